This design comes from an exercise in tuning for a short achievable clock period and few clock cycles on the open sky130 flow, not from production work. Only simulation tests tie the RTL to the original design; equivalence was not proved. The runs stand in the order in which they began. Some may have run side by side, so a run need not build on the results above it, and the first need not be the original design. Some runs may be left out. An edit can pass the tests and still lose a function that they never use. Power figures rest on the tool's default switching activity, not on a simulated workload.

**flow/config.mk**
```make
export PLATFORM = sky130hd
export DESIGN_NAME = rv_core
export DESIGN_NICKNAME = rv_core
export VERILOG_FILES = /design/flow/design.v
export SDC_FILE = /design/flow/constraint.sdc
export NUM_CORES = 4
export LEC_CHECK = 0
export ABC_CLOCK_PERIOD_IN_PS = 3000
export CAP_MARGIN = 20
export CORE_MARGIN = 2
export CORE_UTILIZATION = 40
export SETUP_SLACK_MARGIN = 3.5
export SLEW_MARGIN = 20
```
**flow/constraint.sdc**
```tcl
create_clock -name core_clock -period 7.0 [get_ports {i_clk}]
set_input_delay 1.4000 -clock core_clock [delete_from_list [all_inputs] [get_ports {i_clk}]]
set_output_delay 1.4000 -clock core_clock [all_outputs]
set_load 0.01 [all_outputs]
```
**flow/design.v**
```verilog
`default_nettype none
`default_nettype wire
`default_nettype none
package rv_pkg;
  localparam logic [4:0] OPC_LOAD   = 5'b00000;
  localparam logic [4:0] OPC_OP_IMM = 5'b00100;
  localparam logic [4:0] OPC_AUIPC  = 5'b00101;
  localparam logic [4:0] OPC_STORE  = 5'b01000;
  localparam logic [4:0] OPC_OP     = 5'b01100;
  localparam logic [4:0] OPC_LUI    = 5'b01101;
  localparam logic [4:0] OPC_BRANCH = 5'b11000;
  localparam logic [4:0] OPC_JALR   = 5'b11001;
  localparam logic [4:0] OPC_JAL    = 5'b11011;
endpackage
`default_nettype wire
`default_nettype none
module rv_regfile (
  input  logic        i_clk,
  input  logic        i_rst,
  input  logic        i_we,
  input  logic [4:0]  i_rd,
  input  logic [31:0] i_wdata,
  input  logic [4:0]  i_rs1,
  input  logic [4:0]  i_rs2,
  output logic [31:0] o_rs1_data,
  output logic [31:0] o_rs2_data
);
  logic [31:0] regs [1:31];
  always_ff @(posedge i_clk) begin
    if (!i_rst && i_we && (i_rd != 5'd0)) begin
      regs[i_rd] <= i_wdata;
    end
  end
  always_comb begin
    if (i_rs1 == 5'd0)                 o_rs1_data = 32'd0;
    else if (i_we && (i_rs1 == i_rd))  o_rs1_data = i_wdata;
    else                               o_rs1_data = regs[i_rs1];
    if (i_rs2 == 5'd0)                 o_rs2_data = 32'd0;
    else if (i_we && (i_rs2 == i_rd))  o_rs2_data = i_wdata;
    else                               o_rs2_data = regs[i_rs2];
  end
endmodule
`default_nettype wire
`default_nettype none
module rv_core (
  input  logic        i_clk,
  input  logic        i_rst,
  input  logic        i_valid_i,
  input  logic        i_valid_d,
  input  logic [31:0] i_data_in_i,
  input  logic [31:0] i_data_in_d,
  output logic [31:0] o_addr_i,
  output logic [31:0] o_addr_d,
  output logic [3:0]  o_we_d,
  output logic        o_rd_d,
  output logic [31:0] o_data_out_d
);
  localparam int S_ADD  = 0;
  localparam int S_SUB  = 1;
  localparam int S_SLL  = 2;
  localparam int S_SRL  = 3;
  localparam int S_SRA  = 4;
  localparam int S_SLT  = 5;
  localparam int S_SLTU = 6;
  localparam int S_XOR  = 7;
  localparam int S_OR   = 8;
  localparam int S_AND  = 9;
  localparam int S_PC4  = 10;
  localparam int NSEL   = 11;
  logic ce;
  assign ce = i_valid_i && i_valid_d;
  logic [31:0] pc;
  logic        d_valid;
  logic [31:0] d_pc;
  logic [31:0] d_insn;
  logic [31:0]     e_a;
  logic [31:0]     e_b;
  logic [31:0]     e_sd;
  logic            e_fa;
  logic            e_fb;
  logic            e_fsd;
  logic [NSEL-1:0] e_sel;
  logic [2:0]      e_f3;
  logic [31:0]     e_pc4;
  logic [31:0]     e_target;
  logic            e_pred;
  logic            e_br;
  logic            e_jalr;
  logic            e_load;
  logic            e_store;
  logic            e_wen;
  logic [4:0]      e_rd;
  logic [31:0] m_result;
  logic [31:0] m_wdata;
  logic [3:0]  m_we;
  logic [2:0]  m_f3;
  logic        m_load;
  logic        m_wen;
  logic [4:0]  m_rd;
  logic        w_wen;
  logic [4:0]  w_rd;
  logic [31:0] w_data;
  logic [31:0] op_a;
  logic [31:0] op_b;
  logic [31:0] sd;
  logic [31:0] sum;
  logic [31:0] diff;
  logic        lt;
  logic        ltu;
  logic        eq;
  logic        taken;
  logic [31:0] result;
  logic        ex_redirect;
  logic [31:0] ex_target;
  logic [3:0]  be;
  logic [31:0] wdata;
  assign op_a = e_fa  ? m_result : e_a;
  assign op_b = e_fb  ? m_result : e_b;
  assign sd   = e_fsd ? m_result : e_sd;
  assign sum  = op_a + op_b;
  assign diff = op_a - op_b;
  assign lt   = $signed(op_a) < $signed(op_b);
  assign ltu  = op_a < op_b;
  assign eq   = op_a == op_b;
  always_comb begin
    result = 32'd0;
    if (e_sel[S_ADD])  result = result | sum;
    if (e_sel[S_SUB])  result = result | diff;
    if (e_sel[S_SLL])  result = result | (op_a << op_b[4:0]);
    if (e_sel[S_SRL])  result = result | (op_a >> op_b[4:0]);
    if (e_sel[S_SRA])  result = result | $unsigned($signed(op_a) >>> op_b[4:0]);
    if (e_sel[S_SLT])  result = result | {31'd0, lt};
    if (e_sel[S_SLTU]) result = result | {31'd0, ltu};
    if (e_sel[S_XOR])  result = result | (op_a ^ op_b);
    if (e_sel[S_OR])   result = result | (op_a | op_b);
    if (e_sel[S_AND])  result = result | (op_a & op_b);
    if (e_sel[S_PC4])  result = result | e_pc4;
  end
  always_comb begin
    case (e_f3[2:1])
      2'b00:   taken = eq;
      2'b10:   taken = lt;
      2'b11:   taken = ltu;
      default: taken = 1'b0;
    endcase
    taken = taken ^ e_f3[0];
  end
  assign ex_redirect = e_jalr || (e_br && (taken != e_pred));
  assign ex_target   = e_jalr ? {sum[31:1], 1'b0} : (taken ? e_target : e_pc4);
  always_comb begin
    case (e_f3[1:0])
      2'b00: begin
        be    = 4'b0001 << sum[1:0];
        wdata = {4{sd[7:0]}};
      end
      2'b01: begin
        be    = sum[1] ? 4'b1100 : 4'b0011;
        wdata = {2{sd[15:0]}};
      end
      default: begin
        be    = 4'b1111;
        wdata = sd;
      end
    endcase
  end
  logic [31:0] ld_shift;
  logic [31:0] ld_data;
  logic [31:0] ma_value;
  assign o_addr_d     = m_result;
  assign o_rd_d       = m_load;
  assign o_we_d       = m_we;
  assign o_data_out_d = m_wdata;
  assign ld_shift = i_data_in_d >> {m_result[1:0], 3'b000};
  always_comb begin
    case (m_f3)
      3'b000:  ld_data = {{24{ld_shift[7]}}, ld_shift[7:0]};
      3'b001:  ld_data = {{16{ld_shift[15]}}, ld_shift[15:0]};
      3'b100:  ld_data = {24'd0, ld_shift[7:0]};
      3'b101:  ld_data = {16'd0, ld_shift[15:0]};
      default: ld_data = ld_shift;
    endcase
  end
  assign ma_value = m_load ? ld_data : m_result;
  logic [4:0]  opc;
  logic [4:0]  rs1;
  logic [4:0]  rs2;
  logic [4:0]  rd;
  logic [2:0]  f3;
  logic        is_lui, is_auipc, is_jal, is_jalr, is_br, is_load, is_store, is_opimm, is_op;
  logic        use_rs1;
  logic        use_rs2;
  logic        writes;
  logic [31:0] imm_i, imm_s, imm_b, imm_u, imm_j;
  logic [31:0] imm;
  logic [31:0] rf_rs1;
  logic [31:0] rf_rs2;
  logic [31:0] rs1_v;
  logic [31:0] rs2_v;
  logic        ex_hit1, ex_hit2;
  logic        id_stall;
  logic        id_pred;
  logic [31:0] id_target;
  logic        alt;
  logic [NSEL-1:0] sel;
  assign opc = d_insn[6:2];
  assign rs1 = d_insn[19:15];
  assign rs2 = d_insn[24:20];
  assign rd  = d_insn[11:7];
  assign f3  = d_insn[14:12];
  assign is_lui   = opc == rv_pkg::OPC_LUI;
  assign is_auipc = opc == rv_pkg::OPC_AUIPC;
  assign is_jal   = opc == rv_pkg::OPC_JAL;
  assign is_jalr  = opc == rv_pkg::OPC_JALR;
  assign is_br    = opc == rv_pkg::OPC_BRANCH;
  assign is_load  = opc == rv_pkg::OPC_LOAD;
  assign is_store = opc == rv_pkg::OPC_STORE;
  assign is_opimm = opc == rv_pkg::OPC_OP_IMM;
  assign is_op    = opc == rv_pkg::OPC_OP;
  assign use_rs1 = is_jalr || is_br || is_load || is_store || is_opimm || is_op;
  assign use_rs2 = is_br || is_store || is_op;
  assign writes  = (is_lui || is_auipc || is_jal || is_jalr || is_load || is_opimm || is_op) &&
                   (rd != 5'd0);
  assign imm_i = {{20{d_insn[31]}}, d_insn[31:20]};
  assign imm_s = {{20{d_insn[31]}}, d_insn[31:25], d_insn[11:7]};
  assign imm_b = {{19{d_insn[31]}}, d_insn[31], d_insn[7], d_insn[30:25], d_insn[11:8], 1'b0};
  assign imm_u = {d_insn[31:12], 12'd0};
  assign imm_j = {{11{d_insn[31]}}, d_insn[31], d_insn[19:12], d_insn[20], d_insn[30:21], 1'b0};
  assign imm = is_store ? imm_s : (is_lui || is_auipc) ? imm_u : imm_i;
  rv_regfile regfile_i (
    .i_clk      (i_clk),
    .i_rst      (i_rst),
    .i_we       (w_wen),
    .i_rd       (w_rd),
    .i_wdata    (w_data),
    .i_rs1      (rs1),
    .i_rs2      (rs2),
    .o_rs1_data (rf_rs1),
    .o_rs2_data (rf_rs2)
  );
  assign rs1_v = (m_wen && (m_rd == rs1)) ? ma_value : rf_rs1;
  assign rs2_v = (m_wen && (m_rd == rs2)) ? ma_value : rf_rs2;
  assign ex_hit1 = e_wen && (e_rd == rs1);
  assign ex_hit2 = e_wen && (e_rd == rs2);
  assign id_stall = d_valid && e_load && ((use_rs1 && ex_hit1) || (use_rs2 && ex_hit2));
  assign id_pred   = d_valid && (is_jal || (is_br && d_insn[31]));
  assign id_target = d_pc + (is_jal ? imm_j : imm_b);
  assign alt = d_insn[30] && (is_op || (f3 == 3'b101));
  always_comb begin
    sel = '0;
    if (is_jal || is_jalr) begin
      sel[S_PC4] = 1'b1;
    end else if (is_op || is_opimm) begin
      case (f3)
        3'b000:  sel[(alt && is_op) ? S_SUB : S_ADD] = 1'b1;
        3'b001:  sel[S_SLL] = 1'b1;
        3'b010:  sel[S_SLT] = 1'b1;
        3'b011:  sel[S_SLTU] = 1'b1;
        3'b100:  sel[S_XOR] = 1'b1;
        3'b101:  sel[alt ? S_SRA : S_SRL] = 1'b1;
        3'b110:  sel[S_OR] = 1'b1;
        default: sel[S_AND] = 1'b1;
      endcase
    end else begin
      sel[S_ADD] = 1'b1;
    end
  end
  assign o_addr_i = pc;
  always_ff @(posedge i_clk) begin
    if (i_rst) begin
      pc      <= 32'h0000_0000;
      d_valid <= 1'b0;
    end else if (ce) begin
      if (ex_redirect) begin
        pc      <= ex_target;
        d_valid <= 1'b0;
      end else if (!id_stall) begin
        if (id_pred) begin
          pc      <= id_target;
          d_valid <= 1'b0;
        end else begin
          pc      <= pc + 32'd4;
          d_valid <= 1'b1;
        end
      end
    end
  end
  always_ff @(posedge i_clk) begin
    if (ce && !ex_redirect && !id_stall) begin
      d_pc   <= pc;
      d_insn <= i_data_in_i;
    end
  end
  always_ff @(posedge i_clk) begin
    if (i_rst) begin
      e_br    <= 1'b0;
      e_jalr  <= 1'b0;
      e_load  <= 1'b0;
      e_store <= 1'b0;
      e_wen   <= 1'b0;
    end else if (ce) begin
      if (ex_redirect || id_stall || !d_valid) begin
        e_br    <= 1'b0;
        e_jalr  <= 1'b0;
        e_load  <= 1'b0;
        e_store <= 1'b0;
        e_wen   <= 1'b0;
      end else begin
        e_br    <= is_br;
        e_jalr  <= is_jalr;
        e_load  <= is_load;
        e_store <= is_store;
        e_wen   <= writes;
      end
    end
  end
  always_ff @(posedge i_clk) begin
    if (ce) begin
      e_a      <= is_auipc ? d_pc : is_lui ? 32'd0 : rs1_v;
      e_b      <= (is_op || is_br) ? rs2_v : imm;
      e_sd     <= rs2_v;
      e_fa     <= use_rs1 && ex_hit1;
      e_fb     <= (is_op || is_br) && ex_hit2;
      e_fsd    <= ex_hit2;
      e_sel    <= sel;
      e_f3     <= f3;
      e_pc4    <= d_pc + 32'd4;
      e_target <= id_target;
      e_pred   <= id_pred;
      e_rd     <= rd;
    end
  end
  always_ff @(posedge i_clk) begin
    if (i_rst) begin
      m_load <= 1'b0;
      m_we   <= 4'd0;
      m_wen  <= 1'b0;
      w_wen  <= 1'b0;
    end else if (ce) begin
      m_load <= e_load;
      m_we   <= e_store ? be : 4'd0;
      m_wen  <= e_wen;
      w_wen  <= m_wen;
    end
  end
  always_ff @(posedge i_clk) begin
    if (ce) begin
      m_result <= result;
      m_wdata  <= wdata;
      m_f3     <= e_f3;
      m_rd     <= e_rd;
      w_rd     <= m_rd;
      w_data   <= ma_value;
    end
  end
endmodule
`default_nettype wire
```
**flow/run.sh**
```bash
#!/bin/bash
# synth_recipe.tcl (not shown) runs the flow's synth.tcl, then flattens the netlist and writes it again
# the make line also repeats each setting of config.mk as NAME=value (left out here)
make -C /OpenROAD-flow-scripts/flow DESIGN_CONFIG=/design/flow/config.mk WORK_HOME=/design/flow/orfs CLKGATE_MAP_FILE= SYNTH_SCRIPT=/design/flow/synth_recipe.tcl finish
```
==> results of run 1 <==
[worst min-delay path by stage]
stage	from	endpoint	slack, ps
2_1_floorplan	d_insn[13]	e_f3[1]	420
3_3_place_gp	m_we[1]	m_we[1]	450
3_5_place_dp	m_we[1]	m_we[1]	450
4_1_cts	m_we[1]	m_we[1]	460
5_1_grt	m_we[1]	m_we[1]	490
6_report	m_we[1]	m_we[1]	460
[layout make-up]
class / count / area, sq um / share of cell area
diodes: 4 / 10.0 / 0.000109
clock buffers: 184 / 3920 / 0.0426
clock inverters: 92 / 1010 / 0.0110
inverters: 142 / 568 / 0.00617
multi-input cells: 3489 / 34700 / 0.377
flip-flops and latches: 1400 / 41500 / 0.451
well taps: 2495 / 3120 / 0.0339
repair buffers: 630 / 7180 / 0.0780
[routing by layer]
layer  GRT usage  vias up  routed length [um]
met5           0        -                  43
met3      0.0614      756               27200
li1            -    22500                   -
met1       0.377    27900              107000
met4       0.181        6               21800
met2       0.469     3283              136000
[per-stage QoR]
| step | area (sq um) | cells | worst slack, ps | hold WS, ps | total power, mW |
|---|---|---|---|---|---|
| 2_1_floorplan | 76100 | 5450 | 2530 | 424 | 11.3 |
| 3_3_place_gp | 80500 | 7838 | 766 | 451 | 12.3 |
| 3_5_place_dp | 80500 | 7839 | 737 | 450 | 12.3 |
| 4_1_cts | 89900 | 8323 | 2460 | 459 | 20.7 |
| 5_1_grt | 92000 | 8433 | 2220 | 489 | 21.4 |
| 6_report | 92000 | 8436 | 2290 | 456 | 20.9 |
[cell usage in the layout (no fill, tap or decap), types with 57 or more instances in the layout]
cell type,count
sky130_fd_sc_hd__mux2i_1,174
sky130_fd_sc_hd__nor2_1,369
sky130_fd_sc_hd__buf_4,281
sky130_fd_sc_hd__xor2_1,58
sky130_fd_sc_hd__edfxtp_1,1345
sky130_fd_sc_hd__o21ai_0,204
sky130_fd_sc_hd__clkdlybuf4s50_1,155
sky130_fd_sc_hd__nand3_1,79
sky130_fd_sc_hd__nand2_1,365
sky130_fd_sc_hd__clkbuf_16,155
sky130_fd_sc_hd__a211oi_1,81
sky130_fd_sc_hd__mux4_2,557
sky130_fd_sc_hd__buf_12,57
sky130_fd_sc_hd__a21oi_1,326
sky130_fd_sc_hd__inv_1,119
sky130_fd_sc_hd__xnor2_1,82
sky130_fd_sc_hd__ha_1,80
[tightest hold or removal path, cell delays in order (launching register included)]
cell                      delay, ps
sky130_fd_sc_hd__dfxtp_1        310
sky130_fd_sc_hd__nand2_1         50
sky130_fd_sc_hd__a21oi_1         50
[kinds of logic (layout without fill, tap and decap cells)]
family,after synthesis,after routing,synth area share
adders and majority gates,132,132,0.0223
and+or+nand+nor,1135,1135,0.0673
other,0,4,0
DFF,1400,1400,0.551
AOI/OAI and AO/OA,1230,1231,0.107
muxes,840,840,0.205
buffers and inverters,562,1048,0.0291
xor gates and xnor gates,151,151,0.0176
[power by group through the flow]
| stage | clock, mW | sequential (mW) | combinational (mW) |
|---|---|---|---|
| 3_3_place_gp | 0 | 9.69 | 2.63 |
| 2_1_floorplan | 0 | 9.52 | 1.78 |
| 3_5_place_dp | 0 | 9.69 | 2.63 |
| 5_1_grt | 8.49 | 9.47 | 3.46 |
| 6_report | 8.06 | 9.47 | 3.34 |
| 4_1_cts | 8.15 | 9.48 | 3.07 |
[state kept, by name, summed over array words and instances (netlist names), 4 cells and up, named ones only]
register / flops
d_pc: 32
e_sd: 32
e_a: 32
d_insn: 30
w_data: 32
m_wdata: 32
e_target: 31
m_rd: 5
regfile_i.regs: 992
w_rd: 5
m_result: 32
m_we: 4
e_pc4: 32
e_b: 32
e_sel: 11
e_rd: 5
pc: 32
[repair_timing]
action                                 CTS  global route
resized for setup                      453           217
gates cloned                            26             5
setup endpoints to repair              767           334
endpoints found under the hold margin    0             0
setup buffers                          182            87
hold buffers                             0             0
pin swaps                              101           120
==> metrics.sh, run 1 <==
SLEW_VIOLATIONS=0
SYNTH_CELLS=5450
CRITPATHMAXFANOUT=10
SYNTH_EDF_COUNT=1345
SYN2LAYOUT_AREA_GROWTH_PCT=22.3
DIEAREA_SQ_UM=192000
GRT_PASS1_WL_UM=403000
INITIAL_CORE_UTIL=0.401
CP-START-KIND='flip-flop'
CTS-ROOT-BUF='sky130_fd_sc_hd__clkbuf_16'
WORST_PATH_LARGEST_CELL_DELAY_PS=520
NUMBER_OF_WARNINGS_PRINTED_DURING_YOSYS_SYNTHESIS=2
SYNTH.CELL_AREA_SQ_UM=75200
ROW_COUNT=159
CLKSLEWWORSTSETUPHOLDPATHS_PS=60
CAP_VIOL_MAX_COUNT=0
CLKSINKCOUNT=1400
PORT_BUFFERS=166
TIMING.CRITICAL_PATH.TO_TYPE='flip-flop'
CP_NUM_BUF_INV=6
COUNT_OF_ENDPOINTS_FAILING_SETUP_IN_THE_FINAL_REPORT=0
GRT.OVERFLOW.TOTAL=0
LAYOUT.FILLER_CELLS=15900
DETAIL-ROUTE-ANTENNA-NETS=0
MAX-VDD-IR-DROP_mV=0.225
ACHIEVABLE-FREQUENCY_GHz=0.212
DEEPEST_CLOCK_PATH_BUFFER_COUNT=3
WORST_EP_REQUIRED_TIME_PS=7680
GPL.FINAL_WEIGHTED_CONGESTION=0.992
WORSTSETUPSTARTPOINT='e_fb'
NUM_VIAS=54400
WORSTPATHARRIVAL_PS=5390
SYNTH_FF_TYPE='sky130_fd_sc_hd__edfxtp_1'
DESIGN.PORTCOUNT=169
POWER.CLOCK.FRACTION=0.386
PORTION_OF_SYNTHESIZED_CELL_AREA_OCCUPIED_BY_THE_LEADING_CELL_TYPE=0.537
REGTOREGSETUPSLACK_PS=2290
R2R_CELLS=18
HEIGHT_OF_THE_CHIP_UM=438
CLOCK_SKEW_PS=56.0
POWER.SHARE.SEQUENTIAL=0.454
SYNTH.AVG_CELL_AREA_SQ_UM=13.8
FINALNETCOUNT=6013
GRT_MAX_DEGREE=153
WIRELENGTH_UM=292000
NUMBER_OF_DISTINCT_LIBRARY_CELLS_AFTER_SYNTHESIS=98
ASYNCSETRESETFLOPFRACSYNTH=0
TRITONCTS.NUM_BUFFERS=150
SLEW-LIMIT-HEADROOM=0.165
FRACTION_OF_FINAL_LAYOUT_CELLS_SIZED_BEYOND_DRIVE_STRENGTH_1=0.298
CTS_TREE='built'
POST_DRT_VIA_CELL_RATIO=6.45
DRT_FIRST_ITER_VIOLATIONS=7098
TRANSITION_TIME_OF_THE_TIGHTEST_SLEW_CHECK_PIN_PS=1220
FLIP_FLOP_AND_LATCH_COUNT_AFTER_SYNTHESIS=1400
CHIPWIDTH_UM=438
DP_WIRELENGTH_UM=187000
TOTAL_COUNT_OF_HOLD_CHECK_FAILURES_IN_THE_FINAL_REPORT=0
INITIAL_ANTENNA_VIOLATION_COUNT=13
CORE_REGION_AREA_SQ_UM=187000
HOLD-PATH-CELL-COUNT=2
FINAL.MIN_CLOCK_PERIOD_PS=4710
YOSYS-TOP-CELLS-COUNT='sky130_fd_sc_hd__edfxtp_1 (1345), sky130_fd_sc_hd__mux4_2 (557), sky130_fd_sc_hd__nor2_1 (419)'
STAGES_ON_THE_WORST_SETUP_PATH=18
SYNTH_NETS=5650
CRITICAL_PATH.TOP_DELAY_FAMILY='simple AND/OR/NAND/NOR gates'
GRT_PASS1_VIAS=52600
FIRST_PASS_ITERS=9
CTS_HTREE_LEVELS=4
FINISH.UTILIZATION=0.491
P_INT_mW=15.2
SETUP-TNS-FINAL_PS=0
SYNTH_AREA_LEADER='sky130_fd_sc_hd__edfxtp_1'
OUTCOME='no timing/DRC/antenna violations'
LEADING_CELL_TYPE_BY_NUMBER_OF_INSTANCES_AFTER_SYNTHESIS='sky130_fd_sc_hd__edfxtp_1'
SYNTH.TOP_CELLS.BY_AREA='sky130_fd_sc_hd__edfxtp_1 (54%), sky130_fd_sc_hd__mux4_2 (17%), sky130_fd_sc_hd__mux2i_1 (3.4%)'
SYNTH.YOSYS.SEQ_AREA_SHARE=0.551
CRITPATHKIND='flip-flop to flip-flop'
WL_PER_CELL_UM=34.6
CRIT_SLOWEST_CELL='sky130_fd_sc_hd__or4_4'
FIN_CRIT_SH=0.672
SWSHARE=0.271
GRT_SETUP_UNREPAIRED='yes'
TRACK_USAGE=0.297
P_SWITCHING_mW=5.66
LEAKAGE_POWER_SUMMED_OVER_ALL_CELLS_nW=30.3
HOLD_PATH.CLASS='flip-flop to flip-flop'
WORST_R2R_STARTPOINT='e_fb'
TIMING.CRITICAL_PATH.CELLS='buf_6 > buf_4 > buf_4 > mux2i_4 > ha_4 > nor4_4 > nand4_1 > or4_4 > o211ai_1 > a21oi_1 > nand4b_4 > o21a_1 > o21a_4 > nor3_4 > buf_12 > buf_12 > buf_16 > mux2_4'
DETAIL_ROUTE.DRC_VIOLATIONS=0
SHARE_COMB_OF_TOTAL_POWER=0.160
PWR_DENSITY_CELL_nW_PER_UM2=227
CLOCK_LATENCY_PS=830
Testbench counts, summed over its fixed seeds: cycles 13,754.
==> run 2: changes to the inputs <==
--- a/flow/design.v
+++ b/flow/design.v
@@ -69,2 +69,5 @@
   localparam int NSEL   = 11;
+  localparam int BTB_IB = 4;
+  localparam int BTB_N  = 1 << BTB_IB;
+  localparam int BTB_TW = 8;
   logic ce;
@@ -72,2 +75,7 @@
   logic [31:0] pc;
+  logic              btb_v   [BTB_N];
+  logic [BTB_TW-1:0] btb_tag [BTB_N];
+  logic [31:2]       btb_tgt [BTB_N];
+  logic        d_bp;
+  logic [31:0] d_bpt;
   logic        d_valid;
@@ -86,2 +94,5 @@
   logic            e_pred;
+  logic [31:0]     e_pnext;
+  logic [31:0]     e_pc;
+  logic            e_jal;
   logic            e_br;
@@ -119,7 +130,31 @@
   assign sd   = e_fsd ? m_result : e_sd;
-  assign sum  = op_a + op_b;
-  assign diff = op_a - op_b;
-  assign lt   = $signed(op_a) < $signed(op_b);
-  assign ltu  = op_a < op_b;
-  assign eq   = op_a == op_b;
+  logic [31:0] sum_ee, sum_me, sum_em, sum_mm;
+  logic [31:0] dif_ee, dif_me, dif_em;
+  logic        lt_ee, lt_me, lt_em;
+  logic        ltu_ee, ltu_me, ltu_em;
+  logic        eq_ee, eq_me, eq_em;
+  assign sum_ee = e_a + e_b;
+  assign sum_me = m_result + e_b;
+  assign sum_em = e_a + m_result;
+  assign sum_mm = {m_result[30:0], 1'b0};
+  assign dif_ee = e_a - e_b;
+  assign dif_me = m_result - e_b;
+  assign dif_em = e_a - m_result;
+  assign lt_ee  = $signed(e_a) < $signed(e_b);
+  assign lt_me  = $signed(m_result) < $signed(e_b);
+  assign lt_em  = $signed(e_a) < $signed(m_result);
+  assign ltu_ee = e_a < e_b;
+  assign ltu_me = m_result < e_b;
+  assign ltu_em = e_a < m_result;
+  assign eq_ee  = e_a == e_b;
+  assign eq_me  = m_result == e_b;
+  assign eq_em  = e_a == m_result;
+  always_comb begin
+    case ({e_fa, e_fb})
+      2'b00: begin sum = sum_ee; diff = dif_ee; lt = lt_ee; ltu = ltu_ee; eq = eq_ee; end
+      2'b10: begin sum = sum_me; diff = dif_me; lt = lt_me; ltu = ltu_me; eq = eq_me; end
+      2'b01: begin sum = sum_em; diff = dif_em; lt = lt_em; ltu = ltu_em; eq = eq_em; end
+      default: begin sum = sum_mm; diff = 32'd0; lt = 1'b0; ltu = 1'b0; eq = 1'b1; end
+    endcase
+  end
   always_comb begin
@@ -147,4 +182,16 @@
   end
-  assign ex_redirect = e_jalr || (e_br && (taken != e_pred));
-  assign ex_target   = e_jalr ? {sum[31:1], 1'b0} : (taken ? e_target : e_pc4);
+  logic        act_taken;
+  logic        tgt_ok;
+  logic        jalr_ok;
+  logic [31:1] j_need;
+  logic [30:1] j_cout;
+  logic        j_c1;
+  assign j_need = op_a[31:1] ^ op_b[31:1] ^ e_pnext[31:1];
+  assign j_cout = (op_a[30:1] & op_b[30:1]) | (j_need[30:1] & (op_a[30:1] ^ op_b[30:1]));
+  assign j_c1   = op_a[0] & op_b[0];
+  assign jalr_ok = (j_need[1] == j_c1) && (j_need[31:2] == j_cout[30:1]);
+  assign tgt_ok  = e_pnext == e_target;
+  assign act_taken   = e_jal || e_jalr || (e_br && taken);
+  assign ex_redirect = e_pred ? (!act_taken || !(e_jalr ? jalr_ok : tgt_ok)) : act_taken;
+  assign ex_target   = !act_taken ? e_pc4 : e_jalr ? {sum[31:1], 1'b0} : e_target;
   always_comb begin
@@ -244,3 +291,3 @@
   assign id_stall = d_valid && e_load && ((use_rs1 && ex_hit1) || (use_rs2 && ex_hit2));
-  assign id_pred   = d_valid && (is_jal || (is_br && d_insn[31]));
+  assign id_pred   = d_valid && !d_bp && (is_jal || (is_br && d_insn[31]));
   assign id_target = d_pc + (is_jal ? imm_j : imm_b);
@@ -267,2 +314,8 @@
   assign o_addr_i = pc;
+  logic [BTB_IB-1:0] f_idx;
+  logic              f_hit;
+  logic [31:0]       f_tgt;
+  assign f_idx = pc[BTB_IB+1:2];
+  assign f_hit = btb_v[f_idx] && (btb_tag[f_idx] == pc[BTB_IB+BTB_TW+1:BTB_IB+2]);
+  assign f_tgt = {btb_tgt[f_idx], 2'b00};
   always_ff @(posedge i_clk) begin
@@ -280,3 +333,3 @@
         end else begin
-          pc      <= pc + 32'd4;
+          pc      <= f_hit ? f_tgt : pc + 32'd4;
           d_valid <= 1'b1;
@@ -287,5 +340,7 @@
   always_ff @(posedge i_clk) begin
-    if (ce && !ex_redirect && !id_stall) begin
+    if (ce && !id_stall) begin
       d_pc   <= pc;
       d_insn <= i_data_in_i;
+      d_bp   <= f_hit;
+      d_bpt  <= f_tgt;
     end
@@ -295,3 +350,5 @@
       e_br    <= 1'b0;
+      e_jal   <= 1'b0;
       e_jalr  <= 1'b0;
+      e_pred  <= 1'b0;
       e_load  <= 1'b0;
@@ -302,2 +359,4 @@
         e_br    <= 1'b0;
+        e_jal   <= 1'b0;
+        e_pred  <= 1'b0;
         e_jalr  <= 1'b0;
@@ -308,2 +367,4 @@
         e_br    <= is_br;
+        e_jal   <= is_jal;
+        e_pred  <= d_bp || id_pred;
         e_jalr  <= is_jalr;
@@ -327,5 +388,39 @@
       e_target <= id_target;
-      e_pred   <= id_pred;
+      e_pnext  <= d_bp ? d_bpt : id_target;
+      e_pc     <= d_pc;
       e_rd     <= rd;
     end
+  end
+  logic              u_we;
+  logic              u_taken;
+  logic [BTB_IB-1:0] u_idx;
+  logic [BTB_TW-1:0] u_tag;
+  logic [31:2]       u_tgt;
+  always_ff @(posedge i_clk) begin
+    if (i_rst) begin
+      u_we <= 1'b0;
+    end else if (ce) begin
+      u_we <= e_br || e_jal || e_jalr;
+    end
+  end
+  always_ff @(posedge i_clk) begin
+    if (ce) begin
+      u_taken <= act_taken;
+      u_idx   <= e_pc[BTB_IB+1:2];
+      u_tag   <= e_pc[BTB_IB+BTB_TW+1:BTB_IB+2];
+      u_tgt   <= ex_target[31:2];
+    end
+  end
+  always_ff @(posedge i_clk) begin
+    if (i_rst) begin
+      for (int i = 0; i < BTB_N; i++) btb_v[i] <= 1'b0;
+    end else if (ce && u_we) begin
+      btb_v[u_idx] <= u_taken;
+    end
+  end
+  always_ff @(posedge i_clk) begin
+    if (ce && u_we && u_taken) begin
+      btb_tag[u_idx] <= u_tag;
+      btb_tgt[u_idx] <= u_tgt;
+    end
   end
==> run 2 against run 1 <==
Net effect: still clean; sequential share of layout area up 1.0 points; critical path depth down 1; combinational power up 86%; sequential cell count up 748; cell area up 51%; worst setup slack better by 66 ps; clock-buffer cell count up 87.
==> metrics.sh, run 2 <==
TRITONCTS.NUM_BUFFERS=228
SLEW_VIOLATIONS=0
WL_PER_CELL_UM=35.8
PORTION_OF_SYNTHESIZED_CELL_AREA_OCCUPIED_BY_THE_LEADING_CELL_TYPE=0.557
FIN_AREA_SQ_UM=139000
MET2_USAGE=0.462
INITIAL_ANTENNA_VIOLATION_COUNT=23
CTS-ROOT-BUF='sky130_fd_sc_hd__clkbuf_16'
DESIGN.PORTCOUNT=169
CP-START-KIND='flip-flop'
HEIGHT_OF_THE_CHIP_UM=534
SYN2LAYOUT_AREA_GROWTH_PCT=23.1
MAX-VDD-IR-DROP_mV=0.263
CRITICAL_PATH.TOP_DELAY_FAMILY='compound AO/OA/AOI/OAI gates'
REGTOREGSETUPSLACK_PS=2360
CLKSINKCOUNT=2148
GRT_SETUP_UNREPAIRED='yes'
SYNTH.TOP_CELLS.BY_AREA='sky130_fd_sc_hd__edfxtp_1 (56%), sky130_fd_sc_hd__mux4_2 (15%), sky130_fd_sc_hd__ha_1 (2.9%)'
FIRST_PASS_ITERS=6
CHIPWIDTH_UM=534
SYNTH_EDF_COUNT=2086
GRT.OVERFLOW.TOTAL=0
NUM_VIAS=80900
COUNT_OF_ENDPOINTS_FAILING_SETUP_IN_THE_FINAL_REPORT=0
HOLD-PATH-CELL-COUNT=0
FRACTION_OF_FINAL_LAYOUT_CELLS_SIZED_BEYOND_DRIVE_STRENGTH_1=0.306
PORT_BUFFERS=166
INSTANCES_NO_FILL=12600
TRANSITION_TIME_OF_THE_TIGHTEST_SLEW_CHECK_PIN_PS=1220
GRT_PASS1_VIAS=77400
NUMBER_OF_WARNINGS_PRINTED_DURING_YOSYS_SYNTHESIS=2
TIMING.HOLD.WORST_ENDPOINT='u_idx[3]'
WORST_SLACK_PS=2360
FINAL.MIN_CLOCK_PERIOD_PS=4640
CP_NUM_BUF_INV=6
SYNTH_AREA_LEADER='sky130_fd_sc_hd__edfxtp_1'
HOLD_PATH.CLASS='flip-flop to flip-flop'
CLOCK_LATENCY_PS=970
GRT_MAX_DEGREE=125
CTS_TREE='built'
LAYOUT_COMMONEST_CELL='sky130_fd_sc_hd__edfxtp_1'
GLOBALROUTEMET1UTIL=0.406
DP_WIRELENGTH_UM=289000
NUMBER_OF_DISTINCT_LIBRARY_CELLS_AFTER_SYNTHESIS=98
REGTOREGENDPOINT='u_tgt[24]'
YOSYS-TOP-CELLS-COUNT='sky130_fd_sc_hd__edfxtp_1 (2086), sky130_fd_sc_hd__mux4_2 (742), sky130_fd_sc_hd__nand2_1 (616)'
WORSTPATHARRIVAL_PS=5240
LEADING_CELL_TYPE_BY_NUMBER_OF_INSTANCES_AFTER_SYNTHESIS='sky130_fd_sc_hd__edfxtp_1'
OUTCOME='no timing/DRC/antenna violations'
CLOCK_SKEW_PS=142
SEQ_AREA_SQ_UM=64000
HOLDBUFCOUNTCTS=0
DRT_FIRST_ITER_VIOLATIONS=11800
WIRELENGTH_UM=451000
POST_DRT_VIA_CELL_RATIO=6.41
SYNTH.AVG_CELL_AREA_SQ_UM=14.1
SLEW-LIMIT-HEADROOM=0.187
WORST_EP_REQUIRED_TIME_PS=7590
LARGEST_REG_FLOPS=992
CRITPATHKIND='flip-flop to flip-flop'
LAYOUT.FILLER_CELLS=23600
PWR_DENSITY_CELL_nW_PER_UM2=243
MOST-COMMON-LAYOUT-CELLS='sky130_fd_sc_hd__edfxtp_1 (2086), sky130_fd_sc_hd__mux4_2 (742), sky130_fd_sc_hd__nand2_1 (557)'
SYNTH.YOSYS.SEQ_AREA_SHARE=0.568
ASYNCSETRESETFLOPFRACSYNTH=0
WORST_PATH_LARGEST_CELL_DELAY_PS=520
HOLD_PATH.STARTPOINT='e_pc[5]'
DEEPEST_CLOCK_PATH_BUFFER_COUNT=4
LEAKAGE_POWER_SUMMED_OVER_ALL_CELLS_nW=47.1
FLIP_FLOP_AND_LATCH_COUNT_AFTER_SYNTHESIS=2148
CRIT_SLOWEST_CELL='sky130_fd_sc_hd__edfxtp_1'
INITIAL_CORE_UTIL=0.402
SYNTH_CELLS=7984
SYNTH.CELL_AREA_SQ_UM=113000
REG_TOP3='regfile_i.regs x992, btb_tgt x480, btb_tag x128'
DIEAREA_SQ_UM=286000
SYNTH_FF_TYPE='sky130_fd_sc_hd__edfxtp_1'
R2R_CELLS=17
CORE_REGION_AREA_SQ_UM=280000
TIMING.CRITICAL_PATH.CELLS='buf_4 > inv_1 > ha_1 > a21oi_1 > o21ai_0 > o21ba_2 > o311ai_4 > a21oi_1 > nor3b_1 > o32a_4 > mux2i_4 > buf_12 > buf_12 > inv_16 > o211ai_1 > nand2_2 > buf_6'
PLACE_WORST_SETUP_SLACK_PS=1260
CRITPATHMAXFANOUT=8
DP_CELLS=11600
BUSIEST_LAYER='met2'
MULTI_INPUT_COMB_AREA_SQ_UM=50400
SYNTH_NETS=8350
ACHIEVABLE-FREQUENCY_GHz=0.215
TIMING.CRITICAL_PATH.TO_TYPE='flip-flop'
TOTAL_COUNT_OF_HOLD_CHECK_FAILURES_IN_THE_FINAL_REPORT=0
REGISTERS.TOP_BY_FF_COUNT='regfile_i.regs'
GPL.FINAL_WEIGHTED_CONGESTION=1.05
TRACK_USAGE=0.306
ROW_COUNT=194
FIN_CRIT_SH=0.663
GROUTE.LAYER.MET3.USAGE=0.0673
PLACED_AREA_SQ_UM=120000
SETUP-TNS-FINAL_PS=0
CTS_HTREE_LEVELS=4
CAP_VIOL_MAX_COUNT=0
DETAIL-ROUTE-ANTENNA-NETS=0
GRT_PASS1_WL_UM=615000
DETAIL_ROUTE.DRC_VIOLATIONS=0
WORST_R2R_STARTPOINT='m_result[7]'
FINALNETCOUNT=9046
CLKSLEWWORSTSETUPHOLDPATHS_PS=60
-- run 2: changes by cell type after synthesis, moves of 97 or more --
cell	before	now
sky130_fd_sc_hd__nor2_1	419	516
sky130_fd_sc_hd__inv_1	135	253
sky130_fd_sc_hd__mux4_2	557	742
sky130_fd_sc_hd__o21ai_0	255	354
sky130_fd_sc_hd__edfxtp_1	1345	2086
sky130_fd_sc_hd__nand2_1	383	616
sky130_fd_sc_hd__ha_1	129	262
-- run 2: cells by family (layout without fill, tap and decap cells) --
family	count (synthesis)	in the layout	synth area share
simple gates	1693	1697	0.0676
xor+xnor	311	311	0.0242
mux	1101	1101	0.182
buf+inv	785	1666	0.0274
flops	2148	2148	0.568
other cells	0	12	0
compound gates	1648	1648	0.0955
fa+ha+maj	298	298	0.0355
-- run 2: metal layers --
layer	up-vias	share of wire
li1	33100	-
met1	41700	0.38
met2	5043	0.44
met3	1035	0.11
met4	6	0.073
met5	-	0.000075
-- run 2: repair_timing --
item | 4_1_cts | 5_1_grt
cloned | 39 | 9
endpoints found under the hold margin | 0 | 0
gates resized for setup | 872 | 382
setup buffers | 354 | 147
pin swaps | 225 | 171
endpoints found under the setup margin | 1123 | 454
-- run 2: worst max path at each step --
stage	slack, ps	depth (start not counted)	end	start
2_1_floorplan	2890	7	btb_tag[14][0]	i_valid_i
3_3_place_gp	1390	16	m_result[31]	e_fb
3_5_place_dp	1260	16	m_result[31]	e_fb
4_1_cts	2520	19	pc[24]	m_result[0]
5_1_grt	2330	20	pc[31]	e_fb
6_report	2360	17	u_tgt[24]	m_result[7]
-- run 2: layout make-up --
cell class | instances | area share
sequential | 2148 | 0.462
clock buffer | 271 | 0.0427
tap | 3724 | 0.0336
multi-input combinational | 5055 | 0.364
clock inverter | 148 | 0.0133
antenna | 12 | 0.000217
timing repair inverter | 5 | 0.000578
timing repair buffer | 983 | 0.0761
inverter | 259 | 0.00760
-- run 2: through the flow --
stage / hold WS [ps] / util / power, mW
3_5_place_dp: 405 / 0.428 / 19.8
4_1_cts: 415 / 0.483 / 33.1
6_report: 410 / 0.495 / 33.6
3_3_place_gp: 404 / 0.427 / 19.8
2_1_floorplan: 400 / - / 17.8
5_1_grt: 428 / 0.495 / 34.4
-- run 2: report_power, final --
| group | internal, mW | switching, mW |
|---|---|---|
| Combinational | 2.53 | 3.69 |
| Clock | 7.37 | 5.36 |
| Sequential | 14.3 | 0.353 |
| Total | 24.2 | 9.40 |
Testbench counts for the RTL of run 2, summed over its fixed seeds: cycles 12,311.
==> run 3: changes to the inputs <==
--- a/flow/config.mk
+++ b/flow/config.mk
@@ -7,3 +7,3 @@
 export LEC_CHECK = 0
-export ABC_CLOCK_PERIOD_IN_PS = 3000
+export ABC_CLOCK_PERIOD_IN_PS = 2500
 export CAP_MARGIN = 20
@@ -11,3 +11,4 @@
 export CORE_UTILIZATION = 40
-export SETUP_SLACK_MARGIN = 3.5
+export PLACE_DENSITY = 0.65
+export SETUP_SLACK_MARGIN = 4.0
 export SLEW_MARGIN = 20
==> run 3 against run 2 <==
Net effect: still clean; non-clock buffer count rose by 351; synthesized area unchanged; power rose by 2.7%; worst hold slack got worse by 1.8 ps; synthesized cell count stayed put; worst setup slack improved by 98 ps; sequential share of layout area is 2.1 points lower; clock skew is 3.8 ps higher; critical path depth unchanged.
==> metrics.sh, run 3 <==
DRT_FIRST_ITER_VIOLATIONS=12600
LEADING_CELL_TYPE_BY_NUMBER_OF_INSTANCES_AFTER_SYNTHESIS='sky130_fd_sc_hd__edfxtp_1'
WIRELENGTH_UM=471000
SYNTH_FF_TYPE='sky130_fd_sc_hd__edfxtp_1'
SYNTH.YOSYS.SEQ_AREA_SHARE=0.568
WORSTSETUPSTARTPOINT='e_a[19]'
TRACK_USAGE=0.316
TRANSITION_TIME_OF_THE_TIGHTEST_SLEW_CHECK_PIN_PS=1180
HOLD_PATH.STARTPOINT='e_pc[6]'
TIMING.CRITICAL_PATH.CELLS='ha_1 > a21o_1 > o311ai_1 > o211a_1 > nand3_1 > nor3b_2 > o32a_4 > buf_6 > mux2i_4 > buf_6 > a21oi_4 > buf_12 > buf_6 > nor2_4 > buf_6 > buf_12 > a32o_1'
OUTCOME='no timing/DRC/antenna violations'
MOST_USED_CELL_ALONG_THE_CRITICAL_PATH='sky130_fd_sc_hd__buf_6'
LAYOUT_COMMONEST_CELL='sky130_fd_sc_hd__edfxtp_1'
CRITPATHMAXFANOUT=7
CTS_TREE='built'
LAYOUT.FILLER_CELLS=22600
INITIAL_CORE_UTIL=0.402
WORST_R2R_STARTPOINT='e_a[19]'
CP-START-KIND='flip-flop'
CRIT_SLOWEST_CELL='sky130_fd_sc_hd__edfxtp_1'
HEIGHT_OF_THE_CHIP_UM=534
FIN_CRIT_SH=0.649
SYN2LAYOUT_AREA_GROWTH_PCT=29.2
SLEW-LIMIT-HEADROOM=0.215
TRITONCTS.NUM_BUFFERS=227
GRT_PASS1_VIAS=80100
CHIPWIDTH_UM=534
PORTION_OF_SYNTHESIZED_CELL_AREA_OCCUPIED_BY_THE_LEADING_CELL_TYPE=0.557
NUMBER_OF_WARNINGS_PRINTED_DURING_YOSYS_SYNTHESIS=2
SYNTH_NETS=8350
ASYNCSETRESETFLOPFRACSYNTH=0
TOTAL_COUNT_OF_HOLD_CHECK_FAILURES_IN_THE_FINAL_REPORT=0
WORST_EP_REQUIRED_TIME_PS=7840
ROW_COUNT=194
FINAL.MIN_CLOCK_PERIOD_PS=4540
MOST-COMMON-LAYOUT-CELLS='sky130_fd_sc_hd__edfxtp_1 (2086), sky130_fd_sc_hd__mux4_2 (742), sky130_fd_sc_hd__buf_4 (683)'
ACHIEVABLE-FREQUENCY_GHz=0.220
SYNTH.TOP_CELLS.BY_AREA='sky130_fd_sc_hd__edfxtp_1 (56%), sky130_fd_sc_hd__mux4_2 (15%), sky130_fd_sc_hd__ha_1 (2.9%)'
FIN_AREA_SQ_UM=145000
TIMING.CRITICAL_PATH.TO_TYPE='flip-flop'
GPL.FINAL_WEIGHTED_CONGESTION=1.08
FLIP_FLOP_AND_LATCH_COUNT_AFTER_SYNTHESIS=2148
DIEAREA_SQ_UM=286000
POST_DRT_VIA_CELL_RATIO=6.53
CRITPATHKIND='flip-flop to flip-flop'
SETUP-TNS-FINAL_PS=0
YOSYS-TOP-CELLS-COUNT='sky130_fd_sc_hd__edfxtp_1 (2086), sky130_fd_sc_hd__mux4_2 (742), sky130_fd_sc_hd__nand2_1 (616)'
DESIGN.PORTCOUNT=169
CTS_HTREE_LEVELS=4
HOLDBUFCOUNTCTS=0
INITIAL_ANTENNA_VIOLATION_COUNT=23
PORT_BUFFERS=166
SYNTH.AVG_CELL_AREA_SQ_UM=14.1
FIRST_PASS_ITERS=8
PLACED_AREA_SQ_UM=120000
SYNTH_AREA_LEADER='sky130_fd_sc_hd__edfxtp_1'
GRT.OVERFLOW.TOTAL=0
SYNTH_EDF_COUNT=2086
LARGEST_REG_FLOPS=992
DP_WIRELENGTH_UM=293000
COUNT_OF_ENDPOINTS_FAILING_SETUP_IN_THE_FINAL_REPORT=0
FINALNETCOUNT=9412
CLKSLEWWORSTSETUPHOLDPATHS_PS=60
SYNTH_CELLS=7984
GRT_SETUP_UNREPAIRED='yes'
LEAKAGE_POWER_SUMMED_OVER_ALL_CELLS_nW=50.3
WORST_PATH_LARGEST_CELL_DELAY_PS=800
DETAIL_ROUTE.DRC_VIOLATIONS=0
SLEW_VIOLATIONS=0
WL_PER_CELL_UM=36.3
PWR_DENSITY_CELL_nW_PER_UM2=237
HOLD_PATH.CLASS='flip-flop to flip-flop'
CAP_VIOL_MAX_COUNT=0
MAX-VDD-IR-DROP_mV=0.238
REGISTERS.TOP_BY_FF_COUNT='regfile_i.regs'
DETAIL-ROUTE-ANTENNA-NETS=0
REG_TOP3='regfile_i.regs x992, btb_tgt x480, btb_tag x128'
FRACTION_OF_FINAL_LAYOUT_CELLS_SIZED_BEYOND_DRIVE_STRENGTH_1=0.369
GRT_MAX_DEGREE=103
NUMBER_OF_DISTINCT_LIBRARY_CELLS_AFTER_SYNTHESIS=98
SYNTH.CELL_AREA_SQ_UM=113000
WORSTPATHARRIVAL_PS=5380
GRT_PASS1_WL_UM=635000
CLOCK_LATENCY_PS=980
DEEPEST_CLOCK_PATH_BUFFER_COUNT=4
CORE_REGION_AREA_SQ_UM=280000
CLOCK_SKEW_PS=145
NUM_VIAS=84800
CLKSINKCOUNT=2148
CTS-ROOT-BUF='sky130_fd_sc_hd__clkbuf_16'
run 3: changes by cell type in the layout (fill, tap and decap cells not counted), sizes merged, moves of 5 or more:
cell,previous run,this run
dlygate4sd2,28,5
inv,259,264
buf,793,1198
clkbuf,281,295
clkdlybuf4s50,131,61
clkdlybuf4s15,4,26
run 3: per-layer routing:
metal / part of all wire / global-route usage
met1: 0.35 / 0.408
met5: 0.00011 / 0
met2: 0.44 / 0.479
met4: 0.086 / 0.215
met3: 0.12 / 0.0679
run 3: path summary, 6_finish.rpt:
check        depth (start not counted)  slack (ps)       end
min                                  0         410  u_tag[0]
max reg2reg                         17        2460    pc[12]
min reg2reg                          0         410  u_tag[0]
max                                 17        2460    pc[12]
run 3: kinds of logic (layout without fill, tap and decap cells):
group / count (synthesis) / in the layout / share of synthesized area
flip-flops: 2148 / 2148 / 0.568
AND/OR/NAND/NOR: 1693 / 1707 / 0.0676
AO/OA/AOI/OAI: 1648 / 1648 / 0.0955
multiplexers: 1101 / 1103 / 0.182
buffers and inverters: 785 / 2026 / 0.0274
XOR/XNOR: 311 / 311 / 0.0242
adder cells (fa/ha/maj): 298 / 298 / 0.0355
other: 0 / 15 / 0
run 3: timing repair:
action | 4_1_cts | 5_1_grt
cloned | 81 | 23
setup endpoints to repair | 1905 | 441
endpoints found under the hold margin | 0 | 0
resized for setup | 1691 | 627
setup buffers | 527 | 251
pin swaps | 267 | 349
run 3: power by group:
part / leakage, nW / internal [mW] / switching (mW)
sequential: 19.5 / 14.3 / 0.333
clock: 3.82 / 7.45 / 5.37
combinational: 27.0 / 3.05 / 4.01
run 3: final cells by class:
| type | count | area, sq um | area share |
|---|---|---|---|
| antenna | 15 | 37.5 | 0.000258 |
| clock buffer | 273 | 5970 | 0.0411 |
| clock inverter | 151 | 1920 | 0.0132 |
| inverter | 259 | 1120 | 0.00769 |
| multi-input combinational | 5067 | 52200 | 0.359 |
| sequential | 2148 | 64100 | 0.441 |
| tap | 3724 | 4660 | 0.0320 |
| timing repair buffer | 1334 | 15300 | 0.106 |
| timing repair inverter | 9 | 123 | 0.000843 |
run 3: worst max-delay path, delay by kind of cell (launching register included):
kind / cells / cell delay (ps)
mux: 1 / 190
compound gates: 6 / 1900
simple gates: 3 / 350
fa+ha+maj: 1 / 460
buf+inv: 6 / 800
flops: 1 / 800
run 3: stage by stage:
step	utilization	power (mW)	setup WS [ps]	hold WS, ps	std cells
after CTS	0.500	33.7	2520	407	12700
final	0.520	34.5	2460	408	13000
after global routing	0.520	35.3	2370	416	13000
after global placement	0.428	19.8	1280	402	11600
after floorplan	-	17.8	2940	400	7984
after detailed placement	0.429	19.8	1130	405	11600
==> run 4: changes to the inputs <==
--- a/flow/design.v
+++ b/flow/design.v
@@ -72,2 +72,3 @@
   localparam int BTB_TW = 8;
+  localparam bit FETCH_PRED = 1'b0;
   logic ce;
@@ -89,2 +90,6 @@
   logic            e_fsd;
+  logic            e_s_ee;
+  logic            e_s_me;
+  logic            e_s_em;
+  logic            e_s_mm;
   logic [NSEL-1:0] e_sel;
@@ -151,10 +156,8 @@
   assign eq_em  = e_a == m_result;
-  always_comb begin
-    case ({e_fa, e_fb})
-      2'b00: begin sum = sum_ee; diff = dif_ee; lt = lt_ee; ltu = ltu_ee; eq = eq_ee; end
-      2'b10: begin sum = sum_me; diff = dif_me; lt = lt_me; ltu = ltu_me; eq = eq_me; end
-      2'b01: begin sum = sum_em; diff = dif_em; lt = lt_em; ltu = ltu_em; eq = eq_em; end
-      default: begin sum = sum_mm; diff = 32'd0; lt = 1'b0; ltu = 1'b0; eq = 1'b1; end
-    endcase
-  end
+  assign sum  = ({32{e_s_ee}} & sum_ee) | ({32{e_s_me}} & sum_me) |
+                ({32{e_s_em}} & sum_em) | ({32{e_s_mm}} & sum_mm);
+  assign diff = ({32{e_s_ee}} & dif_ee) | ({32{e_s_me}} & dif_me) | ({32{e_s_em}} & dif_em);
+  assign lt   = (e_s_ee & lt_ee) | (e_s_me & lt_me) | (e_s_em & lt_em);
+  assign ltu  = (e_s_ee & ltu_ee) | (e_s_me & ltu_me) | (e_s_em & ltu_em);
+  assign eq   = (e_s_ee & eq_ee) | (e_s_me & eq_me) | (e_s_em & eq_em) | e_s_mm;
   always_comb begin
@@ -291,3 +294,3 @@
   assign id_stall = d_valid && e_load && ((use_rs1 && ex_hit1) || (use_rs2 && ex_hit2));
-  assign id_pred   = d_valid && !d_bp && (is_jal || (is_br && d_insn[31]));
+  assign id_pred   = !FETCH_PRED && d_valid && !d_bp && (is_jal || (is_br && d_insn[31]));
   assign id_target = d_pc + (is_jal ? imm_j : imm_b);
@@ -320,2 +323,41 @@
   assign f_tgt = {btb_tgt[f_idx], 2'b00};
+  logic        f_jal;
+  logic        f_bbr;
+  logic [31:0] f_jal_tgt;
+  logic [31:0] f_br_tgt;
+  logic        f_sp;
+  logic [31:0] f_sp_tgt;
+  logic        f_bp;
+  logic [31:0] f_bpt;
+  assign f_jal     = i_data_in_i[6:2] == rv_pkg::OPC_JAL;
+  assign f_bbr     = (i_data_in_i[6:2] == rv_pkg::OPC_BRANCH) && i_data_in_i[31];
+  logic [21:0] f_jal_lo;
+  logic [13:0] f_br_lo;
+  logic [31:21] pc_hi_j, pc_hi_jp, pc_hi_jm;
+  logic [31:13] pc_hi_b, pc_hi_bp, pc_hi_bm;
+  assign f_jal_lo = {1'b0, pc[20:0]} + {1'b0, i_data_in_i[31], i_data_in_i[19:12],
+                                        i_data_in_i[20], i_data_in_i[30:21], 1'b0};
+  assign f_br_lo  = {1'b0, pc[12:0]} + {1'b0, i_data_in_i[31], i_data_in_i[7],
+                                        i_data_in_i[30:25], i_data_in_i[11:8], 1'b0};
+  assign pc_hi_j  = pc[31:21];
+  assign pc_hi_jp = pc[31:21] + 11'd1;
+  assign pc_hi_jm = pc[31:21] - 11'd1;
+  assign pc_hi_b  = pc[31:13];
+  assign pc_hi_bp = pc[31:13] + 19'd1;
+  assign pc_hi_bm = pc[31:13] - 19'd1;
+  logic f_jp, f_jm, f_j0, f_bp1, f_bm1, f_b0;
+  assign f_jp  = !i_data_in_i[31] &&  f_jal_lo[21];
+  assign f_jm  =  i_data_in_i[31] && !f_jal_lo[21];
+  assign f_j0  = !(f_jp || f_jm);
+  assign f_bp1 = !i_data_in_i[31] &&  f_br_lo[13];
+  assign f_bm1 =  i_data_in_i[31] && !f_br_lo[13];
+  assign f_b0  = !(f_bp1 || f_bm1);
+  assign f_jal_tgt = {({11{f_jp}} & pc_hi_jp) | ({11{f_jm}} & pc_hi_jm) | ({11{f_j0}} & pc_hi_j),
+                      f_jal_lo[20:0]};
+  assign f_br_tgt  = {({19{f_bp1}} & pc_hi_bp) | ({19{f_bm1}} & pc_hi_bm) | ({19{f_b0}} & pc_hi_b),
+                      f_br_lo[12:0]};
+  assign f_sp      = FETCH_PRED && (f_jal || f_bbr);
+  assign f_sp_tgt  = ({32{f_jal}} & f_jal_tgt) | ({32{f_bbr}} & f_br_tgt);
+  assign f_bp      = f_sp || f_hit;
+  assign f_bpt     = f_sp ? f_sp_tgt : f_tgt;
   always_ff @(posedge i_clk) begin
@@ -333,3 +375,3 @@
         end else begin
-          pc      <= f_hit ? f_tgt : pc + 32'd4;
+          pc      <= f_bp ? f_bpt : pc + 32'd4;
           d_valid <= 1'b1;
@@ -343,4 +385,4 @@
       d_insn <= i_data_in_i;
-      d_bp   <= f_hit;
-      d_bpt  <= f_tgt;
+      d_bp   <= f_bp;
+      d_bpt  <= f_bpt;
     end
@@ -383,2 +425,6 @@
       e_fb     <= (is_op || is_br) && ex_hit2;
+      e_s_ee   <= !(use_rs1 && ex_hit1) && !((is_op || is_br) && ex_hit2);
+      e_s_me   <=  (use_rs1 && ex_hit1) && !((is_op || is_br) && ex_hit2);
+      e_s_em   <= !(use_rs1 && ex_hit1) &&  ((is_op || is_br) && ex_hit2);
+      e_s_mm   <=  (use_rs1 && ex_hit1) &&  ((is_op || is_br) && ex_hit2);
       e_fsd    <= ex_hit2;
--- a/flow/config.mk
+++ b/flow/config.mk
@@ -7,3 +7,3 @@
 export LEC_CHECK = 0
-export ABC_CLOCK_PERIOD_IN_PS = 2500
+export ABC_CLOCK_PERIOD_IN_PS = 3000
 export CAP_MARGIN = 20
@@ -11,4 +11,3 @@
 export CORE_UTILIZATION = 40
-export PLACE_DENSITY = 0.65
-export SETUP_SLACK_MARGIN = 4.0
+export SETUP_SLACK_MARGIN = 3.5
 export SLEW_MARGIN = 20
==> run 4 against run 3 <==
Net effect: first-iteration DRC count shrank 3.7%; synthesized area is 0.66% higher; combinational power shrank 33%; wire length is 0.42% higher; non-clock buffer count fell by 344; power is 8.5% lower; clock power is 3% lower; core utilization shrank 2.8 points; fmax is 4.9% lower; die area grew 0.65%.
==> metrics.sh, run 4 <==
DESIGN.PORTCOUNT=169
CLOCK_LATENCY_PS=990
REGTOREGSETUPSLACK_PS=2220
SLEW_VIOLATIONS=0
WORSTPATHARRIVAL_PS=5510
FLIP_FLOP_AND_LATCH_COUNT_AFTER_SYNTHESIS=2152
LAYOUT_COMMONEST_CELL='sky130_fd_sc_hd__edfxtp_1'
REGISTERS.TOP_BY_FF_COUNT='regfile_i.regs'
DEEPEST_CLOCK_PATH_BUFFER_COUNT=4
ACHIEVABLE-FREQUENCY_GHz=0.209
GLOBALROUTEMET1UTIL=0.436
NUMBER_OF_WARNINGS_PRINTED_DURING_YOSYS_SYNTHESIS=2
NUMBER_OF_DISTINCT_LIBRARY_CELLS_AFTER_SYNTHESIS=95
FRACTION_OF_FINAL_LAYOUT_CELLS_SIZED_BEYOND_DRIVE_STRENGTH_1=0.306
CLOCK_SKEW_PS=128
CORE_REGION_AREA_SQ_UM=282000
DP_WIRELENGTH_UM=320000
TIMING.CRITICAL_PATH.TO_TYPE='flip-flop'
GRT.OVERFLOW.TOTAL=0
CAP_VIOL_MAX_COUNT=0
SYNTH_EDF_COUNT=2090
CLKSLEWWORSTSETUPHOLDPATHS_PS=60
FIN_CRIT_SH=0.682
ROW_COUNT=195
FIRST_PASS_ITERS=6
SYNTH_AREA_LEADER='sky130_fd_sc_hd__edfxtp_1'
STAGES_ON_THE_WORST_SETUP_PATH=18
TRITONCTS.NUM_BUFFERS=228
CTS_HTREE_LEVELS=4
WORST_SLACK_PS=2220
LEADING_CELL_TYPE_BY_NUMBER_OF_INSTANCES_AFTER_SYNTHESIS='sky130_fd_sc_hd__edfxtp_1'
ASYNCSETRESETFLOPFRACSYNTH=0
SYNTH_FF_TYPE='sky130_fd_sc_hd__edfxtp_1'
CTS_TREE='built'
MOST-COMMON-LAYOUT-CELLS='sky130_fd_sc_hd__edfxtp_1 (2090), sky130_fd_sc_hd__mux4_2 (746), sky130_fd_sc_hd__nor2_1 (594)'
TRANSITION_TIME_OF_THE_TIGHTEST_SLEW_CHECK_PIN_PS=1280
GRT_SETUP_UNREPAIRED='yes'
PWR_DENSITY_CELL_nW_PER_UM2=227
PORTION_OF_SYNTHESIZED_CELL_AREA_OCCUPIED_BY_THE_LEADING_CELL_TYPE=0.554
INITIAL_ANTENNA_VIOLATION_COUNT=31
SYN2LAYOUT_AREA_GROWTH_PCT=22.7
OUTCOME='no timing/DRC/antenna violations'
CTS-ROOT-BUF='sky130_fd_sc_hd__clkbuf_16'
FINALNETCOUNT=9187
DETAIL-ROUTE-ANTENNA-NETS=0
MET2_USAGE=0.491
LEAKAGE_POWER_SUMMED_OVER_ALL_CELLS_nW=46.8
WORSTSETUPSTARTPOINT='e_b[24]'
INITIAL_CORE_UTIL=0.402
GRT_PASS1_WL_UM=640000
CRITPATHKIND='flip-flop to flip-flop'
GRT_PASS1_VIAS=78000
PORT_BUFFERS=166
GRT_MAX_DEGREE=157
SYNTH_CELLS=8117
BUSIEST_LAYER='met2'
WIRELENGTH_UM=473000
COUNT_OF_ENDPOINTS_FAILING_SETUP_IN_THE_FINAL_REPORT=0
CP-START-KIND='flip-flop'
GPL.FINAL_WEIGHTED_CONGESTION=1.02
HOLDBUFCOUNTCTS=0
TOTAL_COUNT_OF_HOLD_CHECK_FAILURES_IN_THE_FINAL_REPORT=0
R2R_CELLS=18
CRITICAL_PATH.TOP_DELAY_FAMILY='compound AO/OA/AOI/OAI gates'
PLACE_WORST_SETUP_SLACK_PS=971
MAX-VDD-IR-DROP_mV=0.304
SYNTH.TOP_CELLS.BY_AREA='sky130_fd_sc_hd__edfxtp_1 (55%), sky130_fd_sc_hd__mux4_2 (15%), sky130_fd_sc_hd__ha_1 (3.2%)'
HEIGHT_OF_THE_CHIP_UM=536
WORST_EP_REQUIRED_TIME_PS=7740
DRT_FIRST_ITER_VIOLATIONS=12100
SYNTH.YOSYS.SEQ_AREA_SHARE=0.565
POST_DRT_VIA_CELL_RATIO=6.43
SYNTH.AVG_CELL_AREA_SQ_UM=14.0
CRIT_SLOWEST_CELL='sky130_fd_sc_hd__ha_2'
GROUTE.LAYER.MET3.USAGE=0.0583
REG_TOP3='regfile_i.regs x992, btb_tgt x480, btb_tag x128'
LARGEST_REG_FLOPS=992
WORST_PATH_LARGEST_CELL_DELAY_PS=460
CHIPWIDTH_UM=536
CLKSINKCOUNT=2152
TIMING.CRITICAL_PATH.CELLS='buf_4 > inv_1 > ha_2 > nand2_1 > nor3_4 > buf_6 > nand4_1 > nand3_2 > a31oi_4 > mux2_4 > a211o_1 > a211o_4 > nor2_4 > clkinv_4 > o311a_4 > nand2_8 > buf_12 > o32ai_4'
DIEAREA_SQ_UM=287000
SYNTH_NETS=8508
WL_PER_CELL_UM=37.2
SETUP-TNS-FINAL_PS=0
HOLD_PATH.CLASS='flip-flop to flip-flop'
DETAIL_ROUTE.DRC_VIOLATIONS=0
CRITPATHMAXFANOUT=6
SLEW-LIMIT-HEADROOM=0.121
YOSYS-TOP-CELLS-COUNT='sky130_fd_sc_hd__edfxtp_1 (2090), sky130_fd_sc_hd__mux4_2 (746), sky130_fd_sc_hd__nor2_1 (677)'
TRACK_USAGE=0.321
SYNTH.CELL_AREA_SQ_UM=113000
CP_NUM_BUF_INV=5
NUM_VIAS=81800
WORST_R2R_STARTPOINT='e_b[24]'
FINAL.MIN_CLOCK_PERIOD_PS=4780
-- run 4: what timing repair did --
| item | in CTS | in global routing |
|---|---|---|
| gates resized for setup | 784 | 371 |
| endpoints found under the setup margin | 674 | 501 |
| setup buffers | 359 | 125 |
| pin swaps | 180 | 143 |
| cloned | 19 | 10 |
| endpoints found under the hold margin | 0 | 0 |
-- run 4: logic make-up (layout without fill, tap and decap cells) --
logic type      count (synthesis)  in the layout  share of synthesized area
flops                        2152           2152                      0.565
simple gates                 1698           1704                     0.0675
compound gates               1670           1670                     0.0962
mux                          1067           1067                      0.178
buf+inv                       874           1738                     0.0298
xor+xnor                      333            333                     0.0258
fa+ha+maj                     323            323                     0.0381
other cells                     0              7                          0
-- run 4: cell type report --
class / instances / area (sq um)
fill: 24300 / 143000
sequential: 2152 / 64100
multi-input combinational: 5097 / 50900
timing repair buffer: 990 / 10400
clock buffer: 267 / 5890
tap: 3743 / 4680
clock inverter: 154 / 1640
inverter: 326 / 1310
antenna: 7 / 17.5
timing repair inverter: 1 / 5.00
-- run 4: where the power goes --
part | internal (mW) | total, mW | switching, mW
Combinational | 1.87 | 4.70 | 2.83
Sequential | 14.2 | 14.5 | 0.243
Clock | 7.06 | 12.4 | 5.33
-- run 4: metal layers --
layer	vias to the layer above	wire [um]
met3	997	44400
li1	33300	-
met5	-	75
met4	12	31700
met1	42700	185000
met2	4805	212000
-- run 4: stage by stage --
stage / cells / total power [mW] / area, sq um / utilization / hold slack, ps
after floorplan: 8117 / 16.9 / 114000 / - / 400
after global placement: 11800 / 18.5 / 121000 / 0.428 / 412
after detailed placement: 11800 / 18.6 / 121000 / 0.429 / 417
after CTS: 12600 / 31.3 / 136000 / 0.481 / 433
after global routing: 12700 / 32.3 / 139000 / 0.492 / 445
final: 12700 / 31.6 / 139000 / 0.493 / 444
-- run 4: how the worst min path moves through the flow --
stage,from,endpoint,depth (start not counted)
2_1_floorplan,e_pc[2],u_idx[0],0
3_3_place_gp,e_pc[13],u_tag[7],0
3_5_place_dp,e_pc[9],u_tag[3],0
4_1_cts,e_pc[13],u_tag[7],0
5_1_grt,e_pc[13],u_tag[7],0
6_report,e_pc[13],u_tag[7],0
Testbench counts for the RTL of run 4, summed over its fixed seeds: cycles 12,311.
==> run 5: changes to the inputs <==
--- a/flow/design.v
+++ b/flow/design.v
@@ -72,3 +72,3 @@
   localparam int BTB_TW = 8;
-  localparam bit FETCH_PRED = 1'b0;
+  localparam bit FETCH_PRED = 1'b1;
   logic ce;
@@ -331,15 +331,12 @@
   logic [31:0] f_bpt;
-  assign f_jal     = i_data_in_i[6:2] == rv_pkg::OPC_JAL;
+  assign f_jal     = (i_data_in_i[6:2] == rv_pkg::OPC_JAL) &&
+                     ((i_data_in_i[19:12] == {8{i_data_in_i[31]}}));
   assign f_bbr     = (i_data_in_i[6:2] == rv_pkg::OPC_BRANCH) && i_data_in_i[31];
-  logic [21:0] f_jal_lo;
+  logic [13:0] f_jal_lo;
   logic [13:0] f_br_lo;
-  logic [31:21] pc_hi_j, pc_hi_jp, pc_hi_jm;
   logic [31:13] pc_hi_b, pc_hi_bp, pc_hi_bm;
-  assign f_jal_lo = {1'b0, pc[20:0]} + {1'b0, i_data_in_i[31], i_data_in_i[19:12],
-                                        i_data_in_i[20], i_data_in_i[30:21], 1'b0};
+  assign f_jal_lo = {1'b0, pc[12:0]} + {1'b0, i_data_in_i[31], i_data_in_i[20],
+                                        i_data_in_i[30:21], 1'b0};
   assign f_br_lo  = {1'b0, pc[12:0]} + {1'b0, i_data_in_i[31], i_data_in_i[7],
                                         i_data_in_i[30:25], i_data_in_i[11:8], 1'b0};
-  assign pc_hi_j  = pc[31:21];
-  assign pc_hi_jp = pc[31:21] + 11'd1;
-  assign pc_hi_jm = pc[31:21] - 11'd1;
   assign pc_hi_b  = pc[31:13];
@@ -348,4 +345,4 @@
   logic f_jp, f_jm, f_j0, f_bp1, f_bm1, f_b0;
-  assign f_jp  = !i_data_in_i[31] &&  f_jal_lo[21];
-  assign f_jm  =  i_data_in_i[31] && !f_jal_lo[21];
+  assign f_jp  = !i_data_in_i[31] &&  f_jal_lo[13];
+  assign f_jm  =  i_data_in_i[31] && !f_jal_lo[13];
   assign f_j0  = !(f_jp || f_jm);
@@ -354,4 +351,4 @@
   assign f_b0  = !(f_bp1 || f_bm1);
-  assign f_jal_tgt = {({11{f_jp}} & pc_hi_jp) | ({11{f_jm}} & pc_hi_jm) | ({11{f_j0}} & pc_hi_j),
-                      f_jal_lo[20:0]};
+  assign f_jal_tgt = {({19{f_jp}} & pc_hi_bp) | ({19{f_jm}} & pc_hi_bm) | ({19{f_j0}} & pc_hi_b),
+                      f_jal_lo[12:0]};
   assign f_br_tgt  = {({19{f_bp1}} & pc_hi_bp) | ({19{f_bm1}} & pc_hi_bm) | ({19{f_b0}} & pc_hi_b),
==> run 5 against run 4 <==
Net effect: register-to-register slack improved by 170 ps; die area grew 2.2%; fmax increased by 3.8%; core utilization up 0.24 points; worst setup slack improved by 170 ps; worst hold slack worse by 26 ps; cell area up 2.7%; sequential share of layout area decreased by 1.1 points; combinational power grew 8.1%; still clean on timing, DRC and antenna; global-route usage down 2.1 points.
==> metrics.sh, run 5 <==
HOLDBUFCOUNTCTS=0
WL_PER_CELL_UM=35.0
INSTANCES_NO_FILL=13100
CHIPWIDTH_UM=542
DIEAREA_SQ_UM=294000
GRT_SETUP_UNREPAIRED='yes'
GLOBALROUTEMET1UTIL=0.411
ASYNCSETRESETFLOPFRACSYNTH=0
FIN_CRIT_SH=0.658
SYNTH_FF_TYPE='sky130_fd_sc_hd__edfxtp_1'
LEADING_CELL_TYPE_BY_NUMBER_OF_INSTANCES_AFTER_SYNTHESIS='sky130_fd_sc_hd__edfxtp_1'
WORST_PATH_LARGEST_CELL_DELAY_PS=470
WORST_EP_REQUIRED_TIME_PS=7770
POST_DRT_VIA_CELL_RATIO=6.47
CRIT_SLOWEST_CELL='sky130_fd_sc_hd__fa_1'
YOSYS-TOP-CELLS-COUNT='sky130_fd_sc_hd__edfxtp_1 (2092), sky130_fd_sc_hd__mux4_2 (746), sky130_fd_sc_hd__nor2_1 (637)'
CLOCK_SKEW_PS=85.4
SYNTH.AVG_CELL_AREA_SQ_UM=13.7
DETAIL-ROUTE-ANTENNA-NETS=0
SHARE_COMB_OF_TOTAL_POWER=0.159
TIMING.CRITICAL_PATH.TO_TYPE='flip-flop'
TIMING.HOLD.WORST_ENDPOINT='u_idx[3]'
SYNTH.YOSYS.SEQ_AREA_SHARE=0.553
POWER.SHARE.SEQUENTIAL=0.456
GRT_PASS1_VIAS=80200
CRITPATHMAXFANOUT=29
SYNTH_CELLS=8481
HOLD_PATH.STARTPOINT='e_pc[5]'
DP_CELLS=12100
WORSTSETUPSTARTPOINT='e_fb'
CLOCK_LATENCY_PS=930
SYN2LAYOUT_AREA_GROWTH_PCT=23.2
GROUTE.LAYER.MET3.USAGE=0.0621
SYNTH.TOP_CELLS.BY_AREA='sky130_fd_sc_hd__edfxtp_1 (54%), sky130_fd_sc_hd__mux4_2 (15%), sky130_fd_sc_hd__ha_1 (3.3%)'
MOST-COMMON-LAYOUT-CELLS='sky130_fd_sc_hd__edfxtp_1 (2092), sky130_fd_sc_hd__mux4_2 (746), sky130_fd_sc_hd__nor2_1 (571)'
DEEPEST_CLOCK_PATH_BUFFER_COUNT=4
ROW_COUNT=197
CP-START-KIND='flip-flop'
COUNT_OF_ENDPOINTS_FAILING_SETUP_IN_THE_FINAL_REPORT=0
REGTOREGSETUPSLACK_PS=2400
NUMBER_OF_DISTINCT_LIBRARY_CELLS_AFTER_SYNTHESIS=101
CLKSINKCOUNT=2154
POWER.CLOCK.FRACTION=0.385
PORT_BUFFERS=166
SYNTH_AREA_LEADER='sky130_fd_sc_hd__edfxtp_1'
DETAIL_ROUTE.DRC_VIOLATIONS=0
INITIAL_CORE_UTIL=0.402
FRACTION_OF_FINAL_LAYOUT_CELLS_SIZED_BEYOND_DRIVE_STRENGTH_1=0.314
SWSHARE=0.268
INITIAL_ANTENNA_VIOLATION_COUNT=29
LAYOUT_COMMONEST_CELL='sky130_fd_sc_hd__edfxtp_1'
NUMBER_OF_WARNINGS_PRINTED_DURING_YOSYS_SYNTHESIS=2
MULTI_INPUT_COMB_AREA_SQ_UM=54300
NUM_VIAS=84900
CTS_HTREE_LEVELS=4
PORTION_OF_SYNTHESIZED_CELL_AREA_OCCUPIED_BY_THE_LEADING_CELL_TYPE=0.542
OUTCOME='no timing/DRC/antenna violations'
MAX-VDD-IR-DROP_mV=0.213
ACHIEVABLE-FREQUENCY_GHz=0.217
SYNTH.CELL_AREA_SQ_UM=116000
GRT.OVERFLOW.TOTAL=0
SLEW-LIMIT-HEADROOM=0.167
TOTAL_COUNT_OF_HOLD_CHECK_FAILURES_IN_THE_FINAL_REPORT=0
MET2_USAGE=0.448
HEIGHT_OF_THE_CHIP_UM=542
P_INT_mW=23.4
FINAL.MIN_CLOCK_PERIOD_PS=4600
CLKSLEWWORSTSETUPHOLDPATHS_PS=60
SLEW_VIOLATIONS=0
TIMING.CRITICAL_PATH.CELLS='buf_12 > clkbuf_16 > nand2_1 > o21a_1 > inv_1 > fa_1 > xor2_2 > nand4_1 > nor4_1 > nand3_1 > o31ai_4 > buf_4 > nand2_1 > inv_1 > o31ai_4 > buf_4 > a21oi_4 > nor2_4 > buf_6 > a311oi_2'
TRANSITION_TIME_OF_THE_TIGHTEST_SLEW_CHECK_PIN_PS=1250
DRT_FIRST_ITER_VIOLATIONS=12900
LAYOUT.FILLER_CELLS=24300
FINISH.UTILIZATION=0.495
HOLD-PATH-CELL-COUNT=0
LEAKAGE_POWER_SUMMED_OVER_ALL_CELLS_nW=48.2
POWER_mW=31.9
REG_TOP3='regfile_i.regs x992, btb_tgt x480, btb_tag x128'
FINALNETCOUNT=9561
CTS_TREE='built'
GRT_MAX_DEGREE=140
REGISTERS.TOP_BY_FF_COUNT='regfile_i.regs'
SEQ_AREA_SQ_UM=64200
CAP_VIOL_MAX_COUNT=0
CRITPATHKIND='flip-flop to flip-flop'
TRITONCTS.NUM_BUFFERS=227
FLIP_FLOP_AND_LATCH_COUNT_AFTER_SYNTHESIS=2154
PWR_DENSITY_CELL_nW_PER_UM2=224
R2R_CELLS=20
SYNTH_NETS=8897
DP_WIRELENGTH_UM=300000
CTS-ROOT-BUF='sky130_fd_sc_hd__clkbuf_16'
P_SWITCHING_mW=8.55
WORSTPATHARRIVAL_PS=5380
GPL.FINAL_WEIGHTED_CONGESTION=0.991
WIRELENGTH_UM=460000
FIRST_PASS_ITERS=7
SETUP-TNS-FINAL_PS=0
WORST_R2R_STARTPOINT='e_fb'
BUSIEST_LAYER='met2'
GRT_PASS1_WL_UM=625000
DESIGN.PORTCOUNT=169
CORE_REGION_AREA_SQ_UM=288000
SYNTH_EDF_COUNT=2092
HOLD_PATH.CLASS='flip-flop to flip-flop'
TRACK_USAGE=0.300
LARGEST_REG_FLOPS=992
run 5: cell count changes after synthesis, sizes merged, moves of 23 or more:
cell,previous run,this run
nand2,474,574
a21oi,509,575
a221oi,35,88
clkbuf,361,413
a211oi,172,126
nor2,679,638
ha,286,309
run 5: layout make-up:
| class | count | area share |
|---|---|---|
| Antenna cell | 15 | 0.000263 |
| Clock buffer | 277 | 0.0418 |
| Clock inverter | 139 | 0.0103 |
| Inverter | 329 | 0.00930 |
| Multi-Input combinational cell | 5422 | 0.381 |
| Sequential cell | 2154 | 0.450 |
| Tap cell | 3781 | 0.0332 |
| Timing Repair Buffer | 1009 | 0.0743 |
| Timing Repair inverter | 2 | 0.000254 |
run 5: metal layers:
layer,share of wire,wire length (um),up-vias
met3,0.10,47900,971
met4,0.065,29700,14
met2,0.44,203000,5295
met1,0.39,179000,43800
met5,0.00022,103,-
li1,-,-,34800
run 5: timing repair:
action,4_1_cts,5_1_grt
setup buffers,324,195
gates cloned,18,22
endpoints found under the setup margin,994,504
pin swaps,275,237
resized for setup,1102,462
run 5: kinds of logic (layout without fill, tap and decap cells):
family / Yosys count / in the layout / share of synthesized area
xor+xnor: 350 / 350 / 0.0265
other cells: 0 / 15 / 0
fa+ha+maj: 348 / 348 / 0.0401
buf+inv: 915 / 1756 / 0.0309
simple gates: 1811 / 1821 / 0.0710
flops: 2154 / 2154 / 0.553
compound gates: 1833 / 1833 / 0.104
mux: 1070 / 1070 / 0.174
run 5: through the flow:
| step | setup WS [ps] | hold WS, ps | area (sq um) |
|---|---|---|---|
| floorplan | 2150 | 400 | 116000 |
| global placement | 754 | 410 | 123000 |
| detailed placement | 746 | 412 | 123000 |
| CTS | 2430 | 420 | 138000 |
| global route | 2360 | 439 | 143000 |
| finish | 2400 | 418 | 143000 |
run 5: critical path, delay by kind of cell (launching register included):
kind	cells	cell delay, ps
compound gates	5	1160
simple gates	6	910
fa+ha+maj	1	470
flops	1	410
xor+xnor	1	300
buf+inv	7	1150
run 5: power by group through the flow:
stage	Combinational, mW	Sequential [mW]	Clock, mW
CTS	4.60	14.6	12.4
detailed placement	3.96	14.9	0
global route	5.26	14.6	12.9
finish	5.08	14.5	12.3
floorplan	2.61	14.7	0
global placement	3.95	14.9	0
run 5: how the worst max path moves through the flow:
stage / cells past startpoint / slack (ps) / endpoint
floorplan: 23 / 2150 / pc[28]
global placement: 22 / 750 / pc[28]
detailed placement: 21 / 750 / pc[25]
CTS: 16 / 2430 / pc[2]
global route: 19 / 2360 / pc[14]
finish: 20 / 2400 / flip-flop
Testbench counts for the RTL of run 5, summed over its fixed seeds: cycles 11,981.
==> run 6: changes to the inputs <==
--- a/flow/design.v
+++ b/flow/design.v
@@ -100,2 +100,3 @@
   logic [31:0]     e_pnext;
+  logic [5:0]      e_bk;
   logic [31:0]     e_pc;
@@ -129,3 +130,2 @@
   logic        ex_redirect;
-  logic [31:0] ex_target;
   logic [3:0]  be;
@@ -176,11 +176,11 @@
   end
-  always_comb begin
-    case (e_f3[2:1])
-      2'b00:   taken = eq;
-      2'b10:   taken = lt;
-      2'b11:   taken = ltu;
-      default: taken = 1'b0;
-    endcase
-    taken = taken ^ e_f3[0];
-  end
+  logic tk_ee, tk_me, tk_em, tk_mm;
+  assign tk_ee = (e_bk[0] & eq_ee) | (e_bk[1] & !eq_ee) | (e_bk[2] & lt_ee) |
+                 (e_bk[3] & !lt_ee) | (e_bk[4] & ltu_ee) | (e_bk[5] & !ltu_ee);
+  assign tk_me = (e_bk[0] & eq_me) | (e_bk[1] & !eq_me) | (e_bk[2] & lt_me) |
+                 (e_bk[3] & !lt_me) | (e_bk[4] & ltu_me) | (e_bk[5] & !ltu_me);
+  assign tk_em = (e_bk[0] & eq_em) | (e_bk[1] & !eq_em) | (e_bk[2] & lt_em) |
+                 (e_bk[3] & !lt_em) | (e_bk[4] & ltu_em) | (e_bk[5] & !ltu_em);
+  assign tk_mm = e_bk[0] | e_bk[3] | e_bk[5];
+  assign taken = (e_s_ee & tk_ee) | (e_s_me & tk_me) | (e_s_em & tk_em) | (e_s_mm & tk_mm);
   logic        act_taken;
@@ -196,5 +196,13 @@
   assign tgt_ok  = e_pnext == e_target;
+  logic        r_fix;
+  logic [31:0] t_fix;
+  logic        r_t;
+  logic        r_n;
+  assign r_fix = (e_jal && !(e_pred && tgt_ok)) || (e_jalr && !(e_pred && jalr_ok)) ||
+                 (e_pred && !e_br && !e_jal && !e_jalr);
+  assign t_fix = e_jalr ? {sum[31:1], 1'b0} : e_jal ? e_target : e_pc4;
+  assign r_t   = e_br && !(e_pred && tgt_ok);
+  assign r_n   = e_br && e_pred;
   assign act_taken   = e_jal || e_jalr || (e_br && taken);
-  assign ex_redirect = e_pred ? (!act_taken || !(e_jalr ? jalr_ok : tgt_ok)) : act_taken;
-  assign ex_target   = !act_taken ? e_pc4 : e_jalr ? {sum[31:1], 1'b0} : e_target;
+  assign ex_redirect = r_fix || (taken ? r_t : r_n);
   always_comb begin
@@ -359,2 +367,8 @@
   assign f_bpt     = f_sp ? f_sp_tgt : f_tgt;
+  logic [31:0] pc_seq;
+  logic [31:0] pc_t;
+  logic [31:0] pc_n;
+  assign pc_seq = id_stall ? pc : id_pred ? id_target : f_bp ? f_bpt : pc + 32'd4;
+  assign pc_t   = r_fix ? t_fix : r_t ? e_target : pc_seq;
+  assign pc_n   = r_fix ? t_fix : r_n ? e_pc4 : pc_seq;
   always_ff @(posedge i_clk) begin
@@ -364,14 +378,4 @@
     end else if (ce) begin
-      if (ex_redirect) begin
-        pc      <= ex_target;
-        d_valid <= 1'b0;
-      end else if (!id_stall) begin
-        if (id_pred) begin
-          pc      <= id_target;
-          d_valid <= 1'b0;
-        end else begin
-          pc      <= f_bp ? f_bpt : pc + 32'd4;
-          d_valid <= 1'b1;
-        end
-      end
+      pc      <= taken ? pc_t : pc_n;
+      d_valid <= !ex_redirect && (id_stall ? d_valid : !id_pred);
     end
@@ -431,3 +435,5 @@
       e_target <= id_target;
-      e_pnext  <= d_bp ? d_bpt : id_target;
+      e_pnext  <= d_bpt;
+      e_bk     <= {f3 == 3'b111, f3 == 3'b110, f3 == 3'b101, f3 == 3'b100, f3 == 3'b001,
+                   f3 == 3'b000};
       e_pc     <= d_pc;
@@ -453,3 +459,3 @@
       u_tag   <= e_pc[BTB_IB+BTB_TW+1:BTB_IB+2];
-      u_tgt   <= ex_target[31:2];
+      u_tgt   <= e_jalr ? sum[31:2] : e_target[31:2];
     end
--- a/flow/config.mk
+++ b/flow/config.mk
@@ -7,7 +7,8 @@
 export LEC_CHECK = 0
-export ABC_CLOCK_PERIOD_IN_PS = 3000
+export ABC_CLOCK_PERIOD_IN_PS = 2500
 export CAP_MARGIN = 20
 export CORE_MARGIN = 2
-export CORE_UTILIZATION = 40
-export SETUP_SLACK_MARGIN = 3.5
+export CORE_UTILIZATION = 55
+export PLACE_DENSITY = 0.65
+export SETUP_SLACK_MARGIN = 4.0
 export SLEW_MARGIN = 20
==> run 6 against run 5 <==
Net effect: still clean; worst hold slack got worse by 2.7 ps; core utilization increased by 22 points; register-to-register slack improved by 60 ps; clock skew increased by 6.8 ps; fmax decreased by 0.75%; wire length increased by 9.6%; via count increased by 9.4%; power increased by 3.3%; synthesized cell count increased by 2.5%; largest power group unchanged; highest routed layer unchanged.
==> metrics.sh, run 6 <==
PORT_BUFFERS=166
FINALNETCOUNT=10200
TIMING.CRITICAL_PATH.CELLS='buf_8 > ha_4 > fa_2 > a21o_1 > a21o_1 > a221o_1 > a31o_4 > a21o_1 > nand2_2 > nand2b_4 > ha_4 > buf_6 > a221oi_2 > a21oi_1 > a22oi_1 > nand2_1 > mux2_4 > a22oi_2 > nor3_2 > a2111oi_2 > a211oi_1'
TOP_LAYER_USED='met5'
SLEW-LIMIT-HEADROOM=0.0998
WORST_PATH_LARGEST_CELL_DELAY_PS=340
TRACK_USAGE=0.443
GRT_MAX_DEGREE=75
FLIP_FLOP_AND_LATCH_COUNT_AFTER_SYNTHESIS=2160
WL_MET2_UM=222000
CRITPATHMAXFANOUT=6
TRANSITION_TIME_OF_THE_TIGHTEST_SLEW_CHECK_PIN_PS=1340
PLACED_AREA_SQ_UM=123000
SYNTH_CELLS=8695
SYNTH.AVG_CELL_AREA_SQ_UM=13.5
REGISTERS.TOP_BY_FF_COUNT='regfile_i.regs'
NUMBER_OF_DISTINCT_LIBRARY_CELLS_AFTER_SYNTHESIS=91
R2R_CELLS=18
SYNTH_AREA_LEADER='sky130_fd_sc_hd__edfxtp_1'
PORTION_OF_SYNTHESIZED_CELL_AREA_OCCUPIED_BY_THE_LEADING_CELL_TYPE=0.537
DIEAREA_SQ_UM=217000
SHARE_COMB_OF_TOTAL_POWER=0.186
CP-START-KIND='input pin'
ROW_COUNT=169
WORSTPATHARRIVAL_PS=5370
MOST_USED_CELL_ALONG_THE_CRITICAL_PATH='sky130_fd_sc_hd__a21o_1'
SYNTH.CELL_AREA_SQ_UM=117000
FIRST_PASS_ITERS=14
SYN2LAYOUT_AREA_GROWTH_PCT=29.4
CHIPWIDTH_UM=466
REGTOREGSETUPSLACK_PS=2460
HOLDBUFCOUNTCTS=0
NUMBER_OF_WARNINGS_PRINTED_DURING_YOSYS_SYNTHESIS=2
POST_DRT_VIA_CELL_RATIO=7.23
WL_PER_CELL_UM=39.2
COUNT_OF_ENDPOINTS_FAILING_SETUP_IN_THE_FINAL_REPORT=0
LARGEST_REG_FLOPS=992
ASYNCSETRESETFLOPFRACSYNTH=0
SYNTH_EDF_COUNT=2098
STAGES_ON_THE_WORST_SETUP_PATH=21
CRIT_SLOWEST_CELL='sky130_fd_sc_hd__a221o_1'
GRT_SETUP_UNREPAIRED='yes'
FIN_CRIT_SH=0.663
P_INT_mW=23.8
POWER.CLOCK.FRACTION=0.371
DETAIL-ROUTE-ANTENNA-NETS=0
INITIAL_CORE_UTIL=0.553
SLEW_VIOLATIONS=0
SYNTH.YOSYS.SEQ_AREA_SHARE=0.548
HEIGHT_OF_THE_CHIP_UM=466
FIN_AREA_SQ_UM=152000
OUTCOME='no timing/DRC/antenna violations'
PWR_DENSITY_CELL_nW_PER_UM2=217
CORE_REGION_AREA_SQ_UM=212000
WHS_PS=416
CAP_VIOL_MAX_COUNT=0
WIRELENGTH_UM=504000
CLOCK_SKEW_PS=92.2
FRACTION_OF_FINAL_LAYOUT_CELLS_SIZED_BEYOND_DRIVE_STRENGTH_1=0.380
TIMING.CRITICAL_PATH.TO_TYPE='flip-flop'
SETUP-TNS-FINAL_PS=0
M1WIRELENGTH_UM=173000
DEEPEST_CLOCK_PATH_BUFFER_COUNT=3
AMOUNT_OF_WIRE_ON_MET3_AFTER_DETAILED_ROUTING_UM=63100
REG_TOP3='regfile_i.regs x992, btb_tgt x480, btb_tag x128'
CTS_TREE='built'
FINISH.UTILIZATION=0.716
CLKSLEWWORSTSETUPHOLDPATHS_PS=70
LEADING_CELL_TYPE_BY_NUMBER_OF_INSTANCES_AFTER_SYNTHESIS='sky130_fd_sc_hd__edfxtp_1'
LEAKAGE_POWER_SUMMED_OVER_ALL_CELLS_nW=52.9
CLOCK_LATENCY_PS=940
CRITPATHKIND='input pin to flip-flop'
DP_WIRELENGTH_UM=301000
P_SWITCHING_mW=9.18
ACHIEVABLE-FREQUENCY_GHz=0.216
INSTANCES_NO_FILL=12800
TRITONCTS.NUM_BUFFERS=219
SWSHARE=0.279
HOLD_PATH.CLASS='flip-flop to flip-flop'
DP_CELLS=11300
TOTAL_COUNT_OF_HOLD_CHECK_FAILURES_IN_THE_FINAL_REPORT=0
DETAIL_ROUTE.DRC_VIOLATIONS=0
GRT.OVERFLOW.TOTAL=0
YOSYS-TOP-CELLS-COUNT='sky130_fd_sc_hd__edfxtp_1 (2098), sky130_fd_sc_hd__mux4_2 (734), sky130_fd_sc_hd__nor2_1 (690)'
SYNTH_NETS=9111
MAX-VDD-IR-DROP_mV=0.297
POWER.SHARE.SEQUENTIAL=0.443
SYNTH_FF_TYPE='sky130_fd_sc_hd__edfxtp_1'
NUM_VIAS=92900
CLKSINKCOUNT=2160
HOLD-PATH-CELL-COUNT=0
CTS-ROOT-BUF='sky130_fd_sc_hd__clkbuf_16'
GPL.FINAL_WEIGHTED_CONGESTION=1.03
MOST-COMMON-LAYOUT-CELLS='sky130_fd_sc_hd__edfxtp_1 (2098), sky130_fd_sc_hd__buf_4 (763), sky130_fd_sc_hd__mux4_2 (735)'
CP_NUM_BUF_INV=2
DRT_FIRST_ITER_VIOLATIONS=14700
GRT_PASS1_VIAS=86900
SYNTH.TOP_CELLS.BY_AREA='sky130_fd_sc_hd__edfxtp_1 (54%), sky130_fd_sc_hd__mux4_2 (14%), sky130_fd_sc_hd__ha_1 (3.3%)'
FINAL.MIN_CLOCK_PERIOD_PS=4640
LAYOUT_COMMONEST_CELL='sky130_fd_sc_hd__edfxtp_1'
GRT_PASS1_WL_UM=672000
DESIGN.PORTCOUNT=169
INITIAL_ANTENNA_VIOLATION_COUNT=24
WORST_EP_REQUIRED_TIME_PS=7730
CRITICAL_PATH.TOP_DELAY_FAMILY='compound AO/OA/AOI/OAI gates'
CTS_HTREE_LEVELS=4
run 6: power groups by stage:
stage | clock network [mW] | logic, mW | registers, mW
final | 12.2 | 6.14 | 14.6
after global routing | 12.7 | 6.31 | 14.6
after CTS | 12.1 | 5.35 | 14.6
after detailed placement | 0 | 4.07 | 15.0
after global placement | 0 | 4.05 | 15.0
after floorplan | 0 | 2.74 | 14.7
run 6: worst reg2reg max path, cell delays in order, from the launching register on:
cell	delay, ps
sky130_fd_sc_hd__edfxtp_1	410
sky130_fd_sc_hd__buf_8	190
sky130_fd_sc_hd__buf_6	150
sky130_fd_sc_hd__buf_16	160
sky130_fd_sc_hd__nand2_1	70
sky130_fd_sc_hd__o21a_2	170
sky130_fd_sc_hd__inv_2	60
sky130_fd_sc_hd__fa_1	550
sky130_fd_sc_hd__xor2_2	300
sky130_fd_sc_hd__nand4_1	220
sky130_fd_sc_hd__nor4_4	370
sky130_fd_sc_hd__a31oi_4	160
sky130_fd_sc_hd__or3_4	440
sky130_fd_sc_hd__buf_12	150
sky130_fd_sc_hd__a21o_4	230
sky130_fd_sc_hd__o22ai_4	320
sky130_fd_sc_hd__nand4_1	170
sky130_fd_sc_hd__buf_6	190
sky130_fd_sc_hd__o21ai_1	110
run 6: final timing paths:
kind,from,endpoint
setup / recovery,i_data_in_i[21],pc[15]
setup reg to reg,e_fb,e_jalr
hold reg to reg,d_bpt[2],e_pnext[2]
hold / removal,d_bpt[2],e_pnext[2]
run 6: what timing repair did:
action                      CTS  global route
gates resized for setup    2001           692
setup endpoints to repair  2037           538
setup buffers               658           322
pin swaps                   379           327
cloned                       61            28
run 6: stage by stage:
step	power, mW	setup WS, ps
floorplan	17.5	1910
global placement	19.0	780
detailed placement	19.1	754
CTS	32.1	2470
global route	33.6	2340
finish	33.0	2360
run 6: routing by layer:
| layer | up-vias | track usage |
|---|---|---|
| li1 | 36700 | - |
| met1 | 46600 | 0.582 |
| met2 | 7678 | 0.664 |
| met3 | 1946 | 0.102 |
| met4 | 14 | 0.294 |
| met5 | - | 0 |
run 6: final cells by class:
class	count	area [sq um]
Sequential cell	2160	64400
Timing Repair Buffer	1498	17100
Timing Repair inverter	3	35.0
Inverter	344	1410
Clock inverter	139	1550
Tap cell	2821	3530
Fill cell	13600	60200
Antenna cell	17	42.5
Clock buffer	275	5790
Multi-Input combinational cell	5592	58000
run 6: cell families (layout without fill, tap and decap cells):
kind of cell | count (synthesis) | count (layout) | synth area share
muxes | 1100 | 1100 | 0.173
AOI/OAI and AO/OA | 1963 | 1963 | 0.112
other | 0 | 17 | 0
xor gates and xnor gates | 307 | 307 | 0.0229
adders and majority gates | 348 | 348 | 0.0396
DFF | 2160 | 2160 | 0.548
buffers and inverters | 952 | 2259 | 0.0313
and+or+nand+nor | 1865 | 1874 | 0.0734
Testbench counts for the RTL of run 6, summed over its fixed seeds: cycles 11,981.
==> run 7: changes to the inputs <==
==> flow/design.v: back to that of run 5 <==
==> run 7 against run 6 <==
Net effect: core utilization is 1.4 points lower; sequential power barely moved; synthesized cell count decreased by 2.5%; global-route usage decreased by 2.4 points; die area shrank 1.3%; largest power group unchanged.
==> metrics.sh, run 7 <==
OUTCOME='no timing/DRC/antenna violations'
WORST_EP_REQUIRED_TIME_PS=7720
DETAIL-ROUTE-ANTENNA-NETS=0
TRANSITION_TIME_OF_THE_TIGHTEST_SLEW_CHECK_PIN_PS=1180
SYNTH.AVG_CELL_AREA_SQ_UM=13.7
COUNT_OF_ENDPOINTS_FAILING_SETUP_IN_THE_FINAL_REPORT=0
MAX-VDD-IR-DROP_mV=0.318
HOLD-PATH-CELL-COUNT=0
HEIGHT_OF_THE_CHIP_UM=463
WIRELENGTH_UM=463000
DIEAREA_SQ_UM=214000
SETUP-TNS-FINAL_PS=0
REGTOREGSETUPSLACK_PS=2310
PLACE_WORST_SETUP_SLACK_PS=610
SLEW-LIMIT-HEADROOM=0.214
SYNTH.YOSYS.SEQ_AREA_SHARE=0.553
PWR_DENSITY_CELL_nW_PER_UM2=218
WORST_R2R_STARTPOINT='e_b[18]'
DRT_FIRST_ITER_VIOLATIONS=14500
CTS-ROOT-BUF='sky130_fd_sc_hd__clkbuf_16'
CRITPATHKIND='flip-flop to flip-flop'
LEADING_CELL_TYPE_BY_NUMBER_OF_INSTANCES_AFTER_SYNTHESIS='sky130_fd_sc_hd__edfxtp_1'
SYNTH.TOP_CELLS.BY_AREA='sky130_fd_sc_hd__edfxtp_1 (54%), sky130_fd_sc_hd__mux4_2 (15%), sky130_fd_sc_hd__ha_1 (3.3%)'
INITIAL_ANTENNA_VIOLATION_COUNT=17
SYNTH_AREA_LEADER='sky130_fd_sc_hd__edfxtp_1'
CLKSINKCOUNT=2154
CHIPWIDTH_UM=463
DESIGN.PORTCOUNT=169
SYNTH.CELL_AREA_SQ_UM=116000
CP-START-KIND='flip-flop'
TIMING.HOLD.WORST_ENDPOINT='u_tag[0]'
NUMBER_OF_WARNINGS_PRINTED_DURING_YOSYS_SYNTHESIS=2
GRT_PASS1_VIAS=83600
HOLD_PATH.STARTPOINT='e_pc[6]'
GRT_SETUP_UNREPAIRED='yes'
INITIAL_CORE_UTIL=0.553
TIMING.CRITICAL_PATH.TO_TYPE='flip-flop'
CRITPATHMAXFANOUT=10
R2R_CELLS=16
GRT_MAX_DEGREE=75
FIRST_PASS_ITERS=9
FIN_CRIT_SH=0.670
GPL.FINAL_WEIGHTED_CONGESTION=1.07
CTS_HTREE_LEVELS=4
LEAKAGE_POWER_SUMMED_OVER_ALL_CELLS_nW=50.8
NUM_VIAS=88600
PORTION_OF_SYNTHESIZED_CELL_AREA_OCCUPIED_BY_THE_LEADING_CELL_TYPE=0.542
PORT_BUFFERS=166
FLIP_FLOP_AND_LATCH_COUNT_AFTER_SYNTHESIS=2154
LAYOUT_COMMONEST_CELL='sky130_fd_sc_hd__edfxtp_1'
ROW_COUNT=168
NUMBER_OF_DISTINCT_LIBRARY_CELLS_AFTER_SYNTHESIS=101
SYNTH_FF_TYPE='sky130_fd_sc_hd__edfxtp_1'
TRITONCTS.NUM_BUFFERS=217
SYNTH_NETS=8897
WORSTPATHARRIVAL_PS=5410
SYNTH_EDF_COUNT=2092
MOST-COMMON-LAYOUT-CELLS='sky130_fd_sc_hd__edfxtp_1 (2092), sky130_fd_sc_hd__mux4_2 (746), sky130_fd_sc_hd__buf_4 (690)'
GRT_PASS1_WL_UM=633000
CAP_VIOL_MAX_COUNT=0
FINALNETCOUNT=9885
REGISTERS.TOP_BY_FF_COUNT='regfile_i.regs'
WORST_SLACK_PS=2310
ASYNCSETRESETFLOPFRACSYNTH=0
YOSYS-TOP-CELLS-COUNT='sky130_fd_sc_hd__edfxtp_1 (2092), sky130_fd_sc_hd__mux4_2 (746), sky130_fd_sc_hd__nor2_1 (637)'
FINAL.MIN_CLOCK_PERIOD_PS=4690
CLKSLEWWORSTSETUPHOLDPATHS_PS=70
WL_PER_CELL_UM=37.1
REG_TOP3='regfile_i.regs x992, btb_tgt x480, btb_tag x128'
HOLD_PATH.CLASS='flip-flop to flip-flop'
SYNTH_CELLS=8481
FRACTION_OF_FINAL_LAYOUT_CELLS_SIZED_BEYOND_DRIVE_STRENGTH_1=0.367
POST_DRT_VIA_CELL_RATIO=7.10
SLEW_VIOLATIONS=0
CLOCK_SKEW_PS=45.4
CLOCK_LATENCY_PS=900
GRT.OVERFLOW.TOTAL=0
CORE_REGION_AREA_SQ_UM=209000
DP_WIRELENGTH_UM=282000
TOTAL_COUNT_OF_HOLD_CHECK_FAILURES_IN_THE_FINAL_REPORT=0
DETAIL_ROUTE.DRC_VIOLATIONS=0
SYN2LAYOUT_AREA_GROWTH_PCT=26.8
DEEPEST_CLOCK_PATH_BUFFER_COUNT=3
REGTOREGENDPOINT='pc[14]'
ACHIEVABLE-FREQUENCY_GHz=0.213
TRACK_USAGE=0.419
LARGEST_REG_FLOPS=992
CTS_TREE='built'
[run 7: changes by cell type after synthesis, moves of 22 or more]
| cell | previous run | this run |
|---|---|---|
| sky130_fd_sc_hd__a221o_1 | 50 | 24 |
| sky130_fd_sc_hd__a22oi_1 | 72 | 44 |
| sky130_fd_sc_hd__a21oi_1 | 517 | 573 |
| sky130_fd_sc_hd__nor2_1 | 690 | 637 |
| sky130_fd_sc_hd__clkbuf_1 | 479 | 412 |
| sky130_fd_sc_hd__nand2_1 | 483 | 573 |
| sky130_fd_sc_hd__mux2_2 | 51 | 79 |
| sky130_fd_sc_hd__buf_2 | 30 | 54 |
| sky130_fd_sc_hd__xnor2_1 | 178 | 218 |
| sky130_fd_sc_hd__nand2b_1 | 67 | 43 |
| sky130_fd_sc_hd__a211oi_1 | 176 | 123 |
| sky130_fd_sc_hd__mux2i_1 | 313 | 245 |
| sky130_fd_sc_hd__o21a_1 | 73 | 51 |
[run 7: power breakdown]
part | total [mW] | internal [mW] | switching, mW
registers | 14.5 | 14.2 | 0.288
logic | 5.67 | 2.46 | 3.21
clock network | 11.8 | 6.59 | 5.19
total | 32.0 | 23.3 | 8.69
[run 7: cells by family (layout without fill, tap and decap cells)]
kind of cell,Yosys count,after routing,synth area share
and+or+nand+nor,1811,1826,0.0710
AOI/OAI and AO/OA,1833,1834,0.104
muxes,1070,1070,0.174
other,0,13,0
DFF,2154,2154,0.553
xor gates and xnor gates,350,350,0.0265
buffers and inverters,915,2073,0.0309
adders and majority gates,348,348,0.0401
[run 7: timing repair]
action | CTS | global route
gates resized for setup | 1872 | 559
cloned | 73 | 12
setup buffers | 606 | 238
setup endpoints to repair | 1703 | 801
pin swaps | 353 | 302
hold buffers | 0 | 0
[run 7: cell type report]
type	instances	area [sq um]
flip-flops and latches	2154	64200
repair buffers	1338	15100
diodes	13	32.5
repair inverters	1	8.76
inverters	329	1340
fillers	13900	62500
multi-input cells	5428	55500
well taps	2805	3510
clock inverters	129	1350
clock buffers	276	5740
[run 7: worst max-delay path by stage]
stage | cells after the start | start | slack, ps | end
global placement | 22 | i_data_in_i[21] | 670 | pc[25]
CTS | 18 | e_b[31] | 2340 | pc[3]
global route | 17 | m_result[26] | 2280 | pc[9]
finish | 16 | e_b[18] | 2310 | pc[14]
floorplan | 23 | i_data_in_i[8] | 2150 | pc[28]
detailed placement | 22 | i_data_in_i[21] | 610 | pc[25]
[run 7: through the flow]
step | hold WS, ps | cell area [sq um] | cells | util | total power, mW
2_1_floorplan | 400 | 117000 | 8481 | - | 17.3
5_1_grt | 419 | 147000 | 12500 | 0.701 | 32.7
3_3_place_gp | 408 | 121000 | 11100 | 0.580 | 18.7
4_1_cts | 406 | 142000 | 12200 | 0.678 | 31.4
3_5_place_dp | 406 | 122000 | 11100 | 0.581 | 18.7
6_report | 399 | 147000 | 12500 | 0.702 | 32.0
[run 7: metal layers]
metal | vias up | track usage | part of all wire | wire length [um]
met2 | 7070 | 0.605 | 0.43 | 199000
li1 | 35500 | - | - | -
met1 | 44800 | 0.579 | 0.36 | 169000
met4 | 8 | 0.218 | 0.065 | 30000
met3 | 1277 | 0.119 | 0.14 | 64400
met5 | - | 0 | 0.00038 | 175
[run 7: critical path, stage by stage, from the launching register on]
cell                        delay, ps
sky130_fd_sc_hd__edfxtp_1         580
sky130_fd_sc_hd__inv_2            170
sky130_fd_sc_hd__ha_4             380
sky130_fd_sc_hd__and3_1           320
sky130_fd_sc_hd__a221oi_2         110
sky130_fd_sc_hd__o21a_1           220
sky130_fd_sc_hd__o311ai_4         340
sky130_fd_sc_hd__a21oi_2           70
sky130_fd_sc_hd__mux2i_2          190
sky130_fd_sc_hd__nand4bb_4        350
sky130_fd_sc_hd__o311a_4          400
sky130_fd_sc_hd__or4_4            520
sky130_fd_sc_hd__buf_6            160
sky130_fd_sc_hd__and2_4           210
sky130_fd_sc_hd__buf_8            160
sky130_fd_sc_hd__a211oi_4         230
sky130_fd_sc_hd__a221oi_2          90
Testbench counts for the RTL of run 7, summed over its fixed seeds: cycles 11,981.
==> run 8: changes to the inputs <==
--- a/flow/design.v
+++ b/flow/design.v
@@ -100,2 +100,5 @@
   logic [31:0]     e_pnext;
+  logic [5:0]      e_bk;
+  logic [3:0]      e_ra;
+  logic [2:0]      e_rs;
   logic [31:0]     e_pc;
@@ -129,3 +132,2 @@
   logic        ex_redirect;
-  logic [31:0] ex_target;
   logic [3:0]  be;
@@ -162,25 +164,28 @@
   assign eq   = (e_s_ee & eq_ee) | (e_s_me & eq_me) | (e_s_em & eq_em) | e_s_mm;
+  logic [31:0] res_other;
   always_comb begin
-    result = 32'd0;
-    if (e_sel[S_ADD])  result = result | sum;
-    if (e_sel[S_SUB])  result = result | diff;
-    if (e_sel[S_SLL])  result = result | (op_a << op_b[4:0]);
-    if (e_sel[S_SRL])  result = result | (op_a >> op_b[4:0]);
-    if (e_sel[S_SRA])  result = result | $unsigned($signed(op_a) >>> op_b[4:0]);
-    if (e_sel[S_SLT])  result = result | {31'd0, lt};
-    if (e_sel[S_SLTU]) result = result | {31'd0, ltu};
-    if (e_sel[S_XOR])  result = result | (op_a ^ op_b);
-    if (e_sel[S_OR])   result = result | (op_a | op_b);
-    if (e_sel[S_AND])  result = result | (op_a & op_b);
-    if (e_sel[S_PC4])  result = result | e_pc4;
-  end
-  always_comb begin
-    case (e_f3[2:1])
-      2'b00:   taken = eq;
-      2'b10:   taken = lt;
-      2'b11:   taken = ltu;
-      default: taken = 1'b0;
-    endcase
-    taken = taken ^ e_f3[0];
+    res_other = 32'd0;
+    if (e_sel[S_SLL])  res_other = res_other | (op_a << op_b[4:0]);
+    if (e_sel[S_SRL])  res_other = res_other | (op_a >> op_b[4:0]);
+    if (e_sel[S_SRA])  res_other = res_other | $unsigned($signed(op_a) >>> op_b[4:0]);
+    if (e_sel[S_SLT])  res_other = res_other | {31'd0, lt};
+    if (e_sel[S_SLTU]) res_other = res_other | {31'd0, ltu};
+    if (e_sel[S_XOR])  res_other = res_other | (op_a ^ op_b);
+    if (e_sel[S_OR])   res_other = res_other | (op_a | op_b);
+    if (e_sel[S_AND])  res_other = res_other | (op_a & op_b);
+    if (e_sel[S_PC4])  res_other = res_other | e_pc4;
   end
+  assign result = ({32{e_ra[0]}} & sum_ee) | ({32{e_ra[1]}} & sum_me) |
+                  ({32{e_ra[2]}} & sum_em) | ({32{e_ra[3]}} & sum_mm) |
+                  ({32{e_rs[0]}} & dif_ee) | ({32{e_rs[1]}} & dif_me) |
+                  ({32{e_rs[2]}} & dif_em) | res_other;
+  logic tk_ee, tk_me, tk_em, tk_mm;
+  assign tk_ee = (e_bk[0] & eq_ee) | (e_bk[1] & !eq_ee) | (e_bk[2] & lt_ee) |
+                 (e_bk[3] & !lt_ee) | (e_bk[4] & ltu_ee) | (e_bk[5] & !ltu_ee);
+  assign tk_me = (e_bk[0] & eq_me) | (e_bk[1] & !eq_me) | (e_bk[2] & lt_me) |
+                 (e_bk[3] & !lt_me) | (e_bk[4] & ltu_me) | (e_bk[5] & !ltu_me);
+  assign tk_em = (e_bk[0] & eq_em) | (e_bk[1] & !eq_em) | (e_bk[2] & lt_em) |
+                 (e_bk[3] & !lt_em) | (e_bk[4] & ltu_em) | (e_bk[5] & !ltu_em);
+  assign tk_mm = e_bk[0] | e_bk[3] | e_bk[5];
+  assign taken = (e_s_ee & tk_ee) | (e_s_me & tk_me) | (e_s_em & tk_em) | (e_s_mm & tk_mm);
   logic        act_taken;
@@ -196,5 +201,13 @@
   assign tgt_ok  = e_pnext == e_target;
+  logic        r_fix;
+  logic [31:0] t_fix;
+  logic        r_t;
+  logic        r_n;
+  assign r_fix = (e_jal && !(e_pred && tgt_ok)) || (e_jalr && !(e_pred && jalr_ok)) ||
+                 (e_pred && !e_br && !e_jal && !e_jalr);
+  assign t_fix = e_jalr ? {sum[31:1], 1'b0} : e_jal ? e_target : e_pc4;
+  assign r_t   = e_br && !(e_pred && tgt_ok);
+  assign r_n   = e_br && e_pred;
   assign act_taken   = e_jal || e_jalr || (e_br && taken);
-  assign ex_redirect = e_pred ? (!act_taken || !(e_jalr ? jalr_ok : tgt_ok)) : act_taken;
-  assign ex_target   = !act_taken ? e_pc4 : e_jalr ? {sum[31:1], 1'b0} : e_target;
+  assign ex_redirect = r_fix || (taken ? r_t : r_n);
   always_comb begin
@@ -359,2 +372,8 @@
   assign f_bpt     = f_sp ? f_sp_tgt : f_tgt;
+  logic [31:0] pc_seq;
+  logic [31:0] pc_t;
+  logic [31:0] pc_n;
+  assign pc_seq = id_stall ? pc : id_pred ? id_target : f_bp ? f_bpt : pc + 32'd4;
+  assign pc_t   = r_fix ? t_fix : r_t ? e_target : pc_seq;
+  assign pc_n   = r_fix ? t_fix : r_n ? e_pc4 : pc_seq;
   always_ff @(posedge i_clk) begin
@@ -364,14 +383,4 @@
     end else if (ce) begin
-      if (ex_redirect) begin
-        pc      <= ex_target;
-        d_valid <= 1'b0;
-      end else if (!id_stall) begin
-        if (id_pred) begin
-          pc      <= id_target;
-          d_valid <= 1'b0;
-        end else begin
-          pc      <= f_bp ? f_bpt : pc + 32'd4;
-          d_valid <= 1'b1;
-        end
-      end
+      pc      <= taken ? pc_t : pc_n;
+      d_valid <= !ex_redirect && (id_stall ? d_valid : !id_pred);
     end
@@ -428,2 +437,9 @@
       e_sel    <= sel;
+      e_ra     <= {4{sel[S_ADD]}} & {  (use_rs1 && ex_hit1) &&  ((is_op || is_br) && ex_hit2),
+                                      !(use_rs1 && ex_hit1) &&  ((is_op || is_br) && ex_hit2),
+                                       (use_rs1 && ex_hit1) && !((is_op || is_br) && ex_hit2),
+                                      !(use_rs1 && ex_hit1) && !((is_op || is_br) && ex_hit2)};
+      e_rs     <= {3{sel[S_SUB]}} & {!(use_rs1 && ex_hit1) &&  ((is_op || is_br) && ex_hit2),
+                                       (use_rs1 && ex_hit1) && !((is_op || is_br) && ex_hit2),
+                                      !(use_rs1 && ex_hit1) && !((is_op || is_br) && ex_hit2)};
       e_f3     <= f3;
@@ -431,3 +447,5 @@
       e_target <= id_target;
-      e_pnext  <= d_bp ? d_bpt : id_target;
+      e_pnext  <= d_bpt;
+      e_bk     <= {f3 == 3'b111, f3 == 3'b110, f3 == 3'b101, f3 == 3'b100, f3 == 3'b001,
+                   f3 == 3'b000};
       e_pc     <= d_pc;
@@ -453,3 +471,3 @@
       u_tag   <= e_pc[BTB_IB+BTB_TW+1:BTB_IB+2];
-      u_tgt   <= ex_target[31:2];
+      u_tgt   <= e_jalr ? sum[31:2] : e_target[31:2];
     end
==> run 8 against run 7 <==
Net effect: still clean on timing, DRC and antenna; clock-buffer cell count up 1; first-iteration DRC count up 3.3%; clock skew up 21 ps; critical path depth down 2; global-route usage up 3.5 points; power up 4.7%; critical endpoint unchanged.
==> metrics.sh, run 8 <==
OUTCOME='no timing/DRC/antenna violations'
GRT_PASS1_WL_UM=690000
SYNTHSIMPLEGATEAREAFRAC=0.0731
REGTOREGENDPOINT='pc[14]'
FLIP_FLOP_AND_LATCH_COUNT_AFTER_SYNTHESIS=2165
SYNTH.YOSYS.SEQ_AREA_SHARE=0.545
HEIGHT_OF_THE_CHIP_UM=468
NUMBER_OF_DISTINCT_LIBRARY_CELLS_AFTER_SYNTHESIS=100
CTS-ROOT-BUF='sky130_fd_sc_hd__clkbuf_16'
INITIAL_CORE_UTIL=0.552
SYNTH.CELL_AREA_SQ_UM=118000
SYNTH.AVG_CELL_AREA_SQ_UM=13.5
CTS_HTREE_LEVELS=4
GRT_PASS1_VIAS=89200
SYNTH.MUX.AREA_FRACTION=0.175
CAP_VIOL_MAX_COUNT=0
ASYNCSETRESETFLOPFRACSYNTH=0
PWR_DENSITY_CELL_nW_PER_UM2=217
R2R_CELLS=14
INSTANCES_NO_FILL=13000
LEADING_CELL_TYPE_BY_NUMBER_OF_INSTANCES_AFTER_SYNTHESIS='sky130_fd_sc_hd__edfxtp_1'
PORT_BUFFERS=166
CP-START-KIND='flip-flop'
DETAIL-ROUTE-ANTENNA-NETS=0
CHIPWIDTH_UM=468
LAYOUT_COMMONEST_CELL='sky130_fd_sc_hd__edfxtp_1'
INITIAL_ANTENNA_VIOLATION_COUNT=21
SLEW-LIMIT-HEADROOM=0.201
CLOCK_SKEW_PS=66.2
LARGEST_REG_FLOPS=992
NUMBER_OF_WARNINGS_PRINTED_DURING_YOSYS_SYNTHESIS=2
DIEAREA_SQ_UM=219000
DP_WIRELENGTH_UM=307000
GRT_MAX_DEGREE=88
TOTAL_COUNT_OF_HOLD_CHECK_FAILURES_IN_THE_FINAL_REPORT=0
COUNT_OF_ENDPOINTS_FAILING_SETUP_IN_THE_FINAL_REPORT=0
DETAIL_ROUTE.DRC_VIOLATIONS=0
WORSTSETUPSTARTPOINT='e_b[31]'
DRT_FIRST_ITER_VIOLATIONS=15000
REGISTERS.TOP_BY_FF_COUNT='regfile_i.regs'
POST_DRT_VIA_CELL_RATIO=7.25
SETUP-TNS-FINAL_PS=0
DESIGN.PORTCOUNT=169
SYNTH_CELLS=8775
SYNTH_FF_TYPE='sky130_fd_sc_hd__edfxtp_1'
FINAL.MIN_CLOCK_PERIOD_PS=4440
YOSYS.AREA_SHARE.XOR_XNOR=0.0230
SYN2LAYOUT_AREA_GROWTH_PCT=30.6
CRIT_SLOWEST_CELL='sky130_fd_sc_hd__nor4_1'
TIMING.HOLD.WORST_ENDPOINT='e_pnext[31]'
WORST_R2R_STARTPOINT='e_b[31]'
SYNTH_NETS=9191
CLKSINKCOUNT=2165
SYNTH_AREA_LEADER='sky130_fd_sc_hd__edfxtp_1'
NUM_VIAS=94600
CLOCK_LATENCY_PS=920
MOST-COMMON-LAYOUT-CELLS='sky130_fd_sc_hd__edfxtp_1 (2103), sky130_fd_sc_hd__buf_4 (871), sky130_fd_sc_hd__mux4_2 (738)'
FIN_CRIT_SH=0.634
LAYOUT.FILLER_CELLS=13800
CRITPATHKIND='flip-flop to flip-flop'
POWER_mW=33.5
FINALNETCOUNT=10400
HOLD_PATH.CLASS='flip-flop to flip-flop'
PLACED_AREA_SQ_UM=124000
TRACK_USAGE=0.453
SYNTH.TOP_CELLS.BY_AREA='sky130_fd_sc_hd__edfxtp_1 (53%), sky130_fd_sc_hd__mux4_2 (14%), sky130_fd_sc_hd__ha_1 (3.3%)'
WORST_EP_REQUIRED_TIME_PS=7720
CORE_REGION_AREA_SQ_UM=214000
TRITONCTS.NUM_BUFFERS=220
SYNTH_EDF_COUNT=2103
FRACTION_OF_FINAL_LAYOUT_CELLS_SIZED_BEYOND_DRIVE_STRENGTH_1=0.392
DP_CELLS=11500
WORST_PATH_LARGEST_CELL_DELAY_PS=610
SEQ_AREA_SQ_UM=64600
HOLD-PATH-CELL-COUNT=0
MULTI_INPUT_COMB_AREA_SQ_UM=59300
TIMING.CRITICAL_PATH.TO_TYPE='flip-flop'
LARGEST_FAMILY_OF_LOGIC_CELLS_BY_SYNTHESIZED_AREA='multiplexers'
SYNTH-COMPOUND-AREA-SHARE=0.113
REG_TOP3='regfile_i.regs x992, btb_tgt x480, btb_tag x128'
GPL.FINAL_WEIGHTED_CONGESTION=1.05
SLEW_VIOLATIONS=0
GRT.OVERFLOW.TOTAL=0
WORSTPATHARRIVAL_PS=5150
TRANSITION_TIME_OF_THE_TIGHTEST_SLEW_CHECK_PIN_PS=1200
FIRST_PASS_ITERS=10
WIRELENGTH_UM=511000
MAX-VDD-IR-DROP_mV=0.298
FIN_AREA_SQ_UM=154000
HOLD_PATH.STARTPOINT='d_bpt[31]'
REGTOREGSETUPSLACK_PS=2560
TIMING.CRITICAL_PATH.CELLS='inv_2 > ha_4 > nand4_1 > or3_4 > nor4_4 > mux2i_1 > nand2_1 > mux2_4 > a221o_4 > nor2_4 > buf_4 > nor2_1 > nor4_1 > a221oi_2'
WL_PER_CELL_UM=39.2
GRT_SETUP_UNREPAIRED='yes'
YOSYS-TOP-CELLS-COUNT='sky130_fd_sc_hd__edfxtp_1 (2103), sky130_fd_sc_hd__mux4_2 (738), sky130_fd_sc_hd__nand2_1 (612)'
SYNTH-ADDER-AREA-SHARE=0.0393
PORTION_OF_SYNTHESIZED_CELL_AREA_OCCUPIED_BY_THE_LEADING_CELL_TYPE=0.534
DEEPEST_CLOCK_PATH_BUFFER_COUNT=3
ROW_COUNT=170
CTS_TREE='built'
ACHIEVABLE-FREQUENCY_GHz=0.225
CLKSLEWWORSTSETUPHOLDPATHS_PS=70
LEAKAGE_POWER_SUMMED_OVER_ALL_CELLS_nW=53.5
CRITPATHMAXFANOUT=5
run 8: cell types whose count changed in the layout (fill, tap and decap cells not counted), moves of 39 or more:
cell,previous run,this run
sky130_fd_sc_hd__mux2i_1,174,255
sky130_fd_sc_hd__xor2_1,125,83
sky130_fd_sc_hd__buf_4,690,871
sky130_fd_sc_hd__a21oi_2,134,91
sky130_fd_sc_hd__nor2_1,499,460
sky130_fd_sc_hd__buf_6,222,293
run 8: where the power goes:
part           total, mW  switching [mW]  internal (mW)
sequential          14.6           0.299           14.3
combinational       6.31            3.54           2.78
clock               12.6            5.41           7.14
total               33.5            9.24           24.3
run 8: what timing repair did:
action,CTS,global route
setup buffers,758,309
setup endpoints to repair,1967,757
resized for setup,2277,608
hold buffers,0,0
pin swaps,447,355
gates cloned,64,13
hold endpoints to repair,0,0
run 8: critical path: cells and delay by family, from the launching register on:
kind	cells	cell delay, ps
flip-flops	1	590
multiplexers	2	550
adder cells (fa/ha/maj)	1	300
AND/OR/NAND/NOR	7	1880
AO/OA/AOI/OAI	2	590
buffers and inverters	2	320
run 8: worst max-delay path by stage:
stage               cells past startpoint  endpoint  slack [ps]
floorplan                              20    pc[30]        2220
global placement                       21    pc[14]        1080
detailed placement                     21    pc[14]        1030
CTS                                    14    e_jalr        2710
global route                           14    pc[14]        2580
finish                                 14    pc[14]        2560
run 8: per-layer routing:
metal | track usage | vias to the layer above | wire (um)
li1 | - | 37300 | -
met1 | 0.576 | 47600 | 172000
met2 | 0.678 | 7796 | 226000
met3 | 0.114 | 1917 | 64100
met4 | 0.332 | 8 | 48600
met5 | 0 | - | 62
run 8: final cells by class:
cell class	count	area share
Sequential cell	2165	0.418
Clock inverter	140	0.0113
Tap cell	2838	0.0230
Multi-Input combinational cell	5657	0.384
Timing Repair inverter	2	0.000211
Antenna cell	11	0.000178
Inverter	335	0.00916
Clock buffer	277	0.0378
Timing Repair Buffer	1618	0.116
run 8: cells by family (layout without fill, tap and decap cells):
group | after synthesis | in the layout
buf+inv | 961 | 2372
compound gates | 1979 | 1980
mux | 1138 | 1138
xor+xnor | 310 | 310
flops | 2165 | 2165
other cells | 0 | 11
fa+ha+maj | 348 | 348
simple gates | 1874 | 1881
run 8: metrics by stage:
stage,setup slack [ps],hold WS [ps],util
6_report,2560,418,0.721
4_1_cts,2710,419,0.693
3_5_place_dp,1030,405,0.581
5_1_grt,2580,423,0.721
3_3_place_gp,1080,400,0.580
2_1_floorplan,2220,400,-
Testbench counts for the RTL of run 8, summed over its fixed seeds: cycles 11,981.
==> run 9: changes to the inputs <==
--- a/flow/config.mk
+++ b/flow/config.mk
@@ -12,3 +12,3 @@
 export PLACE_DENSITY = 0.65
-export SETUP_SLACK_MARGIN = 4.0
+export SETUP_SLACK_MARGIN = 2.9
 export SLEW_MARGIN = 20
==> run 9 against run 8 <==
Net effect: critical path depth rose by 4; cell area is 10% lower; non-clock buffer count down 787; synthesized area did not move; register-to-register slack gained 40 ps; combinational power is 24% lower.
==> metrics.sh, run 9 <==
OUTCOME='no timing/DRC/antenna violations'
SLEW_VIOLATIONS=0
SYN2LAYOUT_AREA_GROWTH_PCT=17.0
CHIPWIDTH_UM=468
REG_TOP3='regfile_i.regs x992, btb_tgt x480, btb_tag x128'
SYNTH.TOP_CELLS.BY_AREA='sky130_fd_sc_hd__edfxtp_1 (53%), sky130_fd_sc_hd__mux4_2 (14%), sky130_fd_sc_hd__ha_1 (3.3%)'
SYNTH.YOSYS.SEQ_AREA_SHARE=0.545
DESIGN.PORTCOUNT=169
SLEW-LIMIT-HEADROOM=0.194
HOLD_PATH.CLASS='flip-flop to flip-flop'
COUNT_OF_ENDPOINTS_FAILING_SETUP_IN_THE_FINAL_REPORT=0
CLKSINKCOUNT=2165
MAX-VDD-IR-DROP_mV=0.280
GRT.OVERFLOW.TOTAL=0
FLIP_FLOP_AND_LATCH_COUNT_AFTER_SYNTHESIS=2165
CP-START-KIND='flip-flop'
GPL.FINAL_WEIGHTED_CONGESTION=1.03
CTS-ROOT-BUF='sky130_fd_sc_hd__clkbuf_16'
LARGEST_REG_FLOPS=992
HOLD_PATH.STARTPOINT='e_pc[13]'
NUMBER_OF_DISTINCT_LIBRARY_CELLS_AFTER_SYNTHESIS=100
SYNTH.CELL_AREA_SQ_UM=118000
WORST_R2R_STARTPOINT='e_fa'
SYNTH_EDF_COUNT=2103
DETAIL_ROUTE.DRC_VIOLATIONS=0
POST_DRT_VIA_CELL_RATIO=7.13
FIRST_PASS_ITERS=12
WORST_EP_REQUIRED_TIME_PS=7730
HEIGHT_OF_THE_CHIP_UM=468
LEAKAGE_POWER_SUMMED_OVER_ALL_CELLS_nW=46.8
WORSTSETUPSTARTPOINT='e_fa'
CORE_REGION_AREA_SQ_UM=214000
ASYNCSETRESETFLOPFRACSYNTH=0
WIRELENGTH_UM=460000
FINAL.MIN_CLOCK_PERIOD_PS=4400
SYNTH_FF_TYPE='sky130_fd_sc_hd__edfxtp_1'
CRITPATHMAXFANOUT=5
CAP_VIOL_MAX_COUNT=0
GRT_SETUP_UNREPAIRED='yes'
GRT_PASS1_VIAS=83000
INITIAL_CORE_UTIL=0.552
CLOCK_LATENCY_PS=950
REGISTERS.TOP_BY_FF_COUNT='regfile_i.regs'
DP_WIRELENGTH_UM=309000
TRANSITION_TIME_OF_THE_TIGHTEST_SLEW_CHECK_PIN_PS=1200
ACHIEVABLE-FREQUENCY_GHz=0.227
GRT_PASS1_WL_UM=633000
LEADING_CELL_TYPE_BY_NUMBER_OF_INSTANCES_AFTER_SYNTHESIS='sky130_fd_sc_hd__edfxtp_1'
FRACTION_OF_FINAL_LAYOUT_CELLS_SIZED_BEYOND_DRIVE_STRENGTH_1=0.256
PWR_DENSITY_CELL_nW_PER_UM2=228
PORTION_OF_SYNTHESIZED_CELL_AREA_OCCUPIED_BY_THE_LEADING_CELL_TYPE=0.534
INITIAL_ANTENNA_VIOLATION_COUNT=20
YOSYS-TOP-CELLS-COUNT='sky130_fd_sc_hd__edfxtp_1 (2103), sky130_fd_sc_hd__mux4_2 (738), sky130_fd_sc_hd__nand2_1 (612)'
ROW_COUNT=170
FIN_CRIT_SH=0.628
TOTAL_COUNT_OF_HOLD_CHECK_FAILURES_IN_THE_FINAL_REPORT=0
TRITONCTS.NUM_BUFFERS=217
LAYOUT_COMMONEST_CELL='sky130_fd_sc_hd__edfxtp_1'
SYNTH_AREA_LEADER='sky130_fd_sc_hd__edfxtp_1'
WORSTPATHARRIVAL_PS=5130
CLOCK_SKEW_PS=95.0
TRACK_USAGE=0.414
CRITPATHKIND='flip-flop to flip-flop'
FINALNETCOUNT=9615
SETUP-TNS-FINAL_PS=0
CLKSLEWWORSTSETUPHOLDPATHS_PS=60
GRT_MAX_DEGREE=156
NUM_VIAS=87300
DRT_FIRST_ITER_VIOLATIONS=12800
WL_PER_CELL_UM=37.6
PORT_BUFFERS=166
TIMING.CRITICAL_PATH.TO_TYPE='flip-flop'
MOST-COMMON-LAYOUT-CELLS='sky130_fd_sc_hd__edfxtp_1 (2103), sky130_fd_sc_hd__mux4_2 (738), sky130_fd_sc_hd__nand2_1 (595)'
SYNTH.AVG_CELL_AREA_SQ_UM=13.5
SYNTH_CELLS=8775
NUMBER_OF_WARNINGS_PRINTED_DURING_YOSYS_SYNTHESIS=2
DEEPEST_CLOCK_PATH_BUFFER_COUNT=3
POWER_mW=31.5
CTS_TREE='built'
DETAIL-ROUTE-ANTENNA-NETS=0
DIEAREA_SQ_UM=219000
CTS_HTREE_LEVELS=4
SYNTH_NETS=9191
-- run 9: cell count changes in the layout (fill, tap and decap cells not counted), sizes merged, moves of 2 or more --
cell	change
clkinvlp	+7
diode	+2
clkinv	+7
bufinv	-14
inv	+10
bufbuf	-15
nor2	-4
dlygate4sd2	-32
buf	-820
clkdlybuf4s15	-24
clkdlybuf4s50	+115
clkbuf	-28
-- run 9: per-layer routing --
metal	track usage	vias up	wire length, um
li1	-	35600	-
met1	0.543	44500	167000
met2	0.627	5971	208000
met3	0.0905	1277	49500
met4	0.267	8	35600
met5	0	-	57
-- run 9: power by group --
group,switching [mW],leakage [nW],internal [mW],total (mW)
sequential,0.346,19.3,14.3,14.7
clock,5.38,3.53,6.64,12.0
combinational,2.88,23.9,1.91,4.79
total,8.60,46.8,22.9,31.5
-- run 9: layout make-up --
cell class              count  area (sq um)
diodes                     13          32.5
clock buffers             261          5690
clock inverters           152          1660
fillers                 15500         75900
inverters                 335          1310
multi-input cells        5649         53700
flip-flops and latches   2165         64500
well taps                2838          3550
repair buffers            831          7920
-- run 9: what timing repair did --
item / in CTS / in global routing
endpoints found under the hold margin: 0 / 0
endpoints found under the setup margin: 165 / 112
pin swaps: 100 / 143
setup buffers: 248 / 96
hold buffers: 0 / 0
cloned: 3 / 2
gates resized for setup: 464 / 295
-- run 9: worst paths after layout --
path | to | slack (ps) | cells past startpoint
setup reg to reg | flip-flop | 2600 | 18
hold / removal | u_tag[7] | 380 | 0
hold reg to reg | u_tag[7] | 380 | 0
setup / recovery | flip-flop | 2600 | 18
-- run 9: cells by family (layout without fill, tap and decap cells) --
kind of cell    after synthesis  after routing  share of synthesized area
mux                        1138           1138                      0.175
buf+inv                     961           1579                     0.0320
other cells                   0             13                          0
simple gates               1874           1874                     0.0731
xor+xnor                    310            310                     0.0230
fa+ha+maj                   348            348                     0.0393
compound gates             1979           1979                      0.113
flops                      2165           2165                      0.545
-- run 9: critical path: stages (launching register included) --
cell and delay, ps:
sky130_fd_sc_hd__edfxtp_1 500, sky130_fd_sc_hd__buf_4 180, sky130_fd_sc_hd__buf_4 180, sky130_fd_sc_hd__mux2i_1 220, sky130_fd_sc_hd__buf_4 180, sky130_fd_sc_hd__inv_1 110, sky130_fd_sc_hd__fa_1 550, sky130_fd_sc_hd__xor2_2 280
sky130_fd_sc_hd__nand4_1 260, sky130_fd_sc_hd__nor4_2 230, sky130_fd_sc_hd__a31oi_2 180, sky130_fd_sc_hd__a211oi_4 240, sky130_fd_sc_hd__buf_6 150, sky130_fd_sc_hd__clkinvlp_4 170, sky130_fd_sc_hd__buf_6 180, sky130_fd_sc_hd__nor2_4 190
sky130_fd_sc_hd__nand2_4 160, sky130_fd_sc_hd__a211oi_1 240, sky130_fd_sc_hd__nor4_1 90
-- run 9: through the flow --
stage,setup WS [ps],cells,hold slack [ps],area [sq um],utilization
after floorplan,2220,8775,400,119000,-
after global placement,1120,11400,402,124000,0.579
after detailed placement,1110,11500,405,124000,0.580
after CTS,2740,12100,369,136000,0.634
after global routing,2570,12200,382,138000,0.645
final,2600,12200,382,138000,0.646
==> run 10: changes to the inputs <==
--- a/flow/design.v
+++ b/flow/design.v
@@ -76,2 +76,6 @@
   logic [31:0] pc;
+  logic [31:0] pc_tr;
+  logic [31:0] pc_nr;
+  logic        tk_r;
+  logic        k_r;
   logic              btb_v   [BTB_N];
@@ -81,2 +85,4 @@
   logic [31:0] d_bpt;
+  logic [31:0] d_tgt;
+  logic        d_valid_q;
   logic        d_valid;
@@ -98,2 +104,3 @@
   logic [31:0]     e_target;
+  logic            e_pred_q;
   logic            e_pred;
@@ -104,7 +111,13 @@
   logic [31:0]     e_pc;
+  logic            e_jal_q;
   logic            e_jal;
+  logic            e_br_q;
   logic            e_br;
+  logic            e_jalr_q;
   logic            e_jalr;
+  logic            e_load_q;
   logic            e_load;
+  logic            e_store_q;
   logic            e_store;
+  logic            e_wen_q;
   logic            e_wen;
@@ -290,3 +303,3 @@
   assign imm_j = {{11{d_insn[31]}}, d_insn[31], d_insn[19:12], d_insn[20], d_insn[30:21], 1'b0};
-  assign imm = is_store ? imm_s : (is_lui || is_auipc) ? imm_u : imm_i;
+  assign imm = is_store ? imm_s : (is_lui || is_auipc) ? imm_u : is_jal ? imm_j : imm_i;
   rv_regfile regfile_i (
@@ -308,3 +321,5 @@
   assign id_pred   = !FETCH_PRED && d_valid && !d_bp && (is_jal || (is_br && d_insn[31]));
-  assign id_target = d_pc + (is_jal ? imm_j : imm_b);
+  logic jal_small;
+  assign jal_small = d_insn[19:12] == {8{d_insn[31]}};
+  assign id_target = d_tgt;
   assign alt = d_insn[30] && (is_op || (f3 == 3'b101));
@@ -330,44 +345,67 @@
   assign o_addr_i = pc;
-  logic [BTB_IB-1:0] f_idx;
-  logic              f_hit;
-  logic [31:0]       f_tgt;
-  assign f_idx = pc[BTB_IB+1:2];
-  assign f_hit = btb_v[f_idx] && (btb_tag[f_idx] == pc[BTB_IB+BTB_TW+1:BTB_IB+2]);
-  assign f_tgt = {btb_tgt[f_idx], 2'b00};
   logic        f_jal;
   logic        f_bbr;
-  logic [31:0] f_jal_tgt;
-  logic [31:0] f_br_tgt;
   logic        f_sp;
-  logic [31:0] f_sp_tgt;
+  assign f_jal = (i_data_in_i[6:2] == rv_pkg::OPC_JAL) &&
+                 ((i_data_in_i[19:12] == {8{i_data_in_i[31]}}));
+  assign f_bbr = (i_data_in_i[6:2] == rv_pkg::OPC_BRANCH) && i_data_in_i[31];
+  assign f_sp  = FETCH_PRED && (f_jal || f_bbr);
+  logic        fc_bp  [2];
+  logic [31:0] fc_bpt [2];
+  logic [31:0] fc_seq [2];
+  logic [31:0] fc_tgt [2];
+  logic        f_jop;
+  assign f_jop = i_data_in_i[6:2] == rv_pkg::OPC_JAL;
+  for (genvar c = 0; c < 2; c++) begin : g_fc
+    logic [31:0]       p;
+    logic [BTB_IB-1:0] idx;
+    logic              hit;
+    logic [31:0]       btgt;
+    logic [13:0]       jal_lo;
+    logic [13:0]       br_lo;
+    logic [31:13]      hi, hip, him;
+    logic              jp, jm, j0, bp1, bm1, b0;
+    logic [31:0]       jal_tgt;
+    logic [31:0]       br_tgt;
+    logic [31:0]       sp_tgt;
+    logic [12:0]       jl, bl;
+    logic [7:0]        jl_lo, bl_lo;
+    logic [5:0]        jl_h0, jl_h1, bl_h0, bl_h1;
+    assign p    = (c == 1) ? pc_tr : pc_nr;
+    assign idx  = p[BTB_IB+1:2];
+    assign hit  = btb_v[idx] && (btb_tag[idx] == p[BTB_IB+BTB_TW+1:BTB_IB+2]);
+    assign btgt = {btb_tgt[idx], 2'b00};
+    assign jal_lo = {1'b0, p[12:0]} + {1'b0, i_data_in_i[31], i_data_in_i[20],
+                                      i_data_in_i[30:21], 1'b0};
+    assign br_lo  = {1'b0, p[12:0]} + {1'b0, i_data_in_i[31], i_data_in_i[7],
+                                      i_data_in_i[30:25], i_data_in_i[11:8], 1'b0};
+    assign hi  = p[31:13];
+    assign hip = p[31:13] + 19'd1;
+    assign him = p[31:13] - 19'd1;
+    assign jp  = !i_data_in_i[31] &&  jal_lo[13];
+    assign jm  =  i_data_in_i[31] && !jal_lo[13];
+    assign j0  = !(jp || jm);
+    assign bp1 = !i_data_in_i[31] &&  br_lo[13];
+    assign bm1 =  i_data_in_i[31] && !br_lo[13];
+    assign b0  = !(bp1 || bm1);
+    assign jal_tgt = {({19{jp}} & hip) | ({19{jm}} & him) | ({19{j0}} & hi), jal_lo[12:0]};
+    assign br_tgt  = {({19{bp1}} & hip) | ({19{bm1}} & him) | ({19{b0}} & hi), br_lo[12:0]};
+    assign jl_lo = {1'b0, p[6:0]} + {1'b0, i_data_in_i[26:25], i_data_in_i[24:21], 1'b0};
+    assign jl_h0 = p[12:7] + {i_data_in_i[31], i_data_in_i[20], i_data_in_i[30:27]};
+    assign jl_h1 = p[12:7] + {i_data_in_i[31], i_data_in_i[20], i_data_in_i[30:27]} + 6'd1;
+    assign bl_lo = {1'b0, p[6:0]} + {1'b0, i_data_in_i[26:25], i_data_in_i[11:8], 1'b0};
+    assign bl_h0 = p[12:7] + {i_data_in_i[31], i_data_in_i[7], i_data_in_i[30:27]};
+    assign bl_h1 = p[12:7] + {i_data_in_i[31], i_data_in_i[7], i_data_in_i[30:27]} + 6'd1;
+    assign jl = {({6{jl_lo[7]}} & jl_h1) | ({6{!jl_lo[7]}} & jl_h0), jl_lo[6:0]};
+    assign bl = {({6{bl_lo[7]}} & bl_h1) | ({6{!bl_lo[7]}} & bl_h0), bl_lo[6:0]};
+    assign sp_tgt  = {p[31:13], ({13{f_jal}} & jl) | ({13{f_bbr}} & bl)};
+    assign fc_bp[c]  = f_sp || hit;
+    assign fc_bpt[c] = f_sp ? sp_tgt : btgt;
+    assign fc_seq[c] = f_sp ? sp_tgt : hit ? btgt : p + 32'd4;
+    assign fc_tgt[c] = f_jop ? jal_tgt : br_tgt;
+  end
   logic        f_bp;
   logic [31:0] f_bpt;
-  assign f_jal     = (i_data_in_i[6:2] == rv_pkg::OPC_JAL) &&
-                     ((i_data_in_i[19:12] == {8{i_data_in_i[31]}}));
-  assign f_bbr     = (i_data_in_i[6:2] == rv_pkg::OPC_BRANCH) && i_data_in_i[31];
-  logic [13:0] f_jal_lo;
-  logic [13:0] f_br_lo;
-  logic [31:13] pc_hi_b, pc_hi_bp, pc_hi_bm;
-  assign f_jal_lo = {1'b0, pc[12:0]} + {1'b0, i_data_in_i[31], i_data_in_i[20],
-                                        i_data_in_i[30:21], 1'b0};
-  assign f_br_lo  = {1'b0, pc[12:0]} + {1'b0, i_data_in_i[31], i_data_in_i[7],
-                                        i_data_in_i[30:25], i_data_in_i[11:8], 1'b0};
-  assign pc_hi_b  = pc[31:13];
-  assign pc_hi_bp = pc[31:13] + 19'd1;
-  assign pc_hi_bm = pc[31:13] - 19'd1;
-  logic f_jp, f_jm, f_j0, f_bp1, f_bm1, f_b0;
-  assign f_jp  = !i_data_in_i[31] &&  f_jal_lo[13];
-  assign f_jm  =  i_data_in_i[31] && !f_jal_lo[13];
-  assign f_j0  = !(f_jp || f_jm);
-  assign f_bp1 = !i_data_in_i[31] &&  f_br_lo[13];
-  assign f_bm1 =  i_data_in_i[31] && !f_br_lo[13];
-  assign f_b0  = !(f_bp1 || f_bm1);
-  assign f_jal_tgt = {({19{f_jp}} & pc_hi_bp) | ({19{f_jm}} & pc_hi_bm) | ({19{f_j0}} & pc_hi_b),
-                      f_jal_lo[12:0]};
-  assign f_br_tgt  = {({19{f_bp1}} & pc_hi_bp) | ({19{f_bm1}} & pc_hi_bm) | ({19{f_b0}} & pc_hi_b),
-                      f_br_lo[12:0]};
-  assign f_sp      = FETCH_PRED && (f_jal || f_bbr);
-  assign f_sp_tgt  = ({32{f_jal}} & f_jal_tgt) | ({32{f_bbr}} & f_br_tgt);
-  assign f_bp      = f_sp || f_hit;
-  assign f_bpt     = f_sp ? f_sp_tgt : f_tgt;
+  assign f_bp  = tk_r ? fc_bp[1]  : fc_bp[0];
+  assign f_bpt = tk_r ? fc_bpt[1] : fc_bpt[0];
   logic [31:0] pc_seq;
@@ -375,14 +413,29 @@
   logic [31:0] pc_n;
-  assign pc_seq = id_stall ? pc : id_pred ? id_target : f_bp ? f_bpt : pc + 32'd4;
-  assign pc_t   = r_fix ? t_fix : r_t ? e_target : pc_seq;
-  assign pc_n   = r_fix ? t_fix : r_n ? e_pc4 : pc_seq;
+  assign pc_seq = tk_r ? fc_seq[1] : fc_seq[0];
+  assign pc_t   = (r_fix || r_t || id_stall) ? (r_fix ? t_fix : r_t ? e_target : pc) : pc_seq;
+  assign pc_n   = (r_fix || r_n || id_stall) ? (r_fix ? t_fix : r_n ? e_pc4 : pc) : pc_seq;
+  assign pc = tk_r ? pc_tr : pc_nr;
   always_ff @(posedge i_clk) begin
     if (i_rst) begin
-      pc      <= 32'h0000_0000;
-      d_valid <= 1'b0;
+      pc_tr     <= 32'h0000_0000;
+      pc_nr     <= 32'h0000_0000;
+      tk_r      <= 1'b0;
+      k_r       <= 1'b0;
+      d_valid_q <= 1'b0;
     end else if (ce) begin
-      pc      <= taken ? pc_t : pc_n;
-      d_valid <= !ex_redirect && (id_stall ? d_valid : !id_pred);
+      pc_tr     <= pc_t;
+      pc_nr     <= pc_n;
+      tk_r      <= taken;
+      k_r       <= ex_redirect;
+      d_valid_q <= id_stall ? d_valid : !id_pred;
     end
   end
+  assign d_valid = d_valid_q && !k_r;
+  assign e_br    = e_br_q && !k_r;
+  assign e_jal   = e_jal_q && !k_r;
+  assign e_jalr  = e_jalr_q && !k_r;
+  assign e_pred  = e_pred_q && !k_r;
+  assign e_load  = e_load_q && !k_r;
+  assign e_store = e_store_q && !k_r;
+  assign e_wen   = e_wen_q && !k_r;
   always_ff @(posedge i_clk) begin
@@ -393,2 +446,3 @@
       d_bpt  <= f_bpt;
+      d_tgt  <= tk_r ? fc_tgt[1] : fc_tgt[0];
     end
@@ -397,26 +451,26 @@
     if (i_rst) begin
-      e_br    <= 1'b0;
-      e_jal   <= 1'b0;
-      e_jalr  <= 1'b0;
-      e_pred  <= 1'b0;
-      e_load  <= 1'b0;
-      e_store <= 1'b0;
-      e_wen   <= 1'b0;
+      e_br_q    <= 1'b0;
+      e_jal_q   <= 1'b0;
+      e_jalr_q  <= 1'b0;
+      e_pred_q  <= 1'b0;
+      e_load_q  <= 1'b0;
+      e_store_q <= 1'b0;
+      e_wen_q   <= 1'b0;
     end else if (ce) begin
-      if (ex_redirect || id_stall || !d_valid) begin
-        e_br    <= 1'b0;
-        e_jal   <= 1'b0;
-        e_pred  <= 1'b0;
-        e_jalr  <= 1'b0;
-        e_load  <= 1'b0;
-        e_store <= 1'b0;
-        e_wen   <= 1'b0;
+      if (id_stall || !d_valid) begin
+        e_br_q    <= 1'b0;
+        e_jal_q   <= 1'b0;
+        e_pred_q  <= 1'b0;
+        e_jalr_q  <= 1'b0;
+        e_load_q  <= 1'b0;
+        e_store_q <= 1'b0;
+        e_wen_q   <= 1'b0;
       end else begin
-        e_br    <= is_br;
-        e_jal   <= is_jal;
-        e_pred  <= d_bp || id_pred;
-        e_jalr  <= is_jalr;
-        e_load  <= is_load;
-        e_store <= is_store;
-        e_wen   <= writes;
+        e_br_q    <= is_br;
+        e_jal_q   <= is_jal && jal_small;
+        e_pred_q  <= d_bp || id_pred;
+        e_jalr_q  <= is_jalr || (is_jal && !jal_small);
+        e_load_q  <= is_load;
+        e_store_q <= is_store;
+        e_wen_q   <= writes;
       end
@@ -426,3 +480,3 @@
     if (ce) begin
-      e_a      <= is_auipc ? d_pc : is_lui ? 32'd0 : rs1_v;
+      e_a      <= (is_auipc || is_jal) ? d_pc : is_lui ? 32'd0 : rs1_v;
       e_b      <= (is_op || is_br) ? rs2_v : imm;
--- a/flow/config.mk
+++ b/flow/config.mk
@@ -12,3 +12,3 @@
 export PLACE_DENSITY = 0.65
-export SETUP_SLACK_MARGIN = 2.9
+export SETUP_SLACK_MARGIN = 4.0
 export SLEW_MARGIN = 20
==> run 10 against run 9 <==
Net effect: power grew 17%; fmax grew 1.5%; sequential power grew 3%; highest routed layer unchanged; final cell count grew 20%; cell area grew 23%; non-clock buffer count grew 815; core utilization grew 7.5 points; still clean; wire length grew 31%.
==> metrics.sh, run 10 <==
OUTCOME='no timing/DRC/antenna violations'
TRANSITION_TIME_OF_THE_TIGHTEST_SLEW_CHECK_PIN_PS=1190
DETAIL_ROUTE.DRC_VIOLATIONS=0
FINISH.UTILIZATION=0.721
TIMING.CRITICAL_PATH.CELLS='buf_6 > buf_12 > clkinvlp_4 > ha_4 > inv_2 > fa_2 > a211oi_2 > o311a_1 > or3_4 > a21oi_4 > o211a_1 > nor4_2 > o31ai_2 > o221ai_4 > a2111oi_4 > buf_6 > buf_6 > mux2i_1 > a211oi_1'
TIMING.CRITICAL_PATH.TO_TYPE='flip-flop'
FINALNETCOUNT=11700
WIRELENGTH_UM=605000
WL_PER_CELL_UM=41.3
SYN2LAYOUT_AREA_GROWTH_PCT=30.3
ASYNCSETRESETFLOPFRACSYNTH=0
CRIT_SLOWEST_CELL='sky130_fd_sc_hd__or3_4'
REGTOREGENDPOINT='k_r'
LARGEST_FAMILY_OF_LOGIC_CELLS_BY_SYNTHESIZED_AREA='multiplexers'
REG_TOP3='regfile_i.regs x992, btb_tgt x480, btb_tag x128'
COUNT_OF_ENDPOINTS_FAILING_SETUP_IN_THE_FINAL_REPORT=0
SYNTH.AVG_CELL_AREA_SQ_UM=12.8
CLOCK_LATENCY_PS=980
INITIAL_ANTENNA_VIOLATION_COUNT=51
SYNTH.CELL_AREA_SQ_UM=130000
CORE_REGION_AREA_SQ_UM=235000
DESIGN.PORTCOUNT=169
GRT.OVERFLOW.TOTAL=0
FIN_CRIT_SH=0.619
DP_CELLS=13000
SYNTH.YOSYS.SEQ_AREA_SHARE=0.507
NUM_VIAS=110000
TOTAL_COUNT_OF_HOLD_CHECK_FAILURES_IN_THE_FINAL_REPORT=0
CRIT_PATH_END='k_r'
R2R_CELLS=19
SYNTH-ADDER-AREA-SHARE=0.0357
CHIPWIDTH_UM=491
MAX-VDD-IR-DROP_mV=0.358
NUMBER_OF_WARNINGS_PRINTED_DURING_YOSYS_SYNTHESIS=6
SLEW_VIOLATIONS=0
HOLD_PATH.CLASS='flip-flop to flip-flop'
NUMBER_OF_DISTINCT_LIBRARY_CELLS_AFTER_SYNTHESIS=102
DP_WIRELENGTH_UM=358000
TRACK_USAGE=0.483
SYNTHSIMPLEGATEAREAFRAC=0.0778
PORTION_OF_SYNTHESIZED_CELL_AREA_OCCUPIED_BY_THE_LEADING_CELL_TYPE=0.492
SYNTH_CELLS=10200
LAYOUT.FILLER_CELLS=15200
CLKSINKCOUNT=2234
SYNTH-COMPOUND-AREA-SHARE=0.122
CRITPATHMAXFANOUT=5
YOSYS-TOP-CELLS-COUNT='sky130_fd_sc_hd__edfxtp_1 (2134), sky130_fd_sc_hd__mux4_2 (940), sky130_fd_sc_hd__a21oi_1 (777)'
PORT_BUFFERS=166
FIRST_PASS_ITERS=9
SYNTH.MUX.AREA_FRACTION=0.198
HEIGHT_OF_THE_CHIP_UM=491
MULTI_INPUT_COMB_AREA_SQ_UM=69700
WORSTPATHARRIVAL_PS=5070
SLEW-LIMIT-HEADROOM=0.184
DEEPEST_CLOCK_PATH_BUFFER_COUNT=3
FIN_AREA_SQ_UM=170000
GRT_SETUP_UNREPAIRED='yes'
GRT_MAX_DEGREE=159
STAGES_ON_THE_WORST_SETUP_PATH=19
FINAL.MIN_CLOCK_PERIOD_PS=4330
MOST_USED_CELL_ALONG_THE_CRITICAL_PATH='sky130_fd_sc_hd__buf_6'
DRT_FIRST_ITER_VIOLATIONS=18800
CRITPATHKIND='flip-flop to flip-flop'
POWER_mW=36.8
SYNTH.TOP_CELLS.BY_AREA='sky130_fd_sc_hd__edfxtp_1 (49%), sky130_fd_sc_hd__mux4_2 (16%), sky130_fd_sc_hd__mux2i_1 (3.1%)'
WORST_PATH_LARGEST_CELL_DELAY_PS=460
SETUP-TNS-FINAL_PS=0
ROW_COUNT=178
REGISTERS.TOP_BY_FF_COUNT='regfile_i.regs'
GRT_PASS1_WL_UM=814000
FLIP_FLOP_AND_LATCH_COUNT_AFTER_SYNTHESIS=2234
CAP_VIOL_MAX_COUNT=0
LAYOUT_COMMONEST_CELL='sky130_fd_sc_hd__edfxtp_1'
CLKSLEWWORSTSETUPHOLDPATHS_PS=60
YOSYS.AREA_SHARE.XOR_XNOR=0.0241
LEAKAGE_POWER_SUMMED_OVER_ALL_CELLS_nW=59.0
INSTANCES_NO_FILL=14600
HOLDBUFCOUNTCTS=0
DIEAREA_SQ_UM=241000
SEQ_AREA_SQ_UM=66200
LEADING_CELL_TYPE_BY_NUMBER_OF_INSTANCES_AFTER_SYNTHESIS='sky130_fd_sc_hd__edfxtp_1'
POST_DRT_VIA_CELL_RATIO=7.51
SYNTH_AREA_LEADER='sky130_fd_sc_hd__edfxtp_1'
CTS_HTREE_LEVELS=4
SYNTH_NETS=10600
PLACED_AREA_SQ_UM=136000
CLOCK_SKEW_PS=124
SYNTH_FF_TYPE='sky130_fd_sc_hd__edfxtp_1'
SYNTH_EDF_COUNT=2134
CTS-ROOT-BUF='sky130_fd_sc_hd__clkbuf_16'
GRT_PASS1_VIAS=103000
REGTOREGSETUPSLACK_PS=2670
TRITONCTS.NUM_BUFFERS=233
WORST_SLACK_PS=2670
CP_NUM_BUF_INV=6
WORSTSETUPSTARTPOINT='m_result[0]'
MOST-COMMON-LAYOUT-CELLS='sky130_fd_sc_hd__edfxtp_1 (2134), sky130_fd_sc_hd__mux4_2 (940), sky130_fd_sc_hd__buf_4 (801)'
FRACTION_OF_FINAL_LAYOUT_CELLS_SIZED_BEYOND_DRIVE_STRENGTH_1=0.388
DETAIL-ROUTE-ANTENNA-NETS=0
CRITICAL_PATH.TOP_DELAY_FAMILY='compound AO/OA/AOI/OAI gates'
WHS_PS=411
CTS_TREE='built'
GPL.FINAL_WEIGHTED_CONGESTION=1.06
LARGEST_REG_FLOPS=992
PLACE_WORST_SETUP_SLACK_PS=957
PWR_DENSITY_CELL_nW_PER_UM2=217
INITIAL_CORE_UTIL=0.553
ACHIEVABLE-FREQUENCY_GHz=0.231
WORST_EP_REQUIRED_TIME_PS=7740
WORST_R2R_STARTPOINT='m_result[0]'
CP-START-KIND='flip-flop'
## run 10: changes by cell type after synthesis, moves of 31 or more
cell	before	now
sky130_fd_sc_hd__nand3_1	143	190
sky130_fd_sc_hd__a21oi_1	504	777
sky130_fd_sc_hd__mux2i_1	360	398
sky130_fd_sc_hd__nor2_1	579	771
sky130_fd_sc_hd__xor2_1	98	141
sky130_fd_sc_hd__nand2_1	612	647
sky130_fd_sc_hd__o21ai_0	354	395
sky130_fd_sc_hd__inv_1	321	370
sky130_fd_sc_hd__mux4_2	738	940
sky130_fd_sc_hd__nor3_1	92	132
sky130_fd_sc_hd__o22ai_1	57	92
sky130_fd_sc_hd__dfxtp_1	62	100
sky130_fd_sc_hd__edfxtp_1	2103	2134
sky130_fd_sc_hd__clkbuf_1	434	589
## run 10: repair_timing
item	4_1_cts	5_1_grt
gates cloned	118	17
pin swaps	468	393
setup buffers	750	300
setup endpoints to repair	1716	807
gates resized for setup	2452	754
## run 10: how the worst min path moves through the flow
stage / slack (ps) / depth (start not counted) / end / startpoint
after floorplan: 400 / 0 / e_pnext[0] / d_bpt[0]
after global placement: 400 / 0 / u_tag[1] / e_pc[7]
after detailed placement: 400 / 0 / e_pnext[31] / d_bpt[31]
after CTS: 390 / 0 / e_pnext[8] / d_bpt[8]
after global routing: 410 / 0 / e_pnext[8] / d_bpt[8]
final: 410 / 0 / e_pnext[8] / d_bpt[8]
## run 10: area by class of cell
type / count / share of cell area
inverters: 382 / 0.00918
clock buffers: 284 / 0.0357
well taps: 3150 / 0.0232
flip-flops and latches: 2234 / 0.390
clock inverters: 155 / 0.0112
repair inverters: 2 / 0.000103
multi-input cells: 6755 / 0.411
diodes: 35 / 0.000516
repair buffers: 1646 / 0.119
## run 10: cells by family after synthesis
kind of cell	after synthesis
XOR/XNOR	359
AND/OR/NAND/NOR	2225
buffers and inverters	1177
AO/OA/AOI/OAI	2421
multiplexers	1398
flip-flops	2234
adder cells (fa/ha/maj)	347
## run 10: metal layers
metal,share of wire,GRT usage,vias up,wire (um)
met2,0.42,0.685,10100,253000
met3,0.16,0.190,2590,97300
met4,0.094,0.341,50,56700
li1,-,-,42500,-
met1,0.33,0.608,54800,197000
met5,0.0011,0,-,679
## run 10: where the power goes
part	switching (mW)	internal (mW)	total [mW]	leakage, nW
combinational	4.80	3.69	8.49	35.0
sequential	0.374	14.8	15.2	20.1
clock	5.85	7.32	13.2	3.86
total	11.0	25.8	36.8	59.0
Testbench counts for the RTL of run 10, summed over its fixed seeds: cycles 11,981.
==> run 11: changes to the inputs <==
--- a/flow/config.mk
+++ b/flow/config.mk
@@ -12,3 +12,3 @@
 export PLACE_DENSITY = 0.65
-export SETUP_SLACK_MARGIN = 4.0
+export SETUP_SLACK_MARGIN = 2.9
 export SLEW_MARGIN = 20
==> run 11 against run 10 <==
Net effect: non-clock buffer count down 801; clock power about the same; fmax is 1.1% higher; global-route usage is 5.6 points lower; core utilization shrank 7.5 points; wire length shrank 12%; power shrank 5.7%; worst setup slack better by 48 ps; cell area shrank 10%; die area unchanged; clock skew fell by 34 ps; worst hold slack worse by 6.8 ps; largest cell class is now flip-flops and latches.
==> metrics.sh, run 11 <==
DETAIL-ROUTE-ANTENNA-NETS=0
PLACE_WORST_SETUP_SLACK_PS=773
CP-START-KIND='flip-flop'
CTS-ROOT-BUF='sky130_fd_sc_hd__clkbuf_16'
DEEPEST_CLOCK_PATH_BUFFER_COUNT=3
FRACTION_OF_FINAL_LAYOUT_CELLS_SIZED_BEYOND_DRIVE_STRENGTH_1=0.262
TOP_LAYER_USED='met5'
SHARE_COMB_OF_TOTAL_POWER=0.187
DETAIL_ROUTE.DRC_VIOLATIONS=0
PORT_BUFFERS=166
SLEW-LIMIT-HEADROOM=0.111
CLKSLEWWORSTSETUPHOLDPATHS_PS=70
GRT_PASS1_VIAS=95000
HOLD_PATH.CLASS='flip-flop to flip-flop'
CTS_TREE='built'
SETUP-TNS-FINAL_PS=0
WIRELENGTH_UM=532000
CLOCK_SKEW_PS=89.9
GPL.FINAL_WEIGHTED_CONGESTION=1.05
SLEW_VIOLATIONS=0
REG_TOP3='regfile_i.regs x992, btb_tgt x480, btb_tag x128'
TIMING.CRITICAL_PATH.TO_TYPE='flip-flop'
SYNTH.CELL_AREA_SQ_UM=130000
PORTION_OF_SYNTHESIZED_CELL_AREA_OCCUPIED_BY_THE_LEADING_CELL_TYPE=0.492
TRITONCTS.NUM_BUFFERS=231
WL_PER_CELL_UM=38.5
WL_MET2_UM=234000
FINALNETCOUNT=10900
SYNTH.MUX.AREA_FRACTION=0.198
TIMING.CRITICAL_PATH.CELLS='buf_6 > buf_16 > mux2i_1 > inv_1 > fa_1 > xnor2_2 > nor4_4 > nand4_1 > nor4_4 > o21ai_4 > buf_12 > nor2_4 > nand2_8 > o211a_1 > nor3_4'
GRT_PASS1_WL_UM=727000
DESIGN.PORTCOUNT=169
CHIPWIDTH_UM=491
SYNTH.YOSYS.SEQ_AREA_SHARE=0.507
INITIAL_ANTENNA_VIOLATION_COUNT=51
DRT_FIRST_ITER_VIOLATIONS=15800
P_INT_mW=24.7
ACHIEVABLE-FREQUENCY_GHz=0.233
CRITPATHKIND='flip-flop to flip-flop'
ROW_COUNT=178
WORST_EP_REQUIRED_TIME_PS=7780
CAP_VIOL_MAX_COUNT=0
SYNTH_NETS=10600
WORST_PATH_LARGEST_CELL_DELAY_PS=450
DP_CELLS=13000
MAX-VDD-IR-DROP_mV=0.257
MOST_USED_CELL_ALONG_THE_CRITICAL_PATH='sky130_fd_sc_hd__nor4_4'
SYNTH.AVG_CELL_AREA_SQ_UM=12.8
NUMBER_OF_DISTINCT_LIBRARY_CELLS_AFTER_SYNTHESIS=102
HEIGHT_OF_THE_CHIP_UM=491
SWSHARE=0.289
YOSYS.AREA_SHARE.XOR_XNOR=0.0241
POST_DRT_VIA_CELL_RATIO=7.34
LARGEST_REG_FLOPS=992
CORE_REGION_AREA_SQ_UM=235000
LARGEST_FAMILY_OF_LOGIC_CELLS_BY_SYNTHESIZED_AREA='multiplexers'
LEAKAGE_POWER_SUMMED_OVER_ALL_CELLS_nW=51.8
TRACK_USAGE=0.427
SYNTH_FF_TYPE='sky130_fd_sc_hd__edfxtp_1'
SYNTH.TOP_CELLS.BY_AREA='sky130_fd_sc_hd__edfxtp_1 (49%), sky130_fd_sc_hd__mux4_2 (16%), sky130_fd_sc_hd__mux2i_1 (3.1%)'
INSTANCES_NO_FILL=13800
YOSYS-TOP-CELLS-COUNT='sky130_fd_sc_hd__edfxtp_1 (2134), sky130_fd_sc_hd__mux4_2 (940), sky130_fd_sc_hd__a21oi_1 (777)'
SYNTH-COMPOUND-AREA-SHARE=0.122
SYNTH-ADDER-AREA-SHARE=0.0357
SYNTHSIMPLEGATEAREAFRAC=0.0778
GRT.OVERFLOW.TOTAL=0
MOST-COMMON-LAYOUT-CELLS='sky130_fd_sc_hd__edfxtp_1 (2134), sky130_fd_sc_hd__mux4_2 (940), sky130_fd_sc_hd__a21oi_1 (731)'
POWER.SHARE.SEQUENTIAL=0.439
PWR_DENSITY_CELL_nW_PER_UM2=228
WORSTPATHARRIVAL_PS=5070
CRITPATHMAXFANOUT=8
DIEAREA_SQ_UM=241000
LAYOUT_COMMONEST_CELL='sky130_fd_sc_hd__edfxtp_1'
POWER.CLOCK.FRACTION=0.374
TOTAL_COUNT_OF_HOLD_CHECK_FAILURES_IN_THE_FINAL_REPORT=0
FIN_CRIT_SH=0.612
P_SWITCHING_mW=10.0
CLKSINKCOUNT=2234
M1WIRELENGTH_UM=187000
ASYNCSETRESETFLOPFRACSYNTH=0
FLIP_FLOP_AND_LATCH_COUNT_AFTER_SYNTHESIS=2234
FIRST_PASS_ITERS=8
REGISTERS.TOP_BY_FF_COUNT='regfile_i.regs'
WORST_SLACK_PS=2710
OUTCOME='no timing/DRC/antenna violations'
CLOCK_LATENCY_PS=960
WHS_PS=404
LEADING_CELL_TYPE_BY_NUMBER_OF_INSTANCES_AFTER_SYNTHESIS='sky130_fd_sc_hd__edfxtp_1'
CRIT_SLOWEST_CELL='sky130_fd_sc_hd__fa_1'
CTS_HTREE_LEVELS=4
HOLDBUFCOUNTCTS=0
TRANSITION_TIME_OF_THE_TIGHTEST_SLEW_CHECK_PIN_PS=1320
NUM_VIAS=101000
INITIAL_CORE_UTIL=0.553
SYN2LAYOUT_AREA_GROWTH_PCT=16.8
DP_WIRELENGTH_UM=360000
NUMBER_OF_WARNINGS_PRINTED_DURING_YOSYS_SYNTHESIS=6
GRT_MAX_DEGREE=170
SYNTH_AREA_LEADER='sky130_fd_sc_hd__edfxtp_1'
FINAL.MIN_CLOCK_PERIOD_PS=4290
LAYOUT.FILLER_CELLS=17300
SYNTH_EDF_COUNT=2134
AMOUNT_OF_WIRE_ON_MET3_AFTER_DETAILED_ROUTING_UM=70400
COUNT_OF_ENDPOINTS_FAILING_SETUP_IN_THE_FINAL_REPORT=0
SYNTH_CELLS=10200
GRT_SETUP_UNREPAIRED='yes'
## run 11: cell counts after synthesis
No cell type changed its count.
## run 11: final timing paths
check | from | end | slack [ps] | cells past startpoint
worst max-delay path | e_fa | flip-flop | 2710 | 15
worst min-delay path | d_bpt[12] | e_pnext[12] | 400 | 0
worst max register to register | e_fa | flip-flop | 2710 | 15
worst min register to register | d_bpt[12] | e_pnext[12] | 400 | 0
## run 11: per-layer routing
metal	GRT usage	vias to the layer above
met2	0.629	7746
met3	0.127	1735
li1	-	40800
met5	0	-
met1	0.557	51200
met4	0.269	36
## run 11: area by class of cell
cell class	instances	area (sq um)	area share
inverter	382	1470	0.00965
timing repair buffer	845	8430	0.0554
clock inverter	152	1920	0.0126
multi-input combinational	6754	64100	0.421
clock buffer	276	6050	0.0398
sequential	2234	66200	0.435
tap	3150	3940	0.0259
antenna	32	80.1	0.000526
## run 11: kinds of logic after synthesis
kind of cell | after synthesis
and+or+nand+nor | 2225
DFF | 2234
AOI/OAI and AO/OA | 2421
adders and majority gates | 347
buffers and inverters | 1177
xor gates and xnor gates | 359
muxes | 1398
## run 11: metrics by stage
step / power (mW) / util / area [sq um]
final: 34.7 / 0.646 / 152000
after global routing: 35.5 / 0.646 / 152000
after CTS: 34.2 / 0.629 / 148000
after detailed placement: 21.0 / 0.578 / 136000
after global placement: 21.0 / 0.578 / 136000
after floorplan: 18.9 / - / 131000
## run 11: timing repair
| action | 4_1_cts | 5_1_grt |
|---|---|---|
| gates resized for setup | 477 | 479 |
| endpoints found under the setup margin | 262 | 253 |
| cloned | 9 | 12 |
| setup buffers | 187 | 164 |
| pin swaps | 84 | 158 |
## run 11: power by group through the flow
stage | sequential, mW | combinational [mW] | clock [mW]
after floorplan | 15.2 | 3.68 | 0
after global placement | 15.6 | 5.39 | 0
after detailed placement | 15.6 | 5.43 | 0
after CTS | 15.3 | 5.90 | 13.0
after global routing | 15.3 | 6.69 | 13.6
final | 15.3 | 6.48 | 13.0
## run 11: critical path: cells and delay by family, from the launching register on
| kind | cells | cell delay (ps) |
|---|---|---|
| and+or+nand+nor | 6 | 1490 |
| buffers and inverters | 4 | 780 |
| adders and majority gates | 1 | 450 |
| AOI/OAI and AO/OA | 2 | 440 |
| muxes | 1 | 410 |
| DFF | 1 | 390 |
| xor gates and xnor gates | 1 | 160 |
==> run 12: changes to the inputs <==
--- a/flow/design.v
+++ b/flow/design.v
@@ -29,3 +29,3 @@
   always_ff @(posedge i_clk) begin
-    if (!i_rst && i_we && (i_rd != 5'd0)) begin
+    if (i_we && (i_rd != 5'd0)) begin
       regs[i_rd] <= i_wdata;
@@ -69,3 +69,3 @@
   localparam int NSEL   = 11;
-  localparam int BTB_IB = 4;
+  localparam int BTB_IB = 5;
   localparam int BTB_N  = 1 << BTB_IB;
@@ -85,3 +85,3 @@
   logic [31:0] d_bpt;
-  logic [31:0] d_tgt;
+  logic [13:0] d_tlo;
   logic        d_valid_q;
@@ -323,3 +323,8 @@
   assign jal_small = d_insn[19:12] == {8{d_insn[31]}};
-  assign id_target = d_tgt;
+  logic [31:13] d_hi, d_hip, d_him;
+  assign d_hi  = d_pc[31:13];
+  assign d_hip = d_pc[31:13] + 19'd1;
+  assign d_him = d_pc[31:13] - 19'd1;
+  assign id_target = {(!d_insn[31] && d_tlo[13]) ? d_hip :
+                      (d_insn[31] && !d_tlo[13]) ? d_him : d_hi, d_tlo[12:0]};
   assign alt = d_insn[30] && (is_op || (f3 == 3'b101));
@@ -355,3 +360,3 @@
   logic [31:0] fc_seq [2];
-  logic [31:0] fc_tgt [2];
+  logic [13:0] fc_tlo [2];
   logic        f_jop;
@@ -365,6 +370,2 @@
     logic [13:0]       br_lo;
-    logic [31:13]      hi, hip, him;
-    logic              jp, jm, j0, bp1, bm1, b0;
-    logic [31:0]       jal_tgt;
-    logic [31:0]       br_tgt;
     logic [31:0]       sp_tgt;
@@ -381,13 +382,2 @@
                                       i_data_in_i[30:25], i_data_in_i[11:8], 1'b0};
-    assign hi  = p[31:13];
-    assign hip = p[31:13] + 19'd1;
-    assign him = p[31:13] - 19'd1;
-    assign jp  = !i_data_in_i[31] &&  jal_lo[13];
-    assign jm  =  i_data_in_i[31] && !jal_lo[13];
-    assign j0  = !(jp || jm);
-    assign bp1 = !i_data_in_i[31] &&  br_lo[13];
-    assign bm1 =  i_data_in_i[31] && !br_lo[13];
-    assign b0  = !(bp1 || bm1);
-    assign jal_tgt = {({19{jp}} & hip) | ({19{jm}} & him) | ({19{j0}} & hi), jal_lo[12:0]};
-    assign br_tgt  = {({19{bp1}} & hip) | ({19{bm1}} & him) | ({19{b0}} & hi), br_lo[12:0]};
     assign jl_lo = {1'b0, p[6:0]} + {1'b0, i_data_in_i[26:25], i_data_in_i[24:21], 1'b0};
@@ -404,3 +394,3 @@
     assign fc_seq[c] = f_sp ? sp_tgt : hit ? btgt : p + 32'd4;
-    assign fc_tgt[c] = f_jop ? jal_tgt : br_tgt;
+    assign fc_tlo[c] = f_jop ? jal_lo : br_lo;
   end
@@ -446,3 +436,3 @@
       d_bpt  <= f_bpt;
-      d_tgt  <= tk_r ? fc_tgt[1] : fc_tgt[0];
+      d_tlo  <= tk_r ? fc_tlo[1] : fc_tlo[0];
     end
@@ -509,2 +499,4 @@
   logic              u_we;
+  logic              u_jmp;
+  logic              u_br;
   logic              u_taken;
@@ -522,3 +514,4 @@
     if (ce) begin
-      u_taken <= act_taken;
+      u_jmp   <= e_jal || e_jalr;
+      u_br    <= e_br;
       u_idx   <= e_pc[BTB_IB+1:2];
@@ -528,2 +521,3 @@
   end
+  assign u_taken = u_jmp || (u_br && tk_r);
   always_ff @(posedge i_clk) begin
==> run 12 against run 11 <==
Net effect: cell area is 19% higher; largest cell class unchanged; sequential cell count is 611 higher; register-to-register slack worse by 170 ps; power is 23% higher.
==> metrics.sh, run 12 <==
CP_NUM_BUF_INV=4
POWER.CLOCK.FRACTION=0.377
ASYNCSETRESETFLOPFRACSYNTH=0
HOLDBUFCOUNTCTS=0
CLKSLEWWORSTSETUPHOLDPATHS_PS=70
SYNTH.TOP_CELLS.BY_AREA='sky130_fd_sc_hd__edfxtp_1 (53%), sky130_fd_sc_hd__mux4_2 (18%), sky130_fd_sc_hd__mux2i_1 (2.9%)'
DESIGN.PORTCOUNT=169
LAYOUT.FILLER_CELLS=20200
TIMING.CRITICAL_PATH.TO_TYPE='flip-flop'
SYNTH_FF_TYPE='sky130_fd_sc_hd__edfxtp_1'
DETAIL-ROUTE-ANTENNA-NETS=0
WIRELENGTH_UM=642000
FIN_CRIT_SH=0.637
CRIT_SLOWEST_CELL='sky130_fd_sc_hd__edfxtp_1'
DP_CELLS=14500
LAYOUT_COMMONEST_CELL='sky130_fd_sc_hd__edfxtp_1'
MAX-VDD-IR-DROP_mV=0.268
ROW_COUNT=195
DRT_FIRST_ITER_VIOLATIONS=19100
GRT_PASS1_WL_UM=872000
NUMBER_OF_DISTINCT_LIBRARY_CELLS_AFTER_SYNTHESIS=107
FIRST_PASS_ITERS=9
COUNT_OF_ENDPOINTS_FAILING_SETUP_IN_THE_FINAL_REPORT=0
SEQ_AREA_SQ_UM=84500
FINAL.MIN_CLOCK_PERIOD_PS=4460
WORSTPATHARRIVAL_PS=5100
POST_DRT_VIA_CELL_RATIO=7.44
PORTION_OF_SYNTHESIZED_CELL_AREA_OCCUPIED_BY_THE_LEADING_CELL_TYPE=0.527
MOST-COMMON-LAYOUT-CELLS='sky130_fd_sc_hd__edfxtp_1 (2743), sky130_fd_sc_hd__mux4_2 (1267), sky130_fd_sc_hd__nand2_1 (671)'
LARGEST_REG_FLOPS=992
TRACK_USAGE=0.438
OUTCOME='no timing/DRC/antenna violations'
LEAKAGE_POWER_SUMMED_OVER_ALL_CELLS_nW=60.2
REGISTERS.TOP_BY_FF_COUNT='regfile_i.regs'
REG_TOP3='regfile_i.regs x992, btb_tgt x960, btb_tag x256'
PORT_BUFFERS=166
HEIGHT_OF_THE_CHIP_UM=537
PWR_DENSITY_CELL_nW_PER_UM2=236
FRACTION_OF_FINAL_LAYOUT_CELLS_SIZED_BEYOND_DRIVE_STRENGTH_1=0.275
HOLD_PATH.CLASS='flip-flop to flip-flop'
CTS-ROOT-BUF='sky130_fd_sc_hd__clkbuf_16'
TRANSITION_TIME_OF_THE_TIGHTEST_SLEW_CHECK_PIN_PS=1370
CP-START-KIND='flip-flop'
GPL.FINAL_WEIGHTED_CONGESTION=1.04
CTS_TREE='built'
SYNTH_NETS=11400
WORST_EP_REQUIRED_TIME_PS=7640
WHS_PS=380
GRT_PASS1_VIAS=109000
INSTANCES_NO_FILL=15400
FINISH.UTILIZATION=0.641
TOTAL_COUNT_OF_HOLD_CHECK_FAILURES_IN_THE_FINAL_REPORT=0
CRITICAL_PATH.TOP_DELAY_FAMILY='compound AO/OA/AOI/OAI gates'
CAP_VIOL_MAX_COUNT=0
SETUP-TNS-FINAL_PS=0
YOSYS-TOP-CELLS-COUNT='sky130_fd_sc_hd__edfxtp_1 (2743), sky130_fd_sc_hd__mux4_2 (1267), sky130_fd_sc_hd__nor2_1 (726)'
POWER.SHARE.SEQUENTIAL=0.452
SYNTH.AVG_CELL_AREA_SQ_UM=14.2
CTS_HTREE_LEVELS=5
SYNTH.CELL_AREA_SQ_UM=156000
PLACE_WORST_SETUP_SLACK_PS=1090
WORST_SLACK_PS=2540
SHARE_COMB_OF_TOTAL_POWER=0.171
DEEPEST_CLOCK_PATH_BUFFER_COUNT=4
GRT.OVERFLOW.TOTAL=0
FIN_AREA_SQ_UM=181000
CLKSINKCOUNT=2845
POWER_mW=42.7
DIEAREA_SQ_UM=288000
CLOCK_LATENCY_PS=940
SWSHARE=0.283
TRITONCTS.NUM_BUFFERS=307
SYNTH_AREA_LEADER='sky130_fd_sc_hd__edfxtp_1'
GRT_SETUP_UNREPAIRED='yes'
CRITPATHKIND='flip-flop to flip-flop'
INITIAL_CORE_UTIL=0.553
SYNTH.YOSYS.SEQ_AREA_SHARE=0.540
TIMING.CRITICAL_PATH.CELLS='buf_6 > inv_1 > ha_2 > inv_1 > a21oi_1 > o21bai_1 > a21oi_1 > mux2i_1 > o311a_1 > o311ai_1 > buf_4 > a221o_1 > a221o_1 > a2111o_1'
PLACED_AREA_SQ_UM=163000
GRT_MAX_DEGREE=133
CORE_REGION_AREA_SQ_UM=282000
LEADING_CELL_TYPE_BY_NUMBER_OF_INSTANCES_AFTER_SYNTHESIS='sky130_fd_sc_hd__edfxtp_1'
SYNTH_EDF_COUNT=2743
DP_WIRELENGTH_UM=422000
SYN2LAYOUT_AREA_GROWTH_PCT=15.9
CHIPWIDTH_UM=537
MULTI_INPUT_COMB_AREA_SQ_UM=70700
SYNTH_CELLS=11000
WORST_PATH_LARGEST_CELL_DELAY_PS=610
SLEW-LIMIT-HEADROOM=0.0845
FINALNETCOUNT=11800
DETAIL_ROUTE.DRC_VIOLATIONS=0
WL_PER_CELL_UM=41.7
FLIP_FLOP_AND_LATCH_COUNT_AFTER_SYNTHESIS=2845
NUMBER_OF_WARNINGS_PRINTED_DURING_YOSYS_SYNTHESIS=6
INITIAL_ANTENNA_VIOLATION_COUNT=39
NUM_VIAS=115000
P_INT_mW=30.6
SLEW_VIOLATIONS=0
CRITPATHMAXFANOUT=14
P_SWITCHING_mW=12.1
ACHIEVABLE-FREQUENCY_GHz=0.224
CLOCK_SKEW_PS=60.0
run 12: cell count changes after synthesis, moves of 45 or more:
cell / delta
sky130_fd_sc_hd__o21ai_0: -73
sky130_fd_sc_hd__mux4_2: +327
sky130_fd_sc_hd__edfxtp_1: +609
sky130_fd_sc_hd__nor2_1: -45
sky130_fd_sc_hd__mux2i_1: +53
sky130_fd_sc_hd__a21oi_1: -130
sky130_fd_sc_hd__buf_2: +72
sky130_fd_sc_hd__clkbuf_1: -91
sky130_fd_sc_hd__a21o_1: +58
sky130_fd_sc_hd__a221oi_1: -55
run 12: cell families after synthesis:
family                     share of synthesized area
AOI/OAI and AO/OA                             0.0973
xor gates and xnor gates                      0.0191
adders and majority gates                     0.0299
buffers and inverters                         0.0315
DFF                                            0.540
muxes                                          0.218
and+or+nand+nor                               0.0634
run 12: cell type report:
cell class              instances  area share
clock buffers                 376      0.0443
multi-input cells            6953       0.391
well taps                    3743      0.0259
clock inverters               173     0.00948
repair buffers                923      0.0545
inverters                     375     0.00814
flip-flops and latches       2845       0.467
diodes                         21    0.000290
run 12: final timing paths:
path         cells past startpoint         start            to  slack (ps)
min                              0      d_tlo[4]   e_target[4]         380
max                             14  m_result[28]  m_result[31]        2540
min reg2reg                      0      d_tlo[4]   e_target[4]         380
max reg2reg                     14  m_result[28]  m_result[31]        2540
run 12: power by group through the flow:
stage	registers, mW	logic [mW]	clock network (mW)
finish	19.3	7.31	16.1
global route	19.3	7.52	16.7
CTS	19.3	6.79	16.1
global placement	19.7	6.24	0
detailed placement	19.7	6.27	0
floorplan	19.3	4.09	0
run 12: what timing repair did:
item	in CTS	in global routing
cloned	12	8
pin swaps	86	131
setup buffers	217	104
endpoints found under the setup margin	1154	541
gates resized for setup	489	382
run 12: metal layers:
metal / part of all wire / routed length [um] / GRT usage
met5: 0.00020 / 129 / 0
met4: 0.075 / 48300 / 0.266
met3: 0.14 / 89600 / 0.124
met2: 0.43 / 275000 / 0.626
met1: 0.36 / 229000 / 0.598
Testbench counts for the RTL of run 12, summed over its fixed seeds: cycles 11,917.

[re-timing with driven ports]
How much do the figures lean on ideal ports? The routed layouts below were timed once more, with nothing changed but the port constraints.
Step 1, drivers: a clkbuf_16 drives i_clk and a buf_2 each remaining input, both assumed.
Step 2 also shifts input and output timing later by t, the mid clock arrival at the registers, as if the neighbouring blocks saw the same clock.
Slacks: no drivers / after step 1 / after step 2; pairs: no drivers / after step 1.
| run | shift t [ns] | slack for setup (ns) | worst hold slack (ns) |
|---|---|---|---|
| run 1 | 0.884 | 2.294 / 2.294 / 2.294 | 0.456 / 0.456 / 0.456 |
| run 2 | 0.983 | 2.359 / 2.359 / 2.359 | 0.410 / 0.410 / 0.410 |
| run 3 | 0.997 | 2.458 / 2.458 / 2.458 | 0.408 / 0.408 / 0.408 |
| run 4 | 1.010 | 2.224 / 2.224 / 2.049 | 0.444 / 0.444 / 0.444 |
| run 5 | 0.988 | 2.397 / 2.397 / 1.815 | 0.418 / 0.418 / 0.418 |
| run 6 | 0.990 | 2.362 / 2.380 / 1.391 | 0.416 / 0.416 / 0.416 |
| run 7 | 0.982 | 2.311 / 2.311 / 1.817 | 0.399 / 0.399 / 0.399 |
| run 8 | 0.985 | 2.563 / 2.563 / 2.001 | 0.418 / 0.418 / 0.418 |
| run 9 | 1.002 | 2.601 / 2.601 / 1.903 | 0.382 / 0.382 / 0.382 |
| run 10 | 1.015 | 2.665 / 2.665 / 1.851 | 0.411 / 0.411 / 0.411 |
| run 11 | 1.009 | 2.713 / 2.712 / 1.703 | 0.404 / 0.404 / 0.404 |
| run 12 | 1.009 | 2.543 / 2.543 / 1.898 | 0.380 / 0.380 / 0.380 |
After both steps every run listed still meets setup and hold. The setup slack of run 11, which loses most, moves by -0.001 ns with the drivers and by -1.010 ns with both steps.
